This design comes from an exercise in tuning for small area and a short achievable clock period on the open sky130 flow, not from production work.
At most, simulation tests tie the RTL to the original design; equivalence was not proved.
Runs are listed by start time; runs that overlapped did not see each other's results, and the first one shown may already differ from the original design.
The series may have gaps, and a smaller design here may also do less where the tests do not look.
Only the layout flow was run in runs 3 to 9; the RTL was not checked for function there.
No activity file was given, so power comes from the tool's default toggle rates.

[flow/run.sh]
#!/bin/bash
# synth_recipe.tcl (not shown) runs the flow's synth.tcl, then flattens the netlist and writes it again
# the make line also repeats each setting of config.mk as NAME=value (left out here)
make -C /OpenROAD-flow-scripts/flow DESIGN_CONFIG=/design/flow/config.mk WORK_HOME=/design/flow/orfs CLKGATE_MAP_FILE= SYNTH_SCRIPT=/design/flow/synth_recipe.tcl finish
[flow/config.mk]
export PLATFORM = sky130hd
export DESIGN_NAME = pio_top
export DESIGN_NICKNAME = pio_top
export VERILOG_FILES = /design/flow/design.v
export SDC_FILE = /design/flow/constraint.sdc
export NUM_CORES = 4
export LEC_CHECK = 0
export CAP_MARGIN = 20
export CORE_MARGIN = 2
export CORE_UTILIZATION = 40
export PLACE_DENSITY = 0.6
export SLEW_MARGIN = 20
[flow/constraint.sdc]
create_clock -name core_clock -period 8.0 [get_ports {clk}]
set_input_delay 1.6000 -clock core_clock [delete_from_list [all_inputs] [get_ports {clk}]]
set_output_delay 1.6000 -clock core_clock [all_outputs]
set_load 0.01 [all_outputs]
[flow/design.v]
`timescale 1ns/1ps
`default_nettype none
package pio_pkg;
  typedef logic [31:0] word_t;
  typedef logic [15:0] instr_t;
  typedef logic [4:0]  pc_t;
  typedef logic [4:0]  pin_idx_t;
  typedef logic [15:0] div_t;
  localparam int FIFO_DEPTH = 4;
  localparam int FIFO_AW    = $clog2(FIFO_DEPTH);
  localparam int IMEM_DEPTH = 32;
  localparam logic [5:0] OSR_EMPTY = 6'd32;  
  typedef enum logic [2:0] {
    OP_JMP  = 3'd0,
    OP_WAIT = 3'd1,
    OP_IN   = 3'd2,
    OP_OUT  = 3'd3,
    OP_PULL = 3'd4,
    OP_MOV  = 3'd5,
    OP_IRQ  = 3'd6,
    OP_SET  = 3'd7
  } op_e;
  typedef struct packed {
    op_e        op;     
    logic [4:0] delay;  
    logic [2:0] op1;
    logic [4:0] op2;
  } decoded_t;
  typedef struct packed {
    div_t       div;
    pc_t        wrap_bottom;
    pc_t        wrap_top;
    pin_idx_t   out_base;
    logic [5:0] out_count;  
    pin_idx_t   set_base;
    logic [2:0] set_count;  
    pin_idx_t   jmp_pin;
    pin_idx_t   gpio_sel;
  } sm_cfg_t;
endpackage
`default_nettype wire
`timescale 1ns/1ps
`default_nettype none
module pio_clk_div (
  input  wire logic          clk,
  input  wire logic          rst_n,
  input  wire logic          en,
  input  wire pio_pkg::div_t div,
  output logic               tick
);
  pio_pkg::div_t cnt;  
  always_ff @(posedge clk or negedge rst_n) begin
    if (!rst_n) begin
      cnt  <= '0;
      tick <= 1'b0;
    end else if (!en) begin
      cnt  <= '0;  
      tick <= 1'b0;
    end else if (cnt == '0) begin
      tick <= 1'b1;
      cnt  <= (div > 16'd1) ? div - 16'd1 : '0;  
    end else begin
      tick <= 1'b0;
      cnt  <= cnt - 1'b1;
    end
  end
endmodule
`default_nettype wire
`timescale 1ns/1ps
`default_nettype none
module pio_instr_mem (
  input  wire logic            clk,
  input  wire logic            we,
  input  wire pio_pkg::pc_t    waddr,
  input  wire pio_pkg::instr_t wdata,
  input  wire pio_pkg::pc_t    raddr,
  output pio_pkg::instr_t      rdata
);
  pio_pkg::instr_t mem [pio_pkg::IMEM_DEPTH];
  always_ff @(posedge clk) begin
    if (we) begin
      mem[waddr] <= wdata;
    end
  end
  assign rdata = mem[raddr];  
endmodule
`default_nettype wire
`timescale 1ns/1ps
`default_nettype none
module pio_tx_fifo (
  input  wire logic           clk,
  input  wire logic           rst_n,
  input  wire logic           wr,
  input  wire pio_pkg::word_t wdata,
  input  wire logic           rd,
  output pio_pkg::word_t      rdata,
  output logic                empty,
  output logic                full
);
  pio_pkg::word_t                 mem [pio_pkg::FIFO_DEPTH];
  logic [pio_pkg::FIFO_AW-1:0]    wr_ptr;
  logic [pio_pkg::FIFO_AW-1:0]    rd_ptr;
  logic [pio_pkg::FIFO_AW:0]      count;
  logic                           wr_ok;
  logic                           rd_ok;
  assign wr_ok = wr && !full;  
  assign rd_ok = rd && !empty;
  always_ff @(posedge clk) begin
    if (wr_ok) begin
      mem[wr_ptr] <= wdata;
    end
  end
  always_ff @(posedge clk or negedge rst_n) begin
    if (!rst_n) begin
      wr_ptr <= '0;
      rd_ptr <= '0;
      count  <= '0;
    end else begin
      if (wr_ok) begin
        wr_ptr <= (int'(wr_ptr) == pio_pkg::FIFO_DEPTH - 1) ? '0 : wr_ptr + 1'b1;
      end
      if (rd_ok) begin
        rd_ptr <= (int'(rd_ptr) == pio_pkg::FIFO_DEPTH - 1) ? '0 : rd_ptr + 1'b1;
      end
      case ({wr_ok, rd_ok})
        2'b10:   count <= count + 1'b1;
        2'b01:   count <= count - 1'b1;
        default: count <= count;
      endcase
    end
  end
  assign rdata = mem[rd_ptr];  
  assign empty = (count == '0);
  assign full  = (count == pio_pkg::FIFO_DEPTH);
endmodule
`default_nettype wire
`timescale 1ns/1ps
`default_nettype none
module pio_sm (
  input  wire logic             clk,
  input  wire logic             rst_n,
  input  wire logic             en,
  input  wire logic             tick,
  input  wire pio_pkg::sm_cfg_t cfg,
  input  wire pio_pkg::instr_t  instr,
  input  wire pio_pkg::word_t   gpio_in,
  input  wire pio_pkg::word_t   fifo_data,
  input  wire logic             fifo_empty,
  output logic                  fifo_rd,
  output pio_pkg::pc_t          pc,
  output pio_pkg::word_t        pins_out,
  output pio_pkg::word_t        pin_dirs
);
  pio_pkg::decoded_t d;
  pio_pkg::word_t    x_q;
  pio_pkg::word_t    y_q;
  pio_pkg::word_t    osr;
  logic [5:0]        osr_cnt;    
  logic [4:0]        delay_cnt;
  logic              active;
  logic              exec;
  logic              stall;
  logic              jump;
  logic              pull_pop;
  pio_pkg::pc_t      jump_tgt;
  pio_pkg::pc_t      pc_seq;
  pio_pkg::pc_t      pc_nxt;
  pio_pkg::word_t    x_nxt;
  pio_pkg::word_t    y_nxt;
  pio_pkg::word_t    osr_nxt;
  pio_pkg::word_t    pins_nxt;
  pio_pkg::word_t    dirs_nxt;
  logic [5:0]        osr_cnt_nxt;
  logic [5:0]        out_n;
  logic [6:0]        out_sum;
  pio_pkg::word_t    out_mask;
  pio_pkg::word_t    out_val;
  pio_pkg::word_t    osr_shr;
  function automatic logic [31:0] merge_pins(input logic [31:0] cur,
                                             input logic [31:0] val,
                                             input logic [4:0]  base,
                                             input logic [5:0]  count);
    logic [31:0] res;
    logic [4:0]  off;
    for (int p = 0; p < 32; p++) begin
      off    = p[4:0] - base;
      res[p] = ({1'b0, off} < count) ? val[off] : cur[p];
    end
    merge_pins = res;
  endfunction
  assign d      = instr;
  assign active = en && tick;
  assign out_n    = (d.op2 == 5'd0) ? 6'd32 : {1'b0, d.op2};  
  assign out_mask = (out_n == 6'd32) ? '1 : ((32'd1 << out_n) - 32'd1);
  assign out_val  = osr & out_mask;
  assign osr_shr  = (out_n == 6'd32) ? '0 : (osr >> out_n);
  assign out_sum  = {1'b0, osr_cnt} + {1'b0, out_n};
  assign pc_seq  = (pc == cfg.wrap_top) ? cfg.wrap_bottom : pc + 1'b1;
  assign pc_nxt  = jump ? jump_tgt : pc_seq;
  assign exec    = active && (delay_cnt == 5'd0) && !stall;
  assign fifo_rd = exec && pull_pop;  
  always_comb begin
    stall       = 1'b0;
    jump        = 1'b0;
    jump_tgt    = d.op2;
    pull_pop    = 1'b0;
    x_nxt       = x_q;
    y_nxt       = y_q;
    osr_nxt     = osr;
    osr_cnt_nxt = osr_cnt;
    pins_nxt    = pins_out;
    dirs_nxt    = pin_dirs;
    case (d.op)
      pio_pkg::OP_JMP: begin
        case (d.op1)
          3'd0: jump = 1'b1;
          3'd1: jump = (x_q == '0);
          3'd2: begin
            jump  = (x_q != '0);
            x_nxt = x_q - 1'b1;  
          end
          3'd3: jump = (y_q == '0);
          3'd4: begin
            jump  = (y_q != '0);
            y_nxt = y_q - 1'b1;
          end
          3'd5: jump = (x_q != y_q);
          3'd6: jump = gpio_in[cfg.jmp_pin];
          default: jump = (osr_cnt < pio_pkg::OSR_EMPTY);
        endcase
      end
      pio_pkg::OP_WAIT: stall = (gpio_in[cfg.gpio_sel] != d.op1[2]);
      pio_pkg::OP_OUT: begin
        osr_nxt     = osr_shr;  
        osr_cnt_nxt = (out_sum > {1'b0, pio_pkg::OSR_EMPTY}) ? pio_pkg::OSR_EMPTY
                                                              : out_sum[5:0];
        case (d.op1)
          3'd0: pins_nxt = merge_pins(pins_out, out_val, cfg.out_base, cfg.out_count);
          3'd1: x_nxt = out_val;
          3'd2: y_nxt = out_val;
          3'd4: dirs_nxt = merge_pins(pin_dirs, out_val, cfg.out_base, cfg.out_count);
          3'd5: begin
            jump     = 1'b1;
            jump_tgt = out_val[4:0];
          end
          default: ;  
        endcase
      end
      pio_pkg::OP_PULL: begin
        if (d.op1[2]) begin
          if (!fifo_empty) begin
            osr_nxt     = fifo_data;
            osr_cnt_nxt = '0;
            pull_pop    = 1'b1;
          end else if (d.op1[0]) begin
            stall = 1'b1;  
          end else begin
            osr_nxt     = x_q;
            osr_cnt_nxt = '0;
          end
        end
      end
      pio_pkg::OP_SET: begin
        case (d.op1)
          3'd0: pins_nxt = merge_pins(pins_out, {27'b0, d.op2}, cfg.set_base,
                                      {3'b0, cfg.set_count});
          3'd1: x_nxt = {27'b0, d.op2};
          3'd2: y_nxt = {27'b0, d.op2};
          3'd4: dirs_nxt = merge_pins(pin_dirs, {27'b0, d.op2}, cfg.set_base,
                                      {3'b0, cfg.set_count});
          default: ;
        endcase
      end
      pio_pkg::OP_IN, pio_pkg::OP_MOV, pio_pkg::OP_IRQ: ;  
      default: ;
    endcase
  end
  always_ff @(posedge clk or negedge rst_n) begin
    if (!rst_n) begin
      pc        <= '0;
      x_q       <= '0;
      y_q       <= '0;
      osr_cnt   <= pio_pkg::OSR_EMPTY;
      delay_cnt <= '0;
      pins_out  <= '0;
      pin_dirs  <= '0;
    end else if (active) begin
      if (delay_cnt != 5'd0) begin
        delay_cnt <= delay_cnt - 1'b1;  
      end else if (!stall) begin
        pc        <= pc_nxt;
        x_q       <= x_nxt;
        y_q       <= y_nxt;
        osr_cnt   <= osr_cnt_nxt;
        pins_out  <= pins_nxt;
        pin_dirs  <= dirs_nxt;
        delay_cnt <= d.delay;
      end
    end
  end
  always_ff @(posedge clk or negedge rst_n) begin
    if (!rst_n) begin
      osr <= '0;
    end else if (exec) begin
      osr <= osr_nxt;
    end
  end
endmodule
`default_nettype wire
`timescale 1ns/1ps
`default_nettype none
module pio_top (
  input  wire logic        clk,
  input  wire logic        rst_n,
  input  wire logic        en,
  input  wire logic [54:0] cfg,
  input  wire logic        prog_we,
  input  wire logic [4:0]  prog_addr,
  input  wire logic [15:0] prog_data,
  input  wire logic        tx_wr,
  input  wire logic [31:0] tx_data,
  output logic             tx_full,
  input  wire logic [31:0] gpio_in,
  output logic [31:0]      pins_out,
  output logic [31:0]      pin_dirs,
  output logic [4:0]       pc
);
  pio_pkg::sm_cfg_t cfg_s;
  assign cfg_s = cfg;
  logic            tick;
  pio_pkg::instr_t instr;
  pio_pkg::word_t  fifo_data;
  logic            fifo_empty;
  logic            fifo_rd;
  pio_clk_div u_div (
    .clk   (clk),
    .rst_n (rst_n),
    .en    (en),
    .div   (cfg_s.div),
    .tick  (tick)
  );
  pio_instr_mem u_imem (
    .clk   (clk),
    .we    (prog_we),
    .waddr (prog_addr),
    .wdata (prog_data),
    .raddr (pc),
    .rdata (instr)
  );
  pio_tx_fifo u_fifo (
    .clk   (clk),
    .rst_n (rst_n),
    .wr    (tx_wr),
    .wdata (tx_data),
    .rd    (fifo_rd),
    .rdata (fifo_data),
    .empty (fifo_empty),
    .full  (tx_full)
  );
  pio_sm u_sm (
    .clk        (clk),
    .rst_n      (rst_n),
    .en         (en),
    .tick       (tick),
    .cfg        (cfg_s),
    .instr      (instr),
    .gpio_in    (gpio_in),
    .fifo_data  (fifo_data),
    .fifo_empty (fifo_empty),
    .fifo_rd    (fifo_rd),
    .pc         (pc),
    .pins_out   (pins_out),
    .pin_dirs   (pin_dirs)
  );
endmodule
`default_nettype wire
==> results of run 1 <==
==> routing by layer <==
layer | part of all wire, % | GRT usage [%] | up-vias
met5 | 0.029 | 0 | -
met1 | 44 | 33.1 | 16900
met4 | 2.8 | 6.95 | 8
met3 | 7.3 | 3.87 | 266
li1 | - | - | 15300
met2 | 46 | 36.9 | 1390
==> worst max-delay path: stages, from the launching register on <==
cell      delay (ns)
dfrtp_4         0.90
buf_4           0.40
mux2i_1         0.22
nand2_1         0.09
nand3_1         0.19
and4_4          0.56
nand4_1         0.38
nand2b_1        0.26
ha_1            0.53
inv_1           0.57
o211ai_1        0.20
a211oi_1        0.76
a21oi_1         0.30
mux2i_1         0.20
o31ai_1         0.08
a211oi_1        0.60
o22ai_1         0.27
a21oi_1         0.19
==> power breakdown <==
group / switching, mW / total (mW) / internal [mW] / leakage (nW)
Combinational: 3.80 / 6.03 / 2.22 / 8.88
Sequential: 0.298 / 5.34 / 5.04 / 8.24
Clock: 1.81 / 4.24 / 2.44 / 1.45
Total: 5.91 / 15.6 / 9.70 / 18.6
==> worst max-delay path by stage <==
stage	start	to	slack, ns
after floorplan	u_sm.pc[0]$_DFFE_PN0P_	u_fifo.count[2]$_DFFE_PN0P_	2.02
after global placement	cfg[0]	u_sm.x_q[16]$_DFFE_PN0P_	1.07
after detailed placement	cfg[0]	u_sm.x_q[16]$_DFFE_PN0P_	1.06
after CTS	u_sm.pc[0]$_DFFE_PN0P_	u_sm.pin_dirs[22]$_DFFE_PN0P_	1.35
after global routing	u_sm.pc[0]$_DFFE_PN0P_	u_sm.pins_out[27]$_DFFE_PN0P_	0.90
final	u_sm.pc[0]$_DFFE_PN0P_	u_sm.pin_dirs[22]$_DFFE_PN0P_	1.17
==> synthesized netlist by cell type, types with 15 or more instances <==
| library cell | instances | area, sq um |
|---|---|---|
| mux2_2 | 19 | 214 |
| a21o_1 | 45 | 338 |
| buf_1 | 30 | 113 |
| o21ai_0 | 99 | 495 |
| nand3_1 | 114 | 571 |
| a22oi_1 | 34 | 255 |
| o22ai_1 | 50 | 313 |
| edfxtp_1 | 640 | 19200 |
| nand2b_1 | 16 | 100 |
| xnor2_1 | 70 | 613 |
| o21ai_1 | 22 | 110 |
| o21a_1 | 17 | 128 |
| nor4_1 | 33 | 206 |
| nor2b_1 | 20 | 125 |
| buf_6 | 21 | 236 |
| and2_1 | 23 | 144 |
| a21oi_1 | 338 | 1690 |
| or3_1 | 36 | 225 |
| mux2i_1 | 196 | 1960 |
| o31ai_1 | 26 | 195 |
| a2111oi_0 | 16 | 140 |
| nand2_1 | 343 | 1290 |
| dfrtp_1 | 199 | 4980 |
| nor2_1 | 241 | 905 |
| nor3_1 | 100 | 500 |
| or4_1 | 15 | 113 |
| buf_2 | 35 | 175 |
| o221ai_1 | 41 | 359 |
| inv_1 | 97 | 364 |
| o211ai_1 | 27 | 203 |
| ha_1 | 127 | 1590 |
| nand4_1 | 29 | 181 |
| clkbuf_1 | 165 | 619 |
| mux4_2 | 158 | 3560 |
| a211oi_1 | 43 | 323 |
| xor2_1 | 52 | 455 |
| a31oi_1 | 43 | 269 |
==> area by class of cell <==
| type | instances | area (sq um) | share of cell area [%] |
|---|---|---|---|
| Antenna cell | 2 | 5.00 | 0.00947 |
| Sequential cell | 840 | 24200 | 45.9 |
| Multi-Input combinational cell | 2656 | 20400 | 38.7 |
| Tap cell | 1512 | 1890 | 3.58 |
| Clock buffer | 114 | 2360 | 4.47 |
| Timing Repair Buffer | 309 | 2860 | 5.41 |
| Inverter | 112 | 425 | 0.805 |
| Clock inverter | 52 | 631 | 1.19 |
==> flip-flops by register name (all words and copies together), names as in the netlist <==
register and count:
u_fifo.wr_ptr 2, u_sm.pc 5, u_sm.pins_out 32, u_fifo.rd_ptr 2, u_sm.pin_dirs 32, u_fifo.mem 128
u_sm.osr 32, u_div.cnt 16, u_sm.x_q 32, u_sm.delay_cnt 5, u_div.tick 1, u_fifo.count 3
u_imem.mem 512, u_sm.y_q 32, u_sm.osr_cnt 6
==> cell families (layout without fill, tap and decap cells) <==
group                      count (synthesis)  after routing  share of synthesized area, %
buffers and inverters                    378            587                          3.77
adders and majority gates                129            129                          3.52
xor gates and xnor gates                 122            122                          2.31
DFF                                      840            840                          52.4
muxes                                    396            396                          13.4
other                                      1              3                       0.00811
and+or+nand+nor                         1049           1049                          10.8
AOI/OAI and AO/OA                        959            959                          13.7
==> through the flow <==
| step | hold slack [ns] | total power [mW] | worst slack, ns |
|---|---|---|---|
| 6_report | 0.503 | 15.6 | 1.17 |
| 5_1_grt | 0.542 | 16.3 | 0.898 |
| 4_1_cts | 0.496 | 15.6 | 1.35 |
| 3_5_place_dp | 0.483 | 11.4 | 1.06 |
| 3_3_place_gp | 0.467 | 11.3 | 1.07 |
| 2_1_floorplan | 0.455 | 9.63 | 2.02 |
==> reports/qor.csv, run 1 <==
stage,metric,value,unit
timing,Setup-failing EPs final,0,
synthesis,post-synthesis sequential area ratio,52.4,%
timing,Tmin final,6.83,ns
place,IO buf count,214,
routing,"wirelength, routed",140000,microns
clock_tree,post-CTS setup repair buffer count,0,
timing,Max Clock Freq,147,MHz
timing,Slew @ Worst Pin,1.13,ns
layout,Finished Cell Area,52800,sq um
global_routing,antenna violations before repair,7,
layout,# fillers,10400,
die,I/O pins,215,
critical_path,"Arr. time, crit path",7.44,ns
layout,share of post-route cells with drive strength above 1,13.5,%
clock_tree,post-cts sizing count,0,
die,Die X,344,microns
global_routing,Overall Global Routing Usage,23.3,%
layout,Final nets,4282,
synthesis,Post-Syn Instances,3874,
synthesis,Post-synth EDFFs,640,
synthesis,Post-Syn Nets,4148,
routing,vias per cell,6.04,
critical_path,CP Capture Type,register,
timing,Tcrit/Tclk final,85.3,%
timing,Max Slew Vio Count,0,
layout,Layout area overhead,14.3,%
layout,"commonest non-fill, non-tap cell in the layout",edfxtp_1,
die,num rows,124,
layout,Layout Cells excl Fill,5597,
timing,Clock Skews,0.0288,ns
clock_tree,CTS max path bufs,3,
global_routing,first-pass GRT wire length,210000,microns
die,CORE AREA,115000,sq um
clock_tree,Skew-Pair Late Insertion Delay,0.70,ns
critical_path,WS Path Type,register to register,
routing,drt wl/cell,25.1,microns
synthesis,yosys warns,4,
clock_tree,H-tree depth,3,
routing,first-pass iteration count of the detailed router,6,
worst_hold_path,hold path endpoint,u_sm.osr_cnt[3]$_DFFE_PN0P_,
critical_path,Worst Reg-to-Reg Cells,17,
clock_tree,CTS tree,done,
clock_tree,root buffer cell,clkbuf_16,
die,Die Height,344,microns
clock_tree,CTS sink cnt,840,
synthesis,Synth cell types,113,
critical_path,reg-to-reg critical path endpoint,u_sm.pin_dirs[22]$_DFFE_PN0P_,
job,Max Cap Viol,0,
clock_tree,Post-CTS Hold Fix Bufs,0,
critical_path,CP Launch Type,register,
critical_path,flop2flop setup slack,1.17,ns
global_routing,GRT Residual Overflow,0,
global_routing,vias in the first global route,32300,
power_and_ir_drop,PD cells,295,nW/um^2
clock_tree,"Reg clk slew, reported paths",0.06,ns
place,area post-placement,49900,sq um
layout,final core occ,46.2,%
routing,Vias,33800,
power_and_ir_drop,maximum vdd drop,247,uV
synthesis,"FFs w/ async S/R, synth",23.8,%
global_routing,largest net degree at the start of global routing,125,
worst_hold_path,Worst Hold Class,register to register,
clock_tree,TritonCTS Buffers,89,
timing,Max-Slew Margin vs Limit,23.8,%
outcome,status,finished clean,
die,initial core utilization,40.4,%
place,dpl cells,5429,
timing,RSZ-0062 raised after global routing,no,
synthesis,mean area per synthesized cell,11.9,sq um
timing,Final Hold Viols,0,
routing,Residual DRC,0,
timing,setup TNS,0,ns
routing,Initial DRC Count,3585,
synthesis,synthesized area,46200,sq um
critical_path,peak fanout along the critical path,40,
worst_hold_path,hold_sp,u_sm.osr_cnt[3]$_DFFE_PN0P_,
die,die area,118000,sq um
synthesis,Yosys reg bits,840,
synthesis,Post-synth top flop,edfxtp_1,
place,HPWL Detailed,94100,microns
routing,post-route ant nets,0,
critical_path,CP required,8.61,ns
layout,"commonest cells after routing, fill and taps aside","edfxtp_1, nand2_1, a21oi_1, nor2_1, clkdlybuf4s50_1",
critical_path,reg2reg start,u_sm.pc[0]$_DFFE_PN0P_,
place,GP Congestion,0.945,
power_and_ir_drop,static leakage,18.6,nW
worst_hold_path,Hold Path Stages,2,
==> run 2, diff against run 1 <==
==> flow/design.v (replaced) <==
`timescale 1ns/1ps
`default_nettype none
package pio_pkg;
  typedef logic [31:0] word_t;
  typedef logic [15:0] instr_t;
  typedef logic [4:0]  pc_t;
  typedef logic [4:0]  pin_idx_t;
  typedef logic [15:0] div_t;
  localparam int FIFO_DEPTH = 4;
  localparam int FIFO_AW    = $clog2(FIFO_DEPTH);
  localparam int IMEM_DEPTH = 32;
  localparam logic [5:0] OSR_EMPTY = 6'd32;  
  typedef enum logic [2:0] {
    OP_JMP  = 3'd0,
    OP_WAIT = 3'd1,
    OP_IN   = 3'd2,
    OP_OUT  = 3'd3,
    OP_PULL = 3'd4,
    OP_MOV  = 3'd5,
    OP_IRQ  = 3'd6,
    OP_SET  = 3'd7
  } op_e;
  typedef struct packed {
    op_e        op;     
    logic [4:0] delay;  
    logic [2:0] op1;
    logic [4:0] op2;
  } decoded_t;
  typedef struct packed {
    div_t       div;
    pc_t        wrap_bottom;
    pc_t        wrap_top;
    pin_idx_t   out_base;
    logic [5:0] out_count;  
    pin_idx_t   set_base;
    logic [2:0] set_count;  
    pin_idx_t   jmp_pin;
    pin_idx_t   gpio_sel;
  } sm_cfg_t;
endpackage
`default_nettype wire
`timescale 1ns/1ps
`default_nettype none
module pio_clk_div (
  input  wire logic          clk,
  input  wire logic          rst_n,
  input  wire logic          en,
  input  wire pio_pkg::div_t div,
  output logic               tick
);
  pio_pkg::div_t m;
  logic          m_one;
  assign m_one = (m == 16'd1);
  always_ff @(posedge clk or negedge rst_n) begin
    if (!rst_n) begin
      m    <= 16'd1;
      tick <= 1'b0;
    end else if (!en) begin
      m    <= 16'd1;  
      tick <= 1'b0;
    end else if (m_one) begin
      tick <= 1'b1;
      m    <= {div[15:1], div[0] | (div[15:1] == 15'd0)};  
    end else begin
      tick <= 1'b0;
      m    <= m - 1'b1;
    end
  end
endmodule
`default_nettype wire
`timescale 1ns/1ps
`default_nettype none
module pio_instr_mem (
  input  wire logic            clk,
  input  wire logic            we,
  input  wire pio_pkg::pc_t    waddr,
  input  wire pio_pkg::instr_t wdata,
  input  wire pio_pkg::pc_t    raddr,
  output pio_pkg::instr_t      rdata
);
  pio_pkg::instr_t mem [pio_pkg::IMEM_DEPTH];
  always_ff @(posedge clk) begin
    if (we) begin
      mem[waddr] <= wdata;
    end
  end
  assign rdata = mem[raddr];  
endmodule
`default_nettype wire
`timescale 1ns/1ps
`default_nettype none
module pio_tx_fifo (
  input  wire logic           clk,
  input  wire logic           rst_n,
  input  wire logic           wr,
  input  wire pio_pkg::word_t wdata,
  input  wire logic           rd,
  output pio_pkg::word_t      rdata,
  output logic                empty,
  output logic                full
);
  pio_pkg::word_t mem [pio_pkg::FIFO_DEPTH];
  logic [2:0]     wr_ptr;  
  logic [2:0]     rd_ptr;
  logic           wr_ok;
  assign empty = (wr_ptr == rd_ptr);
  assign full  = (wr_ptr[1:0] == rd_ptr[1:0]) && (wr_ptr[2] != rd_ptr[2]);
  assign wr_ok = wr && !full;  
  always_ff @(posedge clk) begin
    if (wr_ok) begin
      mem[wr_ptr[1:0]] <= wdata;
    end
  end
  always_ff @(posedge clk or negedge rst_n) begin
    if (!rst_n) begin
      wr_ptr <= '0;
      rd_ptr <= '0;
    end else begin
      if (wr_ok) begin
        wr_ptr <= wr_ptr + 1'b1;
      end
      if (rd) begin  
        rd_ptr <= rd_ptr + 1'b1;
      end
    end
  end
  assign rdata = mem[rd_ptr[1:0]];  
endmodule
`default_nettype wire
`timescale 1ns/1ps
`default_nettype none
module pio_sm (
  input  wire logic             clk,
  input  wire logic             rst_n,
  input  wire logic             en,
  input  wire logic             tick,
  input  wire pio_pkg::sm_cfg_t cfg,
  input  wire pio_pkg::instr_t  instr,
  input  wire pio_pkg::word_t   gpio_in,
  input  wire pio_pkg::word_t   fifo_data,
  input  wire logic             fifo_empty,
  output logic                  fifo_rd,
  output pio_pkg::pc_t          pc,
  output pio_pkg::word_t        pins_out,
  output pio_pkg::word_t        pin_dirs
);
  logic [2:0]     op;
  logic [4:0]     dly;
  logic [2:0]     op1;
  logic [4:0]     op2;
  pio_pkg::word_t x_q;
  pio_pkg::word_t y_q;
  pio_pkg::word_t osr;        
  logic [5:0]     rem;        
  logic [4:0]     delay_cnt;
  assign {op, dly, op1, op2} = instr;
  logic is_jmp, is_wait, is_out, is_pull, is_set;
  assign is_jmp  = (op == 3'd0);
  assign is_wait = (op == 3'd1);
  assign is_out  = (op == 3'd3);
  assign is_pull = (op == 3'd4);
  assign is_set  = (op == 3'd7);
  logic go;     
  logic stall;
  logic exec;
  assign go    = en && tick && (delay_cnt == 5'd0);
  assign stall = (is_wait && (gpio_in[cfg.gpio_sel] != op1[2])) ||
                 (is_pull && op1[2] && op1[0] && fifo_empty);
  assign exec  = go && !stall;
  logic wr_data, to_pd, to_pins, to_dirs, to_x, to_y, to_pc;
  assign wr_data = is_out || is_set;
  assign to_pd   = (op1[1:0] == 2'd0);
  assign to_pins = wr_data && (op1 == 3'd0);
  assign to_dirs = wr_data && (op1 == 3'd4);
  assign to_x    = wr_data && (op1 == 3'd1);
  assign to_y    = wr_data && (op1 == 3'd2);
  assign to_pc   = is_out && (op1 == 3'd5);
  logic [5:0] out_n;
  assign out_n = (op2 == 5'd0) ? 6'd32 : {1'b0, op2};
  logic [4:0]  base;
  logic [4:0]  amt;
  logic [31:0] rot_in;
  logic [31:0] rot;
  assign base   = !to_pd ? 5'd0 : (is_set ? cfg.set_base : cfg.out_base);
  assign amt    = is_set ? base : base + rem[4:0];
  assign rot_in = is_set ? {27'b0, op2} : osr;
  assign rot    = ({rot_in, rot_in} << amt) >> 32;
  logic [5:0] kv;
  logic [5:0] kw;
  assign kv = is_set ? 6'd32 : ((out_n < rem) ? out_n : rem);
  assign kw = is_set ? {3'b0, cfg.set_count}
                     : (cfg.out_count[5] ? 6'd32 : cfg.out_count);
  logic [5:0]  ev;
  logic [5:0]  ew;
  logic [31:0] ge_base;
  logic [31:0] lt_ev;
  logic [31:0] lt_ew;
  logic [31:0] vmask;
  logic [31:0] wmask;
  assign ev = {1'b0, base} + kv;
  assign ew = {1'b0, base} + kw;
  always_comb begin
    for (int p = 0; p < 32; p++) begin
      ge_base[p] = (p[4:0] >= base);
      lt_ev[p]   = (p[4:0] < ev[4:0]);
      lt_ew[p]   = (p[4:0] < ew[4:0]);
    end
  end
  assign vmask = ev[5] ? (ge_base | lt_ev) : (ge_base & lt_ev);
  assign wmask = ew[5] ? (ge_base | lt_ew) : (ge_base & lt_ew);
  logic [31:0] val;
  assign val = rot & vmask;
  logic       jump;
  logic [4:0] pc_seq;
  logic [4:0] pc_nxt;
  always_comb begin
    case (op1)
      3'd0:    jump = 1'b1;
      3'd1:    jump = (x_q == '0);
      3'd2:    jump = (x_q != '0);
      3'd3:    jump = (y_q == '0);
      3'd4:    jump = (y_q != '0);
      3'd5:    jump = (x_q != y_q);
      3'd6:    jump = gpio_in[cfg.jmp_pin];
      default: jump = (rem != 6'd0);
    endcase
  end
  assign pc_seq = (pc == cfg.wrap_top) ? cfg.wrap_bottom : pc + 1'b1;
  assign pc_nxt = to_pc ? val[4:0] : ((is_jmp && jump) ? op2 : pc_seq);
  logic pull_ld;
  assign pull_ld = is_pull && op1[2] && (!fifo_empty || !op1[0]);
  assign fifo_rd = go && is_pull && op1[2] && !fifo_empty;
  logic [5:0] rem_out;
  assign rem_out = (rem > out_n) ? (rem - out_n) : 6'd0;
  always_ff @(posedge clk or negedge rst_n) begin
    if (!rst_n) begin
      delay_cnt <= '0;
    end else if (en && tick) begin
      if (delay_cnt != 5'd0) begin
        delay_cnt <= delay_cnt - 1'b1;
      end else if (!stall) begin
        delay_cnt <= dly;
      end
    end
  end
  always_ff @(posedge clk or negedge rst_n) begin
    if (!rst_n) begin
      pc <= '0;
    end else if (exec) begin
      pc <= pc_nxt;
    end
  end
  always_ff @(posedge clk or negedge rst_n) begin
    if (!rst_n) begin
      x_q <= '0;
    end else if (go && to_x) begin
      x_q <= val;
    end else if (go && is_jmp && op1 == 3'd2) begin
      x_q <= x_q - 1'b1;
    end
  end
  always_ff @(posedge clk or negedge rst_n) begin
    if (!rst_n) begin
      y_q <= '0;
    end else if (go && to_y) begin
      y_q <= val;
    end else if (go && is_jmp && op1 == 3'd4) begin
      y_q <= y_q - 1'b1;
    end
  end
  always_ff @(posedge clk or negedge rst_n) begin
    if (!rst_n) begin
      osr <= '0;
    end else if (go && pull_ld) begin
      osr <= fifo_empty ? x_q : fifo_data;
    end
  end
  always_ff @(posedge clk or negedge rst_n) begin
    if (!rst_n) begin
      rem <= '0;
    end else if (go && pull_ld) begin
      rem <= 6'd32;
    end else if (go && is_out) begin
      rem <= rem_out;
    end
  end
  always_ff @(posedge clk or negedge rst_n) begin
    if (!rst_n) begin
      pins_out <= '0;
      pin_dirs <= '0;
    end else begin
      for (int p = 0; p < 32; p++) begin
        if (go && to_pins && wmask[p]) pins_out[p] <= val[p];
        if (go && to_dirs && wmask[p]) pin_dirs[p] <= val[p];
      end
    end
  end
endmodule
`default_nettype wire
`timescale 1ns/1ps
`default_nettype none
module pio_top (
  input  wire logic        clk,
  input  wire logic        rst_n,
  input  wire logic        en,
  input  wire logic [54:0] cfg,
  input  wire logic        prog_we,
  input  wire logic [4:0]  prog_addr,
  input  wire logic [15:0] prog_data,
  input  wire logic        tx_wr,
  input  wire logic [31:0] tx_data,
  output logic             tx_full,
  input  wire logic [31:0] gpio_in,
  output logic [31:0]      pins_out,
  output logic [31:0]      pin_dirs,
  output logic [4:0]       pc
);
  pio_pkg::sm_cfg_t cfg_s;
  assign cfg_s = cfg;
  logic            tick;
  pio_pkg::instr_t instr;
  pio_pkg::word_t  fifo_data;
  logic            fifo_empty;
  logic            fifo_rd;
  pio_clk_div u_div (
    .clk   (clk),
    .rst_n (rst_n),
    .en    (en),
    .div   (cfg_s.div),
    .tick  (tick)
  );
  pio_instr_mem u_imem (
    .clk   (clk),
    .we    (prog_we),
    .waddr (prog_addr),
    .wdata (prog_data),
    .raddr (pc),
    .rdata (instr)
  );
  pio_tx_fifo u_fifo (
    .clk   (clk),
    .rst_n (rst_n),
    .wr    (tx_wr),
    .wdata (tx_data),
    .rd    (fifo_rd),
    .rdata (fifo_data),
    .empty (fifo_empty),
    .full  (tx_full)
  );
  pio_sm u_sm (
    .clk        (clk),
    .rst_n      (rst_n),
    .en         (en),
    .tick       (tick),
    .cfg        (cfg_s),
    .instr      (instr),
    .gpio_in    (gpio_in),
    .fifo_data  (fifo_data),
    .fifo_empty (fifo_empty),
    .fifo_rd    (fifo_rd),
    .pc         (pc),
    .pins_out   (pins_out),
    .pin_dirs   (pin_dirs)
  );
endmodule
`default_nettype wire
==> run 2 against run 1 <==
Routed wire length decreased by 8.4%. Fmax decreased by 7.5%. Via count decreased by 18%. Area after synthesis decreased by 11%. First-iteration DRC count decreased by 14%. Still clean on timing, DRC and antenna. Hold slack got worse by 0.017 ns. Global-route usage increased by 0.66 points. Register-to-register slack got worse by 0.56 ns. Critical path depth increased by 5. Sequential power decreased by 4.5%.
==> reports/qor.csv, run 2 <==
stage,metric,value,unit
worst_hold_path,hold_sp,u_fifo.wr_ptr[2]$_DFFE_PN0P_,
routing,first-pass iteration count of the detailed router,6,
critical_path,CP required,8.61,ns
power_and_ir_drop,maximum vdd drop,175,uV
worst_hold_path,Hold Path Stages,1,
global_routing,Overall Global Routing Usage,24.0,%
power_and_ir_drop,PD cells,281,nW/um^2
die,num rows,117,
timing,Tmin final,7.38,ns
critical_path,crit path launch,u_sm.pc[1]$_DFFE_PN0P_,
global_routing,GRT Residual Overflow,0,
global_routing,largest net degree at the start of global routing,143,
routing,Initial DRC Count,3085,
synthesis,most common cell in the netlist,edfxtp_1,
die,initial core utilization,40.4,%
timing,RSZ-0062 raised after global routing,no,
layout,flip-flop count of the largest register after layout,512,
critical_path,CP Capture Type,register,
clock_tree,root buffer cell,clkbuf_16,
place,HPWL Detailed,89000,microns
synthesis,Yosys reg bits,839,
die,CORE AREA,102000,sq um
layout,Regs by FF count,"u_imem.mem: 512 flops, u_fifo.mem: 128 flops",
critical_path,"Arr. time, crit path",7.99,ns
timing,setup TNS,0,ns
job,Max Cap Viol,0,
synthesis,Post-synth top flop,edfxtp_1,
power_and_ir_drop,Clock Power Share,31.2,%
synthesis,"FFs w/ async S/R, synth",23.7,%
synthesis,mean area per synthesized cell,13.7,sq um
global_routing,vias in the first global route,26800,
synthesis,yosys warns,4,
layout,FF/Latch Area,24200,sq um
routing,post-route ant nets,0,
routing,Residual DRC,0,
layout,Layout area overhead,17.0,%
power_and_ir_drop,register share of total power,37.6,%
layout,multi-input logic area,16100,sq um
synthesis,synth cell count leaders,"edfxtp_1, nand2_1, dfrtp_1, mux4_2, mux2i_1",
power_and_ir_drop,Pint,8.81,mW
timing,Clock Skews,0.0519,ns
critical_path,reg2reg start,u_sm.pc[1]$_DFFE_PN0P_,
die,Die X,325,microns
layout,"commonest cells after routing, fill and taps aside","edfxtp_1, nand2_1, clkdlybuf4s50_1, dfrtp_1, mux4_2",
synthesis,Synth cell types,101,
timing,Slew @ Worst Pin,1.08,ns
outcome,status,finished clean,
global_routing,first-pass GRT wire length,187000,microns
place,IO buf count,214,
clock_tree,TritonCTS Buffers,89,
critical_path,peak fanout along the critical path,38,
critical_path,CP Launch Type,register,
layout,Final nets,3426,
clock_tree,Skew-Pair Late Insertion Delay,0.71,ns
routing,Vias,27800,
synthesis,Post-synth EDFFs,640,
timing,Final Hold Viols,0,
clock_tree,Post-CTS Hold Fix Bufs,0,
power_and_ir_drop,switching portion of total power,34.9,%
clock_tree,CTS max path bufs,3,
power_and_ir_drop,static leakage,17.6,nW
timing,Tcrit/Tclk final,92.3,%
critical_path,flop2flop setup slack,0.62,ns
routing,vias per cell,5.92,
critical_path,reg-to-reg critical path endpoint,u_sm.pin_dirs[8]$_DFFE_PN0P_,
synthesis,synth top area cells,"edfxtp_1, dfrtp_1, mux4_2",
clock_tree,"Reg clk slew, reported paths",0.07,ns
synthesis,top cell type's share of synthesized area,46.7,%
worst_hold_path,Worst Hold Class,register to register,
timing,Setup-failing EPs final,0,
clock_tree,H-tree depth,3,
clock_tree,post-cts sizing count,0,
layout,"commonest non-fill, non-tap cell in the layout",edfxtp_1,
layout,share of post-route cells with drive strength above 1,17.8,%
routing,"wirelength, routed",129000,microns
global_routing,antenna violations before repair,5,
critical_path,Worst Reg-to-Reg Cells,22,
die,die area,105000,sq um
place,GP Congestion,0.975,
layout,# fillers,9026,
power_and_ir_drop,Sw Pwr,4.73,mW
synthesis,synthesized area,41200,sq um
worst_hold_path,hold path endpoint,u_fifo.wr_ptr[2]$_DFFE_PN0P_,
timing,Max Slew Vio Count,0,
critical_path,WS Path Type,register to register,
clock_tree,CTS sink cnt,839,
power_and_ir_drop,power share of the combinational group,31.2,%
synthesis,Post-Syn Nets,3194,
timing,Max Clock Freq,135,MHz
routing,drt wl/cell,27.4,microns
synthesis,Post-Syn Instances,3014,
die,Die Height,325,microns
synthesis,leading area contributor after synthesis,edfxtp_1,
clock_tree,CTS tree,done,
die,I/O pins,215,
power_and_ir_drop,total power,13.5,mW
timing,Max-Slew Margin vs Limit,26.0,%
layout,Largest Register,u_imem.mem,
clock_tree,post-CTS setup repair buffer count,0,
synthesis,post-synthesis sequential area ratio,58.8,%
-- run 2: changes by cell type after synthesis, moves of 34 or more --
cell | before | now
o22ai_1 | 50 | 16
nand2_1 | 343 | 245
maj3_1 | 0 | 34
nor2_1 | 241 | 164
nand3_1 | 114 | 72
nor3_1 | 100 | 58
clkbuf_1 | 165 | 106
o21ai_0 | 99 | 142
inv_1 | 97 | 41
ha_1 | 127 | 31
mux2_2 | 19 | 54
a21oi_1 | 338 | 124
-- run 2: kinds of logic after synthesis --
logic type               count (synthesis)  synth area share [%]
multiplexers                           395                  15.0
flip-flops                             839                  58.8
AND/OR/NAND/NOR                        765                  9.21
buffers and inverters                  229                  2.61
XOR/XNOR                               140                  3.00
adder cells (fa/ha/maj)                 70                  1.99
AO/OA/AOI/OAI                          576                  9.46
-- run 2: per-stage QoR --
stage	hold WS (ns)	utilization (%)	setup WS [ns]	instance area [sq um]	cells
2_1_floorplan	0.462	-	1.62	41200	3014
3_3_place_gp	0.477	44.4	0.467	45200	4522
3_5_place_dp	0.479	44.4	0.669	45200	4522
4_1_cts	0.491	47.3	0.615	48200	4689
5_1_grt	0.496	47.3	0.160	48200	4691
6_report	0.485	47.3	0.619	48200	4691
-- run 2: how the worst max path moves through the flow --
| stage | to | slack, ns | depth (start not counted) |
|---|---|---|---|
| 2_1_floorplan | u_sm.x_q[3]$_DFFE_PN0P_ | 1.62 | 26 |
| 3_3_place_gp | u_sm.pc[0]$_DFFE_PN0P_ | 0.47 | 18 |
| 3_5_place_dp | u_sm.pins_out[0]$_DFFE_PN0P_ | 0.67 | 21 |
| 4_1_cts | u_sm.pins_out[0]$_DFFE_PN0P_ | 0.61 | 21 |
| 5_1_grt | u_sm.pin_dirs[8]$_DFFE_PN0P_ | 0.16 | 21 |
| 6_report | u_sm.pin_dirs[8]$_DFFE_PN0P_ | 0.62 | 22 |
-- run 2: cell type report --
cell class,instances,area share (%)
sequential,839,50.3
multi-input combinational,1946,33.4
timing repair buffer,328,6.18
clock buffer,108,4.88
tap,1368,3.55
clock inverter,59,1.38
inverter,42,0.327
antenna,1,0.00519
-- run 2: power groups by stage --
stage	clock (mW)	sequential [mW]	combinational, mW
finish	4.22	5.10	4.22
floorplan	0	5.10	2.73
global route	4.46	5.12	4.48
CTS	4.30	5.10	4.15
global placement	0	5.18	4.14
detailed placement	0	5.19	4.14
-- run 2: metal layers --
metal  global-route usage [%]  vias up  wire length, microns
met5                        0        -                    49
met1                     34.3    14200                 56500
met4                     7.31        8                  3910
met2                     37.7     1156                 59700
li1                         -    12200                     -
met3                     3.92      217                  8530
-- run 2: critical path, cell delays in order (launching register included) --
cell	delay, ns
dfrtp_4	0.86
buf_4	0.40
mux4_2	0.53
a22oi_1	0.46
a211oi_2	0.25
nor4_2	0.47
nand2_1	0.11
ha_1	0.34
nand4_1	0.09
o22ai_1	0.10
nor2_1	0.22
nor2_1	0.07
a211oi_1	0.40
ha_1	0.31
a21o_1	0.15
a21oi_1	0.32
o21bai_1	0.10
a21oi_1	0.32
xor2_2	0.46
buf_4	0.29
a22oi_1	0.13
a221oi_1	0.59
mux2_2	0.28
==> run 3, diff against run 2 <==
--- a/flow/design.v
+++ b/flow/design.v
@@ -78,8 +78,20 @@
   input  wire pio_pkg::pc_t    raddr,
-  output pio_pkg::instr_t      rdata
+  output logic [14:0]          rdata
 );
-  pio_pkg::instr_t mem [pio_pkg::IMEM_DEPTH];
+  logic [14:0] mem [pio_pkg::IMEM_DEPTH];
+  logic [2:0]  op;
+  logic [1:0]  cls;
+  logic [4:0]  op2;
+  assign op = wdata[15:13];
+  always_comb begin
+    case (op)
+      3'd0:    begin cls = 2'd0; op2 = wdata[4:0]; end
+      3'd3:    begin cls = 2'd1; op2 = wdata[4:0]; end
+      3'd7:    begin cls = 2'd2; op2 = wdata[4:0]; end
+      default: begin cls = 2'd3; op2 = {3'b0, op == 3'd4, op == 3'd1}; end
+    endcase
+  end
   always_ff @(posedge clk) begin
     if (we) begin
-      mem[waddr] <= wdata;
+      mem[waddr] <= {wdata[12:8], cls, wdata[7:5], op2};
     end
@@ -137,3 +149,3 @@
   input  wire pio_pkg::sm_cfg_t cfg,
-  input  wire pio_pkg::instr_t  instr,
+  input  wire logic [14:0]       instr,
   input  wire pio_pkg::word_t   gpio_in,
@@ -146,3 +158,3 @@
 );
-  logic [2:0]     op;
+  logic [1:0]     cls;
   logic [4:0]     dly;
@@ -152,12 +164,12 @@
   pio_pkg::word_t y_q;
-  pio_pkg::word_t osr;        
-  logic [5:0]     rem;        
+  pio_pkg::word_t osr;
+  logic [5:0]     cnt;        
   logic [4:0]     delay_cnt;
-  assign {op, dly, op1, op2} = instr;
+  assign {dly, cls, op1, op2} = instr;
   logic is_jmp, is_wait, is_out, is_pull, is_set;
-  assign is_jmp  = (op == 3'd0);
-  assign is_wait = (op == 3'd1);
-  assign is_out  = (op == 3'd3);
-  assign is_pull = (op == 3'd4);
-  assign is_set  = (op == 3'd7);
+  assign is_jmp  = (cls == 2'd0);
+  assign is_out  = (cls == 2'd1);
+  assign is_set  = (cls == 2'd2);
+  assign is_wait = (cls == 2'd3) && op2[0];
+  assign is_pull = (cls == 2'd3) && op2[1];
   logic go;     
@@ -169,5 +181,4 @@
   assign exec  = go && !stall;
-  logic wr_data, to_pd, to_pins, to_dirs, to_x, to_y, to_pc;
+  logic wr_data, to_pins, to_dirs, to_x, to_y, to_pc;
   assign wr_data = is_out || is_set;
-  assign to_pd   = (op1[1:0] == 2'd0);
   assign to_pins = wr_data && (op1 == 3'd0);
@@ -177,25 +188,21 @@
   assign to_pc   = is_out && (op1 == 3'd5);
-  logic [5:0] out_n;
-  assign out_n = (op2 == 5'd0) ? 6'd32 : {1'b0, op2};
+  logic [31:0] nmask;
+  logic [31:0] out_val;
+  always_comb begin
+    for (int i = 0; i < 32; i++) nmask[i] = (op2 == 5'd0) || (i[4:0] < op2);
+  end
+  assign out_val = osr & nmask;
   logic [4:0]  base;
-  logic [4:0]  amt;
-  logic [31:0] rot_in;
+  logic [5:0]  kw;
+  logic [31:0] v;
   logic [31:0] rot;
-  assign base   = !to_pd ? 5'd0 : (is_set ? cfg.set_base : cfg.out_base);
-  assign amt    = is_set ? base : base + rem[4:0];
-  assign rot_in = is_set ? {27'b0, op2} : osr;
-  assign rot    = ({rot_in, rot_in} << amt) >> 32;
-  logic [5:0] kv;
-  logic [5:0] kw;
-  assign kv = is_set ? 6'd32 : ((out_n < rem) ? out_n : rem);
-  assign kw = is_set ? {3'b0, cfg.set_count}
-                     : (cfg.out_count[5] ? 6'd32 : cfg.out_count);
-  logic [5:0]  ev;
+  assign base = is_set ? cfg.set_base : cfg.out_base;
+  assign kw   = is_set ? {3'b0, cfg.set_count}
+                       : (cfg.out_count[5] ? 6'd32 : cfg.out_count);
+  assign v    = is_set ? {27'b0, op2} : out_val;
+  assign rot  = ({v, v} << base) >> 32;
   logic [5:0]  ew;
   logic [31:0] ge_base;
-  logic [31:0] lt_ev;
   logic [31:0] lt_ew;
-  logic [31:0] vmask;
   logic [31:0] wmask;
-  assign ev = {1'b0, base} + kv;
   assign ew = {1'b0, base} + kw;
@@ -204,3 +211,2 @@
       ge_base[p] = (p[4:0] >= base);
-      lt_ev[p]   = (p[4:0] < ev[4:0]);
       lt_ew[p]   = (p[4:0] < ew[4:0]);
@@ -208,6 +214,5 @@
   end
-  assign vmask = ev[5] ? (ge_base | lt_ev) : (ge_base & lt_ev);
   assign wmask = ew[5] ? (ge_base | lt_ew) : (ge_base & lt_ew);
   logic [31:0] val;
-  assign val = rot & vmask;
+  assign val = is_set ? {27'b0, op2} : out_val;
   logic       jump;
@@ -224,3 +229,3 @@
       3'd6:    jump = gpio_in[cfg.jmp_pin];
-      default: jump = (rem != 6'd0);
+      default: jump = !cnt[5];
     endcase
@@ -232,4 +237,4 @@
   assign fifo_rd = go && is_pull && op1[2] && !fifo_empty;
-  logic [5:0] rem_out;
-  assign rem_out = (rem > out_n) ? (rem - out_n) : 6'd0;
+  logic [6:0] cnt_sum;
+  assign cnt_sum = {1'b0, cnt} + {1'b0, (op2 == 5'd0), op2};
   always_ff @(posedge clk or negedge rst_n) begin
@@ -275,2 +280,4 @@
       osr <= fifo_empty ? x_q : fifo_data;
+    end else if (go && is_out) begin
+      osr <= (op2 == 5'd0) ? 32'd0 : (osr >> op2);
     end
@@ -279,7 +286,7 @@
     if (!rst_n) begin
-      rem <= '0;
+      cnt <= 6'd32;
     end else if (go && pull_ld) begin
-      rem <= 6'd32;
+      cnt <= '0;
     end else if (go && is_out) begin
-      rem <= rem_out;
+      cnt <= cnt_sum[6] || (cnt_sum[5] && cnt_sum[4:0] != 5'd0) ? 6'd32 : cnt_sum[5:0];
     end
@@ -292,4 +299,4 @@
       for (int p = 0; p < 32; p++) begin
-        if (go && to_pins && wmask[p]) pins_out[p] <= val[p];
-        if (go && to_dirs && wmask[p]) pin_dirs[p] <= val[p];
+        if (go && to_pins && wmask[p]) pins_out[p] <= rot[p];
+        if (go && to_dirs && wmask[p]) pin_dirs[p] <= rot[p];
       end
@@ -320,3 +327,3 @@
   logic            tick;
-  pio_pkg::instr_t instr;
+  logic [14:0]     instr;
   pio_pkg::word_t  fifo_data;
==> run 3 against run 2 <==
Critical path depth down 2. Setup slack better by 0.75 ns. Global-route usage down 0.33 points. Final cell count down 0.79%. Routed wire length down 4.0%. Largest power group is now combinational cells. Design area down 2.9%. Clock power down 7.6%. Count of clock-buffer cells in the layout down 4. Fmax up 11%. First-iteration DRC count up 2.0%. Synthesized cell count up 2.5%.
==> reports/qor.csv, run 3 <==
stage,metric,value,unit
global_routing,Overall Global Routing Usage,23.7,%
die,Die X,321,microns
synthesis,leading area contributor after synthesis,edfxtp_1,
layout,Regs by FF count,"u_imem.mem: 480 flops, u_fifo.mem: 128 flops",
synthesis,Yosys reg bits,807,
timing,Setup-failing EPs final,0,
layout,flip-flop count of the largest register after layout,480,
power_and_ir_drop,maximum vdd drop,276,uV
routing,Initial DRC Count,3146,
routing,"wirelength, routed",123000,microns
layout,Largest Register,u_imem.mem,
timing,Tmin final,6.63,ns
clock_tree,CTS sink cnt,807,
clock_tree,TritonCTS Buffers,85,
routing,Residual DRC,0,
synthesis,synth top area cells,"edfxtp_1, dfrtp_1, mux4_2",
critical_path,delay of the slowest critical-path stage,0.82,ns
power_and_ir_drop,PD cells,377,nW/um^2
die,Die Height,321,microns
clock_tree,root buffer cell,clkbuf_16,
routing,Vias,28400,
power_and_ir_drop,static leakage,16.2,nW
synthesis,Synth cell types,102,
timing,Max Slew Vio Count,0,
timing,Clock Skews,0.0295,ns
global_routing,vias in the first global route,27500,
synthesis,yosys warns,4,
global_routing,first-pass GRT wire length,183000,microns
critical_path,CP Capture Type,register,
die,die area,103000,sq um
clock_tree,CTS max path bufs,3,
layout,share of post-route cells with drive strength above 1,16.6,%
global_routing,largest net degree at the start of global routing,105,
critical_path,crit-path cells,"mux4_2, mux4_2, mux2i_1, ha_2, buf_4, nor2_1, a21oi_1, clkinv_1, ha_1, fa_1, a21oi_1, nor2_1, nor2_1, xor2_1, buf_4, nand2_1, nor2_1, a221oi_1, o21ai_0, mux2_2",
timing,Tcrit/Tclk final,82.8,%
job,Max Cap Viol,0,
routing,first-pass iteration count of the detailed router,8,
clock_tree,Skew-Pair Late Insertion Delay,0.67,ns
synthesis,Post-synth EDFFs,608,
clock_tree,"Reg clk slew, reported paths",0.06,ns
global_routing,GRT Residual Overflow,0,
critical_path,Worst Reg-to-Reg Cells,20,
layout,# fillers,8932,
die,CORE AREA,99900,sq um
routing,post-route ant nets,0,
layout,Final nets,3460,
timing,Slew @ Worst Pin,1.07,ns
clock_tree,H-tree depth,3,
layout,"commonest cells after routing, fill and taps aside","edfxtp_1, nand2_1, clkdlybuf4s50_1, dfrtp_1, nor2_1",
power_and_ir_drop,total power,17.7,mW
critical_path,"most used cell, CP",nor2_1,
critical_path,"Arr. time, crit path",7.18,ns
synthesis,top cell type's share of synthesized area,45.4,%
global_routing,antenna violations before repair,4,
synthesis,most common cell in the netlist,edfxtp_1,
synthesis,post-synthesis sequential area ratio,57.7,%
place,IO buf count,214,
worst_hold_path,Hold Path Stages,2,
synthesis,synthesized area,40200,sq um
routing,vias per cell,6.10,
synthesis,synth cell count leaders,"edfxtp_1, nand2_1, nor2_1, dfrtp_1, mux4_2",
die,num rows,116,
place,HPWL Detailed,86300,microns
critical_path,peak fanout along the critical path,29,
critical_path,CP max stage cell,dfrtp_4,
place,GP Congestion,0.993,
critical_path,CP Launch Type,register,
synthesis,mean area per synthesized cell,13.0,sq um
clock_tree,Post-CTS Hold Fix Bufs,0,
routing,drt wl/cell,26.5,microns
critical_path,CP required,8.55,ns
synthesis,Post-Syn Instances,3088,
critical_path,WS Path Type,register to register,
timing,setup TNS,0,ns
timing,Max-Slew Margin vs Limit,28.4,%
clock_tree,post-cts sizing count,0,
clock_tree,post-CTS setup repair buffer count,0,
clock_tree,CTS tree,done,
outcome,status,finished clean,
synthesis,"FFs w/ async S/R, synth",24.7,%
timing,Final Hold Viols,0,
synthesis,Post-Syn Nets,3261,
die,initial core utilization,40.3,%
timing,Max Clock Freq,151,MHz
layout,"commonest non-fill, non-tap cell in the layout",edfxtp_1,
worst_hold_path,Worst Hold Class,register to register,
layout,Layout area overhead,16.2,%
synthesis,Post-synth top flop,edfxtp_1,
timing,RSZ-0062 raised after global routing,no,
die,I/O pins,215,
[run 3: cell types whose count changed after synthesis, sizes merged, moves of 24 or more]
cell / change
o211ai: +28
nand2: +81
edfxtp: -32
xor2: -29
mux2i: -48
a31oi: +40
nor2: +38
a21oi: +32
clkbuf: +24
[run 3: through the flow]
step	hold WS [ns]	cells	worst slack [ns]	utilization (%)	cell area [sq um]
after global placement	0.470	4496	1.54	44.1	44000
after global routing	0.517	4651	1.02	46.8	46800
after floorplan	0.462	3088	0.100	-	40200
after detailed placement	0.475	4498	1.46	44.1	44000
after CTS	0.490	4651	1.40	46.8	46800
final	0.485	4654	1.37	46.8	46800
[run 3: power by group]
part / switching (mW) / internal [mW]
Combinational: 5.47 / 2.96
Clock: 1.69 / 2.20
Sequential: 0.444 / 4.89
Total: 7.61 / 10.0
[run 3: final cells by class]
type	instances	area, sq um	share of cell area (%)
antenna	3	7.51	0.0161
clock inverter	49	509	1.09
tap	1298	1620	3.47
sequential	807	23300	49.7
clock buffer	104	2230	4.77
timing repair buffer	316	2910	6.21
multi-input combinational	2039	16100	34.4
inverter	38	143	0.305
[run 3: worst paths after layout]
kind                                                from                             to  slack [ns]
setup / recovery                  u_sm.pc[0]$_DFFE_PN0P_   u_sm.pins_out[6]$_DFFE_PN0P_        1.37
hold / removal             u_sm.pin_dirs[12]$_DFFE_PN0P_  u_sm.pin_dirs[12]$_DFFE_PN0P_        0.49
setup reg to reg                  u_sm.pc[0]$_DFFE_PN0P_   u_sm.pins_out[6]$_DFFE_PN0P_        1.37
hold reg to reg            u_sm.pin_dirs[12]$_DFFE_PN0P_  u_sm.pin_dirs[12]$_DFFE_PN0P_        0.49
max in group asynchronous                          rst_n   u_fifo.rd_ptr[0]$_DFFE_PN0P_        5.63
min in group asynchronous                          rst_n           u_div.m[9]$_DFF_PN0_        0.93
[run 3: critical path, delay by kind of cell (launching register included)]
kind / cells / cell delay, ns
AOI/OAI and AO/OA: 4 / 0.72
xor gates and xnor gates: 1 / 0.17
adders and majority gates: 3 / 1.18
buffers and inverters: 3 / 0.88
DFF: 1 / 0.82
muxes: 4 / 1.85
and+or+nand+nor: 5 / 0.83
[run 3: logic make-up (layout without fill, tap and decap cells)]
| kind of cell | count (synthesis) | after routing | synth area share [%] |
|---|---|---|---|
| other | 0 | 3 | 0 |
| flip-flops | 807 | 807 | 57.7 |
| multiplexers | 359 | 359 | 14.9 |
| AND/OR/NAND/NOR | 839 | 839 | 9.68 |
| XOR/XNOR | 99 | 99 | 2.15 |
| AO/OA/AOI/OAI | 691 | 691 | 11.5 |
| adder cells (fa/ha/maj) | 51 | 51 | 1.48 |
| buffers and inverters | 242 | 507 | 2.59 |
[run 3: layer usage]
| metal | GRT usage [%] | vias up | part of all wire [%] |
|---|---|---|---|
| met5 | 0 | - | 0 |
| met4 | 7.26 | 0 | 2.9 |
| met3 | 4.36 | 219 | 8.3 |
| met2 | 37.0 | 1314 | 46 |
| met1 | 33.6 | 14400 | 43 |
| li1 | - | 12500 | - |
==> run 4, diff against run 3 <==
--- a/flow/config.mk
+++ b/flow/config.mk
@@ -11,2 +11,3 @@
 export PLACE_DENSITY = 0.6
+export SETUP_SLACK_MARGIN = 4.0
 export SLEW_MARGIN = 20
==> run 4 against run 3 <==
Still clean on timing, DRC and antenna. Highest routed layer is now met5. Clock skew rose by 0.027 ns. Fmax rose by 35%. Setup slack better by 1.7 ns. Register-to-register slack better by 1.7 ns.
==> reports/qor.csv, run 4 <==
stage,metric,value,unit
timing,RSZ-0062 raised after global routing,yes,
routing,post-route ant nets,0,
synthesis,Post-Syn Instances,3088,
routing,"wirelength, routed",136000,microns
synthesis,top cell type's share of synthesized area,45.4,%
synthesis,synth cell count leaders,"edfxtp_1, nand2_1, nor2_1, dfrtp_1, mux4_2",
timing,Max Slew Vio Count,0,
critical_path,CP required,8.61,ns
global_routing,GRT Residual Overflow,0,
timing,Worst Hold Slack,0.481,ns
job,Max Cap Viol,0,
worst_hold_path,hold_sp,u_sm.pin_dirs[28]$_DFFE_PN0P_,
synthesis,Yosys reg bits,807,
place,HPWL Detailed,88200,microns
die,I/O pins,215,
synthesis,synth top area cells,"edfxtp_1, dfrtp_1, mux4_2",
global_routing,antenna violations before repair,3,
place,IO buf count,214,
routing,first-pass iteration count of the detailed router,6,
timing,post-route setup slack,3.09,ns
global_routing,first-pass GRT wire length,197000,microns
place,GP Congestion,1.01,
synthesis,Post-synth EDFFs,608,
timing,Tmin final,4.91,ns
synthesis,post-synthesis sequential area ratio,57.7,%
routing,Vias,30000,
layout,Largest Register,u_imem.mem,
clock_tree,CTS tree,done,
die,Die Height,321,microns
critical_path,flop2flop setup slack,3.09,ns
die,num rows,116,
critical_path,crit-path cells,"buf_12, mux4_2, mux4_2, mux2i_4, ha_4, buf_4, clkinvlp_4, buf_4, nand2_2, and3_1, a22oi_2, nor2_1, o31ai_1, nor4_2, mux2i_1, o21ai_0",
critical_path,peak fanout along the critical path,24,
timing,Clock Skews,0.0565,ns
layout,Layout Cells excl Fill,4826,
layout,Final nets,3629,
synthesis,Post-synth top flop,edfxtp_1,
global_routing,largest net degree at the start of global routing,142,
synthesis,most common cell in the netlist,edfxtp_1,
outcome,status,finished clean,
die,die area,103000,sq um
place,dpl cells,4496,
power_and_ir_drop,static leakage,17.8,nW
layout,share of post-route cells with drive strength above 1,27.6,%
critical_path,WS Path Type,register to register,
timing,setup TNS,0,ns
routing,vias per cell,6.21,
clock_tree,H-tree depth,3,
critical_path,CP Capture Type,register,
synthesis,yosys warns,4,
critical_path,CP max stage cell,mux4_2,
timing,Slew @ Worst Pin,1.18,ns
die,initial core utilization,40.3,%
synthesis,"FFs w/ async S/R, synth",24.7,%
place,dpl ws,1.63,ns
routing,drt wl/cell,28.1,microns
worst_hold_path,Worst Hold Class,register to register,
layout,"commonest non-fill, non-tap cell in the layout",edfxtp_1,
timing,Max-Slew Margin vs Limit,20.7,%
layout,Layout area overhead,25.8,%
layout,flip-flop count of the largest register after layout,480,
global_routing,vias in the first global route,29000,
clock_tree,CTS max path bufs,3,
power_and_ir_drop,maximum vdd drop,267,uV
clock_tree,"Reg clk slew, reported paths",0.06,ns
synthesis,Post-Syn Nets,3261,
global_routing,Overall Global Routing Usage,25.7,%
die,Die X,321,microns
synthesis,Synth cell types,102,
routing,Initial DRC Count,3470,
critical_path,reg2reg start,u_sm.pc[0]$_DFFE_PN0P_,
timing,Tcrit/Tclk final,61.4,%
timing,Setup-failing EPs final,0,
timing,Final Hold Viols,0,
clock_tree,root buffer cell,clkbuf_16,
layout,# fillers,8510,
critical_path,crit path launch,u_sm.pc[0]$_DFFE_PN0P_,
die,CORE AREA,99900,sq um
clock_tree,CTS sink cnt,807,
timing,Max Clock Freq,204,MHz
critical_path,CP Launch Type,register,
critical_path,delay of the slowest critical-path stage,0.53,ns
routing,Residual DRC,0,
synthesis,mean area per synthesized cell,13.0,sq um
clock_tree,Skew-Pair Late Insertion Delay,0.70,ns
power_and_ir_drop,PD cells,421,nW/um^2
layout,"commonest cells after routing, fill and taps aside","edfxtp_1, nand2_1, clkdlybuf4s50_1, buf_4, dfrtp_1",
synthesis,leading area contributor after synthesis,edfxtp_1,
clock_tree,TritonCTS Buffers,86,
critical_path,"Arr. time, crit path",5.52,ns
layout,Regs by FF count,"u_imem.mem: 480 flops, u_fifo.mem: 128 flops",
synthesis,synthesized area,40200,sq um
## run 4: what timing repair did
item,in CTS,in global routing
resized for setup,251,182
pin swaps,77,64
hold buffers,0,0
setup buffers,81,76
gates cloned,11,2
setup endpoints to repair,181,150
## run 4: layout make-up
class                      count  area (sq um)  share of cell area, %
clock inverter                62           890                   1.76
multi-input combinational   2041         17600                   34.8
antenna                        1          2.50                0.00494
sequential                   807         23300                   45.9
inverter                      38           180                  0.356
timing repair buffer         482          4860                   9.60
clock buffer                  97          2210                   4.37
tap                         1298          1620                   3.21
## run 4: routing by layer
| metal | global-route usage [%] | up-vias | routed length [microns] |
|---|---|---|---|
| met5 | 0 | - | 13 |
| met4 | 9.78 | 2 | 5980 |
| met3 | 4.51 | 372 | 11900 |
| met2 | 39.7 | 1629 | 61200 |
| met1 | 36.4 | 15100 | 56500 |
| li1 | - | 12900 | - |
## run 4: worst max-delay path, delay by kind of cell, from the launching register on
family / cells / cell delay, ns
adders and majority gates: 1 / 0.29
muxes: 4 / 1.52
buffers and inverters: 4 / 0.93
AOI/OAI and AO/OA: 3 / 0.53
and+or+nand+nor: 4 / 1.12
DFF: 1 / 0.46
## run 4: stage by stage
step                      utilization, %  cell area [sq um]  total power, mW
final                               50.7              50600             21.3
after global routing                50.7              50600             22.1
after CTS                           49.4              49300             20.1
after detailed placement            44.3              44200             13.9
after global placement              44.3              44200             13.9
after floorplan                        -              40700             11.4
## run 4: worst paths after layout
check	end	cells past startpoint
worst max-delay path	u_sm.pin_dirs[29]$_DFFE_PN0P_	16
worst min-delay path	u_sm.pin_dirs[28]$_DFFE_PN0P_	2
worst max register to register	u_sm.pin_dirs[29]$_DFFE_PN0P_	16
worst min register to register	u_sm.pin_dirs[28]$_DFFE_PN0P_	2
max in group asynchronous	u_sm.pc[0]$_DFFE_PN0P_	2
min in group asynchronous	u_sm.pin_dirs[29]$_DFFE_PN0P_	1
## run 4: cell families after synthesis
group	count (synthesis)	share of synthesized area, %
and+or+nand+nor	839	9.68
AOI/OAI and AO/OA	691	11.5
buffers and inverters	242	2.59
adders and majority gates	51	1.48
muxes	359	14.9
xor gates and xnor gates	99	2.15
DFF	807	57.7
## run 4: where the power goes
group	switching [mW]	total (mW)	internal, mW
clock	1.76	4.36	2.60
sequential	0.401	5.29	4.89
combinational	6.90	11.6	4.74
==> run 5, diff against run 4 <==
--- a/flow/design.v
+++ b/flow/design.v
@@ -78,3 +78,4 @@
   input  wire pio_pkg::pc_t    raddr,
-  output logic [14:0]          rdata
+  output logic [14:0]          rdata,
+  output logic [14:0]          wenc    
 );
@@ -93,8 +94,9 @@
   end
+  assign wenc = {wdata[12:8], cls, wdata[7:5], op2};
   always_ff @(posedge clk) begin
     if (we) begin
-      mem[waddr] <= {wdata[12:8], cls, wdata[7:5], op2};
+      mem[waddr] <= wenc;
     end
   end
-  assign rdata = mem[raddr];  
+  assign rdata = mem[raddr];
 endmodule
@@ -149,3 +151,7 @@
   input  wire pio_pkg::sm_cfg_t cfg,
-  input  wire logic [14:0]       instr,
+  input  wire logic [14:0]       imem_rd,     
+  input  wire logic [14:0]       imem_wenc,   
+  input  wire logic              prog_we,
+  input  wire pio_pkg::pc_t      prog_addr,
+  output pio_pkg::pc_t           fetch_addr,
   input  wire pio_pkg::word_t   gpio_in,
@@ -167,3 +173,4 @@
   logic [4:0]     delay_cnt;
-  assign {dly, cls, op1, op2} = instr;
+  logic [14:0]    ir;         
+  assign {dly, cls, op1, op2} = ir;
   logic is_jmp, is_wait, is_out, is_pull, is_set;
@@ -257,2 +264,10 @@
   end
+  assign fetch_addr = go ? pc_nxt : pc;
+  always_ff @(posedge clk) begin
+    if (go && stall) begin
+      if (prog_we && prog_addr == pc) ir <= imem_wenc;
+    end else begin
+      ir <= (prog_we && prog_addr == fetch_addr) ? imem_wenc : imem_rd;
+    end
+  end
   always_ff @(posedge clk or negedge rst_n) begin
@@ -327,3 +342,5 @@
   logic            tick;
-  logic [14:0]     instr;
+  logic [14:0]     imem_rd;
+  logic [14:0]     imem_wenc;
+  pio_pkg::pc_t    fetch_addr;
   pio_pkg::word_t  fifo_data;
@@ -343,4 +360,5 @@
     .wdata (prog_data),
-    .raddr (pc),
-    .rdata (instr)
+    .raddr (fetch_addr),
+    .rdata (imem_rd),
+    .wenc  (imem_wenc)
   );
@@ -362,3 +380,7 @@
     .cfg        (cfg_s),
-    .instr      (instr),
+    .imem_rd    (imem_rd),
+    .imem_wenc  (imem_wenc),
+    .prog_we    (prog_we),
+    .prog_addr  (prog_addr),
+    .fetch_addr (fetch_addr),
     .gpio_in    (gpio_in),
==> run 5 against run 4 <==
Sequential cell count rose by 15. Power fell by 25%. Sequential power fell by 2%. Final cell count rose by 11%. Clock power fell by 1%. Critical path depth fell by 1. Fmax rose by 10%. Sequential share of layout area fell by 0.19 points. Setup slack improved by 0.46 ns. Routed wire length rose by 4.3%. Register-to-register slack improved by 0.48 ns. Highest routed layer unchanged.
==> reports/qor.csv, run 5 <==
stage,metric,value,unit
synthesis,synthesized area,41300,sq um
die,Die Height,325,microns
routing,drt wl/cell,26.4,microns
routing,"wirelength, routed",141000,microns
worst_hold_path,Worst Hold Class,register to register,
clock_tree,TritonCTS Buffers,88,
clock_tree,CTS sink cnt,822,
synthesis,synth cell count leaders,"edfxtp_1, nand2_1, nor2_1, dfrtp_1, a21oi_1",
critical_path,Worst Reg-to-Reg Cells,15,
global_routing,largest net degree at the start of global routing,102,
synthesis,post-synthesis sequential area ratio,57.4,%
timing,RSZ-0062 raised after global routing,yes,
clock_tree,root buffer cell,clkbuf_16,
synthesis,Post-synth top flop,edfxtp_1,
synthesis,mean area per synthesized cell,11.5,sq um
layout,Largest Register,u_imem.mem,
critical_path,flop2flop setup slack,3.57,ns
critical_path,CP Launch Type,input pin,
die,I/O pins,215,
layout,final core occ,50.8,%
routing,post-route ant nets,0,
synthesis,"FFs w/ async S/R, synth",24.2,%
critical_path,crit path launch,gpio_in[16],
die,num rows,117,
place,IO buf count,214,
place,HPWL Detailed,87000,microns
outcome,status,finished clean,
routing,first-pass iteration count of the detailed router,6,
clock_tree,H-tree depth,3,
die,die area,106000,sq um
critical_path,CP Depth,15,
global_routing,GRT Residual Overflow,0,
timing,Max Clock Freq,225,MHz
place,GP Congestion,0.960,
critical_path,reg2reg start,u_sm.y_q[16]$_DFFE_PN0P_,
synthesis,Yosys reg bits,822,
die,CORE AREA,102000,sq um
critical_path,CP Buf/Inv Count,4,
critical_path,CP endpoint,u_sm.ir[5]$_DFFE_PP_,
layout,Final nets,4099,
critical_path,"most used cell, CP",buf_12,
routing,vias per cell,6.07,
layout,Regs by FF count,"u_imem.mem: 480 flops, u_fifo.mem: 128 flops",
layout,"commonest non-fill, non-tap cell in the layout",edfxtp_1,
synthesis,top cell type's share of synthesized area,45.3,%
clock_tree,Skew-Pair Late Insertion Delay,0.69,ns
synthesis,Post-synth EDFFs,623,
die,initial core utilization,40.5,%
clock_tree,"Reg clk slew, reported paths",0.06,ns
critical_path,WS Path Type,input pin to register,
global_routing,Overall Global Routing Usage,25.7,%
global_routing,vias in the first global route,30800,
timing,Setup-failing EPs final,0,
timing,Max Slew Vio Count,0,
timing,Clock Skews,0.0623,ns
synthesis,leading area contributor after synthesis,edfxtp_1,
timing,Final Hold Viols,0,
power_and_ir_drop,static leakage,19.6,nW
layout,flip-flop count of the largest register after layout,480,
timing,Slew @ Worst Pin,0.945,ns
critical_path,delay of the slowest critical-path stage,0.45,ns
critical_path,CP max stage cell,o31a_4,
critical_path,CP required,8.41,ns
routing,Initial DRC Count,3600,
routing,Vias,32600,
timing,Tmin final,4.45,ns
timing,Max-Slew Margin vs Limit,36.7,%
power_and_ir_drop,PD cells,308,nW/um^2
synthesis,synth top area cells,"edfxtp_1, dfrtp_1, nand2_1",
power_and_ir_drop,maximum vdd drop,185,uV
timing,Tcrit/Tclk final,55.6,%
clock_tree,CTS max path bufs,3,
layout,"commonest cells after routing, fill and taps aside","edfxtp_1, nand2_1, nor2_1, buf_4, dfrtp_1",
critical_path,CP top delay family,simple AND/OR/NAND/NOR gates,
job,Max Cap Viol,0,
synthesis,most common cell in the netlist,edfxtp_1,
timing,setup TNS,0,ns
layout,share of post-route cells with drive strength above 1,20.3,%
synthesis,Post-Syn Nets,3761,
critical_path,"Arr. time, crit path",4.86,ns
critical_path,crit-path cells,"clkdlybuf4s15_2, mux4_2, a21boi_1, nand4_1, nand3_4, nand4_4, mux2i_4, o31a_4, buf_12, nand2_8, buf_12, buf_12, nor3_1, nor4_2, o221ai_1",
synthesis,yosys warns,4,
layout,Layout area overhead,25.5,%
critical_path,peak fanout along the critical path,7,
critical_path,CP Capture Type,register,
clock_tree,Post-CTS Hold Fix Bufs,0,
synthesis,Synth cell types,91,
clock_tree,CTS tree,done,
synthesis,Post-Syn Instances,3586,
global_routing,first-pass GRT wire length,206000,microns
die,Die X,325,microns
global_routing,antenna violations before repair,9,
critical_path,reg-to-reg critical path endpoint,u_sm.ir[5]$_DFFE_PP_,
routing,Residual DRC,0,
run 5: cell count changes in the layout (fill, tap and decap cells not counted), moves of 51 or more:
cell      change
nand2_1     +138
mux4_2      -119
a21oi_1      +66
a21o_1       +64
and3_1       +60
a211oi_1     +57
nor2_1       +51
run 5: cells by family after synthesis:
kind of cell	count (synthesis)	synth area share, %
simple gates	1175	13.2
compound gates	865	14.0
flops	822	57.4
buf+inv	308	3.11
mux	278	8.95
xor+xnor	94	1.99
fa+ha+maj	44	1.29
run 5: per-layer routing:
| metal | part of all wire (%) | vias to the layer above | global-route usage [%] |
|---|---|---|---|
| met4 | 3.9 | 14 | 8.81 |
| met2 | 46 | 1680 | 40.7 |
| met3 | 8.8 | 342 | 4.46 |
| li1 | - | 14400 | - |
| met1 | 41 | 16200 | 35.8 |
| met5 | 0.056 | - | 0 |
run 5: layout make-up:
type	count	area, sq um
Inverter	40	199
Multi-Input combinational cell	2466	17700
Fill cell	8863	50200
Sequential cell	822	23700
Timing Repair Buffer	502	5420
Antenna cell	1	2.50
Timing Repair inverter	4	32.5
Clock buffer	117	2390
Clock inverter	45	663
Tap cell	1368	1710
run 5: worst min path at each step:
stage / to / cells past startpoint / slack, ns / startpoint
after floorplan: u_fifo.wr_ptr[2]$_DFFE_PN0P_ / 1 / 0.46 / u_fifo.wr_ptr[2]$_DFFE_PN0P_
after global placement: u_fifo.wr_ptr[2]$_DFFE_PN0P_ / 1 / 0.48 / u_fifo.wr_ptr[2]$_DFFE_PN0P_
after detailed placement: u_fifo.rd_ptr[2]$_DFFE_PN0P_ / 1 / 0.49 / u_fifo.rd_ptr[2]$_DFFE_PN0P_
after CTS: u_fifo.wr_ptr[2]$_DFFE_PN0P_ / 1 / 0.50 / u_fifo.wr_ptr[2]$_DFFE_PN0P_
after global routing: u_fifo.wr_ptr[2]$_DFFE_PN0P_ / 1 / 0.52 / u_fifo.wr_ptr[2]$_DFFE_PN0P_
final: u_fifo.wr_ptr[2]$_DFFE_PN0P_ / 1 / 0.49 / u_fifo.wr_ptr[2]$_DFFE_PN0P_
run 5: what timing repair did:
item,CTS,global route
gates resized for setup,315,104
setup buffers,93,53
pin swaps,79,51
hold endpoints to repair,0,0
cloned,31,10
setup endpoints to repair,149,92
run 5: worst reg2reg max path: cells and delay by family, from the launching register on:
family / cells / cell delay [ns]
AND/OR/NAND/NOR: 7 / 2.02
buffers and inverters: 4 / 0.62
AO/OA/AOI/OAI: 2 / 0.61
multiplexers: 2 / 0.54
flip-flops: 1 / 0.41
run 5: per-stage QoR:
stage	hold WS, ns	power (mW)	std cells	area (sq um)	setup WS (ns)
after CTS	0.497	15.4	5300	50700	3.60
after floorplan	0.462	8.63	3586	41700	3.36
final	0.489	16.0	5365	51800	3.55
after global routing	0.516	16.6	5364	51800	3.47
after global placement	0.482	10.1	5014	45200	1.45
after detailed placement	0.489	10.1	5014	45200	1.38
run 5: report_power, final:
| group | total [mW] | internal (mW) | leakage, nW | switching, mW |
|---|---|---|---|---|
| sequential | 5.21 | 4.95 | 8.28 | 0.257 |
| clock | 4.31 | 2.54 | 1.48 | 1.77 |
| combinational | 6.45 | 2.62 | 9.85 | 3.83 |
==> run 6, diff against run 5 <==
--- a/flow/config.mk
+++ b/flow/config.mk
@@ -9,5 +9,5 @@
 export CORE_MARGIN = 2
-export CORE_UTILIZATION = 40
-export PLACE_DENSITY = 0.6
-export SETUP_SLACK_MARGIN = 4.0
+export CORE_UTILIZATION = 55
+export PLACE_DENSITY = 0.7
+export SETUP_SLACK_MARGIN = 5.0
 export SLEW_MARGIN = 20
==> run 6 against run 5 <==
Routed wire length up 8.3%. Clock skew up 0.0035 ns. Combinational power up 18%. Highest routed layer unchanged. Critical endpoint is now u_sm.ir[12]$_DFFE_PP_. Final cell count down 5.4%. Still clean on timing, DRC and antenna.
==> reports/qor.csv, run 6 <==
stage,metric,value,unit
outcome,status,finished clean,
place,area post-placement,45100,sq um
global_routing,first-pass GRT wire length,218000,microns
critical_path,CP required,8.45,ns
critical_path,peak fanout along the critical path,6,
layout,"commonest non-fill, non-tap cell in the layout",edfxtp_1,
global_routing,met2 Resource Use GR,58.5,%
global_routing,global-route met3 utilization,7.96,%
layout,Regs by FF count,"u_imem.mem: 480 flops, u_fifo.mem: 128 flops",
routing,Vias,35100,
synthesis,synth cell count leaders,"edfxtp_1, nand2_1, nor2_1, dfrtp_1, a21oi_1",
timing,Tmin final,4.70,ns
place,dpl cells,4573,
synthesis,most common cell in the netlist,edfxtp_1,
global_routing,GR peak layer,met2,
synthesis,top cell type's share of synthesized area,45.3,%
layout,final core occ,73.2,%
clock_tree,H-tree depth,3,
power_and_ir_drop,total power,16.8,mW
timing,Slew @ Worst Pin,1.07,ns
power_and_ir_drop,static leakage,20.9,nW
clock_tree,"Reg clk slew, reported paths",0.07,ns
synthesis,mux share of post-synthesis cell area,8.95,%
power_and_ir_drop,maximum vdd drop,224,uV
critical_path,WS Path Type,input pin to register,
job,Max Cap Viol,0,
timing,Max Slew Vio Count,0,
synthesis,adder-cell share of the synthesized area,1.29,%
global_routing,antenna violations before repair,2,
routing,Initial DRC Count,5509,
layout,Finished Cell Area,54400,sq um
synthesis,synth top area cells,"edfxtp_1, dfrtp_1, nand2_1",
clock_tree,TritonCTS Buffers,85,
die,CORE AREA,74300,sq um
clock_tree,Skew-Pair Late Insertion Delay,0.70,ns
global_routing,vias in the first global route,33600,
die,initial core utilization,55.5,%
synthesis,leading area contributor after synthesis,edfxtp_1,
timing,Setup-failing EPs final,0,
synthesis,yosys warns,4,
routing,Residual DRC,0,
synthesis,Post-synth top flop,edfxtp_1,
global_routing,largest net degree at the start of global routing,156,
power_and_ir_drop,PD cells,310,nW/um^2
synthesis,Synth cell types,91,
global_routing,GRT Residual Overflow,0,
place,HPWL Detailed,86700,microns
die,Die Height,278,microns
place,IO buf count,214,
layout,Layout Cells excl Fill,5075,
synthesis,post-synthesis sequential area ratio,57.4,%
routing,first-pass iteration count of the detailed router,6,
routing,vias per cell,6.92,
global_routing,Overall Global Routing Usage,37.7,%
die,num rows,100,
timing,RSZ-0062 raised after global routing,yes,
synthesis,Post-Syn Instances,3586,
synthesis,simple-gate portion of the synthesized area,13.2,%
timing,Final Hold Viols,0,
clock_tree,root buffer cell,clkbuf_16,
layout,flip-flop count of the largest register after layout,480,
die,Die X,278,microns
global_routing,met1 usage,50.4,%
synthesis,Compound-Gate Fraction of Synth Area,14.0,%
synthesis,synthesized area,41300,sq um
synthesis,mean area per synthesized cell,11.5,sq um
worst_hold_path,Worst Hold Class,register to register,
synthesis,largest family of logic cells by synthesized area,compound AO/OA/AOI/OAI gates,
critical_path,CP Capture Type,register,
die,I/O pins,215,
synthesis,xor-xnor portion of the synthesized cell area,1.99,%
routing,drt wl/cell,30.2,microns
timing,Tcrit/Tclk final,58.8,%
layout,Final nets,4208,
layout,"commonest cells after routing, fill and taps aside","edfxtp_1, nand2_1, buf_4, dfrtp_1, nor2_1",
routing,"wirelength, routed",153000,microns
clock_tree,CTS max path bufs,3,
clock_tree,CTS sink cnt,822,
layout,Layout area overhead,31.8,%
timing,setup TNS,0,ns
layout,Largest Register,u_imem.mem,
synthesis,Yosys reg bits,822,
synthesis,Post-Syn Nets,3761,
routing,post-route ant nets,0,
place,GP Congestion,0.970,
layout,share of post-route cells with drive strength above 1,30.2,%
timing,Max-Slew Margin vs Limit,28.3,%
critical_path,"Arr. time, crit path",5.15,ns
timing,Worst Hold Slack,0.505,ns
clock_tree,CTS tree,done,
critical_path,CP Launch Type,input pin,
place,dpl ws,1.18,ns
synthesis,"FFs w/ async S/R, synth",24.2,%
timing,Clock Skews,0.0658,ns
timing,post-route setup slack,3.30,ns
timing,Max Clock Freq,213,MHz
die,die area,77300,sq um
synthesis,Post-synth EDFFs,623,
clock_tree,Post-CTS Hold Fix Bufs,0,
layout,# fillers,4695,
[run 6: cell count changes in the layout (fill, tap and decap cells not counted), moves of 29 or more]
cell | before | now
nor2_1 | 216 | 158
a211oi_1 | 77 | 43
mux2_2 | 67 | 34
o21ai_0 | 132 | 84
buf_12 | 31 | 80
buf_6 | 22 | 60
o21ai_1 | 11 | 41
clkdlybuf4s50_1 | 158 | 81
nor2_4 | 8 | 53
dlygate4sd2_1 | 28 | 74
nand2_1 | 440 | 411
mux2_4 | 9 | 42
[run 6: cells by family (layout without fill, tap and decap cells)]
group	after synthesis	count (layout)
adder cells (fa/ha/maj)	44	44
flip-flops	822	822
XOR/XNOR	94	94
multiplexers	278	278
other	0	3
AND/OR/NAND/NOR	1175	1195
buffers and inverters	308	805
AO/OA/AOI/OAI	865	865
[run 6: area by class of cell]
type | instances | area [sq um] | share of cell area, %
Multi-Input combinational cell | 2476 | 19700 | 36.2
Inverter | 40 | 186 | 0.343
Antenna cell | 3 | 7.51 | 0.0138
Timing Repair inverter | 2 | 17.5 | 0.0322
Sequential cell | 822 | 23700 | 43.6
Tap cell | 969 | 1210 | 2.23
Clock inverter | 49 | 541 | 0.993
Timing Repair Buffer | 606 | 6780 | 12.5
Clock buffer | 108 | 2230 | 4.11
[run 6: what timing repair did]
| action | 4_1_cts | 5_1_grt |
|---|---|---|
| endpoints found under the hold margin | 0 | 0 |
| setup endpoints to repair | 853 | 443 |
| setup buffers | 233 | 58 |
| resized for setup | 717 | 242 |
| pin swaps | 172 | 114 |
| gates cloned | 47 | 4 |
[run 6: metal layers]
metal	routed length (microns)	share of wire, %
met5	13	0.0085
met4	9720	6.3
met1	56000	37
met3	17700	12
met2	69700	46
[run 6: critical path, stage by stage]
cell           delay [ns]
dlygate4sd2_1        0.24
xnor2_1              0.26
nand3_2              0.21
o21ai_2              0.27
nand3_1              0.14
o211ai_1             0.27
a31oi_4              0.21
buf_4                0.20
buf_4                0.19
buf_12               0.16
and3_1               0.27
a211oi_1             0.31
a311o_1              0.25
o21ai_2              0.12
a211o_1              0.30
o221a_1              0.13
[run 6: path summary, 6_finish.rpt]
kind                                               startpoint                            end  slack (ns)  depth (start not counted)
worst max-delay path                                  cfg[33]          u_sm.ir[12]$_DFFE_PP_        3.30                         16
worst min-delay path            u_sm.pins_out[11]$_DFFE_PN0P_  u_sm.pins_out[11]$_DFFE_PN0P_        0.50                          1
worst max register to register           u_sm.ir[0]$_DFFE_PP_          u_sm.ir[12]$_DFFE_PP_        3.31                         16
worst min register to register  u_sm.pins_out[11]$_DFFE_PN0P_  u_sm.pins_out[11]$_DFFE_PN0P_        0.50                          1
max in group asynchronous                               rst_n        u_sm.x_q[8]$_DFFE_PN0P_        5.76                          2
min in group asynchronous                               rst_n           u_div.m[4]$_DFF_PN0_        0.87                          1
[run 6: power breakdown]
group	total, mW	leakage [nW]	internal (mW)	switching, mW
Combinational	7.60	11.3	3.11	4.49
Clock	4.00	1.34	2.23	1.77
Sequential	5.24	8.27	4.96	0.285
Total	16.8	20.9	10.3	6.55
==> run 7, diff against run 6 <==
--- a/flow/design.v
+++ b/flow/design.v
@@ -264,8 +264,16 @@
   end
-  assign fetch_addr = go ? pc_nxt : pc;
-  always_ff @(posedge clk) begin
-    if (go && stall) begin
-      if (prog_we && prog_addr == pc) ir <= imem_wenc;
+  logic fresh;
+  always_ff @(posedge clk or negedge rst_n) begin
+    if (!rst_n) begin
+      fresh <= 1'b1;
     end else begin
+      fresh <= 1'b0;
+    end
+  end
+  assign fetch_addr = fresh ? 5'd0 : pc_nxt;
+  always_ff @(posedge clk) begin
+    if (exec || fresh) begin
       ir <= (prog_we && prog_addr == fetch_addr) ? imem_wenc : imem_rd;
+    end else if (prog_we && prog_addr == pc) begin
+      ir <= imem_wenc;
     end
--- a/flow/config.mk
+++ b/flow/config.mk
@@ -9,5 +9,5 @@
 export CORE_MARGIN = 2
-export CORE_UTILIZATION = 55
-export PLACE_DENSITY = 0.7
-export SETUP_SLACK_MARGIN = 5.0
+export CORE_UTILIZATION = 40
+export PLACE_DENSITY = 0.6
+export SETUP_SLACK_MARGIN = 4.0
 export SLEW_MARGIN = 20
==> run 7 against run 6 <==
Still clean. Setup slack got worse by 0.16 ns. Synthesized cell count fell by 4.0%. Clock skew is 0.017 ns lower. Count of clock-buffer cells in the layout up 2. Design area fell by 5.5%. Sequential cell count rose by 1. Non-clock buffer count shrank 108. Area after synthesis shrank 0.80%. Sequential power hardly changed. Critical endpoint is now u_sm.ir[3]$_DFFE_PP_. Highest routed layer unchanged.
==> reports/qor.csv, run 7 <==
stage,metric,value,unit
outcome,status,finished clean,
die,die area,105000,sq um
routing,first-pass iteration count of the detailed router,7,
layout,# fillers,8870,
global_routing,Overall Global Routing Usage,26.2,%
timing,setup TNS,0,ns
synthesis,Yosys reg bits,823,
synthesis,Post-synth EDFFs,623,
place,area post-placement,45100,sq um
timing,Max Slew Vio Count,0,
synthesis,mean area per synthesized cell,11.9,sq um
layout,"commonest non-fill, non-tap cell in the layout",edfxtp_1,
clock_tree,TritonCTS Buffers,89,
synthesis,synth cell count leaders,"edfxtp_1, nand2_1, nor2_1, a21oi_1, mux2i_1",
routing,drt wl/cell,26.9,microns
timing,Max-Slew Margin vs Limit,22.5,%
global_routing,antenna violations before repair,6,
clock_tree,H-tree depth,3,
timing,Tmin final,4.86,ns
synthesis,Post-Syn Instances,3441,
critical_path,"Arr. time, crit path",5.28,ns
clock_tree,"Reg clk slew, reported paths",0.06,ns
job,Max Cap Viol,0,
power_and_ir_drop,maximum vdd drop,211,uV
die,Die Height,324,microns
die,Die X,324,microns
clock_tree,Skew-Pair Late Insertion Delay,0.68,ns
critical_path,CP Launch Type,input pin,
layout,Finished Cell Area,51400,sq um
routing,Residual DRC,0,
die,initial core utilization,40.3,%
routing,Initial DRC Count,3448,
synthesis,synthesized area,41000,sq um
layout,Layout area overhead,25.5,%
place,IO buf count,214,
synthesis,Post-Syn Nets,3616,
die,CORE AREA,102000,sq um
timing,Clock Skews,0.0484,ns
clock_tree,CTS sink cnt,823,
power_and_ir_drop,register share of total power,29.0,%
synthesis,Post-synth top flop,edfxtp_1,
power_and_ir_drop,PD cells,350,nW/um^2
global_routing,largest net degree at the start of global routing,136,
place,HPWL Detailed,87700,microns
synthesis,leading area contributor after synthesis,edfxtp_1,
synthesis,post-synthesis sequential area ratio,57.9,%
clock_tree,root buffer cell,clkbuf_16,
timing,Final Hold Viols,0,
layout,flip-flop count of the largest register after layout,480,
power_and_ir_drop,Clock Power Share,23.5,%
routing,post-route ant nets,0,
critical_path,CP max stage cell,mux4_2,
power_and_ir_drop,Pint,10.9,mW
synthesis,Synth cell types,106,
clock_tree,CTS max path bufs,3,
critical_path,CP top delay family,simple AND/OR/NAND/NOR gates,
critical_path,CP Buf/Inv Count,6,
power_and_ir_drop,static leakage,19.0,nW
synthesis,top cell type's share of synthesized area,45.7,%
timing,Tcrit/Tclk final,60.8,%
routing,"wirelength, routed",142000,microns
layout,Regs by FF count,"u_imem.mem: 480 flops, u_fifo.mem: 128 flops",
critical_path,WS Path Type,input pin to register,
global_routing,GRT Residual Overflow,0,
timing,Worst Hold Slack,0.474,ns
place,GP Congestion,0.942,
layout,Final nets,3989,
timing,Max Clock Freq,206,MHz
clock_tree,Post-CTS Hold Fix Bufs,0,
power_and_ir_drop,switching portion of total power,39.2,%
die,num rows,117,
synthesis,synth top area cells,"edfxtp_1, dfrtp_1, mux2i_1",
critical_path,delay of the slowest critical-path stage,0.47,ns
layout,share of post-route cells with drive strength above 1,22.4,%
routing,vias per cell,6.03,
die,I/O pins,215,
power_and_ir_drop,Sw Pwr,7.05,mW
timing,RSZ-0062 raised after global routing,yes,
power_and_ir_drop,power share of the combinational group,47.5,%
global_routing,vias in the first global route,30300,
synthesis,most common cell in the netlist,edfxtp_1,
worst_hold_path,Worst Hold Class,register to register,
critical_path,CP required,8.41,ns
clock_tree,CTS tree,done,
global_routing,first-pass GRT wire length,203000,microns
timing,Slew @ Worst Pin,1.16,ns
layout,Largest Register,u_imem.mem,
critical_path,peak fanout along the critical path,5,
synthesis,"FFs w/ async S/R, synth",24.3,%
layout,"commonest cells after routing, fill and taps aside","edfxtp_1, nand2_1, nor2_1, buf_4",
critical_path,crit-path cells,"buf_2, mux4_2, mux2_4, o311a_1, o211ai_1, buf_4, and3_4, a311o_4, nor2_4, buf_12, buf_8, buf_16, buf_4, or3_4, o211ai_1, nand3_1, nor4_4, o31ai_1",
routing,Vias,31700,
layout,final core occ,50.6,%
synthesis,yosys warns,4,
timing,Setup-failing EPs final,0,
critical_path,CP Capture Type,register,
## run 7: cell types whose count changed after synthesis, sizes merged, moves of 24 or more
cell,change
clkbuf,-51
mux2i,+84
o211ai,+28
a31oi,-97
xnor2,+28
a21o,-56
xor2,-28
and3,-54
a21oi,+28
nand3,-36
a211oi,-34
o31ai,+24
nor3,-56
## run 7: per-layer routing
metal | track usage [%] | routed length [microns] | vias to the layer above
li1 | - | - | 13900
met2 | 41.1 | 64800 | 1746
met5 | 0 | 142 | -
met1 | 35.5 | 56400 | 15800
met4 | 9.75 | 6010 | 6
met3 | 6.06 | 14500 | 376
## run 7: cell type report
cell class,instances,area [sq um],area share [%]
antenna,7,17.5,0.0341
clock buffer,110,2350,4.56
clock inverter,58,628,1.22
inverter,43,199,0.387
multi-input combinational,2358,17600,34.3
sequential,823,23700,46.1
tap,1368,1710,3.33
timing repair buffer,498,5140,10.0
timing repair inverter,1,8.76,0.0170
## run 7: power groups by stage
stage / combinational (mW) / clock [mW] / sequential (mW)
finish: 8.53 / 4.23 / 5.21
global route: 8.92 / 4.45 / 5.23
CTS: 7.68 / 4.29 / 5.21
detailed placement: 6.04 / 0 / 5.29
global placement: 6.00 / 0 / 5.29
floorplan: 4.44 / 0 / 5.17
## run 7: kinds of logic (layout without fill, tap and decap cells)
kind of cell | Yosys count | after routing | synth area share [%]
xor gates and xnor gates | 94 | 94 | 2.01
AOI/OAI and AO/OA | 785 | 792 | 12.9
adders and majority gates | 45 | 45 | 1.32
muxes | 360 | 360 | 11.1
other | 1 | 8 | 0.00916
buffers and inverters | 271 | 710 | 3.11
DFF | 823 | 823 | 57.9
and+or+nand+nor | 1062 | 1066 | 11.6
## run 7: path summary, 6_finish.rpt
kind | end | depth (start not counted) | slack [ns] | startpoint
worst min register to register | u_sm.pins_out[13]$_DFFE_PN0P_ | 2 | 0.47 | u_sm.pins_out[13]$_DFFE_PN0P_
worst min-delay path | u_sm.pins_out[13]$_DFFE_PN0P_ | 2 | 0.47 | u_sm.pins_out[13]$_DFFE_PN0P_
min in group asynchronous | u_sm.pins_out[31]$_DFFE_PN0P_ | 1 | 0.93 | rst_n
worst max register to register | u_sm.ir[3]$_DFFE_PP_ | 16 | 3.17 | u_sm.y_q[13]$_DFFE_PN0P_
worst max-delay path | u_sm.ir[3]$_DFFE_PP_ | 18 | 3.14 | gpio_in[2]
max in group asynchronous | u_fifo.rd_ptr[0]$_DFFE_PN0P_ | 2 | 5.80 | rst_n
## run 7: repair_timing
action,in CTS,in global routing
gates cloned,26,7
pin swaps,49,72
setup buffers,86,62
endpoints found under the setup margin,124,127
gates resized for setup,305,124
## run 7: tightest hold or removal path, stage by stage (launching register included)
cell	delay, ns
dfrtp_1	0.34
nand2_1	0.04
o21ai_0	0.05
## run 7: per-stage QoR
step           total power [mW]  std cells  worst slack [ns]
2_1_floorplan              9.61       3441              3.09
3_3_place_gp               11.3       4910              1.12
3_5_place_dp               11.3       4910              1.04
4_1_cts                    17.2       5190              3.23
5_1_grt                    18.6       5263              3.09
6_report                   18.0       5266              3.14
==> run 8, diff against run 7 <==
--- a/flow/design.v
+++ b/flow/design.v
@@ -77,3 +77,5 @@
   input  wire pio_pkg::instr_t wdata,
-  input  wire pio_pkg::pc_t    raddr,
+  input  wire pio_pkg::pc_t    raddr_t,
+  input  wire pio_pkg::pc_t    raddr_s,
+  input  wire logic            take,    
   output logic [14:0]          rdata,
@@ -100,3 +102,8 @@
   end
-  assign rdata = mem[raddr];
+  always_comb begin
+    rdata = '0;
+    for (int w = 0; w < pio_pkg::IMEM_DEPTH; w++) begin
+      if (take ? (raddr_t == w[4:0]) : (raddr_s == w[4:0])) rdata = rdata | mem[w];
+    end
+  end
 endmodule
@@ -152,2 +159,3 @@
   input  wire logic [14:0]       imem_rd,     
+  output logic                   fetch_take,  
   input  wire logic [14:0]       imem_wenc,   
@@ -155,3 +163,4 @@
   input  wire pio_pkg::pc_t      prog_addr,
-  output pio_pkg::pc_t           fetch_addr,
+  output pio_pkg::pc_t           fetch_t,     
+  output pio_pkg::pc_t           fetch_s,     
   input  wire pio_pkg::word_t   gpio_in,
@@ -240,3 +249,7 @@
   assign pc_seq = (pc == cfg.wrap_top) ? cfg.wrap_bottom : pc + 1'b1;
-  assign pc_nxt = to_pc ? val[4:0] : ((is_jmp && jump) ? op2 : pc_seq);
+  logic       take;
+  logic [4:0] tgt;
+  assign tgt    = to_pc ? val[4:0] : op2;
+  assign take   = to_pc || (is_jmp && jump);
+  assign pc_nxt = take ? tgt : pc_seq;
   logic pull_ld;
@@ -272,6 +285,8 @@
   end
-  assign fetch_addr = fresh ? 5'd0 : pc_nxt;
+  assign fetch_t = tgt;
+  assign fetch_s = fresh ? 5'd0 : pc_seq;
+  assign fetch_take = take && !fresh;
   always_ff @(posedge clk) begin
     if (exec || fresh) begin
-      ir <= (prog_we && prog_addr == fetch_addr) ? imem_wenc : imem_rd;
+      ir <= (prog_we && prog_addr == (fetch_take ? fetch_t : fetch_s)) ? imem_wenc : imem_rd;
     end else if (prog_we && prog_addr == pc) begin
@@ -351,4 +366,6 @@
   logic [14:0]     imem_rd;
+  logic            fetch_take;
   logic [14:0]     imem_wenc;
-  pio_pkg::pc_t    fetch_addr;
+  pio_pkg::pc_t    fetch_t;
+  pio_pkg::pc_t    fetch_s;
   pio_pkg::word_t  fifo_data;
@@ -368,4 +385,6 @@
     .wdata (prog_data),
-    .raddr (fetch_addr),
-    .rdata (imem_rd),
+    .raddr_t (fetch_t),
+    .raddr_s (fetch_s),
+    .take    (fetch_take),
+    .rdata   (imem_rd),
     .wenc  (imem_wenc)
@@ -389,2 +408,3 @@
     .imem_rd    (imem_rd),
+    .fetch_take (fetch_take),
     .imem_wenc  (imem_wenc),
@@ -392,3 +412,4 @@
     .prog_addr  (prog_addr),
-    .fetch_addr (fetch_addr),
+    .fetch_t    (fetch_t),
+    .fetch_s    (fetch_s),
     .gpio_in    (gpio_in),
==> run 8 against run 7 <==
Still clean on timing, DRC and antenna. Synthesized cell count fell by 4.5%. Utilization rose by 0.87 points. Clock skew rose by 0.012 ns. Count of clock-buffer cells in the layout fell by 8. Sequential share of layout area rose by 0.097 points. Fmax fell by 2.0%. Routed wire length rose by 3.3%. Sequential cell count did not move. Critical endpoint is now u_sm.ir[11]$_DFFE_PP_.
==> reports/qor.csv, run 8 <==
stage,metric,value,unit
outcome,status,finished clean,
power_and_ir_drop,static leakage,19.1,nW
synthesis,synthesized area,40100,sq um
global_routing,GRT Residual Overflow,0,
critical_path,CP Buf/Inv Count,3,
layout,"commonest cells after routing, fill and taps aside","edfxtp_1, nand2_1, buf_4, dfrtp_1, mux2i_1",
clock_tree,Skew-Pair Late Insertion Delay,0.71,ns
power_and_ir_drop,register share of total power,31.6,%
critical_path,WS Path Type,input pin to register,
place,area post-placement,44700,sq um
power_and_ir_drop,switching portion of total power,37.7,%
clock_tree,"Reg clk slew, reported paths",0.06,ns
global_routing,Overall Global Routing Usage,27.6,%
die,die area,103000,sq um
layout,final core occ,51.5,%
timing,setup TNS,0,ns
timing,Slew @ Worst Pin,1.04,ns
routing,Residual DRC,0,
routing,first-pass iteration count of the detailed router,8,
place,HPWL Detailed,96000,microns
critical_path,CP required,8.45,ns
worst_hold_path,Hold Path Stages,1,
power_and_ir_drop,PD cells,326,nW/um^2
clock_tree,CTS sink cnt,823,
routing,drt wl/cell,28.8,microns
layout,flip-flop count of the largest register after layout,480,
synthesis,yosys warns,4,
critical_path,CP Capture Type,register,
synthesis,Synth cell types,96,
job,Max Cap Viol,0,
routing,vias per cell,6.19,
power_and_ir_drop,power share of the combinational group,42.2,%
worst_hold_path,hold path endpoint,u_fifo.wr_ptr[2]$_DFFE_PN0P_,
global_routing,largest net degree at the start of global routing,116,
global_routing,antenna violations before repair,4,
synthesis,"FFs w/ async S/R, synth",24.3,%
die,num rows,116,
critical_path,CP max stage cell,mux4_2,
die,I/O pins,215,
critical_path,delay of the slowest critical-path stage,0.56,ns
clock_tree,CTS tree,done,
place,IO buf count,214,
timing,Final Hold Viols,0,
layout,Final nets,3893,
layout,Finished Cell Area,51300,sq um
synthesis,synth cell count leaders,"edfxtp_1, nand2_1, dfrtp_1, nor2_1, mux2i_1",
global_routing,first-pass GRT wire length,209000,microns
synthesis,mean area per synthesized cell,12.2,sq um
clock_tree,Post-CTS Hold Fix Bufs,0,
timing,Max Clock Freq,202,MHz
layout,# fillers,8410,
critical_path,peak fanout along the critical path,8,
critical_path,Worst Reg-to-Reg Cells,16,
synthesis,most common cell in the netlist,edfxtp_1,
clock_tree,CTS max path bufs,3,
die,Die Height,321,microns
worst_hold_path,hold_sp,u_fifo.wr_ptr[2]$_DFFE_PN0P_,
synthesis,post-synthesis sequential area ratio,59.1,%
layout,"commonest non-fill, non-tap cell in the layout",edfxtp_1,
critical_path,CP top delay family,multiplexers,
power_and_ir_drop,maximum vdd drop,285,uV
die,CORE AREA,99700,sq um
critical_path,reg2reg start,u_sm.x_q[14]$_DFFE_PN0P_,
routing,"wirelength, routed",147000,microns
die,initial core utilization,40.2,%
worst_hold_path,Worst Hold Class,register to register,
layout,Regs by FF count,"u_imem.mem: 480 flops, u_fifo.mem: 128 flops",
synthesis,Post-synth top flop,edfxtp_1,
critical_path,reg-to-reg critical path endpoint,u_sm.ir[12]$_DFFE_PP_,
clock_tree,root buffer cell,clkbuf_16,
critical_path,crit-path cells,"clkdlybuf4s15_2, mux4_2, mux2i_2, nor2_2, o21a_4, a221o_1, and2_4, nor2_4, buf_12, buf_8, mux2i_4, o22a_1, nand4_1, or4_1, mux2_4",
power_and_ir_drop,total power,16.7,mW
clock_tree,TritonCTS Buffers,89,
critical_path,flop2flop setup slack,3.06,ns
power_and_ir_drop,Sw Pwr,6.31,mW
synthesis,Post-Syn Instances,3286,
critical_path,CP Launch Type,input pin,
die,Die X,321,microns
layout,Layout area overhead,27.9,%
clock_tree,H-tree depth,3,
routing,Vias,31500,
power_and_ir_drop,Clock Power Share,26.2,%
timing,Tcrit/Tclk final,62.0,%
critical_path,"Arr. time, crit path",5.41,ns
synthesis,Yosys reg bits,823,
timing,Max-Slew Margin vs Limit,30.8,%
timing,Clock Skews,0.0609,ns
power_and_ir_drop,Pint,10.4,mW
layout,Largest Register,u_imem.mem,
global_routing,vias in the first global route,30100,
timing,Tmin final,4.96,ns
synthesis,top cell type's share of synthesized area,46.6,%
routing,Initial DRC Count,3937,
layout,Ant. Diodes,0,
timing,Max Slew Vio Count,0,
synthesis,synth top area cells,"edfxtp_1, dfrtp_1, mux2i_1",
place,GP Congestion,0.976,
timing,RSZ-0062 raised after global routing,yes,
routing,post-route ant nets,0,
timing,Setup-failing EPs final,0,
synthesis,Post-synth EDFFs,623,
synthesis,Post-Syn Nets,3461,
layout,share of post-route cells with drive strength above 1,25.5,%
synthesis,leading area contributor after synthesis,edfxtp_1,
run 8: metrics by stage:
stage          setup slack (ns)  hold slack [ns]  instances
2_1_floorplan              2.92            0.454       3286
3_3_place_gp               1.01            0.474       4709
3_5_place_dp              0.975            0.480       4709
4_1_cts                    3.08            0.490       5017
5_1_grt                    2.95            0.509       5091
6_report                   3.04            0.486       5091
run 8: area by class of cell:
type | count | area [sq um] | area share, %
flip-flops and latches | 823 | 23700 | 46.2
clock inverters | 64 | 823 | 1.60
inverters | 44 | 190 | 0.371
multi-input cells | 2222 | 17400 | 34.0
clock buffers | 102 | 2310 | 4.49
well taps | 1298 | 1620 | 3.17
repair buffers | 538 | 5220 | 10.2
run 8: repair_timing:
action	CTS	global route
pin swaps	65	59
resized for setup	279	155
endpoints found under the setup margin	111	94
setup buffers	132	69
cloned	10	5
run 8: worst max-delay path by stage:
stage,startpoint,endpoint,slack [ns],cells past startpoint
after detailed placement,cfg[6],u_sm.ir[11]$_DFFE_PP_,0.97,13
final,cfg[5],u_sm.ir[11]$_DFFE_PP_,3.04,15
after global routing,u_sm.y_q[8]$_DFFE_PN0P_,u_sm.ir[12]$_DFFE_PP_,2.95,15
after global placement,cfg[6],u_sm.ir[8]$_DFFE_PP_,1.01,13
after CTS,gpio_in[20],u_sm.ir[11]$_DFFE_PP_,3.08,15
after floorplan,cfg[6],u_sm.ir[11]$_DFFE_PP_,2.92,16
run 8: cells by family after synthesis:
kind of cell	Yosys count	share of synthesized area, %
buffers and inverters	250	2.57
other	1	0.00935
and+or+nand+nor	1001	11.8
AOI/OAI and AO/OA	740	12.8
muxes	324	10.1
xor gates and xnor gates	93	2.03
DFF	823	59.1
adders and majority gates	54	1.57
run 8: power by group through the flow:
stage               registers, mW  clock network (mW)  logic [mW]
finish                       5.28                4.38        7.06
CTS                          5.26                4.43        6.25
global route                 5.31                4.60        7.39
detailed placement           5.36                   0        5.11
floorplan                    5.21                   0        3.57
global placement             5.35                   0        5.09
run 8: routing by layer:
layer  up-vias  global-route usage [%]  wire (microns)
met3       431                    5.44           15200
li1      13500                       -               -
met5         -                       0              37
met2      1960                    43.4           66700
met4         8                    12.8            7830
met1     15600                    36.8           56800
==> run 9, diff against run 8 <==
--- a/flow/design.v
+++ b/flow/design.v
@@ -179,2 +179,5 @@
   pio_pkg::word_t y_q;
+  logic           x_zero;     
+  logic           y_zero;     
+  logic           x_ne_y;     
   pio_pkg::word_t osr;
@@ -239,7 +242,7 @@
       3'd0:    jump = 1'b1;
-      3'd1:    jump = (x_q == '0);
-      3'd2:    jump = (x_q != '0);
-      3'd3:    jump = (y_q == '0);
-      3'd4:    jump = (y_q != '0);
-      3'd5:    jump = (x_q != y_q);
+      3'd1:    jump = x_zero;
+      3'd2:    jump = !x_zero;
+      3'd3:    jump = y_zero;
+      3'd4:    jump = !y_zero;
+      3'd5:    jump = x_ne_y;
       3'd6:    jump = gpio_in[cfg.jmp_pin];
@@ -295,10 +298,11 @@
   end
-  always_ff @(posedge clk or negedge rst_n) begin
-    if (!rst_n) begin
-      x_q <= '0;
-    end else if (go && to_x) begin
-      x_q <= val;
-    end else if (go && is_jmp && op1 == 3'd2) begin
-      x_q <= x_q - 1'b1;
-    end
+  pio_pkg::word_t x_nxt;
+  pio_pkg::word_t y_nxt;
+  always_comb begin
+    x_nxt = x_q;
+    if (go && to_x) x_nxt = val;
+    else if (go && is_jmp && op1 == 3'd2) x_nxt = x_q - 1'b1;
+    y_nxt = y_q;
+    if (go && to_y) y_nxt = val;
+    else if (go && is_jmp && op1 == 3'd4) y_nxt = y_q - 1'b1;
   end
@@ -306,7 +310,13 @@
     if (!rst_n) begin
-      y_q <= '0;
-    end else if (go && to_y) begin
-      y_q <= val;
-    end else if (go && is_jmp && op1 == 3'd4) begin
-      y_q <= y_q - 1'b1;
+      x_q    <= '0;
+      y_q    <= '0;
+      x_zero <= 1'b1;
+      y_zero <= 1'b1;
+      x_ne_y <= 1'b0;
+    end else begin
+      x_q    <= x_nxt;
+      y_q    <= y_nxt;
+      x_zero <= (x_nxt == '0);
+      y_zero <= (y_nxt == '0);
+      x_ne_y <= (x_nxt != y_nxt);
     end
==> run 9 against run 8 <==
Still clean. Register-to-register slack improved by 0.22 ns. Clock skew fell by 0.016 ns. Routed wire length fell by 0.52%. Hold slack improved by 0.0041 ns. First-iteration DRC count rose by 21%. Critical path type unchanged. Largest power group is now registers.
==> reports/qor.csv, run 9 <==
stage,metric,value,unit
die,Die X,322,microns
synthesis,simple-gate portion of the synthesized area,11.1,%
timing,Max Clock Freq,211,MHz
layout,Finished Cell Area,50900,sq um
layout,multi-input logic area,17300,sq um
routing,vias per cell,6.29,
synthesis,xor-xnor portion of the synthesized cell area,3.16,%
global_routing,first-pass GRT wire length,209000,microns
clock_tree,H-tree depth,3,
worst_hold_path,Worst Hold Class,register to register,
synthesis,most common cell in the netlist,edfxtp_1,
layout,Largest Register,u_imem.mem,
routing,"wirelength, routed",146000,microns
die,num rows,116,
clock_tree,Skew-Pair Late Insertion Delay,0.67,ns
synthesis,Post-synth top flop,edfxtp_1,
power_and_ir_drop,PD cells,260,nW/um^2
layout,final core occ,50.8,%
global_routing,largest net degree at the start of global routing,96,
critical_path,CP max stage cell,mux4_2,
global_routing,antenna violations before repair,6,
routing,Residual DRC,0,
power_and_ir_drop,static leakage,18.7,nW
place,dpl ws,1.15,ns
die,I/O pins,215,
critical_path,CP Capture Type,register,
synthesis,Post-Syn Nets,3531,
synthesis,mux share of post-synthesis cell area,8.38,%
synthesis,yosys warns,4,
critical_path,CP Launch Type,input pin,
routing,drt wl/cell,28.4,microns
clock_tree,root buffer cell,clkbuf_16,
timing,Worst Hold Slack,0.491,ns
global_routing,Overall Global Routing Usage,27.2,%
layout,flip-flop count of the largest register after layout,480,
layout,Final nets,3929,
timing,setup TNS,0,ns
synthesis,synthesized area,40400,sq um
layout,Layout area overhead,25.9,%
die,initial core utilization,40.4,%
synthesis,largest family of logic cells by synthesized area,compound AO/OA/AOI/OAI gates,
place,IO buf count,214,
timing,Max Slew Vio Count,0,
global_routing,global-route met3 utilization,5.95,%
place,GP Congestion,0.931,
critical_path,peak fanout along the critical path,8,
synthesis,Post-synth EDFFs,623,
critical_path,"most used cell, CP",buf_12,
global_routing,GR peak layer,met2,
place,dpl cells,4779,
routing,Vias,32200,
die,Die Height,322,microns
timing,Clock Skews,0.0445,ns
clock_tree,"Reg clk slew, reported paths",0.06,ns
timing,Slew @ Worst Pin,0.984,ns
layout,Layout Cells excl Fill,5127,
synthesis,Yosys reg bits,826,
synthesis,mean area per synthesized cell,12.0,sq um
layout,FF/Latch Area,23800,sq um
synthesis,Compound-Gate Fraction of Synth Area,14.4,%
critical_path,"Arr. time, crit path",5.17,ns
timing,Setup-failing EPs final,0,
outcome,status,finished clean,
timing,RSZ-0062 raised after global routing,yes,
global_routing,met2 Resource Use GR,42.0,%
timing,Final Hold Viols,0,
place,area post-placement,44800,sq um
layout,share of post-route cells with drive strength above 1,23.5,%
synthesis,leading area contributor after synthesis,edfxtp_1,
critical_path,WS Path Type,input pin to register,
layout,Regs by FF count,"u_imem.mem: 480 flops, u_fifo.mem: 128 flops",
synthesis,top cell type's share of synthesized area,46.3,%
place,HPWL Detailed,92000,microns
timing,Max-Slew Margin vs Limit,33.1,%
global_routing,vias in the first global route,30500,
clock_tree,TritonCTS Buffers,86,
timing,Tmin final,4.75,ns
critical_path,CP required,8.43,ns
synthesis,post-synthesis sequential area ratio,58.8,%
die,CORE AREA,100000,sq um
routing,post-route ant nets,0,
clock_tree,CTS tree,done,
critical_path,crit-path cells,"buf_16, mux2i_1, mux4_2, a22oi_4, buf_12, and3_4, buf_12, nor4b_4, buf_6, or2_4, buf_12, buf_6, a222oi_1, a21oi_1, a2111oi_4, nand4_1, mux2_4",
timing,Tcrit/Tclk final,59.3,%
synthesis,Synth cell types,97,
die,die area,104000,sq um
global_routing,GRT Residual Overflow,0,
layout,"commonest cells after routing, fill and taps aside","edfxtp_1, nand2_1, buf_4, nor2_1, dfrtp_1",
clock_tree,CTS max path bufs,3,
timing,post-route setup slack,3.25,ns
layout,"commonest non-fill, non-tap cell in the layout",edfxtp_1,
layout,# fillers,8598,
power_and_ir_drop,maximum vdd drop,154,uV
job,Max Cap Viol,0,
global_routing,met1 usage,37.3,%
synthesis,synth top area cells,"edfxtp_1, dfrtp_1, mux4_2",
routing,first-pass iteration count of the detailed router,12,
synthesis,synth cell count leaders,"edfxtp_1, nand2_1, nor2_1, dfrtp_1",
synthesis,adder-cell share of the synthesized area,1.47,%
routing,Initial DRC Count,4754,
critical_path,delay of the slowest critical-path stage,0.51,ns
synthesis,Post-Syn Instances,3358,
power_and_ir_drop,total power,13.3,mW
synthesis,"FFs w/ async S/R, synth",24.6,%
clock_tree,CTS sink cnt,826,
==> run 9: final timing paths <==
| check | depth (start not counted) | slack (ns) | startpoint | to |
|---|---|---|---|---|
| min in group asynchronous | 1 | 0.96 | rst_n | u_sm.pins_out[2]$_DFFE_PN0P_ |
| max in group asynchronous | 2 | 5.54 | rst_n | u_fifo.rd_ptr[0]$_DFFE_PN0P_ |
| worst min-delay path | 1 | 0.49 | u_fifo.wr_ptr[2]$_DFFE_PN0P_ | u_fifo.wr_ptr[2]$_DFFE_PN0P_ |
| worst max-delay path | 17 | 3.25 | cfg[6] | u_sm.ir[0]$_DFFE_PP_ |
| worst min register to register | 1 | 0.49 | u_fifo.wr_ptr[2]$_DFFE_PN0P_ | u_fifo.wr_ptr[2]$_DFFE_PN0P_ |
| worst max register to register | 13 | 3.28 | u_sm.ir[6]$_DFFE_PP_ | u_sm.ir[0]$_DFFE_PP_ |
==> run 9: worst max-delay path: cells and delay by family <==
kind	cells	cell delay (ns)
AOI/OAI and AO/OA	4	1.12
buffers and inverters	6	0.82
muxes	3	0.92
and+or+nand+nor	4	0.68
==> run 9: cell families (layout without fill, tap and decap cells) <==
kind of cell	after synthesis	count (layout)
fa+ha+maj	51	51
other cells	1	2
buf+inv	271	728
compound gates	872	872
mux	255	257
xor+xnor	146	147
flops	826	826
simple gates	936	946
==> run 9: repair_timing <==
| item | 4_1_cts | 5_1_grt |
|---|---|---|
| gates cloned | 23 | 4 |
| hold buffers | 0 | 0 |
| hold endpoints to repair | 0 | 0 |
| setup buffers | 110 | 50 |
| pin swaps | 66 | 67 |
| resized for setup | 336 | 146 |
| setup endpoints to repair | 109 | 99 |
==> run 9: cell type report <==
class	count	area share, %
Antenna cell	1	0.00491
Sequential cell	826	46.7
Timing Repair Buffer	501	9.58
Clock inverter	50	1.21
Clock buffer	110	4.62
Tap cell	1298	3.19
Inverter	63	0.580
Multi-Input combinational cell	2274	34.0
Timing Repair inverter	4	0.0762
==> run 9: layer usage <==
layer	vias up	wire [microns]
li1	13800	-
met1	15900	57900
met2	2092	64800
met3	422	16200
met4	12	6660
met5	-	169
==> run 9: report_power, final <==
part / total, mW / switching [mW] / internal (mW)
sequential: 5.14 / 0.201 / 4.94
combinational: 3.91 / 2.39 / 1.53
clock: 4.21 / 1.75 / 2.46
total: 13.3 / 4.34 / 8.93
==> run 10, diff against run 9 <==
--- a/flow/design.v
+++ b/flow/design.v
@@ -79,4 +79,4 @@
   input  wire pio_pkg::pc_t    raddr_s,
-  input  wire logic            take,    
-  output logic [14:0]          rdata,
+  output logic [14:0]          rdata_t,
+  output logic [14:0]          rdata_s,
   output logic [14:0]          wenc    
@@ -102,8 +102,4 @@
   end
-  always_comb begin
-    rdata = '0;
-    for (int w = 0; w < pio_pkg::IMEM_DEPTH; w++) begin
-      if (take ? (raddr_t == w[4:0]) : (raddr_s == w[4:0])) rdata = rdata | mem[w];
-    end
-  end
+  assign rdata_t = mem[raddr_t];
+  assign rdata_s = mem[raddr_s];
 endmodule
@@ -158,4 +154,4 @@
   input  wire pio_pkg::sm_cfg_t cfg,
-  input  wire logic [14:0]       imem_rd,     
-  output logic                   fetch_take,  
+  input  wire logic [14:0]       imem_rd_t,   
+  input  wire logic [14:0]       imem_rd_s,   
   input  wire logic [14:0]       imem_wenc,   
@@ -179,5 +175,2 @@
   pio_pkg::word_t y_q;
-  logic           x_zero;     
-  logic           y_zero;     
-  logic           x_ne_y;     
   pio_pkg::word_t osr;
@@ -242,7 +235,7 @@
       3'd0:    jump = 1'b1;
-      3'd1:    jump = x_zero;
-      3'd2:    jump = !x_zero;
-      3'd3:    jump = y_zero;
-      3'd4:    jump = !y_zero;
-      3'd5:    jump = x_ne_y;
+      3'd1:    jump = (x_q == '0);
+      3'd2:    jump = (x_q != '0);
+      3'd3:    jump = (y_q == '0);
+      3'd4:    jump = (y_q != '0);
+      3'd5:    jump = (x_q != y_q);
       3'd6:    jump = gpio_in[cfg.jmp_pin];
@@ -290,6 +283,9 @@
   assign fetch_s = fresh ? 5'd0 : pc_seq;
-  assign fetch_take = take && !fresh;
+  logic [14:0] ir_t;
+  logic [14:0] ir_s;
+  assign ir_t = (prog_we && prog_addr == fetch_t) ? imem_wenc : imem_rd_t;
+  assign ir_s = (prog_we && prog_addr == fetch_s) ? imem_wenc : imem_rd_s;
   always_ff @(posedge clk) begin
     if (exec || fresh) begin
-      ir <= (prog_we && prog_addr == (fetch_take ? fetch_t : fetch_s)) ? imem_wenc : imem_rd;
+      ir <= (take && !fresh) ? ir_t : ir_s;
     end else if (prog_we && prog_addr == pc) begin
@@ -298,11 +294,10 @@
   end
-  pio_pkg::word_t x_nxt;
-  pio_pkg::word_t y_nxt;
-  always_comb begin
-    x_nxt = x_q;
-    if (go && to_x) x_nxt = val;
-    else if (go && is_jmp && op1 == 3'd2) x_nxt = x_q - 1'b1;
-    y_nxt = y_q;
-    if (go && to_y) y_nxt = val;
-    else if (go && is_jmp && op1 == 3'd4) y_nxt = y_q - 1'b1;
+  always_ff @(posedge clk or negedge rst_n) begin
+    if (!rst_n) begin
+      x_q <= '0;
+    end else if (go && to_x) begin
+      x_q <= val;
+    end else if (go && is_jmp && op1 == 3'd2) begin
+      x_q <= x_q - 1'b1;
+    end
   end
@@ -310,13 +305,7 @@
     if (!rst_n) begin
-      x_q    <= '0;
-      y_q    <= '0;
-      x_zero <= 1'b1;
-      y_zero <= 1'b1;
-      x_ne_y <= 1'b0;
-    end else begin
-      x_q    <= x_nxt;
-      y_q    <= y_nxt;
-      x_zero <= (x_nxt == '0);
-      y_zero <= (y_nxt == '0);
-      x_ne_y <= (x_nxt != y_nxt);
+      y_q <= '0;
+    end else if (go && to_y) begin
+      y_q <= val;
+    end else if (go && is_jmp && op1 == 3'd4) begin
+      y_q <= y_q - 1'b1;
     end
@@ -375,4 +364,4 @@
   logic            tick;
-  logic [14:0]     imem_rd;
-  logic            fetch_take;
+  logic [14:0]     imem_rd_t;
+  logic [14:0]     imem_rd_s;
   logic [14:0]     imem_wenc;
@@ -397,4 +386,4 @@
     .raddr_s (fetch_s),
-    .take    (fetch_take),
-    .rdata   (imem_rd),
+    .rdata_t (imem_rd_t),
+    .rdata_s (imem_rd_s),
     .wenc  (imem_wenc)
@@ -417,4 +406,4 @@
     .cfg        (cfg_s),
-    .imem_rd    (imem_rd),
-    .fetch_take (fetch_take),
+    .imem_rd_t  (imem_rd_t),
+    .imem_rd_s  (imem_rd_s),
     .imem_wenc  (imem_wenc),
==> run 10 against run 9 <==
Final cell count rose by 14%. Largest cell class unchanged. Highest routed layer is now met4. Register-to-register slack improved by 0.76 ns. Largest power group is now combinational cells. Routed wire length rose by 24%. Sequential share of layout area fell by 4.8 points. Area after synthesis rose by 13%. Setup slack improved by 0.71 ns. Non-clock buffer count fell by 1.
==> reports/qor.csv, run 10 <==
stage,metric,value,unit
outcome,status,finished clean,
power_and_ir_drop,Clock Power Share,22.8,%
worst_hold_path,Worst Hold Class,register to register,
critical_path,CP Capture Type,register,
timing,Slew @ Worst Pin,1.11,ns
routing,drt wl/cell,31.2,microns
clock_tree,CTS sink cnt,823,
layout,Final nets,4404,
power_and_ir_drop,Sw Pwr,7.93,mW
synthesis,synthesized area,45800,sq um
timing,Max Clock Freq,248,MHz
synthesis,synth top area cells,"edfxtp_1, dfrtp_1, mux4_2",
synthesis,Post-Syn Instances,3938,
die,num rows,124,
synthesis,Yosys reg bits,823,
power_and_ir_drop,power share of the combinational group,49.2,%
power_and_ir_drop,static leakage,20.3,nW
synthesis,mean area per synthesized cell,11.6,sq um
layout,Largest Register,u_imem.mem,
synthesis,leading area contributor after synthesis,edfxtp_1,
place,dpl ws,1.69,ns
layout,"commonest non-fill, non-tap cell in the layout",edfxtp_1,
global_routing,antenna violations before repair,4,
power_and_ir_drop,Pint,11.2,mW
timing,Tcrit/Tclk final,50.4,%
timing,Final Hold Viols,0,
timing,setup TNS,0,ns
routing,vias per cell,6.63,
place,GP Congestion,0.971,
critical_path,CP required,8.38,ns
synthesis,Post-synth EDFFs,623,
synthesis,Synth cell types,102,
power_and_ir_drop,register share of total power,28.0,%
power_and_ir_drop,maximum vdd drop,257,uV
routing,post-route ant nets,0,
synthesis,Post-synth top flop,edfxtp_1,
synthesis,post-synthesis sequential area ratio,51.8,%
job,Max Cap Viol,0,
routing,Vias,38600,
global_routing,first-pass GRT wire length,256000,microns
critical_path,peak fanout along the critical path,8,
synthesis,most common cell in the netlist,edfxtp_1,
routing,Initial DRC Count,5617,
critical_path,WS Path Type,input pin to register,
power_and_ir_drop,switching portion of total power,41.5,%
routing,first-pass iteration count of the detailed router,9,
layout,flip-flop count of the largest register after layout,480,
synthesis,yosys warns,4,
global_routing,largest net degree at the start of global routing,107,
critical_path,"Arr. time, crit path",4.41,ns
routing,"wirelength, routed",181000,microns
clock_tree,Skew-Pair Late Insertion Delay,0.72,ns
global_routing,vias in the first global route,36700,
clock_tree,root buffer cell,clkbuf_16,
timing,RSZ-0062 raised after global routing,yes,
die,initial core utilization,40.2,%
timing,Max-Slew Margin vs Limit,25.5,%
die,I/O pins,215,
critical_path,CP Launch Type,input pin,
timing,Clock Skews,0.0823,ns
routing,Residual DRC,0,
timing,Tmin final,4.03,ns
die,die area,117000,sq um
clock_tree,CTS max path bufs,3,
clock_tree,"Reg clk slew, reported paths",0.06,ns
synthesis,Post-Syn Nets,4113,
clock_tree,CTS tree,done,
clock_tree,TritonCTS Buffers,91,
synthesis,top cell type's share of synthesized area,40.9,%
clock_tree,H-tree depth,3,
synthesis,synth cell count leaders,"edfxtp_1, nand2_1, nor2_1, a21oi_1, clkbuf_1",
timing,Setup-failing EPs final,0,
place,IO buf count,214,
layout,share of post-route cells with drive strength above 1,23.7,%
power_and_ir_drop,total power,19.1,mW
layout,Layout area overhead,23.6,%
layout,"commonest cells after routing, fill and taps aside","edfxtp_1, nand2_1, nor2_1, a21oi_1, dfrtp_1",
power_and_ir_drop,PD cells,338,nW/um^2
global_routing,Overall Global Routing Usage,29.9,%
die,Die X,342,microns
timing,post-route setup slack,3.97,ns
synthesis,"FFs w/ async S/R, synth",24.3,%
place,HPWL Detailed,108000,microns
die,Die Height,342,microns
timing,Max Slew Vio Count,0,
die,CORE AREA,114000,sq um
layout,Regs by FF count,"u_imem.mem: 480 flops, u_fifo.mem: 128 flops",
layout,# fillers,10000,
global_routing,GRT Residual Overflow,0,
==> run 10: cell types whose count changed in the layout (fill, tap and decap cells not counted), sizes merged, moves of 24 or more <==
| cell | previous run | this run |
|---|---|---|
| mux4 | 59 | 179 |
| nand3 | 60 | 141 |
| mux2i | 120 | 188 |
| nor3 | 53 | 116 |
| o211ai | 24 | 82 |
| nand2 | 322 | 374 |
| o21ai | 195 | 146 |
| a22oi | 100 | 55 |
| xor2 | 65 | 28 |
| a21oi | 192 | 226 |
| nor2 | 251 | 278 |
| and3 | 29 | 53 |
==> run 10: stage by stage <==
stage / instances / util [%] / area (sq um) / hold WS (ns)
global placement: 5461 / 43.9 / 50000 / 0.473
detailed placement: 5461 / 44.0 / 50100 / 0.476
finish: 5824 / 49.6 / 56500 / 0.487
floorplan: 3938 / - / 46200 / 0.449
CTS: 5769 / 48.9 / 55600 / 0.488
global route: 5820 / 49.6 / 56500 / 0.502
==> run 10: layer usage <==
| metal | GRT usage [%] | part of all wire [%] | vias up |
|---|---|---|---|
| li1 | - | - | 16000 |
| met1 | 39.4 | 37 | 19200 |
| met2 | 44.6 | 43 | 2801 |
| met3 | 9.39 | 14 | 591 |
| met4 | 14.9 | 5.7 | 0 |
| met5 | 0 | 0 | - |
==> run 10: power by group through the flow <==
| stage | logic (mW) | registers, mW | clock network, mW |
|---|---|---|---|
| 2_1_floorplan | 5.05 | 5.24 | 0 |
| 3_3_place_gp | 7.19 | 5.43 | 0 |
| 3_5_place_dp | 7.25 | 5.43 | 0 |
| 4_1_cts | 8.72 | 5.33 | 4.40 |
| 5_1_grt | 9.72 | 5.37 | 4.57 |
| 6_report | 9.40 | 5.35 | 4.36 |
==> run 10: area by class of cell <==
type                    count  area [sq um]  share of cell area, %
diodes                      6          15.0                 0.0266
clock buffers             115          2470                   4.37
clock inverters            55           627                   1.11
inverters                  48           238                  0.420
multi-input cells        2762         22200                   39.3
flip-flops and latches    823         23700                   42.0
well taps                1512          1890                   3.35
repair buffers            500          5320                   9.40
repair inverters            3          27.5                 0.0487
==> run 10: timing repair <==
item | in CTS | in global routing
endpoints found under the setup margin | 102 | 100
setup buffers | 105 | 47
pin swaps | 57 | 51
hold buffers | 0 | 0
gates resized for setup | 329 | 121
gates cloned | 33 | 2
==> run 10: path summary, 6_finish.rpt <==
check | slack (ns) | to | cells after the start | start
min reg2reg | 0.49 | u_fifo.wr_ptr[2]$_DFFE_PN0P_ | 1 | u_fifo.wr_ptr[2]$_DFFE_PN0P_
min | 0.49 | u_fifo.wr_ptr[2]$_DFFE_PN0P_ | 1 | u_fifo.wr_ptr[2]$_DFFE_PN0P_
min in group asynchronous | 0.94 | u_div.m[3]$_DFF_PN0_ | 1 | rst_n
max | 3.97 | u_imem.mem[29][3]$_DFFE_PP_ | 5 | prog_addr[1]
max reg2reg | 4.04 | u_sm.pins_out[12]$_DFFE_PN0P_ | 9 | u_sm.ir[3]$_DFFE_PP_
max in group asynchronous | 5.48 | u_fifo.rd_ptr[0]$_DFFE_PN0P_ | 2 | rst_n
==> run 10: cells by family after synthesis <==
logic type / share of synthesized area, %
AO/OA/AOI/OAI: 13.9
XOR/XNOR: 1.91
adder cells (fa/ha/maj): 1.45
buffers and inverters: 3.17
flip-flops: 51.8
multiplexers: 15.0
other: 0.00820
AND/OR/NAND/NOR: 12.8
==> run 10: critical path, cell delays in order <==
cell and delay, ns:
clkdlybuf4s50_1 0.66, inv_1 0.37, nand3_1 0.58, nor2_2 0.81
buf_4 0.37
==> run 11, diff against run 10 <==
--- a/flow/config.mk
+++ b/flow/config.mk
@@ -9,5 +9,6 @@
 export CORE_MARGIN = 2
-export CORE_UTILIZATION = 40
-export PLACE_DENSITY = 0.6
+export CORE_UTILIZATION = 50
+export PLACE_DENSITY = 0.65
 export SETUP_SLACK_MARGIN = 4.0
 export SLEW_MARGIN = 20
+export TNS_END_PERCENT = 5
==> run 11 against run 10 <==
Sequential share of layout area up 1.0 points. Setup slack got worse by 0.13 ns. Via count shrank 0.86%. Sequential power about the same. Power down 2.4%.
==> reports/qor.csv, run 11 <==
stage,metric,value,unit
synthesis,mean area per synthesized cell,11.6,sq um
synthesis,yosys warns,4,
die,Die X,307,microns
synthesis,Post-synth top flop,edfxtp_1,
place,IO buf count,214,
layout,Regs by FF count,"u_imem.mem: 480 flops, u_fifo.mem: 128 flops",
routing,first-pass iteration count of the detailed router,8,
die,I/O pins,215,
synthesis,most common cell in the netlist,edfxtp_1,
synthesis,"FFs w/ async S/R, synth",24.3,%
die,Die Height,307,microns
critical_path,CP required,8.43,ns
timing,Clock Skews,0.0392,ns
outcome,status,finished clean,
global_routing,antenna violations before repair,5,
critical_path,CP top delay family,compound AO/OA/AOI/OAI gates,
layout,Final nets,4352,
layout,flip-flop count of the largest register after layout,480,
timing,Max Clock Freq,240,MHz
global_routing,largest net degree at the start of global routing,138,
place,HPWL Detailed,105000,microns
timing,Slew @ Worst Pin,1.11,ns
clock_tree,CTS max path bufs,3,
layout,Largest Register,u_imem.mem,
clock_tree,Skew-Pair Late Insertion Delay,0.70,ns
synthesis,leading area contributor after synthesis,edfxtp_1,
power_and_ir_drop,total power,18.6,mW
synthesis,synthesized area,45800,sq um
clock_tree,TritonCTS Buffers,90,
synthesis,Post-Syn Instances,3938,
critical_path,CP Launch Type,input pin,
synthesis,synth cell count leaders,"edfxtp_1, nand2_1, nor2_1, a21oi_1, clkbuf_1",
synthesis,post-synthesis sequential area ratio,51.8,%
global_routing,Overall Global Routing Usage,36.2,%
routing,vias per cell,7.05,
worst_hold_path,Worst Hold Class,register to register,
layout,"commonest non-fill, non-tap cell in the layout",edfxtp_1,
global_routing,vias in the first global route,36600,
routing,Initial DRC Count,5575,
critical_path,CP max stage cell,a2111o_1,
global_routing,first-pass GRT wire length,250000,microns
timing,Max Slew Vio Count,0,
global_routing,GRT Residual Overflow,0,
routing,Vias,38300,
critical_path,crit-path cells,"dlygate4sd2_1, xor2_2, nor2_4, a21oi_1, buf_6, buf_4, nor2_4, buf_8, mux2i_4, o32ai_1, a2111o_1, o211ai_1, o211ai_2",
timing,Final Hold Viols,0,
power_and_ir_drop,static leakage,19.8,nW
critical_path,delay of the slowest critical-path stage,0.41,ns
clock_tree,CTS sink cnt,823,
layout,"commonest cells after routing, fill and taps aside","edfxtp_1, nand2_1, nor2_1, a21oi_1, dfrtp_1",
die,CORE AREA,90300,sq um
synthesis,Post-Syn Nets,4113,
die,num rows,110,
timing,Setup-failing EPs final,0,
timing,setup TNS,0,ns
synthesis,Yosys reg bits,823,
layout,# fillers,7105,
timing,RSZ-0062 raised after global routing,yes,
layout,Ant. Diodes,0,
routing,drt wl/cell,31.8,microns
synthesis,Post-synth EDFFs,623,
synthesis,Synth cell types,102,
critical_path,peak fanout along the critical path,7,
timing,Max-Slew Margin vs Limit,25.7,%
clock_tree,Post-CTS Hold Fix Bufs,0,
layout,Layout area overhead,20.6,%
place,GP Congestion,0.965,
synthesis,top cell type's share of synthesized area,40.9,%
job,Max Cap Viol,0,
critical_path,WS Path Type,input pin to register,
die,initial core utilization,50.7,%
routing,"wirelength, routed",173000,microns
clock_tree,"Reg clk slew, reported paths",0.06,ns
clock_tree,H-tree depth,3,
timing,Tmin final,4.17,ns
clock_tree,CTS tree,done,
critical_path,CP Capture Type,register,
synthesis,synth top area cells,"edfxtp_1, dfrtp_1, mux4_2",
clock_tree,root buffer cell,clkbuf_16,
die,die area,93900,sq um
power_and_ir_drop,PD cells,338,nW/um^2
timing,Tcrit/Tclk final,52.1,%
routing,Residual DRC,0,
critical_path,CP Buf/Inv Count,4,
layout,share of post-route cells with drive strength above 1,20.9,%
routing,post-route ant nets,0,
power_and_ir_drop,maximum vdd drop,217,uV
critical_path,"Arr. time, crit path",4.60,ns
critical_path,"most used cell, CP",nor2_4,
==> run 11: final timing paths <==
kind,end,slack (ns),cells after the start,start
setup / recovery,u_sm.ir[10]$_DFFE_PP_,3.83,13,cfg[30]
hold / removal,u_fifo.wr_ptr[2]$_DFFE_PN0P_,0.50,1,u_fifo.wr_ptr[2]$_DFFE_PN0P_
setup reg to reg,u_sm.ir[11]$_DFFE_PP_,3.90,12,u_sm.ir[4]$_DFFE_PP_
hold reg to reg,u_fifo.wr_ptr[2]$_DFFE_PN0P_,0.50,1,u_fifo.wr_ptr[2]$_DFFE_PN0P_
max in group asynchronous,u_fifo.rd_ptr[0]$_DFFE_PN0P_,5.72,2,rst_n
min in group asynchronous,u_div.m[5]$_DFF_PN0_,0.91,1,rst_n
==> run 11: routing by layer <==
layer / global-route usage (%) / routed length [microns]
met1: 48.6 / 64600
met4: 18.4 / 10500
met5: 0 / 69
met2: 53.7 / 74800
met3: 10.6 / 22800
==> run 11: layout make-up <==
class,instances,area (sq um),area share [%]
clock buffer,115,2490,4.51
tap,1176,1470,2.67
multi-input combinational,2764,21700,39.4
sequential,823,23700,43.0
timing repair inverter,2,10.0,0.0181
timing repair buffer,448,4900,8.87
clock inverter,53,616,1.12
inverter,48,230,0.417
==> run 11: stage by stage <==
stage	setup WS, ns	cell area (sq um)	utilization, %	instances	hold slack, ns
global route	3.77	55200	61.1	5429	0.519
finish	3.83	55200	61.1	5429	0.499
floorplan	3.38	46000	-	3938	0.449
CTS	3.88	55000	60.9	5416	0.495
detailed placement	1.97	49400	54.7	5130	0.486
global placement	2.02	49400	54.7	5130	0.473
==> run 11: logic make-up (layout without fill, tap and decap cells) <==
family	count (synthesis)	in the layout	synth area share, %
mux	450	451	15.0
simple gates	1220	1223	12.8
other cells	1	1	0.00820
flops	823	823	51.8
buf+inv	359	666	3.17
fa+ha+maj	58	58	1.45
xor+xnor	100	104	1.91
compound gates	927	927	13.9
==> run 11: power by group <==
group | switching [mW] | internal, mW
registers | 0.346 | 4.98
logic | 5.45 | 3.53
clock network | 1.82 | 2.52
==> run 11: worst reg2reg max path, stage by stage (launching register included) <==
cell and delay (ns):
edfxtp_1 0.36, buf_4 0.28, or3_1 0.52, o21ai_1 0.42, nor2_1 0.14, a21oi_4 0.15
buf_8 0.44, nor2_4 0.23, buf_4 0.37, a22oi_1 0.45, nand3_1 0.13, o211ai_1 0.24
o211ai_2 0.12
==> run 11: what timing repair did <==
item / 4_1_cts / 5_1_grt
gates cloned: 33 / 1
setup buffers: 85 / 11
endpoints found under the hold margin: 0 / 0
endpoints found under the setup margin: 131 / 99
gates resized for setup: 338 / 15
pin swaps: 47 / 10
==> run 12, diff against run 11 <==
--- a/flow/config.mk
+++ b/flow/config.mk
@@ -11,3 +11,3 @@
 export PLACE_DENSITY = 0.65
-export SETUP_SLACK_MARGIN = 4.0
+export SETUP_SLACK_MARGIN = 4.5
 export SLEW_MARGIN = 20
==> run 12 against run 11 <==
Still clean. Final cell count rose by 1.4%. Die area unchanged. Combinational power up 4.8%. Sequential power about the same. Area after synthesis did not move. Setup slack worse by 0.015 ns. Global-route usage grew 0.33 points. Critical endpoint is now u_sm.ir[14]$_DFFE_PP_. Largest cell class unchanged. Largest power group unchanged.
==> reports/qor.csv, run 12 <==
stage,metric,value,unit
critical_path,CP Capture Type,register,
critical_path,CP required,8.40,ns
die,die area,93900,sq um
critical_path,WS Path Type,register to register,
synthesis,Post-Syn Nets,4113,
synthesis,synth cell count leaders,"edfxtp_1, nand2_1, nor2_1, a21oi_1, clkbuf_1",
timing,Tcrit/Tclk final,52.3,%
clock_tree,CTS tree,done,
global_routing,first-pass GRT wire length,252000,microns
critical_path,reg-to-reg critical path endpoint,u_sm.ir[14]$_DFFE_PP_,
die,Die Height,307,microns
timing,Slew @ Worst Pin,1.12,ns
layout,Layout area overhead,23.2,%
routing,Residual DRC,0,
worst_hold_path,hold_sp,u_fifo.wr_ptr[2]$_DFFE_PN0P_,
timing,RSZ-0062 raised after global routing,yes,
die,num rows,110,
die,initial core utilization,50.7,%
power_and_ir_drop,power share of the combinational group,49.3,%
worst_hold_path,hold path endpoint,u_fifo.wr_ptr[2]$_DFFE_PN0P_,
synthesis,yosys warns,4,
synthesis,synth top area cells,"edfxtp_1, dfrtp_1, mux4_2",
clock_tree,CTS max path bufs,3,
worst_hold_path,Hold Path Stages,1,
power_and_ir_drop,total power,19.1,mW
global_routing,GRT Residual Overflow,0,
routing,vias per cell,7.08,
power_and_ir_drop,Sw Pwr,7.82,mW
synthesis,post-synthesis sequential area ratio,51.8,%
place,area post-placement,49400,sq um
layout,"commonest cells after routing, fill and taps aside","edfxtp_1, nand2_1, nor2_1, a21oi_1, buf_4",
routing,Vias,38900,
synthesis,Post-synth top flop,edfxtp_1,
layout,share of post-route cells with drive strength above 1,23.7,%
synthesis,synthesized area,45800,sq um
global_routing,largest net degree at the start of global routing,138,
power_and_ir_drop,PD cells,339,nW/um^2
synthesis,"FFs w/ async S/R, synth",24.3,%
critical_path,Worst Reg-to-Reg Cells,11,
timing,Max Slew Vio Count,0,
clock_tree,H-tree depth,3,
routing,post-route ant nets,0,
die,CORE AREA,90300,sq um
outcome,status,finished clean,
critical_path,flop2flop setup slack,3.82,ns
synthesis,mean area per synthesized cell,11.6,sq um
routing,"wirelength, routed",177000,microns
power_and_ir_drop,Pint,11.3,mW
global_routing,vias in the first global route,36900,
job,Max Cap Viol,0,
global_routing,antenna violations before repair,4,
timing,Setup-failing EPs final,0,
place,GP Congestion,0.965,
layout,Finished Cell Area,56400,sq um
clock_tree,root buffer cell,clkbuf_16,
layout,Largest Register,u_imem.mem,
layout,Regs by FF count,"u_imem.mem: 480 flops, u_fifo.mem: 128 flops",
synthesis,leading area contributor after synthesis,edfxtp_1,
synthesis,Post-synth EDFFs,623,
power_and_ir_drop,static leakage,20.4,nW
synthesis,top cell type's share of synthesized area,40.9,%
timing,Final Hold Viols,0,
place,HPWL Detailed,105000,microns
routing,first-pass iteration count of the detailed router,8,
clock_tree,CTS sink cnt,823,
power_and_ir_drop,register share of total power,27.9,%
clock_tree,Skew-Pair Late Insertion Delay,0.70,ns
worst_hold_path,Worst Hold Class,register to register,
synthesis,Post-Syn Instances,3938,
critical_path,CP Launch Type,register,
power_and_ir_drop,switching portion of total power,40.9,%
clock_tree,TritonCTS Buffers,90,
layout,flip-flop count of the largest register after layout,480,
routing,Initial DRC Count,5893,
power_and_ir_drop,maximum vdd drop,217,uV
layout,"commonest non-fill, non-tap cell in the layout",edfxtp_1,
synthesis,Synth cell types,102,
timing,Worst Hold Slack,0.505,ns
layout,Final nets,4421,
die,Die X,307,microns
layout,# fillers,6924,
routing,drt wl/cell,32.1,microns
timing,Max Clock Freq,239,MHz
timing,Tmin final,4.18,ns
global_routing,Overall Global Routing Usage,36.5,%
timing,setup TNS,0,ns
synthesis,most common cell in the netlist,edfxtp_1,
timing,Clock Skews,0.0414,ns
die,I/O pins,215,
power_and_ir_drop,Clock Power Share,22.8,%
timing,Max-Slew Margin vs Limit,25.5,%
place,IO buf count,214,
synthesis,Yosys reg bits,823,
critical_path,reg2reg start,u_sm.x_q[20]$_DFFE_PN0P_,
critical_path,"Arr. time, crit path",4.58,ns
critical_path,peak fanout along the critical path,7,
clock_tree,"Reg clk slew, reported paths",0.06,ns
run 12: changes by cell type in the layout (fill, tap and decap cells not counted), moves of 7 or more:
cell,change
nand2_1,-13
nor2_1,-8
nor2_2,+7
buf_12,+12
buf_4,+48
nand2_2,+11
mux2_2,-17
o21ai_0,-10
mux2_4,+17
clkdlybuf4s50_1,-19
clkdlybuf4s15_1,+12
run 12: repair_timing:
item / CTS / global route
resized for setup: 430 / 120
hold buffers: 0 / 0
pin swaps: 79 / 35
setup buffers: 108 / 52
endpoints found under the setup margin: 311 / 414
gates cloned: 37 / 3
run 12: routing by layer:
layer / wire [microns] / track usage (%)
met2: 76000 / 53.9
met5: 23 / 0
met1: 65300 / 48.7
met3: 23600 / 10.6
met4: 11700 / 20.0
run 12: power by group through the flow:
stage,Clock (mW),Sequential (mW),Combinational [mW]
floorplan,0,5.24,4.96
CTS,4.36,5.31,8.69
global route,4.55,5.35,9.72
detailed placement,0,5.43,7.11
finish,4.35,5.33,9.41
global placement,0,5.42,7.05
run 12: worst max-delay path by stage:
stage                                   startpoint                           end  depth (start not counted)
final                     u_sm.x_q[20]$_DFFE_PN0P_         u_sm.ir[14]$_DFFE_PP_                         11
after global routing      u_sm.x_q[20]$_DFFE_PN0P_         u_sm.ir[14]$_DFFE_PP_                         11
after CTS                                  cfg[24]  u_sm.pins_out[1]$_DFFE_PN0P_                         15
after detailed placement                    cfg[6]          u_sm.ir[0]$_DFFE_PP_                         10
after global placement                      cfg[6]          u_sm.ir[0]$_DFFE_PP_                         10
after floorplan                             cfg[6]         u_sm.ir[11]$_DFFE_PP_                         10
run 12: worst max-delay path: stages, from the launching register on:
cell,delay [ns]
dfrtp_2,0.45
or4_4,0.54
or3_4,0.38
nor4_4,0.42
mux2_4,0.38
or4_4,0.53
o21ai_4,0.20
mux2_4,0.34
a211oi_4,0.17
buf_6,0.19
buf_12,0.19
o211ai_1,0.11
run 12: final cells by class:
| cell class | instances | area (sq um) | share of cell area, % |
|---|---|---|---|
| sequential | 823 | 23700 | 42.1 |
| multi-input combinational | 2766 | 22200 | 39.4 |
| timing repair buffer | 513 | 5570 | 9.87 |
| clock buffer | 115 | 2490 | 4.42 |
| tap | 1176 | 1470 | 2.61 |
| clock inverter | 53 | 616 | 1.09 |
| inverter | 48 | 256 | 0.455 |
| timing repair inverter | 4 | 35.0 | 0.0621 |
| antenna | 5 | 12.5 | 0.0222 |
run 12: cells by family after synthesis:
logic type,after synthesis,share of synthesized area (%)
multiplexers,450,15.0
adder cells (fa/ha/maj),58,1.45
buffers and inverters,359,3.17
other,1,0.00820
AND/OR/NAND/NOR,1220,12.8
XOR/XNOR,100,1.91
AO/OA/AOI/OAI,927,13.9
flip-flops,823,51.8
run 12: stage by stage:
| step | utilization (%) | std cells | worst slack [ns] |
|---|---|---|---|
| 2_1_floorplan | - | 3938 | 3.38 |
| 3_3_place_gp | 54.7 | 5130 | 2.02 |
| 3_5_place_dp | 54.7 | 5130 | 1.97 |
| 4_1_cts | 61.4 | 5443 | 3.99 |
| 5_1_grt | 62.4 | 5499 | 3.84 |
| 6_report | 62.5 | 5503 | 3.82 |
==> run 13, diff against run 12 <==
==> flow/config.mk (replaced) <==
export PLATFORM = sky130hd
export DESIGN_NAME = pio_top
export DESIGN_NICKNAME = pio_top
export VERILOG_FILES = /design/flow/design.v
export SDC_FILE = /design/flow/constraint.sdc
export NUM_CORES = 4
export LEC_CHECK = 0
export CAP_MARGIN = 0
export CORE_MARGIN = 2
export CORE_UTILIZATION = 40
export CTS_CLUSTER_DIAMETER = 100
export CTS_CLUSTER_SIZE = 30
export PLACE_DENSITY = 0.6
export SETUP_SLACK_MARGIN = 4.0
export SLEW_MARGIN = 0
==> run 13 against run 12 <==
Sequential share of layout area up 1.6 points. Sequential cell count unchanged. Via count down 2.5%. Design area down 3.7%. Routed wire length down 0.41%. Non-clock buffer count down 38. Critical path type is now input pin to register. Critical endpoint is now u_imem.mem[9][10]$_DFFE_PP_. Largest cell class unchanged. Largest power group unchanged.
==> reports/qor.csv, run 13 <==
stage,metric,value,unit
layout,"commonest cells after routing, fill and taps aside","edfxtp_1, nand2_1, nor2_1, a21oi_1, dfrtp_1",
critical_path,peak fanout along the critical path,15,
critical_path,crit-path cells,"clkdlybuf4s50_1, inv_1, or3_1, nor2_4",
power_and_ir_drop,Pint,9.49,mW
routing,post-route ant nets,0,
die,num rows,124,
layout,Layout area overhead,18.7,%
clock_tree,root buffer cell,clkbuf_16,
power_and_ir_drop,power share of the combinational group,53.6,%
layout,Finished Cell Area,54300,sq um
timing,Slew @ Worst Pin,1.25,ns
clock_tree,CTS sink cnt,823,
global_routing,largest net degree at the start of global routing,107,
global_routing,antenna violations before repair,9,
synthesis,Post-Syn Nets,4113,
timing,Tcrit/Tclk final,50.5,%
critical_path,CP Launch Type,input pin,
clock_tree,CTS max path bufs,3,
routing,met2 routed wirelength,77500,microns
critical_path,CP max stage cell,clkdlybuf4s50_1,
timing,RSZ-0062 raised after global routing,yes,
die,CORE AREA,114000,sq um
routing,Residual DRC,0,
place,HPWL Detailed,108000,microns
clock_tree,Skew-Pair Late Insertion Delay,0.70,ns
die,die area,117000,sq um
clock_tree,TritonCTS Buffers,38,
routing,"wirelength, routed",176000,microns
layout,Largest Register,u_imem.mem,
power_and_ir_drop,switching portion of total power,43.8,%
routing,Vias,38000,
power_and_ir_drop,Clock Power Share,14.8,%
layout,Regs by FF count,"u_imem.mem: 480 flops, u_fifo.mem: 128 flops",
synthesis,post-synthesis sequential area ratio,51.8,%
clock_tree,Post-CTS Hold Fix Bufs,0,
critical_path,CP top delay family,simple AND/OR/NAND/NOR gates,
synthesis,Post-Syn Instances,3938,
routing,highest routed metal layer,met5,
synthesis,leading area contributor after synthesis,edfxtp_1,
timing,Max Clock Freq,248,MHz
job,Max Cap Viol,0,
critical_path,"Arr. time, crit path",4.34,ns
routing,WL met3,22000,microns
critical_path,delay of the slowest critical-path stage,0.93,ns
global_routing,vias in the first global route,35800,
power_and_ir_drop,PD cells,311,nW/um^2
critical_path,reg-to-reg critical path endpoint,u_sm.pins_out[19]$_DFFE_PN0P_,
layout,Final nets,4327,
routing,vias per cell,6.67,
outcome,status,finished clean,
synthesis,mean area per synthesized cell,11.6,sq um
power_and_ir_drop,static leakage,19.2,nW
critical_path,CP Buf/Inv Count,2,
critical_path,CP required,8.30,ns
timing,Max-Slew Margin vs Limit,16.4,%
place,area post-placement,50000,sq um
die,I/O pins,215,
synthesis,top cell type's share of synthesized area,40.9,%
timing,Final Hold Viols,0,
timing,Setup-failing EPs final,0,
routing,Initial DRC Count,5645,
synthesis,synth cell count leaders,"edfxtp_1, nand2_1, nor2_1, a21oi_1, clkbuf_1",
place,IO buf count,214,
power_and_ir_drop,total power,16.9,mW
synthesis,synthesized area,45800,sq um
critical_path,WS Path Type,input pin to register,
layout,"commonest non-fill, non-tap cell in the layout",edfxtp_1,
critical_path,flop2flop setup slack,4.04,ns
layout,final core occ,47.7,%
routing,DRT met1 WL,66800,microns
worst_hold_path,Hold Path Stages,1,
synthesis,Post-synth top flop,edfxtp_1,
worst_hold_path,hold_sp,u_fifo.wr_ptr[2]$_DFFE_PN0P_,
power_and_ir_drop,maximum vdd drop,228,uV
clock_tree,"Reg clk slew, reported paths",0.11,ns
global_routing,GRT Residual Overflow,0,
synthesis,synth top area cells,"edfxtp_1, dfrtp_1, mux4_2",
clock_tree,H-tree depth,2,
global_routing,Overall Global Routing Usage,28.9,%
routing,drt wl/cell,30.9,microns
worst_hold_path,hold path endpoint,u_fifo.wr_ptr[2]$_DFFE_PN0P_,
timing,Max Slew Vio Count,0,
worst_hold_path,Worst Hold Class,register to register,
synthesis,"FFs w/ async S/R, synth",24.3,%
synthesis,Synth cell types,102,
timing,Tmin final,4.04,ns
global_routing,first-pass GRT wire length,250000,microns
critical_path,CP Capture Type,register,
timing,Clock Skews,0.0675,ns
critical_path,Worst Reg-to-Reg Cells,10,
synthesis,yosys warns,4,
critical_path,reg2reg start,u_sm.ir[3]$_DFFE_PP_,
synthesis,Yosys reg bits,823,
power_and_ir_drop,register share of total power,31.6,%
layout,share of post-route cells with drive strength above 1,21.6,%
place,GP Congestion,0.971,
power_and_ir_drop,Sw Pwr,7.40,mW
routing,first-pass iteration count of the detailed router,6,
die,Die Height,342,microns
die,Die X,342,microns
clock_tree,CTS tree,done,
die,initial core utilization,40.2,%
synthesis,most common cell in the netlist,edfxtp_1,
timing,setup TNS,0,ns
synthesis,Post-synth EDFFs,623,
layout,flip-flop count of the largest register after layout,480,
[run 13: cell count changes in the layout (fill, tap and decap cells not counted), moves of 11 or more]
cell	change
buf_12	-11
buf_4	-19
clkbuf_16	-54
clkinv_2	-14
clkinvlp_4	-13
nor2_1	-15
[run 13: logic make-up after synthesis]
kind of cell,after synthesis,share of synthesized area [%]
AND/OR/NAND/NOR,1220,12.8
AO/OA/AOI/OAI,927,13.9
flip-flops,823,51.8
multiplexers,450,15.0
buffers and inverters,359,3.17
XOR/XNOR,100,1.91
adder cells (fa/ha/maj),58,1.45
other,1,0.00820
[run 13: routing by layer]
| metal | vias to the layer above | GRT usage [%] |
|---|---|---|
| met3 | 488 | 7.17 |
| li1 | 15800 | - |
| met5 | - | 0 |
| met1 | 19000 | 39.2 |
| met4 | 8 | 13.7 |
| met2 | 2725 | 43.6 |
[run 13: worst max-delay path by stage]
stage	slack, ns	to	from	depth (start not counted)
2_1_floorplan	3.38	u_sm.pins_out[30]$_DFFE_PN0P_	cfg[24]	17
3_3_place_gp	1.80	u_sm.ir[9]$_DFFE_PP_	cfg[6]	10
3_5_place_dp	1.71	u_sm.ir[5]$_DFFE_PP_	cfg[6]	10
4_1_cts	3.94	u_sm.pins_out[23]$_DFFE_PN0P_	cfg[27]	12
5_1_grt	3.97	u_sm.ir[0]$_DFFE_PP_	cfg[6]	10
6_report	3.96	u_imem.mem[9][10]$_DFFE_PP_	prog_addr[3]	4
[run 13: power groups by stage]
stage          combinational (mW)  sequential [mW]  clock (mW)
2_1_floorplan                5.05             5.24           0
3_3_place_gp                 7.19             5.43           0
3_5_place_dp                 7.25             5.43           0
4_1_cts                      8.43             5.32        2.54
5_1_grt                      9.41             5.36        2.68
6_report                     9.05             5.33        2.50
[run 13: stage by stage]
step                      hold slack [ns]  setup slack, ns  instances
after global placement              0.473             1.80       5461
after floorplan                     0.449             3.38       3938
after global routing                0.511             3.97       5689
after detailed placement            0.476             1.71       5461
after CTS                           0.495             3.94       5637
final                               0.493             3.96       5692
[run 13: final cells by class]
| cell class | count | area, sq um |
|---|---|---|
| fillers | 10200 | 59600 |
| clock buffers | 42 | 966 |
| diodes | 6 | 15.0 |
| multi-input cells | 2763 | 22200 |
| clock inverters | 20 | 292 |
| flip-flops and latches | 823 | 23700 |
| well taps | 1512 | 1890 |
| repair inverters | 3 | 27.5 |
| inverters | 48 | 234 |
| repair buffers | 475 | 5000 |
[run 13: repair_timing]
action                                  CTS  global route
endpoints found under the setup margin  102            90
pin swaps                                51            56
gates resized for setup                 305           116
cloned                                   25             5
setup buffers                            89            44
==> run 14, diff against run 13 <==
--- a/flow/config.mk
+++ b/flow/config.mk
@@ -7,3 +7,3 @@
 export LEC_CHECK = 0
-export CAP_MARGIN = 0
+export CAP_MARGIN = 20
 export CORE_MARGIN = 2
@@ -14,2 +14,2 @@
 export SETUP_SLACK_MARGIN = 4.0
-export SLEW_MARGIN = 0
+export SLEW_MARGIN = 20
==> run 14 against run 13 <==
Clock power is essentially flat. First-iteration DRC count is 2.3% higher. Die area unchanged. Via count up 0.42%. Fmax shrank 0.21%. Final cell count increased by 0.32%. Combinational power is 2.3% higher. Design area increased by 0.49%. Count of clock-buffer cells in the layout decreased by 1. Power up 1.3%. Clock skew increased by 0.0089 ns. Register-to-register slack lost 0.09 ns. Largest power group unchanged.
==> reports/qor.csv, run 14 <==
stage,metric,value,unit
critical_path,Worst Reg-to-Reg Cells,12,
timing,Setup-failing EPs final,0,
power_and_ir_drop,Sw Pwr,7.51,mW
routing,Residual DRC,0,
synthesis,Post-Syn Instances,3938,
clock_tree,CTS sink cnt,823,
synthesis,"FFs w/ async S/R, synth",24.3,%
critical_path,CP Launch Type,register,
clock_tree,Post-CTS Hold Fix Bufs,0,
timing,Max-Slew Margin vs Limit,25.7,%
clock_tree,CTS max path bufs,3,
synthesis,synth cell count leaders,"edfxtp_1, nand2_1, nor2_1, a21oi_1, clkbuf_1",
timing,Max Clock Freq,247,MHz
timing,Max Slew Vio Count,0,
layout,flip-flop count of the largest register after layout,480,
place,HPWL Detailed,108000,microns
layout,"commonest cells after routing, fill and taps aside","edfxtp_1, nand2_1, nor2_1, a21oi_1, buf_4",
synthesis,leading area contributor after synthesis,edfxtp_1,
global_routing,GRT Residual Overflow,0,
layout,Final nets,4349,
synthesis,Post-synth EDFFs,623,
critical_path,WS Path Type,register to register,
clock_tree,TritonCTS Buffers,38,
clock_tree,H-tree depth,2,
synthesis,Yosys reg bits,823,
die,Die X,342,microns
synthesis,Post-synth top flop,edfxtp_1,
die,num rows,124,
synthesis,most common cell in the netlist,edfxtp_1,
synthesis,mean area per synthesized cell,11.6,sq um
worst_hold_path,Worst Hold Class,register to register,
die,I/O pins,215,
clock_tree,root buffer cell,clkbuf_16,
critical_path,peak fanout along the critical path,62,
routing,Initial DRC Count,5776,
timing,Final Hold Viols,0,
synthesis,synth top area cells,"edfxtp_1, dfrtp_1, mux4_2",
power_and_ir_drop,register share of total power,31.2,%
global_routing,antenna violations before repair,3,
critical_path,"Arr. time, crit path",4.49,ns
global_routing,largest net degree at the start of global routing,107,
synthesis,yosys warns,4,
routing,post-route ant nets,0,
critical_path,reg2reg start,u_sm.ir[3]$_DFFE_PP_,
routing,Vias,38100,
routing,"wirelength, routed",178000,microns
timing,Clock Skews,0.0763,ns
power_and_ir_drop,Pint,9.59,mW
job,Max Cap Viol,0,
clock_tree,"Reg clk slew, reported paths",0.12,ns
critical_path,CP Capture Type,register,
synthesis,top cell type's share of synthesized area,40.9,%
global_routing,first-pass GRT wire length,250000,microns
timing,Tcrit/Tclk final,50.6,%
place,GP Congestion,0.971,
timing,setup TNS,0,ns
power_and_ir_drop,power share of the combinational group,54.2,%
synthesis,post-synthesis sequential area ratio,51.8,%
timing,post-route setup slack,3.95,ns
worst_hold_path,Hold Path Stages,1,
routing,vias per cell,6.68,
global_routing,Overall Global Routing Usage,29.1,%
die,initial core utilization,40.2,%
critical_path,flop2flop setup slack,3.95,ns
synthesis,synthesized area,45800,sq um
layout,Regs by FF count,"u_imem.mem: 480 flops, u_fifo.mem: 128 flops",
die,CORE AREA,114000,sq um
critical_path,reg-to-reg critical path endpoint,u_sm.ir[10]$_DFFE_PP_,
worst_hold_path,hold_sp,u_fifo.wr_ptr[2]$_DFFE_PN0P_,
timing,RSZ-0062 raised after global routing,yes,
worst_hold_path,hold path endpoint,u_fifo.wr_ptr[2]$_DFFE_PN0P_,
global_routing,vias in the first global route,35800,
layout,final core occ,47.9,%
place,IO buf count,214,
power_and_ir_drop,Clock Power Share,14.6,%
die,Die Height,342,microns
layout,Largest Register,u_imem.mem,
layout,"commonest non-fill, non-tap cell in the layout",edfxtp_1,
power_and_ir_drop,maximum vdd drop,253,uV
layout,Layout area overhead,19.3,%
timing,Tmin final,4.05,ns
synthesis,Post-Syn Nets,4113,
power_and_ir_drop,static leakage,19.4,nW
timing,Slew @ Worst Pin,1.11,ns
outcome,status,finished clean,
power_and_ir_drop,PD cells,313,nW/um^2
place,dpl ws,1.69,ns
clock_tree,CTS tree,done,
critical_path,CP required,8.44,ns
clock_tree,Skew-Pair Late Insertion Delay,0.71,ns
layout,share of post-route cells with drive strength above 1,22.3,%
routing,first-pass iteration count of the detailed router,8,
die,die area,117000,sq um
routing,drt wl/cell,31.2,microns
synthesis,Synth cell types,102,
power_and_ir_drop,switching portion of total power,43.9,%
[run 14: cell count changes in the layout (fill, tap and decap cells not counted), moves of 3 or more]
cell             previous run  this run
buf_12                     30        26
buf_4                     180       196
nor3_2                     15        10
mux2i_1                   175       178
buf_6                      22        27
clkdlybuf4s50_1           163       160
nor3_1                     96        99
diode_2                     6         2
[run 14: per-stage QoR]
stage | instances | power [mW] | instance area (sq um) | hold slack [ns]
floorplan | 3938 | 10.3 | 46200 | 0.449
global placement | 5461 | 12.6 | 50000 | 0.473
detailed placement | 5461 | 12.7 | 50100 | 0.476
CTS | 5639 | 16.3 | 53500 | 0.495
global route | 5710 | 17.6 | 54600 | 0.511
finish | 5710 | 17.1 | 54600 | 0.494
[run 14: repair_timing]
action,in CTS,in global routing
cloned,28,7
setup buffers,88,62
pin swaps,51,58
resized for setup,306,134
endpoints found under the setup margin,102,102
[run 14: metal layers]
layer	vias to the layer above	track usage (%)	part of all wire, %
met3	528	6.99	13
met5	-	0	0
met4	0	13.1	5.6
met1	19000	39.4	38
li1	15800	-	-
met2	2732	44.2	44
[run 14: logic make-up after synthesis]
logic type,Yosys count,synth area share (%)
compound gates,927,13.9
xor+xnor,100,1.91
fa+ha+maj,58,1.45
buf+inv,359,3.17
flops,823,51.8
mux,450,15.0
other cells,1,0.00820
simple gates,1220,12.8
[run 14: worst max-delay path, stage by stage, from the launching register on]
cell      delay, ns
edfxtp_1       0.57
buf_4          0.32
or3_1          0.42
o21ai_1        0.41
nor2_1         0.15
a21oi_4        0.17
buf_12         0.37
nor2_4         0.04
buf_4          0.37
a22oi_1        0.39
nand4_1        0.23
o211ai_1       0.20
o211ai_2       0.10
[run 14: worst max-delay path by stage]
stage	startpoint	end	slack, ns	depth (start not counted)
after floorplan	cfg[24]	u_sm.pins_out[30]$_DFFE_PN0P_	3.38	17
after global placement	cfg[6]	u_sm.ir[9]$_DFFE_PP_	1.80	10
after detailed placement	cfg[6]	u_sm.ir[9]$_DFFE_PP_	1.69	10
after CTS	cfg[6]	u_sm.ir[1]$_DFFE_PP_	3.94	10
after global routing	cfg[6]	u_sm.ir[0]$_DFFE_PP_	3.95	10
final	u_sm.ir[3]$_DFFE_PP_	u_sm.ir[10]$_DFFE_PP_	3.95	12
[run 14: cell type report]
type,count,area [sq um]
antenna,2,5.00
sequential,823,23700
tap,1512,1890
inverter,48,238
fill,10200,59300
timing repair buffer,497,5230
clock inverter,21,295
timing repair inverter,3,27.5
clock buffer,41,962
multi-input combinational,2763,22200
[run 14: power by group through the flow]
stage	clock, mW	sequential, mW	combinational [mW]
after global routing	2.66	5.36	9.62
final	2.50	5.34	9.26
after global placement	0	5.43	7.19
after CTS	2.53	5.32	8.49
after detailed placement	0	5.43	7.25
after floorplan	0	5.24	5.05
==> run 15, diff against run 14 <==
==> flow/config.mk (replaced) <==
export PLATFORM = sky130hd
export DESIGN_NAME = pio_top
export DESIGN_NICKNAME = pio_top
export VERILOG_FILES = /design/flow/design.v
export SDC_FILE = /design/flow/constraint.sdc
export NUM_CORES = 4
export LEC_CHECK = 0
export CAP_MARGIN = 0
export CORE_MARGIN = 2
export CORE_UTILIZATION = 40
export CTS_CLUSTER_DIAMETER = 80
export CTS_CLUSTER_SIZE = 22
export PLACE_DENSITY = 0.6
export SETUP_SLACK_MARGIN = 4.5
export SLEW_MARGIN = 0
export TNS_END_PERCENT = 5
==> run 15 against run 14 <==
Now fails the layout checks on capacitance limit, slew limit. Clock power is 16% higher. Critical path depth is 2 lower. Largest power group unchanged. Setup slack worse by 0.076 ns. Global-route usage is 0.45 points higher. Utilization is 0.92 points higher. Final cell count is 1.3% higher. Register-to-register slack better by 0.04 ns. Area after synthesis stayed put. Hold slack better by 0.0012 ns. Routed wire length is 2.7% higher. Critical path type is now input pin to register.
==> reports/qor.csv, run 15 <==
stage,metric,value,unit
layout,share of post-route cells with drive strength above 1,23.1,%
die,num rows,124,
worst_hold_path,Hold Path Stages,1,
worst_hold_path,hold path endpoint,u_fifo.wr_ptr[2]$_DFFE_PN0P_,
critical_path,peak fanout along the critical path,12,
clock_tree,CTS sink cnt,823,
worst_hold_path,hold_sp,u_fifo.wr_ptr[2]$_DFFE_PN0P_,
job,Max Cap Viol,1,
global_routing,Overall Global Routing Usage,29.5,%
die,initial core utilization,40.2,%
synthesis,mean area per synthesized cell,11.6,sq um
critical_path,Worst Reg-to-Reg Cells,11,
place,IO buf count,214,
synthesis,Post-Syn Nets,4113,
clock_tree,TritonCTS Buffers,51,
critical_path,CP Launch Type,input pin,
layout,flip-flop count of the largest register after layout,480,
critical_path,"Arr. time, crit path",4.57,ns
synthesis,most common cell in the netlist,edfxtp_1,
place,HPWL Detailed,109000,microns
synthesis,synthesized area,45800,sq um
synthesis,mux share of post-synthesis cell area,15.0,%
synthesis,xor-xnor portion of the synthesized cell area,1.91,%
timing,RSZ-0062 raised after global routing,yes,
routing,post-route ant nets,0,
routing,DRT met1 WL,67200,microns
timing,Slew @ Worst Pin,1.62,ns
clock_tree,Skew-Pair Late Insertion Delay,0.74,ns
clock_tree,CTS tree,done,
critical_path,reg-to-reg critical path endpoint,u_sm.ir[1]$_DFFE_PP_,
critical_path,CP Capture Type,register,
timing,setup TNS,0,ns
layout,"commonest cells after routing, fill and taps aside","edfxtp_1, nand2_1, nor2_1, buf_4, a21oi_1",
layout,final core occ,48.9,%
synthesis,largest family of logic cells by synthesized area,multiplexers,
synthesis,synth cell count leaders,"edfxtp_1, nand2_1, nor2_1, a21oi_1, clkbuf_1",
clock_tree,CTS max path bufs,3,
global_routing,largest net degree at the start of global routing,127,
synthesis,Post-Syn Instances,3938,
timing,Tcrit/Tclk final,51.5,%
global_routing,antenna violations before repair,5,
clock_tree,root buffer cell,clkbuf_16,
routing,Vias,38600,
timing,Tmin final,4.12,ns
synthesis,"FFs w/ async S/R, synth",24.3,%
routing,vias per cell,6.68,
place,GP Congestion,0.956,
critical_path,WS Path Type,input pin to register,
global_routing,vias in the first global route,36400,
critical_path,CP required,8.45,ns
timing,Max Clock Freq,243,MHz
synthesis,Post-synth top flop,edfxtp_1,
outcome,SO Viols,"capacitance limit, slew limit",
die,Die Height,342,microns
layout,Final nets,4411,
routing,Initial DRC Count,6102,
timing,Setup-failing EPs final,0,
routing,highest routed metal layer,met5,
layout,Regs by FF count,"u_imem.mem: 480 flops, u_fifo.mem: 128 flops",
synthesis,yosys warns,4,
power_and_ir_drop,static leakage,19.8,nW
power_and_ir_drop,PD cells,323,nW/um^2
synthesis,synth top area cells,"edfxtp_1, dfrtp_1, mux4_2",
routing,WL met3,24100,microns
timing,Final Hold Viols,0,
worst_hold_path,Worst Hold Class,register to register,
synthesis,Compound-Gate Fraction of Synth Area,13.9,%
clock_tree,"Reg clk slew, reported paths",0.09,ns
outcome,status,failed layout checks,
clock_tree,Post-CTS Hold Fix Bufs,0,
die,CORE AREA,114000,sq um
synthesis,simple-gate portion of the synthesized area,12.8,%
critical_path,flop2flop setup slack,3.99,ns
synthesis,Yosys reg bits,823,
synthesis,Synth cell types,102,
synthesis,Post-synth EDFFs,623,
synthesis,leading area contributor after synthesis,edfxtp_1,
timing,Max-Slew Margin vs Limit,-7.96,%
global_routing,GRT Residual Overflow,0,
routing,drt wl/cell,31.6,microns
clock_tree,H-tree depth,2,
critical_path,reg2reg start,u_sm.ir[5]$_DFFE_PP_,
power_and_ir_drop,maximum vdd drop,196,uV
global_routing,first-pass GRT wire length,254000,microns
die,die area,117000,sq um
timing,Clock Skews,0.0722,ns
routing,met2 routed wirelength,80100,microns
routing,first-pass iteration count of the detailed router,9,
synthesis,top cell type's share of synthesized area,40.9,%
layout,Layout area overhead,21.6,%
die,I/O pins,215,
routing,"wirelength, routed",183000,microns
die,Die X,342,microns
routing,Residual DRC,0,
timing,Max Slew Vio Count,10,
synthesis,adder-cell share of the synthesized area,1.45,%
layout,"commonest non-fill, non-tap cell in the layout",edfxtp_1,
layout,Largest Register,u_imem.mem,
synthesis,post-synthesis sequential area ratio,51.8,%
run 15: changes by cell type in the layout (fill, tap and decap cells not counted), sizes merged, moves of 3 or more:
cell,change
buf,+40
clkbuf,+21
dlymetal6s2s,-9
dlygate4sd2,+7
bufbuf,+6
clkdlybuf4s15,+5
diode,+3
run 15: what timing repair did:
action / 4_1_cts / 5_1_grt
setup buffers: 126 / 56
cloned: 36 / 9
setup endpoints to repair: 266 / 432
gates resized for setup: 394 / 131
pin swaps: 67 / 46
run 15: worst max path at each step:
stage	from	to	slack, ns
finish	prog_addr[3]	u_sm.ir[1]$_DFFE_PP_	3.88
global route	prog_addr[3]	u_sm.ir[1]$_DFFE_PP_	3.93
CTS	cfg[6]	u_sm.ir[1]$_DFFE_PP_	4.03
detailed placement	cfg[1]	u_sm.ir[7]$_DFFE_PP_	1.53
global placement	cfg[1]	u_sm.ir[7]$_DFFE_PP_	1.60
floorplan	cfg[6]	u_sm.ir[11]$_DFFE_PP_	3.38
run 15: layer usage:
layer,track usage [%],vias to the layer above
met5,0,-
met4,13.3,2
met3,7.70,648
met2,45.7,2891
met1,38.9,19100
li1,-,16000
run 15: cells by family (layout without fill, tap and decap cells):
logic type	Yosys count	count (layout)
AND/OR/NAND/NOR	1220	1226
AO/OA/AOI/OAI	927	929
flip-flops	823	823
multiplexers	450	450
buffers and inverters	359	680
XOR/XNOR	100	102
adder cells (fa/ha/maj)	58	58
other	1	6
run 15: power breakdown:
group / switching (mW) / internal (mW) / total [mW]
logic: 5.91 / 3.85 / 9.76
clock network: 1.62 / 1.27 / 2.89
registers: 0.343 / 4.97 / 5.32
run 15: area by class of cell:
type	count	area [sq um]
Antenna cell	5	12.5
Clock inverter	24	327
Inverter	48	210
Multi-Input combinational cell	2766	22200
Clock buffer	62	1320
Timing Repair inverter	2	13.8
Tap cell	1512	1890
Fill cell	10000	58200
Timing Repair Buffer	544	5900
Sequential cell	823	23700
run 15: critical path, stage by stage:
cell and delay [ns]:
clkdlybuf4s50_1 0.99, inv_1 0.34, and3_1 0.24, o221ai_1 0.34
nor4_1 0.12, mux2_4 0.29, a211oi_4 0.20, buf_12 0.17
buf_12 0.17, o211ai_1 0.09
run 15: stage by stage:
step / setup WS, ns / total power, mW / hold slack, ns / instances / instance area [sq um]
after CTS: 4.03 / 17.0 / 0.492 / 5716 / 54500
final: 3.88 / 18.0 / 0.495 / 5786 / 55600
after detailed placement: 1.53 / 12.7 / 0.476 / 5468 / 49900
after global placement: 1.60 / 12.6 / 0.475 / 5468 / 49900
after global routing: 3.93 / 18.4 / 0.502 / 5781 / 55600
after floorplan: 3.38 / 10.2 / 0.449 / 3938 / 46000
==> run 16, diff against run 15 <==
--- a/flow/config.mk
+++ b/flow/config.mk
@@ -7,3 +7,3 @@
 export LEC_CHECK = 0
-export CAP_MARGIN = 0
+export CAP_MARGIN = 20
 export CORE_MARGIN = 2
@@ -13,4 +13,3 @@
 export PLACE_DENSITY = 0.6
-export SETUP_SLACK_MARGIN = 4.5
-export SLEW_MARGIN = 0
-export TNS_END_PERCENT = 5
+export SETUP_SLACK_MARGIN = 4.0
+export SLEW_MARGIN = 20
==> run 16 against run 15 <==
The run now finishes clean. Register-to-register slack lost 0.02 ns. Routed wire length shrank 2.2%. Combinational power shrank 5.1%.
==> reports/qor.csv, run 16 <==
stage,metric,value,unit
clock_tree,"Reg clk slew, reported paths",0.10,ns
synthesis,mean area per synthesized cell,11.6,sq um
routing,"wirelength, routed",179000,microns
worst_hold_path,hold_sp,u_fifo.wr_ptr[2]$_DFFE_PN0P_,
layout,Regs by FF count,"u_imem.mem: 480 flops, u_fifo.mem: 128 flops",
critical_path,WS Path Type,register to register,
layout,Final nets,4355,
layout,flip-flop count of the largest register after layout,480,
layout,Layout Cells excl Fill,5726,
synthesis,Post-synth top flop,edfxtp_1,
job,Max Cap Viol,0,
critical_path,CP max stage cell,or4_4,
outcome,status,finished clean,
layout,Largest Register,u_imem.mem,
critical_path,Worst Reg-to-Reg Cells,10,
layout,"commonest cells after routing, fill and taps aside","edfxtp_1, nand2_1, nor2_1, a21oi_1, dfrtp_1",
global_routing,met2 Resource Use GR,43.8,%
synthesis,"FFs w/ async S/R, synth",24.3,%
critical_path,crit-path cells,"or4_4, or3_4, nor4_4, mux2_4, or4_4, o21ai_4, mux2_4, a211oi_4, buf_6, o211ai_2",
global_routing,GR peak layer,met2,
clock_tree,H-tree depth,2,
critical_path,delay of the slowest critical-path stage,0.55,ns
synthesis,post-synthesis sequential area ratio,51.8,%
critical_path,reg2reg start,u_sm.x_q[19]$_DFFE_PN0P_,
place,IO buf count,214,
power_and_ir_drop,Pint,9.72,mW
power_and_ir_drop,power share of the combinational group,53.6,%
die,die area,117000,sq um
place,dpl cells,5461,
die,I/O pins,215,
timing,Setup-failing EPs final,0,
critical_path,"Arr. time, crit path",4.44,ns
power_and_ir_drop,Clock Power Share,15.6,%
synthesis,Post-Syn Nets,4113,
routing,post-route ant nets,0,
routing,first-pass iteration count of the detailed router,6,
die,Die X,342,microns
place,HPWL Detailed,108000,microns
critical_path,flop2flop setup slack,3.97,ns
clock_tree,Skew-Pair Late Insertion Delay,0.73,ns
clock_tree,CTS sink cnt,823,
synthesis,synth cell count leaders,"edfxtp_1, nand2_1, nor2_1, a21oi_1, clkbuf_1",
worst_hold_path,hold path endpoint,u_fifo.wr_ptr[2]$_DFFE_PN0P_,
critical_path,CP Launch Type,register,
routing,Initial DRC Count,5792,
power_and_ir_drop,switching portion of total power,43.8,%
clock_tree,TritonCTS Buffers,48,
power_and_ir_drop,register share of total power,30.8,%
timing,Max-Slew Margin vs Limit,26.0,%
power_and_ir_drop,PD cells,316,nW/um^2
power_and_ir_drop,static leakage,19.4,nW
timing,Slew @ Worst Pin,1.11,ns
layout,share of post-route cells with drive strength above 1,22.1,%
synthesis,top cell type's share of synthesized area,40.9,%
synthesis,most common cell in the netlist,edfxtp_1,
synthesis,Yosys reg bits,823,
layout,"commonest non-fill, non-tap cell in the layout",edfxtp_1,
clock_tree,CTS tree,done,
synthesis,yosys warns,4,
timing,setup TNS,0,ns
timing,Tcrit/Tclk final,50.4,%
timing,Final Hold Viols,0,
synthesis,Synth cell types,102,
die,CORE AREA,114000,sq um
timing,Clock Skews,0.0861,ns
global_routing,largest net degree at the start of global routing,107,
layout,Layout area overhead,19.6,%
critical_path,CP Capture Type,register,
synthesis,Post-synth EDFFs,623,
synthesis,synthesized area,45800,sq um
power_and_ir_drop,maximum vdd drop,244,uV
critical_path,reg-to-reg critical path endpoint,u_sm.ir[9]$_DFFE_PP_,
die,initial core utilization,40.2,%
power_and_ir_drop,Sw Pwr,7.57,mW
critical_path,peak fanout along the critical path,6,
routing,vias per cell,6.68,
global_routing,antenna violations before repair,6,
routing,Vias,38300,
die,Die Height,342,microns
timing,Tmin final,4.03,ns
clock_tree,root buffer cell,clkbuf_16,
global_routing,global-route met3 utilization,7.83,%
synthesis,leading area contributor after synthesis,edfxtp_1,
clock_tree,CTS max path bufs,3,
routing,drt wl/cell,31.2,microns
critical_path,CP required,8.41,ns
synthesis,Post-Syn Instances,3938,
global_routing,first-pass GRT wire length,252000,microns
timing,RSZ-0062 raised after global routing,yes,
timing,Max Slew Vio Count,0,
timing,Max Clock Freq,248,MHz
global_routing,GRT Residual Overflow,0,
timing,Worst Hold Slack,0.497,ns
global_routing,vias in the first global route,36000,
synthesis,synth top area cells,"edfxtp_1, dfrtp_1, mux4_2",
global_routing,met1 usage,39.5,%
routing,Residual DRC,0,
place,GP Congestion,0.971,
die,num rows,124,
global_routing,Overall Global Routing Usage,29.3,%
worst_hold_path,Hold Path Stages,1,
worst_hold_path,Worst Hold Class,register to register,
## run 16: cell counts after synthesis
No cell type changed its count.
## run 16: worst max path at each step
stage,start,end,depth (start not counted),slack [ns]
after detailed placement,cfg[6],u_sm.ir[9]$_DFFE_PP_,10,1.69
after global routing,cfg[31],u_sm.ir[4]$_DFFE_PP_,12,3.92
after floorplan,cfg[24],u_sm.pins_out[30]$_DFFE_PN0P_,17,3.38
after global placement,cfg[6],u_sm.ir[9]$_DFFE_PP_,10,1.80
final,u_sm.x_q[19]$_DFFE_PN0P_,u_sm.ir[9]$_DFFE_PP_,10,3.97
after CTS,cfg[27],u_sm.pin_dirs[18]$_DFFE_PN0P_,12,3.95
## run 16: power groups by stage
stage          Sequential [mW]  Combinational [mW]  Clock [mW]
6_report                  5.33                9.26        2.70
5_1_grt                   5.36                9.59        2.86
4_1_cts                   5.32                8.51        2.73
3_5_place_dp              5.43                7.25           0
3_3_place_gp              5.43                7.19           0
2_1_floorplan             5.24                5.05           0
## run 16: layout make-up
type | instances | area [sq um]
Antenna cell | 4 | 10.0
Clock buffer | 62 | 1250
Clock inverter | 18 | 210
Fill cell | 10200 | 59100
Inverter | 48 | 234
Multi-Input combinational cell | 2763 | 22200
Sequential cell | 823 | 23700
Tap cell | 1512 | 1890
Timing Repair Buffer | 493 | 5160
Timing Repair inverter | 3 | 27.5
## run 16: critical path: cells and delay by family, from the launching register on
kind,cells,cell delay [ns]
buffers and inverters,1,0.24
muxes,2,0.72
AOI/OAI and AO/OA,3,0.55
and+or+nand+nor,4,1.79
DFF,1,0.46
## run 16: metal layers
metal,part of all wire (%),wire length [microns],vias up
li1,-,-,15900
met1,37,66900,19000
met2,43,77300,2826
met3,13,23900,549
met4,6.0,10600,2
met5,0.011,20,-
## run 16: through the flow
step / utilization, % / power, mW / instance area, sq um / setup slack (ns)
after floorplan: - / 10.3 / 46200 / 3.38
after global placement: 43.9 / 12.6 / 50000 / 1.80
after detailed placement: 44.0 / 12.7 / 50100 / 1.69
after CTS: 47.2 / 16.6 / 53700 / 3.95
after global routing: 48.1 / 17.8 / 54700 / 3.92
final: 48.1 / 17.3 / 54700 / 3.97
## run 16: timing repair
action                     4_1_cts  5_1_grt
gates cloned                    28        4
setup endpoints to repair      102      105
gates resized for setup        310      112
setup buffers                   96       53
hold buffers                     0        0
pin swaps                       48       45
## run 16: logic make-up after synthesis
group | synth area share [%]
xor+xnor | 1.91
compound gates | 13.9
fa+ha+maj | 1.45
mux | 15.0
buf+inv | 3.17
simple gates | 12.8
other cells | 0.00820
flops | 51.8
==> run 17, diff against run 16 <==
--- a/flow/config.mk
+++ b/flow/config.mk
@@ -13,3 +13,4 @@
 export PLACE_DENSITY = 0.6
-export SETUP_SLACK_MARGIN = 4.0
+export SETUP_SLACK_MARGIN = 4.5
 export SLEW_MARGIN = 20
+export TNS_END_PERCENT = 5
==> run 17 against run 16 <==
Still clean on timing, DRC and antenna. Global-route usage increased by 0.19 points. Clock power up 7%. Hold slack barely moved. Clock skew shrank 0.013 ns. Setup slack worse by 0.063 ns. Largest power group unchanged.
==> reports/qor.csv, run 17 <==
stage,metric,value,unit
global_routing,Overall Global Routing Usage,29.5,%
critical_path,peak fanout along the critical path,12,
die,initial core utilization,40.2,%
timing,Max Slew Vio Count,0,
synthesis,most common cell in the netlist,edfxtp_1,
layout,Layout area overhead,21.5,%
layout,flip-flop count of the largest register after layout,480,
synthesis,top cell type's share of synthesized area,40.9,%
timing,Max Clock Freq,244,MHz
layout,multi-input logic area,22200,sq um
critical_path,WS Path Type,input pin to register,
clock_tree,TritonCTS Buffers,51,
global_routing,first-pass GRT wire length,254000,microns
die,num rows,124,
place,IO buf count,214,
layout,Regs by FF count,"u_imem.mem: 480 flops, u_fifo.mem: 128 flops",
timing,setup TNS,0,ns
clock_tree,Skew-Pair Late Insertion Delay,0.73,ns
power_and_ir_drop,register share of total power,29.6,%
place,GP Congestion,0.956,
worst_hold_path,Worst Hold Class,register to register,
synthesis,Post-Syn Instances,3938,
power_and_ir_drop,static leakage,19.8,nW
critical_path,Worst Reg-to-Reg Cells,11,
power_and_ir_drop,power share of the combinational group,54.3,%
synthesis,synth cell count leaders,"edfxtp_1, nand2_1, nor2_1, a21oi_1, clkbuf_1",
clock_tree,CTS sink cnt,823,
die,die area,117000,sq um
timing,Tcrit/Tclk final,51.1,%
critical_path,CP Capture Type,register,
layout,final core occ,48.8,%
clock_tree,H-tree depth,2,
outcome,status,finished clean,
clock_tree,CTS tree,done,
power_and_ir_drop,PD cells,323,nW/um^2
routing,first-pass iteration count of the detailed router,7,
layout,# fillers,10000,
global_routing,GRT Residual Overflow,0,
synthesis,Post-Syn Nets,4113,
synthesis,leading area contributor after synthesis,edfxtp_1,
timing,RSZ-0062 raised after global routing,yes,
global_routing,vias in the first global route,36400,
global_routing,antenna violations before repair,5,
layout,FF/Latch Area,23700,sq um
critical_path,delay of the slowest critical-path stage,0.98,ns
critical_path,"most used cell, CP",buf_12,
timing,Slew @ Worst Pin,0.986,ns
power_and_ir_drop,total power,17.9,mW
critical_path,reg2reg start,u_sm.ir[1]$_DFFE_PP_,
synthesis,post-synthesis sequential area ratio,51.8,%
critical_path,crit-path cells,"clkdlybuf4s50_1, inv_1, and3_1, o221ai_1, nor4_1, mux2_4, a211oi_4, buf_12, buf_12, o211ai_2",
critical_path,crit path launch,prog_addr[3],
layout,"commonest non-fill, non-tap cell in the layout",edfxtp_1,
layout,Largest Register,u_imem.mem,
critical_path,"Arr. time, crit path",4.53,ns
routing,drt wl/cell,31.6,microns
critical_path,CP endpoint,u_sm.ir[9]$_DFFE_PP_,
place,HPWL Detailed,109000,microns
power_and_ir_drop,Clock Power Share,16.1,%
global_routing,largest net degree at the start of global routing,127,
die,I/O pins,215,
critical_path,CP Buf/Inv Count,4,
synthesis,yosys warns,4,
timing,Max-Slew Margin vs Limit,34.1,%
timing,Setup-failing EPs final,0,
layout,"commonest cells after routing, fill and taps aside","edfxtp_1, nand2_1, nor2_1, buf_4, a21oi_1",
timing,post-route setup slack,3.91,ns
critical_path,CP max stage cell,clkdlybuf4s50_1,
layout,Final nets,4409,
routing,Vias,38700,
power_and_ir_drop,maximum vdd drop,194,uV
synthesis,Yosys reg bits,823,
timing,Clock Skews,0.0727,ns
critical_path,reg-to-reg critical path endpoint,u_sm.ir[12]$_DFFE_PP_,
place,area post-placement,49900,sq um
critical_path,CP required,8.44,ns
job,Max Cap Viol,0,
synthesis,mean area per synthesized cell,11.6,sq um
critical_path,CP top delay family,buffers and inverters,
place,dpl ws,1.53,ns
clock_tree,CTS max path bufs,3,
routing,post-route ant nets,0,
layout,share of post-route cells with drive strength above 1,23.1,%
power_and_ir_drop,Pint,10.1,mW
layout,Finished Cell Area,55600,sq um
routing,"wirelength, routed",183000,microns
synthesis,synth top area cells,"edfxtp_1, dfrtp_1, mux4_2",
power_and_ir_drop,switching portion of total power,43.8,%
critical_path,flop2flop setup slack,4.00,ns
worst_hold_path,Hold Path Stages,1,
clock_tree,root buffer cell,clkbuf_16,
synthesis,synthesized area,45800,sq um
synthesis,Post-synth EDFFs,623,
die,Die X,342,microns
critical_path,CP Launch Type,input pin,
power_and_ir_drop,Sw Pwr,7.86,mW
synthesis,"FFs w/ async S/R, synth",24.3,%
timing,Final Hold Viols,0,
die,CORE AREA,114000,sq um
timing,Tmin final,4.09,ns
routing,vias per cell,6.69,
synthesis,Post-synth top flop,edfxtp_1,
routing,Residual DRC,0,
clock_tree,"Reg clk slew, reported paths",0.09,ns
die,Die Height,342,microns
critical_path,CP Depth,10,
synthesis,Synth cell types,102,
routing,Initial DRC Count,6091,
run 17: cell counts after synthesis:
No cell type changed its count.
run 17: cell families after synthesis:
group | Yosys count | synth area share, %
XOR/XNOR | 100 | 1.91
AND/OR/NAND/NOR | 1220 | 12.8
multiplexers | 450 | 15.0
adder cells (fa/ha/maj) | 58 | 1.45
buffers and inverters | 359 | 3.17
other | 1 | 0.00820
AO/OA/AOI/OAI | 927 | 13.9
flip-flops | 823 | 51.8
run 17: area by class of cell:
cell class	count	share of cell area, %
tap	1512	3.40
multi-input combinational	2766	40.0
inverter	48	0.376
antenna	4	0.0180
sequential	823	42.7
clock inverter	24	0.588
clock buffer	62	2.37
timing repair inverter	2	0.0248
timing repair buffer	542	10.6
run 17: through the flow:
step	hold WS, ns	instances
after floorplan	0.449	3938
after global placement	0.475	5468
after detailed placement	0.476	5468
after CTS	0.492	5716
after global routing	0.502	5779
final	0.497	5783
run 17: repair_timing:
item | in CTS | in global routing
endpoints found under the setup margin | 266 | 433
resized for setup | 394 | 122
pin swaps | 67 | 42
hold buffers | 0 | 0
setup buffers | 126 | 54
gates cloned | 36 | 9
hold endpoints to repair | 0 | 0
run 17: layer usage:
layer / part of all wire [%] / track usage, %
met1: 37 / 38.9
met2: 44 / 45.7
met3: 13 / 7.70
met4: 5.8 / 13.3
met5: 0.030 / 0
run 17: worst min path at each step:
stage	start	slack, ns	endpoint
floorplan	u_sm.ir[14]$_DFFE_PP_	0.45	u_sm.delay_cnt[4]$_DFFE_PN0P_
global placement	u_fifo.wr_ptr[2]$_DFFE_PN0P_	0.47	u_fifo.wr_ptr[2]$_DFFE_PN0P_
detailed placement	u_fifo.wr_ptr[2]$_DFFE_PN0P_	0.48	u_fifo.wr_ptr[2]$_DFFE_PN0P_
CTS	u_fifo.wr_ptr[2]$_DFFE_PN0P_	0.49	u_fifo.wr_ptr[2]$_DFFE_PN0P_
global route	u_fifo.wr_ptr[2]$_DFFE_PN0P_	0.50	u_fifo.wr_ptr[2]$_DFFE_PN0P_
finish	u_fifo.wr_ptr[2]$_DFFE_PN0P_	0.50	u_fifo.wr_ptr[2]$_DFFE_PN0P_
run 17: power by group through the flow:
stage                     logic, mW  registers [mW]  clock network, mW
after floorplan                4.96            5.24                  0
after global routing           10.0            5.34               3.05
after detailed placement       7.26            5.41                  0
final                          9.74            5.32               2.88
after global placement         7.22            5.41                  0
after CTS                      8.75            5.29               2.92

port drivers added, routing unchanged:
No port has a modelled driver above. Below, the same layouts with a new extraction and two added sets of constraints.
Step 1 sets driving cells, clkbuf_16 on the clock port and buf_2 on the other inputs (assumed; they add their load-dependent delay and slew).
Step 2 moves the port delays by t, midway between the first and last clock arrival at a register: inputs arrive t later, outputs are due t later. That takes back most of the time a late clock gives input paths.
Slacks: no drivers / after step 1 / after step 2; pairs: no drivers / after step 1.
run	shift t [ns]	setup slack, ns	worst setup path after step 2	clock arrival spread, ns	worst register clock-pin slew, ns
run 1	0.758	1.174 / 1.174 / 1.028	input to register	0.034 / 0.035	0.07 / 0.07
run 2	0.746	0.619 / 0.619 / 0.619	register to register	0.052 / 0.052	0.07 / 0.07
run 3	0.726	1.373 / 1.373 / 1.373	register to register	0.030 / 0.029	0.07 / 0.07
run 4	0.730	3.092 / 3.092 / 2.544	input to register	0.063 / 0.062	0.08 / 0.08
run 5	0.728	3.552 / 3.569 / 2.846	input to register	0.063 / 0.062	0.07 / 0.07
run 6	0.736	3.297 / 3.314 / 2.609	input to register	0.067 / 0.067	0.07 / 0.07
run 7	0.723	3.138 / 3.138 / 2.415	input to register	0.048 / 0.048	0.07 / 0.07
run 8	0.744	3.039 / 3.059 / 2.335	input to register	0.063 / 0.063	0.07 / 0.07
run 9	0.715	3.255 / 3.196 / 2.481	input to register	0.048 / 0.048	0.07 / 0.07
run 10	0.740	3.968 / 3.952 / 3.212	input to register	0.085 / 0.086	0.08 / 0.08
run 11	0.748	3.834 / 3.881 / 3.134	input to register	0.040 / 0.041	0.07 / 0.07
run 12	0.744	3.819 / 3.819 / 3.133	input to register	0.043 / 0.042	0.07 / 0.07
run 13	0.727	3.962 / 3.925 / 3.198	input to register	0.071 / 0.070	0.12 / 0.12
run 14	0.732	3.954 / 3.920 / 3.188	input to register	0.078 / 0.078	0.12 / 0.12
run 15	0.768	3.878 / 3.831 / 3.063	input to register	0.073 / 0.073	0.10 / 0.10
run 16	0.749	3.972 / 3.951 / 3.202	input to register	0.087 / 0.088	0.10 / 0.10
run 17	0.764	3.909 / 3.864 / 3.100	input to register	0.073 / 0.073	0.10 / 0.10
For run 15, which loses most, drivers alone change the setup slack by -0.047 ns; drivers and shift together by -0.815 ns.
